This design comes from an exercise in tuning for small area and a short achievable clock period on the open sky130 flow, not from production work.
At most, simulation tests tie the RTL to the original design; equivalence was not proved.
Order is by start time. A run may have started before the one above it ended, and the first run may already hold edits.
Not every run is shown, and edits may drop behaviour that the tests do not exercise.
No functional check of the RTL was part of runs 3, 4, 6, 14, 16 and 18.
Power is estimated from default activity; no workload was simulated.

$ cat design/flow/run.sh
#!/bin/bash
# synth_recipe.tcl (not shown) runs the flow's synth.tcl, then flattens the netlist and writes it again
# the make line also repeats each setting of config.mk as NAME=value (left out here)
make -C /OpenROAD-flow-scripts/flow DESIGN_CONFIG=/design/flow/config.mk WORK_HOME=/design/flow/orfs CLKGATE_MAP_FILE= SYNTH_SCRIPT=/design/flow/synth_recipe.tcl finish
$ cat design/flow/config.mk
export PLATFORM = sky130hd
export DESIGN_NAME = maxpool_tree_cell
export DESIGN_NICKNAME = maxpool_tree_cell
export VERILOG_FILES = /design/flow/design.v
export SDC_FILE = /design/flow/constraint.sdc
export NUM_CORES = 4
export LEC_CHECK = 0
export CAP_MARGIN = 20
export CORE_MARGIN = 2
export CORE_UTILIZATION = 40
export SLEW_MARGIN = 20
$ cat design/flow/constraint.sdc
create_clock -name core_clock -period 3.6 [get_ports {C_IN_CLK}]
set_input_delay 0.7200 -clock core_clock [delete_from_list [all_inputs] [get_ports {C_IN_CLK}]]
set_output_delay 0.7200 -clock core_clock [all_outputs]
set_load 0.01 [all_outputs]
$ cat design/flow/design.v
package maxpool_pkg;
  localparam logic MODE_MAX = 1'b0;
  localparam logic MODE_MIN = 1'b1;
  localparam int KEY_W = 64;
  function automatic int clog2(input int value);
    int res;
    res = 0;
    for (int i = 0; i < 31; i++) begin
      if ((1 << i) < value) res = i + 1;
    end
    clog2 = res;
  endfunction
  function automatic int level_count(input int window, input int level);
    int cnt;
    cnt = window;
    for (int k = 0; k < 32; k++) begin
      if (k < level) cnt = (cnt + 1) / 2;
    end
    level_count = cnt;
  endfunction
  function automatic int node_offset(input int window, input int level);
    int acc;
    acc = 0;
    for (int k = 1; k < 32; k++) begin
      if (k < level) acc += level_count(window, k);
    end
    node_offset = acc;
  endfunction
  function automatic logic [KEY_W-1:0] order_key(input logic [KEY_W-1:0] value,
                                                 input int width);
    logic [KEY_W-1:0] mask;
    logic [KEY_W-1:0] sign;
    mask = (KEY_W'(1) << width) - KEY_W'(1);
    sign = KEY_W'(1) << (width - 1);
    if ((value & sign) == '0) order_key = value ^ sign;
    else                      order_key = ~value & mask;
  endfunction
endpackage
module maxpool_cmp #(
  parameter int DATA_WIDTH = 32
) (
  input  logic [DATA_WIDTH-1:0] a,
  input  logic [DATA_WIDTH-1:0] b,
  input  logic                  mode,
  output logic [DATA_WIDTH-1:0] y
);
  logic [maxpool_pkg::KEY_W-1:0] key_a;
  logic [maxpool_pkg::KEY_W-1:0] key_b;
  logic             take_b;
  assign key_a = maxpool_pkg::order_key(maxpool_pkg::KEY_W'(a), DATA_WIDTH);
  assign key_b = maxpool_pkg::order_key(maxpool_pkg::KEY_W'(b), DATA_WIDTH);
  always_comb begin
    take_b = 1'b0;
    if (mode == maxpool_pkg::MODE_MIN) take_b = (key_b < key_a);
    else                  take_b = (key_b > key_a);
    y = take_b ? b : a;
  end
endmodule
module maxpool_tree_cell #(
  parameter int DATA_WIDTH = 32,
  parameter int WINDOW     = 9
) (
  input  logic                         C_IN_CLK,
  input  logic                         C_IN_RST,
  input  logic                         C_IN_FLUSH,
  input  logic                         C_IN_MODE,
  input  logic                         C_IN_DATA_VALID,
  input  logic [WINDOW*DATA_WIDTH-1:0] D_IN_DATA,
  output logic                         C_OUT_IN_READY,
  input  logic                         C_IN_OUT_READY,
  output logic                         C_OUT_DATA_VALID,
  output logic [DATA_WIDTH-1:0]        C_OUT_DATA
);
  localparam int LEVELS  = maxpool_pkg::clog2(WINDOW);
  localparam int NODES   = maxpool_pkg::node_offset(WINDOW, LEVELS + 1);
  localparam int OUT_OFF = maxpool_pkg::node_offset(WINDOW, LEVELS);
  localparam int MD_W    = (LEVELS > 1) ? LEVELS - 1 : 1;
  logic                        en;
  logic [LEVELS-1:0]           vld_q;
  logic [LEVELS-1:0]           lvl_vld_in;
  logic [MD_W-1:0]             md_q;
  logic [MD_W-1:0]             md_nxt;
  logic [NODES*DATA_WIDTH-1:0] node_q;
  logic [NODES*DATA_WIDTH-1:0] node_d;
  logic [DATA_WIDTH-1:0]       res;
  assign C_OUT_DATA_VALID = vld_q[LEVELS-1];
  assign en               = !C_OUT_DATA_VALID || C_IN_OUT_READY;
  assign C_OUT_IN_READY   = en;
  assign res              = node_q[OUT_OFF*DATA_WIDTH +: DATA_WIDTH];
  for (genvar l = 0; l < LEVELS; l++) begin : g_lvl
    localparam int N_IN    = maxpool_pkg::level_count(WINDOW, l);
    localparam int N_OUT   = maxpool_pkg::level_count(WINDOW, l + 1);
    localparam int OFF_OUT = maxpool_pkg::node_offset(WINDOW, l + 1);
    logic [N_IN*DATA_WIDTH-1:0] src;
    logic                       src_md;
    if (l == 0) begin : g_src_in
      assign src           = D_IN_DATA;
      assign src_md        = C_IN_MODE;
      assign lvl_vld_in[0] = C_IN_DATA_VALID;
    end else begin : g_src_q
      localparam int OFF_IN = maxpool_pkg::node_offset(WINDOW, l);
      assign src           = node_q[OFF_IN*DATA_WIDTH +: N_IN*DATA_WIDTH];
      assign src_md        = md_q[l-1];
      assign lvl_vld_in[l] = vld_q[l-1];
    end
    for (genvar j = 0; j < N_OUT; j++) begin : g_node
      if (2*j + 1 < N_IN) begin : g_pair
        maxpool_cmp #(.DATA_WIDTH(DATA_WIDTH)) u_cmp (
          .a    (src[(2*j)*DATA_WIDTH +: DATA_WIDTH]),
          .b    (src[(2*j+1)*DATA_WIDTH +: DATA_WIDTH]),
          .mode (src_md),
          .y    (node_d[(OFF_OUT+j)*DATA_WIDTH +: DATA_WIDTH])
        );
      end else begin : g_pass
        assign node_d[(OFF_OUT+j)*DATA_WIDTH +: DATA_WIDTH] = src[(2*j)*DATA_WIDTH +: DATA_WIDTH];
      end
    end
  end
  always_comb begin
    md_nxt    = md_q;
    md_nxt[0] = C_IN_MODE;
    for (int k = 1; k < MD_W; k++) md_nxt[k] = md_q[k-1];
  end
  always_ff @(posedge C_IN_CLK or posedge C_IN_RST) begin
    if (C_IN_RST) begin
      vld_q  <= '0;
      md_q   <= '0;
      node_q <= '0;
    end else if (C_IN_FLUSH) begin
      vld_q                                     <= '0;
      node_q[OUT_OFF*DATA_WIDTH +: DATA_WIDTH] <= '0;
    end else if (en) begin
      vld_q  <= lvl_vld_in;
      md_q   <= md_nxt;
      node_q <= node_d;
      if (!lvl_vld_in[LEVELS-1]) node_q[OUT_OFF*DATA_WIDTH +: DATA_WIDTH] <= '0;
    end
  end
  assign C_OUT_DATA = res;
endmodule
==> qor.yml, run 1 <==
total_power_mw: 19.9
antenna_found_initial: 0
dpl.hpwl_microns: 64400
synth_seq_cells: 359
max_cap_viol_count: 0
die_w_microns: 266
wirelength_microns: 85200
antenna_cells: 0
setup_violations: 0
final-instance-count-excl-fill: 4418
clock-sinks: 359
rrSetupSlack_ns: 0.20
utilization_pct: 49.5
drt_iter0_drc: 1919
grt_max_degree: 130
worstPathArrival_ns: 3.88
initial_core_util_pct: 40.2
via_count: 24300
grt_pass1_vias: 23400
cts_setup_buffers: 0
period_share_pct: 94.5
grt_first_pass_wirelength_microns: 135000
fmaxAchievable_ghz: 0.294
cts_max_level: 2
gr-usage-all-layers_pct: 24.0
clk_pin_slew_ns: 0.06
vdd_drop_max_mv: 0.369
tightest_slew_ns: 0.838
clk-insertion-delay-late_ns: 0.58
ys_types: 54
clockBufferDepth: 3
min_period_ns: 3.40
yosys-top-cells-count: "618 x nand2_1, 359 x dfrtp_1, 274 x nand3_1"
start_kind: "flip-flop"
postPlaceCellArea_sq_mm: 0.0323
cts_resized: 0
drive_above_1_share_pct: 6.84
fin_ws_ns: 0.199
worst_r2r_endpoint: "node_q[223]"
synth_edf_count: 0
die_y_microns: 266
yosys_warnings: 2
status: "complete, no violations"
dieArea_sq_mm: 0.0707
syn-cell-area_sq_mm: 0.0274
fp.coreArea_sq_mm: 0.0682
leakage_nw: 14.9
powerDensity_mw_per_mm2: 589
placedCellCount: 4341
cts_buffers: 43
drc: 0
min_path_type: "in -> async"
ios: 328
grt_overflow: 0
hold_violations: 0
synthToLayoutAreaGrowth_pct: 23.1
firstDrtPassIters: 5
rr_startpoint: "node_q[127]"
cts_hold_buffers: 0
worst_setup_path_end_kind: "flip-flop"
maxSlewHeadroom_pct: 44.1
rsz0062_at_grt: "no"
antenna_left: 0
post-synth-top-count-cell: "nand2_1"
dpl_worst_slack_ns: 0.0420
fin_nets: 4054
row_count: 96
via_per_inst: 5.51
required_ns: 4.08
design_area_sq_mm: 0.0338
synth_top_area_share_pct: 32.7
synth_ff_type: "dfrtp_1"
reg2reg_depth: 11
cts_tree: "built"
synth_area_leaders: "dfrtp_1 33%, ha_1 12%, nand2_1 8.5%"
async_flop_share_pct: 100
finalWeightedCongestion: 0.893
seq_area_frac_synth_pct: 32.7
crit_type: "reg -> reg"
synth_area_leader_cell: "dfrtp_1"
cp_max_fo: 33
io_buffer_count: 327
wl_per_cell_microns: 19.3
root_buffer: "clkbuf_16"
synth_area_per_cell_sq_um: 8.43
drv_slew: 0
clock-skew-final_ns: 0.0186
syn_inst: 3254
==> how the worst max path moves through the flow <==
stage | start | endpoint
after CTS | node_q[127] | node_q[223]
after floorplan | C_IN_RST | md_q[0]
after global placement | D_IN_DATA[189] | node_q[68]
after global routing | node_q[127] | node_q[223]
after detailed placement | D_IN_DATA[207] | node_q[111]
final | node_q[127] | node_q[223]
==> critical path: stages (launching register included) <==
cell,delay [ns]
dfrtp_1,0.38
buf_12,0.25
xor2_1,0.29
ha_1,0.31
a41oi_1,0.22
o21ai_0,0.11
a221oi_1,0.34
a311oi_1,0.16
or3_2,0.60
buf_4,0.24
a211o_1,0.29
o211ai_1,0.10
==> cell families after synthesis <==
logic type	Yosys count	synth area share, %
AO/OA/AOI/OAI	580	13.3
XOR/XNOR	496	15.8
adder cells (fa/ha/maj)	256	11.7
buffers and inverters	297	4.77
flip-flops	359	32.7
multiplexers	3	0.109
AND/OR/NAND/NOR	1263	21.5
==> flip-flops by register name, indices dropped and copies added, names as in the netlist <==
register / cells
md_q: 3
vld_q: 4
node_q: 352
==> per-stage QoR <==
| stage | TNS, ns | hold slack [ns] |
|---|---|---|
| detailed placement | 0 | 0.451 |
| CTS | 0 | 0.397 |
| global placement | 0 | 0.453 |
| finish | 0 | 0.431 |
| floorplan | -693.69 | 0.439 |
| global route | 0 | 0.418 |
==> power by group <==
group	switching, mW	internal, mW
clock	1.78	2.71
sequential	1.21	4.90
combinational	5.16	4.13
total	8.15	11.7
==> routing by layer <==
metal / vias up / part of all wire [%] / track usage [%]
met1: 11800 / 48 / 34.8
met5: - / 0 / 0
met4: 0 / 2.5 / 6.85
li1: 11900 / - / -
met2: 564 / 45 / 37.7
met3: 122 / 4.4 / 2.51
==> cell usage in the layout (no fill, tap or decap), drive strengths merged, types with 3 or more instances in the layout <==
master,instances
nor4,13
xor2,248
nand4b,64
nand2,618
a21oi,115
nand3,274
dfrtp,359
nor3,10
clkinv,9
nor2,111
inv,31
o21ai,146
nor2b,9
o211a,5
xnor2,248
a31oi,103
a21o,102
clkdlybuf4s50,319
and4,4
a22oi,4
or4,5
nand4,142
o21a,7
mux2i,3
a211o,4
clkbuf,64
bufinv,4
o211ai,75
a41oi,4
o31ai,4
or3,4
ha,256
buf,151
==> cell type report <==
type | count | area [sq um]
clock inverters | 13 | 165
clock buffers | 64 | 1270
well taps | 882 | 1100
flip-flops and latches | 359 | 8980
fillers | 6606 | 34400
multi-input cells | 2598 | 17200
inverters | 32 | 124
repair buffers | 470 | 4890
==> inputs of run 2 (changes only) <==
==> design/flow/design.v (replaced) <==
package maxpool_pkg;
  localparam logic MODE_MAX = 1'b0;
  localparam logic MODE_MIN = 1'b1;
endpackage
module maxpool_cmp (
  input  logic [31:0] a,
  input  logic [31:0] b,
  output logic        beat
);
  logic mag_gt;
  assign mag_gt = a[30:0] > b[30:0];
  assign beat = (a[31] ^ b[31]) ? b[31] : (a[31] ^ mag_gt);
endmodule
module maxpool_sel3 (
  input  logic [31:0] a,
  input  logic [31:0] b,
  input  logic [31:0] c,
  input  logic        mode,
  output logic [31:0] y
);
  logic ab, ac, bc;
  logic p_ab, p_ac, p_bc;
  logic wa, wb, wc;
  maxpool_cmp u_ab (.a(a), .b(b), .beat(ab));
  maxpool_cmp u_ac (.a(a), .b(c), .beat(ac));
  maxpool_cmp u_bc (.a(b), .b(c), .beat(bc));
  assign p_ab = ab ^ mode;
  assign p_ac = ac ^ mode;
  assign p_bc = bc ^ mode;
  assign wa =  p_ab &  p_ac;
  assign wb = ~p_ab &  p_bc;
  assign wc = ~p_ac & ~p_bc;
  assign y = ({32{wa}} & a) | ({32{wb}} & b) | ({32{wc}} & c);
endmodule
module maxpool_tree_cell #(
  parameter int DATA_WIDTH = 32,
  parameter int WINDOW     = 9
) (
  input  logic                         C_IN_CLK,
  input  logic                         C_IN_RST,
  input  logic                         C_IN_FLUSH,
  input  logic                         C_IN_MODE,
  input  logic                         C_IN_DATA_VALID,
  input  logic [WINDOW*DATA_WIDTH-1:0] D_IN_DATA,
  output logic                         C_OUT_IN_READY,
  input  logic                         C_IN_OUT_READY,
  output logic                         C_OUT_DATA_VALID,
  output logic [DATA_WIDTH-1:0]        C_OUT_DATA
);
  logic        en;
  logic [3:0]  vld_q;
  logic        md1_q;
  logic [95:0] s1_d;
  logic [95:0] s1_q;
  logic [31:0] s2_d;
  logic [31:0] s2_q, s3_q, s4_q;
  assign C_OUT_DATA_VALID = vld_q[3];
  assign en               = !vld_q[3] || C_IN_OUT_READY;
  assign C_OUT_IN_READY   = en;
  for (genvar g = 0; g < 3; g++) begin : g_s1
    maxpool_sel3 u_sel (
      .a    (D_IN_DATA[(3*g)*32   +: 32]),
      .b    (D_IN_DATA[(3*g+1)*32 +: 32]),
      .c    (D_IN_DATA[(3*g+2)*32 +: 32]),
      .mode (C_IN_MODE),
      .y    (s1_d[32*g +: 32])
    );
  end
  maxpool_sel3 u_s2 (
    .a    (s1_q[31:0]),
    .b    (s1_q[63:32]),
    .c    (s1_q[95:64]),
    .mode (md1_q),
    .y    (s2_d)
  );
  always_ff @(posedge C_IN_CLK or posedge C_IN_RST) begin
    if (C_IN_RST)        vld_q <= '0;
    else if (C_IN_FLUSH) vld_q <= '0;
    else if (en)         vld_q <= {vld_q[2:0], C_IN_DATA_VALID};
  end
  always_ff @(posedge C_IN_CLK) begin
    if (en) begin
      md1_q <= C_IN_MODE;
      s1_q  <= s1_d;
      s2_q  <= s2_d;
      s3_q  <= s2_q;
      s4_q  <= s3_q;
    end
  end
  assign C_OUT_DATA = s4_q & {32{vld_q[3]}};
endmodule
==> run 2 against run 1 <==
  * Now fails the layout checks on negative setup slack
  * Register-to-register slack improved by 0.04 ns
  * Final area fell by 20%
  * Clock power fell by 57%
  * First-iteration DRC count fell by 28%
  * Worst hold slack got worse by 0.023 ns
  * Critical path type is now in -> reg
==> qor.yml, run 2 <==
status: "failed layout checks"
check.faults: "negative setup slack"
max_cap_viol_count: 0  # unchanged
use_met3_pct: 4.41  # +1.9 points
clock-sinks: 197  # -45%
post-synth-top-count-cell: "ha_1"
p_int_mw: 6.58  # -44%
fin_ws_ns: -0.00844  # -0.207 ns
gr-usage-all-layers_pct: 26.6  # +2.7 points
synth_edf_count: 193  # +193
dieArea_sq_mm: 0.0476  # -33%
placedCellCount: 3207  # -26%
yosys_warnings: 1  # -1
via_count: 18300  # -25%
clock_power_share_pct: 18.8  # -3.8 points
via_per_inst: 5.59  # +1.4%
synth_area_leaders: "edfxtp_1 32%, ha_1 25%, a221o_1 7.1%"
synth_area_leader_cell: "edfxtp_1"
cts_hold_buffers: 0  # unchanged
sw_frac_of_total_pct: 35.2  # -5.8 points
grt_overflow: 0  # unchanged
met1_usage_pct: 34.3  # -0.45 points
seq_area_frac_synth_pct: 32.2  # -0.58 points
layout_commonest_cell: "buf_4"
setup_violations: 1  # +1
fmaxAchievable_ghz: 0.277  # -5.7%
sequentialPowerShare_pct: 38.6  # +7.9 points
ios: 328  # unchanged
worstPathArrival_ns: 3.77  # -0.11 ns
syn-cell-area_sq_mm: 0.0183  # -33%
period_share_pct: 100  # +5.8 points
grt_max_degree: 159  # +22%
antenna_left: 0  # unchanged
fillers: 3925  # -41%
synth_area_per_cell_sq_um: 9.57  # +14%
min_period_ns: 3.61  # +0.207 ns
drc: 0  # unchanged
grt.busiest_layer: "met2"
synthToLayoutAreaGrowth_pct: 47.7
cp_max_fo: 6  # -82%
tightest_slew_ns: 0.833  # -0.00492 ns
clockBufferDepth: 2  # -1
powerDensity_mw_per_mm2: 375  # -36%
synth_seq_cells: 197  # -45%
p_switching_mw: 3.57  # -56%
dpl_worst_slack_ns: -0.743  # -0.785 ns
vdd_drop_max_mv: 0.362  # -1.9%
maxSlewHeadroom_pct: 44.5  # +0.34 points
grt_first_pass_wirelength_microns: 98800  # -27%
syn_inst: 1915  # -41%
cts_buffers: 17  # -60%
synth_top_area_share_pct: 31.6  # -1.1 points
wl_per_cell_microns: 19.9  # +3.1%
firstDrtPassIters: 7  # +2
die_w_microns: 218  # -18%
crit_type: "in -> reg"
root_buffer: "clkbuf_16"
drt_iter0_drc: 1384  # -28%
grt_use_met2_pct: 46.2  # +8.5 points
p_comb_share_pct: 42.7  # -4.0 points
clk-insertion-delay-late_ns: 0.44  # -0.14 ns
min_path_type: "reg -> reg"
hold_violations: 0  # unchanged
start_kind: "input pin"
antenna_found_initial: 16  # +16
finalWeightedCongestion: 0.933  # +4.4%
regMostFlops: "s1_q"
io_buffer_count: 327  # unchanged
worst_setup_path_end_kind: "flip-flop"
die_y_microns: 218  # -18%
required_ns: 3.76  # -0.32 ns
cts_max_level: 4  # +2
design_area_sq_mm: 0.0271  # -20%
cts_tree: "built"
wirelength_microns: 65100  # -24%
clk_pin_slew_ns: 0.08  # +0.02 ns
total_power_mw: 10.2  # -49%
leakage_nw: 12.7  # -15%
tns_ns: -0.00844  # -0.00844 ns
row_count: 78  # -19%
fin_nets: 3320  # -18%
drive_above_1_share_pct: 22.3  # +15 points
grt_pass1_vias: 18200  # -22%
async_flop_share_pct: 2.03  # -98 points
dpl.hpwl_microns: 53600  # -17%
final-instance-count-excl-fill: 3274  # -26%
ys_types: 78  # +44%
clock-skew-final_ns: 0.0140  # -0.00461 ns
fp.coreArea_sq_mm: 0.0453  # -34%
postPlaceCellArea_sq_mm: 0.0254  # -21%
largest_register_ffs: 96  # -73%
drv_slew: 0  # unchanged
synth_ff_type: "edfxtp_1"
yosys-top-cells-count: "372 x ha_1, 277 x inv_1, 193 x edfxtp_1"
layout_common_cells: "430 x buf_4, 349 x ha_1, 286 x clkdlybuf4s50_1"
initial_core_util_pct: 40.5  # +0.26 points
[run 2: final cells by class]
class,count,area [sq um],share of cell area [%]
antenna,7,17.5,0.0647
sequential,197,5900,21.8
clock inverter,13,164,0.605
inverter,278,1040,3.85
tap,600,751,2.77
multi-input combinational,1375,11700,43.3
clock buffer,19,433,1.60
timing repair buffer,785,7040,26.0
[run 2: cells by family after synthesis]
| kind of cell | count (synthesis) | synth area share, % |
|---|---|---|
| adder cells (fa/ha/maj) | 372 | 25.4 |
| AND/OR/NAND/NOR | 514 | 15.3 |
| multiplexers | 5 | 0.273 |
| flip-flops | 197 | 32.2 |
| AO/OA/AOI/OAI | 478 | 19.1 |
| XOR/XNOR | 5 | 0.239 |
| buffers and inverters | 344 | 7.54 |
[run 2: layer usage]
metal | vias up | wire length [microns]
met1 | 8722 | 27900
met4 | 20 | 1470
met5 | - | 127
met2 | 605 | 31700
li1 | 8845 | -
met3 | 104 | 3910
[run 2: worst paths after layout]
| check | depth (start not counted) | slack, ns | end | from |
|---|---|---|---|---|
| worst max-delay path | 16 | -0.008 | s1_q[62] | D_IN_DATA[181] |
| worst min-delay path | 0 | 0.41 | s3_q[27] | s2_q[27] |
| worst max register to register | 11 | 0.24 | s2_q[0] | s1_q[61] |
| worst min register to register | 0 | 0.41 | s3_q[27] | s2_q[27] |
| max in group asynchronous | 2 | 2.97 | vld_q[3] | C_IN_RST |
| min in group asynchronous | 2 | 0.47 | vld_q[0] | C_IN_RST |
[run 2: power groups by stage]
stage / Clock, mW / Sequential, mW / Combinational [mW]
6_report: 1.91 / 3.92 / 4.33
5_1_grt: 2.04 / 3.99 / 4.75
4_1_cts: 1.95 / 3.92 / 4.17
3_5_place_dp: 0 / 3.97 / 4.07
3_3_place_gp: 0 / 3.95 / 3.94
2_1_floorplan: 0 / 3.73 / 2.35
[run 2: stage by stage]
| stage | hold slack (ns) | util, % |
|---|---|---|
| floorplan | 0.400 | - |
| detailed placement | 0.405 | 56.2 |
| global placement | 0.403 | 56.2 |
| CTS | 0.411 | 58.2 |
| finish | 0.408 | 59.8 |
| global route | 0.419 | 59.8 |
[run 2: worst max-delay path: stages]
cell             delay (ns)
clkdlybuf4s50_1        0.50
inv_2                  0.06
buf_4                  0.14
ha_4                   0.26
nand4_1                0.18
buf_4                  0.20
nor3_2                 0.21
a221o_1                0.20
a22oi_2                0.09
and2_4                 0.16
buf_4                  0.14
a211oi_4               0.23
buf_12                 0.16
buf_8                  0.13
nor3b_1                0.05
a221o_1                0.34
[run 2: repair_timing]
item / 4_1_cts / 5_1_grt
resized for setup: 51 / 108
setup buffers: 11 / 12
gates cloned: 4 / 1
pin swaps: 26 / 69
setup endpoints to repair: 94 / 115
==> inputs of run 3 (changes only) <==
--- a/design/flow/design.v
+++ b/design/flow/design.v
@@ -7,8 +7,22 @@
   input  logic [31:0] b,
   output logic        beat
 );
-  logic mag_gt;
-  assign mag_gt = a[30:0] > b[30:0];
+  logic       mag_gt;
+  logic [31:0] g [6];
+  logic [31:0] p [6];
+  always_comb begin
+    g[0] = {1'b0, a[30:0] & ~b[30:0]};
+    p[0] = {1'b1, a[30:0] | ~b[30:0]};
+    for (int l = 1; l < 6; l++) begin
+      g[l] = '0;
+      p[l] = '0;
+      for (int j = 0; j < (32 >> l); j++) begin
+        g[l][j] = g[l-1][2*j+1] | (p[l-1][2*j+1] & g[l-1][2*j]);
+        p[l][j] = p[l-1][2*j+1] & p[l-1][2*j];
+      end
+    end
+    mag_gt = g[5][0];
+  end
   assign beat = (a[31] ^ b[31]) ? b[31] : (a[31] ^ mag_gt);
 endmodule
 module maxpool_sel3 (
--- a/design/flow/config.mk
+++ b/design/flow/config.mk
@@ -7,5 +7,6 @@
 export LEC_CHECK = 0
 export CAP_MARGIN = 20
 export CORE_MARGIN = 2
-export CORE_UTILIZATION = 40
+export CORE_UTILIZATION = 60
+export GPL_TIMING_DRIVEN = 0
 export SLEW_MARGIN = 20
==> run 3 against run 2 <==
  * Still fails the layout checks on negative setup slack
  * Critical endpoint is now s1_q[65]
  * Sequential power increased by 3%
  * Routed wire length decreased by 1.4%
  * Critical path type unchanged
  * Non-clock buffer count decreased by 331
  * Worst hold slack improved by 0.0075 ns
  * Critical path depth decreased by 3
  * Sequential share of layout area increased by 4.8 points
  * Die area decreased by 41%
  * Final area decreased by 18%
  * Fmax decreased by 1.3%
  * Utilization increased by 23 points
  * Combinational power decreased by 6.0%
==> qor.yml, run 3 <==
reg2reg_depth: 11  # unchanged
utilization_pct: 83.1  # +23 points
vdd_drop_max_mv: 0.417  # +15%
start_kind: "input pin"
largest_register_ffs: 96  # unchanged
check.faults: "negative setup slack"
cp_max_fo: 10  # +4
period_share_pct: 102  # +1.3 points
hold_violations: 0  # unchanged
gr-usage-all-layers_pct: 41.9  # +15 points
min_path_type: "reg -> reg"
regMostFlops: "s1_q"
max_cap_viol_count: 0  # unchanged
worst_setup_path_end_kind: "flip-flop"
grt_overflow: 0  # unchanged
grt_pass1_vias: 17100  # -6.1%
setup_violations: 27  # +26
cp_slowest_cell: "clkdlybuf4s50_1"
dieArea_sq_mm: 0.0282  # -41%
wirelength_microns: 64200  # -1.4%
synth_comb_area_leader: "compound AO/OA/AOI/OAI gates"
drt_iter0_drc: 3403  # +150%
ios: 328  # unchanged
drv_slew: 0  # unchanged
clk_pin_slew_ns: 0.08  # about the same
maxSlewHeadroom_pct: 46.9  # +2.4 points
rrSetupSlack_ns: 0.01  # -0.23 ns
muxShareOfSynthArea_pct: 0.822  # +0.55 points
syn-cell-area_sq_mm: 0.0161  # -12%
tightest_slew_ns: 0.790  # -0.0427 ns
endpoint: "s1_q[65]"
die_w_microns: 168  # -23%
min_period_ns: 3.66  # +0.0466 ns
cts_hold_buffers: 0  # unchanged
yosys-top-cells-count: "252 x inv_1, 193 x edfxtp_1, 162 x nand2_1"
clock-sinks: 197  # unchanged
path_cells: "clkdlybuf4s50_1 -> nand2b_1 -> maj3_2 -> maj3_2 -> o2111ai_2 -> a31oi_4 -> o31ai_4 -> mux2_4 -> nor2b_1 -> a22oi_2 -> buf_6 -> buf_8 -> o221ai_1"
post-synth-top-count-cell: "inv_1"
synth_edf_count: 193  # unchanged
synth_top_area_share_pct: 35.9  # +4.3 points
synth-compound-area-share_pct: 27.3  # +8.2 points
grt_max_degree: 40  # -75%
clockBufferDepth: 2  # unchanged
drc: 0  # unchanged
grt_first_pass_wirelength_microns: 93600  # -5.3%
antenna_found_initial: 2  # -14
total_power_mw: 10.0  # -1.2%
powerDensity_mw_per_mm2: 453  # +21%
finalWeightedCongestion: 1.02  # +9.4%
hp-start: "s2_q[8]"
synth_ff_type: "edfxtp_1"
async_flop_share_pct: 2.03  # unchanged
rr_startpoint: "s1_q[4]"
dpl_worst_slack_ns: -1.29  # -0.549 ns
yosys_warnings: 4  # +3
via_count: 18800  # +2.7%
cts_tree: "built"
dpl.hpwl_microns: 45300  # -15%
via_per_inst: 7.23  # +29%
worst_path_largest_cell_delay_ns: 0.48  # -0.02 ns
seq_area_frac_synth_pct: 36.6  # +4.4 points
layout_common_cells: "240 x inv_1, 222 x clkdlybuf4s50_1, 193 x edfxtp_1"
fin_ws_ns: -0.0550  # -0.0466 ns
synth-simple-area-share_pct: 22.6  # +7.4 points
crit_path_frequent_cell: "maj3_2"
cts_max_level: 4  # unchanged
synth_seq_cells: 197  # unchanged
fp.coreArea_sq_mm: 0.0267  # -41%
cts_buffers: 17  # unchanged
worst_r2r_endpoint: "s2_q[17]"
crit_type: "in -> reg"
synth_xor_area_share_pct: 0.163  # -0.076 points
firstDrtPassIters: 10  # +3
io_buffer_count: 324  # -0.92%
cp-startpoint: "D_IN_DATA[192]"
hold_depth: 0  # unchanged
status: "failed layout checks"
syn_inst: 1846  # -3.6%
wl_per_cell_microns: 24.7  # +24%
initial_core_util_pct: 60.5  # +20 points
clock-skew-final_ns: 0.0158  # +0.00181 ns
root_buffer: "clkbuf_16"
synth_fa_ha_area_share_pct: 4.72  # -21 points
layout_commonest_cell: "inv_1"
fmaxAchievable_ghz: 0.274  # -1.3%
worstPathArrival_ns: 3.83  # +0.06 ns
synthToLayoutAreaGrowth_pct: 37.4
ys_types: 75  # -3.8%
die_y_microns: 168  # -23%
clk-insertion-delay-late_ns: 0.46  # +0.02 ns
synth_area_leader_cell: "edfxtp_1"
rsz0062_at_grt: "yes"
row_count: 60  # -23%
antenna_left: 0  # unchanged
required_ns: 3.78  # +0.02 ns
leakage_nw: 9.18  # -27%
synth_area_per_cell_sq_um: 8.74  # -8.7%
fin_nets: 2540  # -23%
synth_area_leaders: "edfxtp_1 36%, inv_1 5.9%, maj3_1 4.7%"
drive_above_1_share_pct: 13.9  # -8.4 points
==> run 3: cell types whose count changed after synthesis, moves of 78 or more <==
cell and change:
ha_1 -372, a21oi_1 -96, nor2b_1 +91, nand2b_1 +81
nor3_1 -79, nand2_1 +78
==> run 3: critical path, delay by kind of cell <==
kind / cells / cell delay [ns]
compound gates: 5 / 1.00
fa+ha+maj: 2 / 0.70
buf+inv: 3 / 0.80
mux: 1 / 0.36
simple gates: 2 / 0.23
==> run 3: logic make-up (layout without fill, tap and decap cells) <==
family / Yosys count / after routing
buffers and inverters: 325 / 738
muxes: 13 / 13
AOI/OAI and AO/OA: 563 / 563
and+or+nand+nor: 669 / 669
adders and majority gates: 76 / 76
xor gates and xnor gates: 3 / 3
DFF: 197 / 197
other: 0 / 1
==> run 3: cell type report <==
type                       count  area, sq um
clock buffer                  17          425
sequential                   197         5900
multi-input combinational   1324         9990
clock inverter                15          169
tap                          341          427
fill                        1506         4490
inverter                     252          950
antenna                        1         2.50
timing repair buffer         382         3810
buffer                        72          488
==> run 3: worst min-delay path by stage <==
stage,endpoint,slack [ns]
global route,s4_q[26],0.43
global placement,s4_q[18],0.40
CTS,s3_q[8],0.41
floorplan,s3_q[0],0.40
finish,s3_q[8],0.42
detailed placement,s3_q[20],0.40
==> run 3: through the flow <==
step	instance area, sq um	hold WS (ns)	std cells	TNS, ns
floorplan	16100	0.400	1846	-133.66
global placement	19800	0.401	2511	-450.87
detailed placement	19900	0.405	2516	-100.37
CTS	21200	0.412	2571	-0.0742
global route	22200	0.428	2600	-7.30
finish	22200	0.415	2601	-0.487
==> run 3: per-layer routing <==
layer | share of wire, % | global-route usage [%] | vias up
met5 | 0.0047 | 0 | -
met4 | 6.0 | 17.4 | 2
met3 | 14 | 8.91 | 415
met2 | 46 | 68.4 | 1798
met1 | 35 | 54.5 | 8609
li1 | - | - | 7972
==> run 3: power breakdown <==
part	internal (mW)	total (mW)	switching (mW)
Clock	0.941	1.93	0.989
Combinational	1.78	4.07	2.28
Sequential	3.45	4.05	0.598
Total	6.17	10.0	3.87
==> run 3: repair_timing <==
item / in CTS / in global routing
pin swaps: 32 / 80
gates cloned: 3 / 0
setup buffers: 20 / 30
endpoints found under the setup margin: 125 / 127
hold endpoints to repair: 0 / 0
gates resized for setup: 196 / 254
==> inputs of run 4 (changes only) <==
--- a/design/flow/config.mk
+++ b/design/flow/config.mk
@@ -5,8 +5,8 @@
 export SDC_FILE = /design/flow/constraint.sdc
 export NUM_CORES = 4
 export LEC_CHECK = 0
-export CAP_MARGIN = 20
+export CAP_MARGIN = 0
 export CORE_MARGIN = 2
 export CORE_UTILIZATION = 60
 export GPL_TIMING_DRIVEN = 0
-export SLEW_MARGIN = 20
+export SLEW_MARGIN = 0
==> run 4 against run 3 <==
  * Still fails the layout checks on negative setup slack
  * Utilization shrank 0.39 points
  * Clock power about the same
  * Final area is 0.46% lower
  * Critical path depth is 2 lower
  * Sequential power decreased by 1%
  * Critical path type is now reg -> reg
  * Critical endpoint is now s2_q[19]
  * Largest power group is now sequential cells
==> qor.yml, run 4 <==
synth_top_area_share_pct: 35.9  # unchanged
clock_power_share_pct: 19.4  # +0.2 points
synth_ff_type: "edfxtp_1"
row_count: 60  # unchanged
worst_path_largest_cell_delay_ns: 0.48  # about the same
fin_ws_ns: -0.111  # -0.0562 ns
hold_depth: 0  # unchanged
regArea_sq_mm: 0.00590  # unchanged
status: "failed layout checks"
fp.coreArea_sq_mm: 0.0267  # unchanged
hold_violations: 0  # unchanged
sw_frac_of_total_pct: 37.9  # -0.68 points
holdPathEnd: "s4_q[19]"
clock-sinks: 197  # unchanged
layout_common_cells: "243 x inv_1, 240 x clkdlybuf4s50_1, 193 x edfxtp_1"
fin_nets: 2535  # -0.20%
required_ns: 3.88  # +0.10 ns
rsz0062_at_grt: "yes"
root_buffer: "clkbuf_16"
wl_per_cell_microns: 23.7  # -4.0%
initial_core_util_pct: 60.5  # unchanged
rr_startpoint: "s1_q[6]"
synth_area_per_cell_sq_um: 8.74  # unchanged
dpl.hpwl_microns: 45100  # -0.52%
maxSlewHeadroom_pct: 52.9  # +6.1 points
powerDensity_mw_per_mm2: 450  # -0.69%
worstPathArrival_ns: 3.99  # +0.16 ns
grt_max_degree: 52  # +30%
worst_r2r_endpoint: "s2_q[19]"
path_cells: "nor2b_1 -> maj3_1 -> a211oi_1 -> o211ai_1 -> o21a_1 -> maj3_1 -> a21oi_2 -> mux2i_1 -> mux2i_2 -> clkbuf_4 -> a221o_1"
check.faults: "negative setup slack"
yosys-top-cells-count: "252 x inv_1, 193 x edfxtp_1, 162 x nand2_1"
die_w_microns: 168  # unchanged
clock-skew-final_ns: 0.0161  # +0.000274 ns
fmaxAchievable_ghz: 0.269  # -1.5%
crit_type: "reg -> reg"
cp_max_fo: 10  # unchanged
largest_register_ffs: 96  # unchanged
grt_first_pass_wirelength_microns: 92500  # -1.1%
regMostFlops: "s1_q"
placedCellCount: 2515  # -0.040%
rrSetupSlack_ns: -0.11  # -0.12 ns
ios: 328  # unchanged
synth_area_leader_cell: "edfxtp_1"
antenna_left: 0  # unchanged
wirelength_microns: 61400  # -4.3%
setup_violations: 57  # +110%
post-synth-top-count-cell: "inv_1"
p_switching_mw: 3.76  # -2.9%
clk-insertion-delay-late_ns: 0.45  # about the same
cts_max_level: 4  # unchanged
drt_iter0_drc: 3333  # -2.1%
clk_pin_slew_ns: 0.08  # about the same
sequentialPowerShare_pct: 40.4  # about the same
synth_seq_cells: 197  # unchanged
grt_overflow: 0  # unchanged
layout_commonest_cell: "inv_1"
cts_buffers: 17  # unchanged
io_buffer_count: 324  # unchanged
worst_setup_path_end_kind: "flip-flop"
via_per_inst: 7.16  # -0.94%
leakage_nw: 9.05  # -1.4%
dieArea_sq_mm: 0.0282  # unchanged
tightest_slew_ns: 0.706  # -0.0841 ns
seq_area_frac_synth_pct: 36.6  # unchanged
tns_ns: -2.22  # -1.74 ns
drc: 0  # unchanged
period_share_pct: 103  # +1.6 points
cts_tree: "built"
clockBufferDepth: 2  # unchanged
drive_above_1_share_pct: 12.5  # -1.4 points
cp_slowest_cell: "edfxtp_1"
synthToLayoutAreaGrowth_pct: 36.8
die_y_microns: 168  # unchanged
firstDrtPassIters: 12  # +2
grt_pass1_vias: 17100  # +0.11%
min_path_type: "reg -> reg"
synth_area_leaders: "edfxtp_1 36%, inv_1 5.9%, maj3_1 4.7%"
gr-usage-all-layers_pct: 41.1  # -0.79 points
antenna_found_initial: 2  # unchanged
min_period_ns: 3.71  # +0.0562 ns
max_cap_viol_count: 0  # unchanged
syn_inst: 1846  # unchanged
hp-start: "s3_q[19]"
p_int_mw: 6.17  # about the same
async_flop_share_pct: 2.03  # unchanged
hold_ws_ns: 0.416  # +0.000731 ns
fillers: 1594  # +5.8%
p_comb_share_pct: 40.2  # -0.3 points
via_count: 18600  # -1.2%
crit_path_frequent_cell: "maj3_1"
finalWeightedCongestion: 1.02  # unchanged
start_kind: "flip-flop"
drv_slew: 0  # unchanged
reg2reg_depth: 11  # unchanged
antenna_cells: 0  # -1
cts_hold_buffers: 0  # unchanged
multiInputGateArea_sq_mm: 0.00986  # -1.2%
vdd_drop_max_mv: 0.356  # -15%
yosys_warnings: 4  # unchanged
ys_types: 75  # unchanged
final-instance-count-excl-fill: 2595  # -0.23%
synth_edf_count: 193  # unchanged
syn-cell-area_sq_mm: 0.0161  # unchanged
## run 4: routing by layer
layer	vias to the layer above	global-route usage (%)	routed length [microns]
li1	7953	-	-
met1	8496	53.9	21900
met2	1748	65.5	27500
met3	376	8.74	8290
met4	4	19.4	3770
met5	-	0	23
## run 4: worst max-delay path: cells and delay by family, from the launching register on
kind                       cells  cell delay (ns)
AOI/OAI and AO/OA              5             1.09
DFF                            1             0.48
buffers and inverters          1             0.28
muxes                          2             0.76
adders and majority gates      2             0.77
and+or+nand+nor                1             0.18
## run 4: kinds of logic (layout without fill, tap and decap cells)
kind of cell    count (synthesis)  count (layout)  synth area share (%)
xor+xnor                        3               3                 0.163
flops                         197             197                  36.6
mux                            13              13                 0.822
simple gates                  669             669                  22.6
buf+inv                       325             733                  7.76
compound gates                563             563                  27.3
fa+ha+maj                      76              76                  4.72
## run 4: worst max-delay path by stage
| stage | depth (start not counted) | end | from | slack (ns) |
|---|---|---|---|---|
| finish | 11 | s2_q[19] | s1_q[6] | -0.11 |
| global route | 11 | s2_q[17] | s1_q[6] | -0.17 |
| CTS | 10 | s1_q[12] | D_IN_DATA[59] | -0.01 |
| detailed placement | 12 | s1_q[80] | D_IN_DATA[250] | -1.27 |
| global placement | 5 | C_OUT_IN_READY | C_IN_OUT_READY | -2.38 |
| floorplan | 3 | md1_q | C_IN_OUT_READY | -0.69 |
## run 4: what timing repair did
item                                    in CTS  in global routing
hold endpoints to repair                     0                  0
gates cloned                                 4                  2
endpoints found under the setup margin     125                126
pin swaps                                   31                 56
setup buffers                               22                 20
resized for setup                          183                199
## run 4: cell type report
cell class	count	share of cell area (%)
Multi-Input combinational cell	1324	44.7
Sequential cell	197	26.7
Timing Repair Buffer	376	17.2
Inverter	252	4.31
Buffer	73	2.26
Tap cell	341	1.93
Clock buffer	17	1.93
Clock inverter	15	0.885
## run 4: per-stage QoR
stage	setup WS, ns	power (mW)	cell area, sq um	utilization [%]
global route	-0.172	10.3	22100	82.8
finish	-0.111	9.93	22100	82.8
floorplan	-0.691	5.80	16100	-
detailed placement	-1.27	7.29	19900	74.6
CTS	-0.0101	9.47	21300	79.9
global placement	-2.38	7.12	19800	74.3
## run 4: power by group through the flow
stage,Combinational (mW),Sequential [mW],Clock (mW)
2_1_floorplan,2.08,3.72,0
3_3_place_gp,3.18,3.93,0
3_5_place_dp,3.29,4.00,0
4_1_cts,3.57,3.96,1.94
5_1_grt,4.19,4.05,2.01
6_report,3.99,4.01,1.93
==> inputs of run 5 (changes only) <==
--- a/design/flow/design.v
+++ b/design/flow/design.v
@@ -29,7 +29,9 @@
   input  logic [31:0] a,
   input  logic [31:0] b,
   input  logic [31:0] c,
+  input  logic [31:0] q,
   input  logic        mode,
+  input  logic        en,
   output logic [31:0] y
 );
   logic ab, ac, bc;
@@ -44,7 +46,8 @@
   assign wa =  p_ab &  p_ac;
   assign wb = ~p_ab &  p_bc;
   assign wc = ~p_ac & ~p_bc;
-  assign y = ({32{wa}} & a) | ({32{wb}} & b) | ({32{wc}} & c);
+  assign y = ({32{wa & en}} & a) | ({32{wb & en}} & b) | ({32{wc & en}} & c) |
+             ({32{~en}} & q);
 endmodule
 module maxpool_tree_cell #(
   parameter int DATA_WIDTH = 32,
@@ -76,7 +79,9 @@
       .a    (D_IN_DATA[(3*g)*32   +: 32]),
       .b    (D_IN_DATA[(3*g+1)*32 +: 32]),
       .c    (D_IN_DATA[(3*g+2)*32 +: 32]),
+      .q    (s1_q[32*g +: 32]),
       .mode (C_IN_MODE),
+      .en   (en),
       .y    (s1_d[32*g +: 32])
     );
   end
@@ -84,7 +89,9 @@
     .a    (s1_q[31:0]),
     .b    (s1_q[63:32]),
     .c    (s1_q[95:64]),
+    .q    (s2_q),
     .mode (md1_q),
+    .en   (en),
     .y    (s2_d)
   );
   always_ff @(posedge C_IN_CLK or posedge C_IN_RST) begin
@@ -93,10 +100,10 @@
     else if (en)         vld_q <= {vld_q[2:0], C_IN_DATA_VALID};
   end
   always_ff @(posedge C_IN_CLK) begin
+    s1_q <= s1_d;
+    s2_q <= s2_d;
     if (en) begin
       md1_q <= C_IN_MODE;
-      s1_q  <= s1_d;
-      s2_q  <= s2_d;
       s3_q  <= s2_q;
       s4_q  <= s3_q;
     end
==> design/flow/flow/run.sh (new file) <==
#!/bin/bash
# Standard ORFS layout, except that the port buffers are plain buf_2 cells
# instead of the delay cells buffer_ports picks by default.
set -euo pipefail
export BUFFER_PORTS_ARGS="-buffer_cell sky130_fd_sc_hd__buf_2"
bash standard.sh BUFFER_PORTS_ARGS="$BUFFER_PORTS_ARGS" finish > standard_flow.log 2>&1
==> design/flow/standard.sh (new file) <==
#!/bin/bash
# synth_recipe.tcl (not shown) runs the flow's synth.tcl, then flattens the netlist and writes it again
# the make line also repeats each setting of config.mk as NAME=value (left out here)
make -C /OpenROAD-flow-scripts/flow DESIGN_CONFIG=/design/flow/config.mk WORK_HOME=/design/flow/orfs CLKGATE_MAP_FILE= SYNTH_SCRIPT=/design/flow/synth_recipe.tcl "${@:-finish}"
==> design/flow/config.mk (replaced) <==
export PLATFORM = sky130hd
export DESIGN_NAME = maxpool_tree_cell
export DESIGN_NICKNAME = maxpool_tree_cell
export VERILOG_FILES = /design/flow/design.v
export SDC_FILE = /design/flow/constraint.sdc
export NUM_CORES = 4
export LEC_CHECK = 0
export ABC_AREA = 1
export CAP_MARGIN = 20
export CORE_MARGIN = 2
export CORE_UTILIZATION = 50
export GPL_TIMING_DRIVEN = 0
export SLEW_MARGIN = 20
removed: design/flow/run.sh
==> run 5 against run 4 <==
  * Now clean on timing, DRC and antenna
  * Register-to-register slack improved by 0.76 ns
  * Global-route usage is 8.1 points lower
  * Worst hold slack lost 0.28 ns
  * Utilization decreased by 24 points
  * Critical path type is now reg -> out
  * Largest cell class unchanged
  * Largest power group unchanged
  * Highest routed layer unchanged
==> qor.yml, run 5 <==
status: "complete, no violations"
ys_types: 34  # -55%
initial_core_util_pct: 50.4  # -10 points
hold_ws_ns: 0.132  # -0.284 ns
fin_nets: 3873  # +53%
firstDrtPassIters: 6  # -6
hold_violations: 0  # unchanged
root_buffer: "clkbuf_16"
clk_pin_slew_ns: 0.08  # about the same
yosys-top-cells-count: "914 x nand2_1, 626 x inv_1, 600 x nor2_1"
worst_setup_path_end_kind: "output pin"
tightest_slew_ns: 1.06  # +0.358 ns
die_w_microns: 193  # +15%
dpl.hpwl_microns: 52600  # +17%
utilization_pct: 58.7  # -24 points
drive_above_1_share_pct: 13.1  # +0.62 points
syn-cell-area_sq_mm: 0.0178  # +10%
fillers: 3655  # +130%
sw_frac_of_total_pct: 41.6  # +3.7 points
wl_per_cell_microns: 15.5  # -34%
max_cap_viol_count: 0  # unchanged
cts_hold_buffers: 0  # unchanged
clock-skew-final_ns: 0.0149  # -0.00118 ns
synth_area_per_cell_sq_um: 5.51  # -37%
grt_pass1_vias: 19300  # +13%
min_path_type: "in -> async"
synth_area_leaders: "nand2_1 19%, dfxtp_1 14%, inv_1 13%"
required_ns: 2.88  # -1.00 ns
synthToLayoutAreaGrowth_pct: 16.3
gr-usage-all-layers_pct: 33.1  # -8.1 points
period_share_pct: 96.1  # -7.0 points
finalWeightedCongestion: 1.01  # -1.3%
async_flop_share_pct: 2.03  # unchanged
leakage_nw: 11.9  # +32%
worstPathArrival_ns: 2.74  # -1.25 ns
layout_common_cells: "914 x nand2_1, 626 x inv_1, 600 x nor2_1"
total_power_mw: 9.40  # -5.3%
powerDensity_mw_per_mm2: 454  # +0.84%
setup_violations: 0  # -100%
grt_max_degree: 39  # -25%
regMostFlops: "s1_q"
rsz0062_at_grt: "no"
yosys_warnings: 4  # unchanged
drc: 0  # unchanged
antenna_found_initial: 16  # +14
dieArea_sq_mm: 0.0371  # +32%
synth_edf_count: 65  # -66%
multiInputGateArea_sq_mm: 0.0101  # +2.8%
synth_seq_cells: 197  # unchanged
min_period_ns: 3.46  # -0.253 ns
p_switching_mw: 3.91  # +4.1%
layout_commonest_cell: "nand2_1"
drv_slew: 0  # unchanged
seq_area_frac_synth_pct: 25.9  # -11 points
regArea_sq_mm: 0.00461  # -22%
design_area_sq_mm: 0.0207  # -6.1%
largest_register_ffs: 96  # unchanged
reg2reg_depth: 10  # -1
clockBufferDepth: 2  # unchanged
grt_overflow: 0  # unchanged
p_comb_share_pct: 39.1  # -1.1 points
via_per_inst: 5.27  # -26%
synth_ff_type: "dfxtp_1"
clk-insertion-delay-late_ns: 0.45  # about the same
wirelength_microns: 63100  # +2.6%
p_int_mw: 5.49  # -11%
vdd_drop_max_mv: 0.371  # +4.3%
io_buffer_count: 327  # +0.93%
via_count: 21400  # +15%
synth_area_leader_cell: "nand2_1"
synth_top_area_share_pct: 19.3  # -17 points
ios: 328  # unchanged
cp_max_fo: 38  # +28
cts_buffers: 17  # unchanged
sequentialPowerShare_pct: 39.3  # -1.1 points
start_kind: "flip-flop"
clock-sinks: 197  # unchanged
crit_type: "reg -> out"
fp.coreArea_sq_mm: 0.0353  # +32%
antenna_left: 0  # unchanged
clock_power_share_pct: 21.5  # +2.1 points
drt_iter0_drc: 1933  # -42%
fmaxAchievable_ghz: 0.289  # +7.3%
grt_first_pass_wirelength_microns: 97300  # +5.2%
maxSlewHeadroom_pct: 29.1  # -24 points
post-synth-top-count-cell: "nand2_1"
postPlaceCellArea_sq_mm: 0.0200  # +0.80%
syn_inst: 3233  # +75%
row_count: 69  # +15%
cts_tree: "built"
die_y_microns: 193  # +15%
cts_max_level: 4  # unchanged
[run 5: what timing repair did]
action                                 CTS  global route
setup endpoints to repair                1             1
resized for setup                        1             1
cloned                                   0             0
endpoints found under the hold margin    0             0
setup buffers                            0             0
[run 5: cell families after synthesis]
group                  after synthesis  synth area share (%)
AOI/OAI and AO/OA                  287                  8.97
buffers and inverters              750                  17.1
DFF                                197                  25.9
and+or+nand+nor                   1999                  48.0
[run 5: worst paths after layout]
| path | from | slack (ns) | endpoint |
|---|---|---|---|
| hold reg to reg | s3_q[19] | 0.41 | s4_q[19] |
| setup / recovery | vld_q[3] | 0.14 | C_OUT_IN_READY |
| setup reg to reg | vld_q[3] | 0.65 | s1_q[63] |
| hold / removal | C_IN_RST | 0.13 | vld_q[1] |
| max in group asynchronous | C_IN_RST | 3.32 | vld_q[2] |
| min in group core_clock | s3_q[19] | 0.41 | s4_q[19] |
[run 5: through the flow]
step / TNS (ns) / cells / setup WS, ns
3_3_place_gp: -3.66 / 4021 / -0.682
3_5_place_dp: -0.0930 / 4022 / -0.0930
6_report: 0 / 4063 / 0.142
4_1_cts: 0 / 4053 / 0.0653
5_1_grt: 0 / 4060 / 0.00648
2_1_floorplan: 0 / 3233 / 0.574
[run 5: critical path, stage by stage, from the launching register on]
cell and delay [ns]:
dfrtp_1 0.36, clkbuf_1 0.36, inv_1 0.07, nor2_1 0.29, inv_1 0.16, clkbuf_4 0.33
buf_6 0.30, buf_12 0.22, buf_2 0.16
[run 5: power groups by stage]
| stage | registers (mW) | logic [mW] | clock network (mW) |
|---|---|---|---|
| floorplan | 3.52 | 2.58 | 0 |
| detailed placement | 3.71 | 3.59 | 0 |
| CTS | 3.68 | 3.62 | 2.05 |
| global placement | 3.68 | 3.51 | 0 |
| finish | 3.70 | 3.68 | 2.03 |
| global route | 3.77 | 4.14 | 2.13 |
[run 5: cell type report]
cell class                 instances  share of cell area (%)
inverter                         640                    11.6
buffer                           109                    3.15
clock inverter                    15                    1.06
tap                              461                    2.78
timing repair buffer             328                    8.00
antenna                           10                   0.121
sequential                       197                    22.3
multi-input combinational       2286                    49.0
clock buffer                      17                    2.05
[run 5: metal layers]
metal	up-vias	track usage [%]	routed length [microns]
met5	-	0	67
met4	12	9.89	1610
met3	117	6.35	6210
met2	965	52.7	27200
met1	9389	45.2	28000
li1	10900	-	-
==> inputs of run 6 (changes only) <==
--- a/design/flow/design.v
+++ b/design/flow/design.v
@@ -65,15 +65,18 @@
   output logic [DATA_WIDTH-1:0]        C_OUT_DATA
 );
   logic        en;
+  logic        en_o;
   logic [3:0]  vld_q;
+  logic        vld_o_q;
   logic        md1_q;
   logic [95:0] s1_d;
   logic [95:0] s1_q;
   logic [31:0] s2_d;
   logic [31:0] s2_q, s3_q, s4_q;
-  assign C_OUT_DATA_VALID = vld_q[3];
+  assign C_OUT_DATA_VALID = vld_o_q;
+  assign en_o             = !vld_o_q || C_IN_OUT_READY;
+  assign C_OUT_IN_READY   = en_o;
   assign en               = !vld_q[3] || C_IN_OUT_READY;
-  assign C_OUT_IN_READY   = en;
   for (genvar g = 0; g < 3; g++) begin : g_s1
     maxpool_sel3 u_sel (
       .a    (D_IN_DATA[(3*g)*32   +: 32]),
@@ -99,6 +102,11 @@
     else if (C_IN_FLUSH) vld_q <= '0;
     else if (en)         vld_q <= {vld_q[2:0], C_IN_DATA_VALID};
   end
+  always_ff @(posedge C_IN_CLK or posedge C_IN_RST) begin
+    if (C_IN_RST)        vld_o_q <= 1'b0;
+    else if (C_IN_FLUSH) vld_o_q <= 1'b0;
+    else if (en_o)       vld_o_q <= vld_q[2];
+  end
   always_ff @(posedge C_IN_CLK) begin
     s1_q <= s1_d;
     s2_q <= s2_d;
==> design/flow/flow/run.sh (replaced) <==
#!/bin/bash
# Standard ORFS layout, except that the port buffers are plain buf_2 cells
# instead of the delay cells buffer_ports picks by default, and the buffers
# ABC inserts are removed at floorplan so placement rebuilds the fanout trees.
set -euo pipefail
bash standard.sh BUFFER_PORTS_ARGS="-buffer_cell sky130_fd_sc_hd__buf_2" REMOVE_ABC_BUFFERS=1 finish > standard_flow.log 2>&1
==> run 6 against run 5 <==
  * Still clean on timing, DRC and antenna
  * Combinational power down 12%
  * Sequential cell count increased by 1
  * Count of clock-buffer cells in the layout rose by 2
  * Critical path depth unchanged
  * Synthesized area decreased by 0.74%
  * Final area decreased by 3.4%
  * Die area down 0.72%
  * Largest cell class unchanged
  * Highest routed layer unchanged
==> qor.yml, run 6 <==
status: "complete, no violations"
design_area_sq_mm: 0.0200  # -3.4%
synth_seq_cells: 198  # +0.51%
cts_buffers: 17  # unchanged
p_comb_share_pct: 38.3  # -0.8 points
cp-startpoint: "vld_q[3]"
crit_family: "simple AND/OR/NAND/NOR gates"
largest_register_ffs: 96  # unchanged
reg2reg_depth: 8  # -2
wirelength_microns: 56100  # -11%
hold_violations: 0  # unchanged
clock_power_share_pct: 22.2  # +0.7 points
drive_above_1_share_pct: 15.6  # +2.5 points
fp.coreArea_sq_mm: 0.0347  # -1.7%
vdd_drop_max_mv: 0.272  # -27%
die_y_microns: 192  # -0.36%
cp_slowest_cell: "dfrtp_2"
p_switching_mw: 3.42  # -13%
powerDensity_mw_per_mm2: 423  # -6.8%
worst_path_largest_cell_delay_ns: 0.69  # +0.33 ns
tns_ns: 0  # unchanged
rr_startpoint: "vld_q[3]"
gr-usage-all-layers_pct: 29.7  # -3.3 points
max_cap_viol_count: 0  # unchanged
min_path_type: "in -> async"
fin_nets: 3674  # -5.1%
clock-skew-final_ns: 0.0144  # -0.000504 ns
wl_per_cell_microns: 14.5  # -6.5%
drt_iter0_drc: 1951  # +0.93%
clk_pin_slew_ns: 0.08  # about the same
cts_tree: "built"
via_count: 20200  # -5.4%
synth_edf_count: 65  # unchanged
dieArea_sq_mm: 0.0369  # -0.72%
ios: 328  # unchanged
drc: 0  # unchanged
seq_area_frac_synth_pct: 26.2  # +0.33 points
dpl.hpwl_microns: 44400  # -16%
worst_setup_path_end_kind: "flip-flop"
worstPathArrival_ns: 3.48  # +0.74 ns
grt_overflow: 0  # unchanged
worstSetupPathDepth: 8  # unchanged
fin_ws_ns: 0.490  # +0.348 ns
yosys_warnings: 4  # unchanged
initial_core_util_pct: 50.9  # +0.49 points
antenna_left: 0  # unchanged
p_int_mw: 5.05  # -8.0%
grt_pass1_vias: 17800  # -7.8%
via_per_inst: 5.24  # -0.55%
crit_path_frequent_cell: "buf_12"
maxSlewHeadroom_pct: 32.6  # +3.5 points
yosys-top-cells-count: "912 x nand2_1, 539 x nor2_1, 529 x inv_1"
synth_area_leaders: "nand2_1 19%, dfxtp_1 14%, nor2_1 11%"
fmaxAchievable_ghz: 0.322  # +11%
syn_inst: 3125  # -3.3%
root_buffer: "clkbuf_16"
layout_commonest_cell: "nand2_1"
synth_top_area_share_pct: 19.4  # +0.10 points
async_flop_share_pct: 2.53  # +0.49 points
rrSetupSlack_ns: 0.49  # -0.16 ns
synthToLayoutAreaGrowth_pct: 13.2
utilization_pct: 57.6  # -1.0 points
sequentialPowerShare_pct: 39.4  # about the same
leakage_nw: 11.4  # -4.7%
crit_type: "reg -> reg"
syn-cell-area_sq_mm: 0.0177  # -0.74%
antenna_found_initial: 23  # +7
finalWeightedCongestion: 1.02  # +0.79%
rsz0062_at_grt: "no"
start_kind: "flip-flop"
path_cells: "nand2_8 -> buf_12 -> buf_12 -> buf_16 -> nand3_1 -> nor2_4 -> a21boi_0 -> nand2_1"
path_buf_inv: 3  # -4
regMostFlops: "s1_q"
firstDrtPassIters: 8  # +2
drv_slew: 0  # unchanged
worst_r2r_endpoint: "s2_q[16]"
setup_violations: 0  # unchanged
postPlaceCellArea_sq_mm: 0.0194  # -3.3%
synth_ff_type: "dfxtp_1"
clk-insertion-delay-late_ns: 0.43  # -0.02 ns
post-synth-top-count-cell: "nand2_1"
tightest_slew_ns: 1.01  # -0.0587 ns
cp_max_fo: 62  # +63%
required_ns: 3.97  # +1.09 ns
synth_area_per_cell_sq_um: 5.66  # +2.7%
total_power_mw: 8.47  # -10%
grt_first_pass_wirelength_microns: 88800  # -8.7%
dpl_worst_slack_ns: 0.202  # +0.295 ns
min_period_ns: 3.11  # -0.348 ns
cts_max_level: 4  # unchanged
synth_area_leader_cell: "nand2_1"
sw_frac_of_total_pct: 40.4  # -1.3 points
grt_max_degree: 63  # +62%
cts_setup_buffers: 0  # unchanged
clockBufferDepth: 2  # unchanged
ys_types: 41  # +21%
die_w_microns: 192  # -0.36%
cts_hold_buffers: 0  # unchanged
layout_common_cells: "908 x nand2_1, 539 x nor2_1, 529 x inv_1"
clock-sinks: 198  # +0.51%
io_buffer_count: 327  # unchanged
period_share_pct: 86.4  # -9.7 points
row_count: 68  # -1.4%
-- run 6: changes by cell type after synthesis, sizes merged, moves of 6 or more --
| cell | before | now |
|---|---|---|
| clkbuf | 37 | 30 |
| nand2 | 921 | 930 |
| buf | 73 | 67 |
| a21boi | 0 | 32 |
| inv | 639 | 574 |
| a21oi | 68 | 61 |
| nand4 | 263 | 199 |
-- run 6: final cells by class --
type,count,area [sq um]
Timing Repair Buffer,333,1760
Clock inverter,13,145
Clock buffer,19,433
Tap cell,455,569
Antenna cell,15,37.5
Sequential cell,198,4640
Inverter,576,2160
Multi-Input combinational cell,2254,10300
Fill cell,3644,14700
-- run 6: how the worst max path moves through the flow --
stage / end / slack (ns)
6_report: s2_q[16] / 0.49
5_1_grt: s2_q[12] / 0.15
4_1_cts: s2_q[16] / 0.28
3_5_place_dp: s1_q[33] / 0.20
3_3_place_gp: s2_q[26] / -12.32
2_1_floorplan: vld_q[1] / -7.63
-- run 6: routing by layer --
metal  vias to the layer above  GRT usage (%)  routed length, microns
met5                         -              0                      85
met4                        16           7.72                     953
met3                        81           5.77                    5900
met2                       956           44.2                   22700
met1                      8785           43.7                   26400
li1                      10400              -                       -
-- run 6: per-stage QoR --
stage	std cells	hold slack, ns
2_1_floorplan	3028	0.400
3_3_place_gp	3810	0.401
3_5_place_dp	3816	0.405
4_1_cts	3848	0.159
5_1_grt	3859	0.165
6_report	3863	0.167
-- run 6: power by group through the flow --
stage,combinational (mW),sequential (mW),clock (mW)
2_1_floorplan,2.23,3.26,0
3_3_place_gp,3.16,3.36,0
3_5_place_dp,3.18,3.38,0
4_1_cts,3.20,3.33,1.92
5_1_grt,3.67,3.41,2.01
6_report,3.25,3.34,1.88
-- run 6: logic make-up (layout without fill, tap and decap cells) --
| kind of cell | count (synthesis) | count (layout) | share of synthesized area [%] |
|---|---|---|---|
| flip-flops | 198 | 198 | 26.2 |
| AND/OR/NAND/NOR | 1936 | 1936 | 47.3 |
| AO/OA/AOI/OAI | 318 | 318 | 10.6 |
| buffers and inverters | 673 | 941 | 15.8 |
| other | 0 | 15 | 0 |
-- run 6: what timing repair did --
| action | 4_1_cts | 5_1_grt |
|---|---|---|
| setup endpoints to repair | 0 | 3 |
| gates resized for setup | 0 | 1 |
| endpoints found under the hold margin | 0 | 0 |
==> inputs of run 7 (changes only) <==
--- a/design/flow/design.v
+++ b/design/flow/design.v
@@ -65,18 +65,15 @@
   output logic [DATA_WIDTH-1:0]        C_OUT_DATA
 );
   logic        en;
-  logic        en_o;
   logic [3:0]  vld_q;
-  logic        vld_o_q;
   logic        md1_q;
   logic [95:0] s1_d;
   logic [95:0] s1_q;
   logic [31:0] s2_d;
   logic [31:0] s2_q, s3_q, s4_q;
-  assign C_OUT_DATA_VALID = vld_o_q;
-  assign en_o             = !vld_o_q || C_IN_OUT_READY;
-  assign C_OUT_IN_READY   = en_o;
+  assign C_OUT_DATA_VALID = vld_q[3];
   assign en               = !vld_q[3] || C_IN_OUT_READY;
+  assign C_OUT_IN_READY   = en;
   for (genvar g = 0; g < 3; g++) begin : g_s1
     maxpool_sel3 u_sel (
       .a    (D_IN_DATA[(3*g)*32   +: 32]),
@@ -102,11 +99,6 @@
     else if (C_IN_FLUSH) vld_q <= '0;
     else if (en)         vld_q <= {vld_q[2:0], C_IN_DATA_VALID};
   end
-  always_ff @(posedge C_IN_CLK or posedge C_IN_RST) begin
-    if (C_IN_RST)        vld_o_q <= 1'b0;
-    else if (C_IN_FLUSH) vld_o_q <= 1'b0;
-    else if (en_o)       vld_o_q <= vld_q[2];
-  end
   always_ff @(posedge C_IN_CLK) begin
     s1_q <= s1_d;
     s2_q <= s2_d;
==> design/flow/run.sh (new file) <==
#!/bin/bash
# synth_recipe.tcl (not shown) runs the flow's synth.tcl, then flattens the netlist and writes it again
# the make line also repeats each setting of config.mk as NAME=value (left out here)
make -C /OpenROAD-flow-scripts/flow DESIGN_CONFIG=/design/flow/config.mk WORK_HOME=/design/flow/orfs CLKGATE_MAP_FILE= SYNTH_SCRIPT=/design/flow/synth_recipe.tcl finish
removed: design/flow/flow/run.sh
removed: design/flow/standard.sh
==> run 7 against run 6 <==
  * First-iteration DRC count is 16% higher
  * Critical endpoint is now C_OUT_IN_READY
  * Sequential power grew about 10%
  * Utilization grew 5.7 points
  * Synthesized cell count up 3.5%
  * Via count increased by 7.6%
  * Register-to-register slack better by 0.23 ns
  * Routed wire length rose by 14%
  * Synthesized area is 0.74% higher
==> qor.yml, run 7 <==
rsz0062_at_grt: "no"
maxSlewHeadroom_pct: 32.6  # about the same
root_buffer: "clkbuf_16"
async_flop_share_pct: 2.03  # -0.49 points
cts_max_level: 4  # unchanged
via_count: 21800  # +7.6%
synth_fa_ha_area_share_pct: 0  # unchanged
min_period_ns: 3.42  # +0.305 ns
powerDensity_mw_per_mm2: 432  # +2.2%
synth-simple-area-share_pct: 48.0  # +0.71 points
wl_met3_microns: 6760  # +15%
post-synth-top-count-cell: "nand2_1"
fin_nets: 3873  # +5.4%
cp_max_fo: 30  # -52%
wirelength_microns: 64200  # +14%
worstPathArrival_ns: 2.70  # -0.78 ns
via_per_inst: 5.37  # +2.6%
grt_overflow: 0  # unchanged
antenna_cells: 0  # -15
grt_pass1_vias: 19800  # +11%
clock-skew-final_ns: 0.0104  # -0.00399 ns
synthToLayoutAreaGrowth_pct: 25.7
cts_tree: "built"
clockBufferDepth: 2  # unchanged
synth_area_per_cell_sq_um: 5.51  # -2.6%
clk_pin_slew_ns: 0.09  # about the same
worst_setup_path_end_kind: "output pin"
drt-met1-wl_microns: 27500  # +4.3%
drc: 0  # unchanged
muxShareOfSynthArea_pct: 0  # unchanged
synth_xor_area_share_pct: 0  # unchanged
vdd_drop_max_mv: 0.372  # +37%
finalWeightedCongestion: 0.989  # -2.6%
yosys-top-cells-count: "914 x nand2_1, 626 x inv_1, 600 x nor2_1"
cts_hold_buffers: 0  # unchanged
layout_common_cells: "914 x nand2_1, 626 x inv_1, 600 x nor2_1"
holdPathEnd: "s4_q[15]"
fin_ws_ns: 0.185  # -0.305 ns
max_cap_viol_count: 0  # unchanged
synth_comb_area_leader: "simple AND/OR/NAND/NOR gates"
clock-sinks: 197  # -0.51%
min_path_type: "reg -> reg"
ys_types: 34  # -17%
hp-start: "s3_q[15]"
dpl.hpwl_microns: 52900  # +19%
status: "complete, no violations"
top_layer_used: "met5"
drive_above_1_share_pct: 4.01  # -12 points
worst_r2r_endpoint: "s1_q[64]"
hold_violations: 0  # unchanged
period_share_pct: 94.9  # +8.5 points
reg2reg_depth: 9  # +1
wl_per_cell_microns: 15.8  # +9.1%
row_count: 69  # +1.5%
grt_max_degree: 48  # -24%
synth_top_area_share_pct: 19.3  # -0.10 points
yosys_warnings: 4  # unchanged
syn_inst: 3233  # +3.5%
drt_iter0_drc: 2265  # +16%
fp.coreArea_sq_mm: 0.0353  # +1.7%
hold_depth: 0
met2_length_microns: 27800  # +23%
leakage_nw: 11.9  # +4.5%
die_y_microns: 193  # +0.36%
synth_area_leader_cell: "nand2_1"
die_w_microns: 193  # +0.36%
seq_area_frac_synth_pct: 25.9  # -0.33 points
syn-cell-area_sq_mm: 0.0178  # +0.74%
regMostFlops: "s1_q"
antenna_left: 0  # unchanged
dieArea_sq_mm: 0.0371  # +0.73%
synth_ff_type: "dfxtp_1"
drv_slew: 0  # unchanged
cp-startpoint: "C_IN_OUT_READY"
rr_startpoint: "vld_q[3]"
setup_violations: 0  # unchanged
crit_type: "in -> out"
layout_commonest_cell: "nand2_1"
ios: 328  # unchanged
synth-compound-area-share_pct: 8.97  # -1.7 points
start_kind: "input pin"
tightest_slew_ns: 1.01  # +0.00634 ns
synth_area_leaders: "nand2_1 19%, dfxtp_1 14%, inv_1 13%"
antenna_found_initial: 1  # -96%
cts_buffers: 17  # unchanged
total_power_mw: 9.67  # +14%
gr-usage-all-layers_pct: 33.6  # +3.9 points
rrSetupSlack_ns: 0.72  # +0.23 ns
required_ns: 2.88  # -1.09 ns
synth_edf_count: 65  # unchanged
dpl_worst_slack_ns: -0.773  # -0.975 ns
initial_core_util_pct: 50.4  # -0.49 points
largest_register_ffs: 96  # unchanged
grt_first_pass_wirelength_microns: 99000  # +12%
clk-insertion-delay-late_ns: 0.45  # +0.02 ns
synth_seq_cells: 197  # -0.51%
io_buffer_count: 327  # unchanged
fmaxAchievable_ghz: 0.293  # -8.9%
firstDrtPassIters: 8  # unchanged
-- run 7: cell types whose count changed in the layout (fill, tap and decap cells not counted), sizes merged, moves of 4 or more --
cell,change
a21boi,-32
a21oi,+7
buf,-259
clkbuf,+34
clkdlybuf4s50,+327
clkinv,-5
diode,-15
inv,+73
nand2,-9
nand4,+64
o21ai,-4
-- run 7: kinds of logic (layout without fill, tap and decap cells) --
kind of cell / count (synthesis) / after routing
buffers and inverters: 750 / 1109
AOI/OAI and AO/OA: 287 / 287
DFF: 197 / 197
and+or+nand+nor: 1999 / 1999
-- run 7: how the worst max path moves through the flow --
stage	to	slack, ns	depth (start not counted)
6_report	C_OUT_IN_READY	0.18	7
2_1_floorplan	C_OUT_IN_READY	0.57	5
3_5_place_dp	C_OUT_IN_READY	-0.77	8
5_1_grt	C_OUT_IN_READY	0.09	7
4_1_cts	C_OUT_IN_READY	0.003	8
3_3_place_gp	C_OUT_IN_READY	-1.53	7
-- run 7: critical path, cell delays in order --
cell	delay [ns]
clkdlybuf4s50_1	0.45
nor2_1	0.09
inv_1	0.15
buf_8	0.24
buf_12	0.25
buf_16	0.20
clkdlybuf4s50_1	0.56
-- run 7: layer usage --
layer,vias to the layer above,GRT usage [%]
met4,2,12.2
met1,9642,45.5
li1,10900,-
met2,1110,53.8
met3,133,5.62
met5,-,0
-- run 7: where the power goes --
| group | internal [mW] | switching, mW |
|---|---|---|
| combinational | 1.43 | 2.46 |
| sequential | 3.20 | 0.478 |
| clock | 1.05 | 1.05 |
| total | 5.69 | 3.99 |
-- run 7: final cells by class --
class,instances,area (sq um)
inverter,640,2400
multi-input combinational,2286,10100
sequential,197,4610
clock inverter,15,225
buffer,108,666
fill,3332,12900
clock buffer,17,425
timing repair buffer,329,3330
tap,461,577
-- run 7: timing repair --
item | in CTS | in global routing
setup buffers | 0 | 0
gates cloned | 0 | 1
endpoints found under the setup margin | 1 | 1
resized for setup | 4 | 3
hold endpoints to repair | 0 | 0
-- run 7: per-stage QoR --
step | TNS [ns] | hold WS, ns | util, % | std cells | instance area [sq um]
floorplan | 0 | 0.400 | - | 3233 | 17800
global placement | -35.09 | 0.401 | 61.3 | 4021 | 21700
detailed placement | -0.773 | 0.405 | 61.4 | 4022 | 21700
CTS | 0 | 0.422 | 63.3 | 4053 | 22300
global route | 0 | 0.424 | 63.4 | 4053 | 22400
finish | 0 | 0.422 | 63.4 | 4053 | 22400
==> inputs of run 8 (changes only) <==
--- a/design/flow/design.v
+++ b/design/flow/design.v
@@ -64,16 +64,18 @@
   output logic                         C_OUT_DATA_VALID,
   output logic [DATA_WIDTH-1:0]        C_OUT_DATA
 );
-  logic        en;
-  logic [3:0]  vld_q;
-  logic        md1_q;
-  logic [95:0] s1_d;
-  logic [95:0] s1_q;
-  logic [31:0] s2_d;
-  logic [31:0] s2_q, s3_q, s4_q;
-  assign C_OUT_DATA_VALID = vld_q[3];
-  assign en               = !vld_q[3] || C_IN_OUT_READY;
-  assign C_OUT_IN_READY   = en;
+  localparam int NV = 5;
+  logic [NV-1:0] v4_q;
+  logic [NV-1:0] en;
+  logic [2:0]    vld_q;
+  logic          md1_q;
+  logic [95:0]   s1_d;
+  logic [95:0]   s1_q;
+  logic [31:0]   s2_d;
+  logic [31:0]   s2_q, s3_q, s4_q;
+  assign en               = ~v4_q | {NV{C_IN_OUT_READY}};
+  assign C_OUT_IN_READY   = en[0];
+  assign C_OUT_DATA_VALID = v4_q[0];
   for (genvar g = 0; g < 3; g++) begin : g_s1
     maxpool_sel3 u_sel (
       .a    (D_IN_DATA[(3*g)*32   +: 32]),
@@ -81,7 +83,7 @@
       .c    (D_IN_DATA[(3*g+2)*32 +: 32]),
       .q    (s1_q[32*g +: 32]),
       .mode (C_IN_MODE),
-      .en   (en),
+      .en   (en[(g == 2) ? 3 : 2]),
       .y    (s1_d[32*g +: 32])
     );
   end
@@ -91,22 +93,29 @@
     .c    (s1_q[95:64]),
     .q    (s2_q),
     .mode (md1_q),
-    .en   (en),
+    .en   (en[3]),
     .y    (s2_d)
   );
   always_ff @(posedge C_IN_CLK or posedge C_IN_RST) begin
     if (C_IN_RST)        vld_q <= '0;
     else if (C_IN_FLUSH) vld_q <= '0;
-    else if (en)         vld_q <= {vld_q[2:0], C_IN_DATA_VALID};
+    else if (en[4])      vld_q <= {vld_q[1:0], C_IN_DATA_VALID};
+  end
+  for (genvar k = 0; k < NV; k++) begin : g_v4
+    always_ff @(posedge C_IN_CLK or posedge C_IN_RST) begin
+      if (C_IN_RST)        v4_q[k] <= 1'b0;
+      else if (C_IN_FLUSH) v4_q[k] <= 1'b0;
+      else if (en[k])      v4_q[k] <= vld_q[2];
+    end
   end
   always_ff @(posedge C_IN_CLK) begin
     s1_q <= s1_d;
     s2_q <= s2_d;
-    if (en) begin
+    if (en[4]) begin
       md1_q <= C_IN_MODE;
       s3_q  <= s2_q;
       s4_q  <= s3_q;
     end
   end
-  assign C_OUT_DATA = s4_q & {32{vld_q[3]}};
+  assign C_OUT_DATA = s4_q & {32{v4_q[1]}};
 endmodule
==> design/flow/flow/run.sh (new file) <==
#!/bin/bash
# Standard ORFS layout, except that the port buffers are plain buf_2 cells
# instead of the delay cells buffer_ports picks by default, and the buffers
# ABC inserts are removed at floorplan so placement rebuilds the fanout trees.
set -euo pipefail
bash standard.sh BUFFER_PORTS_ARGS="-buffer_cell sky130_fd_sc_hd__buf_2" REMOVE_ABC_BUFFERS=1 finish > standard_flow.log 2>&1
==> design/flow/standard.sh (new file) <==
#!/bin/bash
# synth_recipe.tcl (not shown) runs the flow's synth.tcl, then flattens the netlist and writes it again
# the make line also repeats each setting of config.mk as NAME=value (left out here)
make -C /OpenROAD-flow-scripts/flow DESIGN_CONFIG=/design/flow/config.mk WORK_HOME=/design/flow/orfs CLKGATE_MAP_FILE= SYNTH_SCRIPT=/design/flow/synth_recipe.tcl "${@:-finish}"
removed: design/flow/run.sh
==> run 8 against run 7 <==
  * Non-clock buffer count fell by 102
  * Routed wire length decreased by 5.3%
  * Via count fell by 2.1%
  * Die area up 0.97%
  * Combinational power is 9.5% lower
  * Global-route usage decreased by 2.5 points
  * Clock power increased by 12%
  * Clock skew grew 0.0032 ns
  * Final cell count decreased by 2.1%
==> qor.yml, run 8 <==
dpl_worst_slack_ns: 0.0110  # +0.783 ns
synth_comb_area_leader: "simple AND/OR/NAND/NOR gates"
fin_ws_ns: 0.467  # +0.282 ns
grt_max_degree: 82  # +71%
hold_ws_ns: 0.156  # -0.266 ns
clk_pin_slew_ns: 0.06  # -0.03 ns
firstDrtPassIters: 6  # -2
yosys-top-cells-count: "938 x nand2_1, 618 x inv_1, 574 x nor2_1"
synth_area_leaders: "nand2_1 20%, dfxtp_1 14%, inv_1 13%"
worstPathArrival_ns: 3.48  # +0.78 ns
drc: 0  # unchanged
die_w_microns: 194  # +0.48%
synth_seq_cells: 201  # +2.0%
cts_tree: "built"
fin_nets: 3783  # -2.3%
ios: 328  # unchanged
antenna_left: 0  # unchanged
synthToLayoutAreaGrowth_pct: 13.9
ys_types: 34  # unchanged
setup_violations: 0  # unchanged
powerDensity_mw_per_mm2: 469  # +8.5%
grt_overflow: 0  # unchanged
initial_core_util_pct: 50.7  # +0.25 points
seq_area_frac_synth_pct: 26.2  # +0.30 points
wirelength_microns: 60800  # -5.3%
synth_area_leader_cell: "nand2_1"
cp_max_fo: 32  # +6.7%
cts_max_level: 1  # -3
start_kind: "input pin"
cts_buffers: 22  # +5
synth-simple-area-share_pct: 48.1  # +0.089 points
crit_path_frequent_cell: "nand2_1"
synth_ff_type: "dfxtp_1"
syn-cell-area_sq_mm: 0.0180  # +0.98%
cp_slowest_cell: "clkinv_1"
clock-sinks: 201  # +2.0%
antenna_cells: 0  # unchanged
drt_iter0_drc: 1711  # -24%
via_count: 21300  # -2.1%
worst_path_largest_cell_delay_ns: 0.71  # +0.15 ns
min_period_ns: 3.13  # -0.282 ns
wl_per_cell_microns: 15.3  # -3.2%
min_path_type: "in -> async"
fmaxAchievable_ghz: 0.319  # +9.0%
synth_edf_count: 65  # unchanged
vdd_drop_max_mv: 0.497  # +34%
layout_commonest_cell: "nand2_1"
antenna_found_initial: 1  # unchanged
required_ns: 3.95  # +1.07 ns
drive_above_1_share_pct: 12.6  # +8.6 points
path_cells: "buf_2 -> clkinv_1 -> nand3_1 -> nand2_1 -> nand4_1 -> nand2_1 -> inv_1 -> nand2_1"
muxShareOfSynthArea_pct: 0  # unchanged
row_count: 69  # unchanged
tightest_slew_ns: 1.08  # +0.0700 ns
via_per_inst: 5.38  # about the same
post-synth-top-count-cell: "nand2_1"
io_buffer_count: 327  # unchanged
maxSlewHeadroom_pct: 27.7  # -4.8 points
yosys_warnings: 4  # unchanged
leakage_nw: 11.9  # -0.30%
layout_common_cells: "931 x nand2_1, 618 x inv_1, 574 x nor2_1"
synth_fa_ha_area_share_pct: 0  # unchanged
root_buffer: "clkbuf_16"
synth-compound-area-share_pct: 8.82  # -0.15 points
die_y_microns: 194  # +0.48%
postPlaceCellArea_sq_mm: 0.0197  # -9.1%
worst_setup_path_end_kind: "flip-flop"
dieArea_sq_mm: 0.0375  # +0.97%
syn_inst: 3239  # +0.19%
cts_hold_buffers: 0  # unchanged
fp.coreArea_sq_mm: 0.0355  # +0.49%
gr-usage-all-layers_pct: 31.1  # -2.5 points
design_area_sq_mm: 0.0205  # -8.5%
synth_xor_area_share_pct: 0  # unchanged
tns_ns: 0  # unchanged
total_power_mw: 9.61  # -0.67%
placedCellCount: 3925  # -2.4%
regMostFlops: "s1_q"
grt_first_pass_wirelength_microns: 97200  # -1.9%
finalWeightedCongestion: 0.929  # -6.1%
drv_slew: 0  # unchanged
clockBufferDepth: 3  # +1
grt_pass1_vias: 19600  # -1.1%
crit_type: "in -> reg"
max_cap_viol_count: 0  # unchanged
period_share_pct: 87.0  # -7.8 points
synth_area_per_cell_sq_um: 5.55  # +0.80%
cts_setup_buffers: 0  # unchanged
clk-insertion-delay-late_ns: 0.51  # +0.06 ns
synth_top_area_share_pct: 19.6  # +0.31 points
async_flop_share_pct: 3.98  # +1.9 points
dpl.hpwl_microns: 47900  # -9.4%
rsz0062_at_grt: "no"
largest_register_ffs: 96  # unchanged
status: "complete, no violations"
utilization_pct: 57.7  # -5.7 points
cts_resized: 0  # -4
clock-skew-final_ns: 0.0136  # +0.00317 ns
final-instance-count-excl-fill: 3966  # -2.1%
hold_violations: 0  # unchanged
## run 8: cell count changes after synthesis, sizes merged, moves of 2 or more
| cell | before | now |
|---|---|---|
| dfrtp | 4 | 8 |
| inv | 639 | 630 |
| nand3 | 186 | 184 |
| o211ai | 10 | 7 |
| nor2 | 602 | 593 |
| nor3 | 14 | 11 |
| nand2 | 921 | 948 |
## run 8: path summary, 6_finish.rpt
check                                from  endpoint  slack, ns  cells past startpoint
worst max-delay path            C_IN_MODE   s1_q[4]       0.47                      8
worst min-delay path             C_IN_RST   v4_q[0]       0.16                      2
worst max register to register    s1_q[3]   s2_q[7]       0.66                     17
worst min register to register   s3_q[16]  s4_q[16]       0.42                      0
max in group asynchronous        C_IN_RST   v4_q[1]       3.19                      2
min in group core_clock          s3_q[16]  s4_q[16]       0.42                      0
## run 8: power breakdown
group	leakage [nW]	internal, mW	switching (mW)
sequential	1.93	3.23	0.500
combinational	9.56	1.08	2.45
clock	0.360	1.41	0.946
## run 8: cell families (layout without fill, tap and decap cells)
kind of cell           after synthesis  count (layout)
DFF                                201             201
AOI/OAI and AO/OA                  284             284
and+or+nand+nor                   2014            2014
buffers and inverters              740            1006
## run 8: per-layer routing
metal / vias to the layer above / routed length (microns) / global-route usage [%]
met4: 0 / 1940 / 9.64
li1: 10700 / - / -
met3: 136 / 4480 / 2.33
met1: 9519 / 25700 / 41.2
met5: - / 0 / 0
met2: 953 / 28700 / 54.0
## run 8: area by class of cell
| cell class | count | area, sq um |
|---|---|---|
| Clock buffer | 28 | 604 |
| Clock inverter | 12 | 144 |
| Fill cell | 3732 | 15000 |
| Inverter | 631 | 2370 |
| Multi-Input combinational cell | 2298 | 10300 |
| Sequential cell | 201 | 4720 |
| Tap cell | 461 | 577 |
| Timing Repair Buffer | 335 | 1810 |
## run 8: critical path, delay by kind of cell
kind	cells	cell delay [ns]
and+or+nand+nor	5	1.56
buffers and inverters	3	1.18
==> inputs of run 9 (changes only) <==
==> design/flow/flow/run.sh (replaced) <==
#!/bin/bash
# Standard ORFS layout with three changes:
#  - synthesis maps with flow/abc_map.script (same passes and names otherwise);
#  - the port buffers are plain buf_2 cells instead of buffer_ports' default
#    delay cells;
#  - the buffers ABC inserts are removed at floorplan so placement rebuilds
#    the fanout trees.
set -euo pipefail
W=$PWD
export FLOW_ABC_SCRIPT=$W/flow/abc_map.script
export FLOW_SYNTH_TCL=$W/synth_recipe.tcl
bash standard.sh SYNTH_SCRIPT=$W/flow/synth_wrap.tcl synth > synth.log 2>&1
bash standard.sh SYNTH_SCRIPT=$W/flow/synth_wrap.tcl \
  BUFFER_PORTS_ARGS="-buffer_cell sky130_fd_sc_hd__buf_2" REMOVE_ABC_BUFFERS=1 \
  finish > layout.log 2>&1
==> design/flow/flow/abc_map.script (new file) <==
strash
dch
map -D 1000
topo
stime -c
buffer -c
upsize -c -D 1000
dnsize -c -D 1000
==> design/flow/flow/synth_wrap.tcl (new file) <==
# The standard flow's synthesis script unchanged, except that ABC maps the logic with
# flow/abc_map.script: delay-driven mapping with area recovery.
proc abc {args} {
  set i [lsearch $args -script]
  lset args [expr {$i + 1}] $::env(FLOW_ABC_SCRIPT)
  yosys abc {*}$args
}
source $::env(FLOW_SYNTH_TCL)
--- a/design/flow/config.mk
+++ b/design/flow/config.mk
@@ -10,4 +10,5 @@
 export CORE_MARGIN = 2
 export CORE_UTILIZATION = 50
 export GPL_TIMING_DRIVEN = 0
-export SLEW_MARGIN = 20
+export SETUP_SLACK_MARGIN = 1.2
+export SLEW_MARGIN = 70
==> run 9 against run 8 <==
  * Still clean
  * Combinational power is 17% higher
  * Routed wire length grew 8.0%
  * Critical path depth is 4 higher
  * Final area down 0.75%
  * Register-to-register slack improved by 0.48 ns
  * Count of clock-buffer cells in the layout decreased by 2
  * Setup slack better by 0.67 ns
  * Fmax is 27% higher
  * Worst hold slack got worse by 0.034 ns
  * Via count decreased by 2.9%
  * Critical path type is now reg -> reg
==> qor.yml, run 9 <==
status: "complete, no violations"
synth_xor_area_share_pct: 0  # unchanged
die_y_microns: 185  # -4.4%
crit_type: "reg -> reg"
firstDrtPassIters: 9  # +3
maxSlewHeadroom_pct: 58.2  # +31 points
dpl.hpwl_microns: 44600  # -6.9%
rrSetupSlack_ns: 1.14  # +0.48 ns
synth_seq_cells: 201  # unchanged
hold_violations: 0  # unchanged
period_share_pct: 68.3  # -19 points
p_int_mw: 6.02  # +5.3%
rsz0062_at_grt: "yes"
dieArea_sq_mm: 0.0343  # -8.6%
muxShareOfSynthArea_pct: 0  # unchanged
setup_violations: 0  # unchanged
root_buffer: "clkbuf_16"
synth_ff_type: "dfxtp_1"
leakage_nw: 8.82  # -26%
start_kind: "flip-flop"
layout_common_cells: "543 x nand4_1, 369 x nand2_1, 326 x buf_2"
grt_max_degree: 43  # -48%
synth_area_leader_cell: "nand4_1"
wl_per_cell_microns: 21.0  # +37%
synth_edf_count: 65  # unchanged
finalWeightedCongestion: 0.945  # +1.8%
postPlaceCellArea_sq_mm: 0.0185  # -6.3%
layout_commonest_cell: "nand4_1"
drive_above_1_share_pct: 23.0  # +10 points
initial_core_util_pct: 50.6  # -0.11 points
synth_fa_ha_area_share_pct: 0  # unchanged
synthToLayoutAreaGrowth_pct: 23.8
row_count: 66  # -4.3%
antenna_cells: 0  # unchanged
vdd_drop_max_mv: 0.383  # -23%
fmaxAchievable_ghz: 0.407  # +27%
clk_pin_slew_ns: 0.06  # about the same
antenna_found_initial: 0  # -1
fin_nets: 2964  # -22%
clock-sinks: 201  # unchanged
regMostFlops: "s1_q"
yosys_warnings: 4  # unchanged
clock-skew-final_ns: 0.00949  # -0.00407 ns
largest_register_ffs: 96  # unchanged
worst_setup_path_end_kind: "flip-flop"
tns_ns: 0  # unchanged
cts_max_level: 1  # unchanged
yosys-top-cells-count: "543 x nand4_1, 380 x nand2_1, 307 x inv_1"
ys_types: 51  # +50%
multiInputGateArea_sq_mm: 0.0106  # +3.7%
min_period_ns: 2.46  # -0.674 ns
wirelength_microns: 65700  # +8.0%
async_flop_share_pct: 3.98  # unchanged
ios: 328  # unchanged
clk-insertion-delay-late_ns: 0.53  # +0.02 ns
drt_iter0_drc: 2659  # +55%
cts_buffers: 22  # unchanged
dpl_worst_slack_ns: 0.695  # +0.684 ns
syn-cell-area_sq_mm: 0.0164  # -8.7%
regArea_sq_mm: 0.00478  # +1.4%
cts_tree: "built"
sequentialPowerShare_pct: 37.7  # -1.1 points
via_per_inst: 6.62  # +23%
clockBufferDepth: 3  # unchanged
utilization_pct: 62.6  # +4.9 points
powerDensity_mw_per_mm2: 516  # +10%
synth_top_area_share_pct: 20.7  # +1.1 points
fp.coreArea_sq_mm: 0.0325  # -8.5%
synth_area_leaders: "nand4_1 21%, dfxtp_1 16%, edfxtp_1 12%"
synth-simple-area-share_pct: 37.4  # -11 points
antenna_left: 0  # unchanged
syn_inst: 2386  # -26%
synth_comb_area_leader: "simple AND/OR/NAND/NOR gates"
sw_frac_of_total_pct: 42.7  # +2.1 points
grt_pass1_vias: 18000  # -7.9%
placedCellCount: 3041  # -23%
p_switching_mw: 4.48  # +15%
via_count: 20700  # -2.9%
grt_overflow: 0  # unchanged
cp_max_fo: 8  # -75%
max_cap_viol_count: 0  # unchanged
p_comb_share_pct: 39.1  # +2.4 points
io_buffer_count: 327  # unchanged
required_ns: 4.07  # +0.12 ns
post-synth-top-count-cell: "nand4_1"
drc: 0  # unchanged
clock_power_share_pct: 23.1  # -1.4 points
synth_area_per_cell_sq_um: 6.88  # +24%
final-instance-count-excl-fill: 3128  # -21%
grt_first_pass_wirelength_microns: 92900  # -4.4%
tightest_slew_ns: 0.627  # -0.455 ns
design_area_sq_mm: 0.0203  # -0.75%
fillers: 2969  # -20%
fin_ws_ns: 1.14  # +0.674 ns
synth-compound-area-share_pct: 21.7  # +13 points
drv_slew: 0  # unchanged
min_path_type: "in -> async"
gr-usage-all-layers_pct: 33.5  # +2.4 points
seq_area_frac_synth_pct: 28.7  # +2.5 points
die_w_microns: 185  # -4.4%
worstPathArrival_ns: 2.93  # -0.55 ns
[run 9: changes by cell type after synthesis, sizes merged, moves of 40 or more]
cell    change
a21oi      +66
nand2     -551
o21ai      -50
nand3      -71
o211ai     +40
a22oi      +75
nand4     +279
inv       -308
o221ai     +51
nor2      -469
[run 9: repair_timing]
action,in CTS,in global routing
pin swaps,0,50
resized for setup,5,149
endpoints found under the setup margin,32,128
hold buffers,0,0
setup buffers,0,25
gates cloned,0,21
[run 9: area by class of cell]
cell class | instances | area share [%]
Clock buffer | 26 | 3.04
Clock inverter | 14 | 0.782
Inverter | 323 | 6.06
Multi-Input combinational cell | 1749 | 52.4
Sequential cell | 201 | 23.5
Tap cell | 442 | 2.72
Timing Repair Buffer | 373 | 11.5
[run 9: path summary, 6_finish.rpt]
check / depth (start not counted) / start / endpoint
min reg2reg: 0 / s3_q[1] / s4_q[1]
min in group core_clock: 2 / C_IN_OUT_READY / v4_q[1]
min: 2 / C_IN_RST / v4_q[3]
max: 12 / s1_q[73] / s2_q[3]
max reg2reg: 12 / s1_q[73] / s2_q[3]
max in group asynchronous: 2 / C_IN_RST / v4_q[0]
[run 9: stage by stage]
stage               hold WS (ns)  total power, mW
floorplan                  0.400             5.70
global placement           0.401             6.94
detailed placement         0.405             7.10
CTS                        0.117             9.54
global route               0.154             10.9
finish                     0.122             10.5
[run 9: cell families (layout without fill, tap and decap cells)]
| family | after synthesis | in the layout |
|---|---|---|
| buffers and inverters | 457 | 736 |
| AO/OA/AOI/OAI | 529 | 529 |
| AND/OR/NAND/NOR | 1199 | 1220 |
| flip-flops | 201 | 201 |
[run 9: layer usage]
| layer | up-vias | part of all wire [%] | GRT usage [%] |
|---|---|---|---|
| met5 | - | 0 | 0 |
| met4 | 0 | 3.8 | 11.8 |
| met3 | 212 | 11 | 4.44 |
| met2 | 1317 | 46 | 56.8 |
| met1 | 9632 | 39 | 43.8 |
| li1 | 9550 | - | - |
[run 9: power groups by stage]
stage,clock [mW],sequential (mW),combinational [mW]
6_report,2.43,3.96,4.11
5_1_grt,2.53,4.02,4.39
4_1_cts,2.43,3.89,3.22
3_5_place_dp,0,3.93,3.17
3_3_place_gp,0,3.91,3.03
2_1_floorplan,0,3.59,2.11
[run 9: worst max-delay path: stages (launching register included)]
cell,delay [ns]
dfxtp_2,0.44
inv_1,0.12
nor2_1,0.15
a21oi_1,0.06
nand2_1,0.05
nand2_1,0.06
a21oi_1,0.33
a21oi_2,0.16
o21ai_2,0.29
nand3_4,0.26
nand2_4,0.26
nand4_1,0.10
nand4_1,0.11
==> inputs of run 10 (changes only) <==
--- a/design/flow/config.mk
+++ b/design/flow/config.mk
@@ -10,5 +10,5 @@
 export CORE_MARGIN = 2
 export CORE_UTILIZATION = 50
 export GPL_TIMING_DRIVEN = 0
-export SETUP_SLACK_MARGIN = 1.2
+export SETUP_SLACK_MARGIN = 1.3
 export SLEW_MARGIN = 70
==> run 10 against run 9 <==
  * Still clean on timing, DRC and antenna
  * Utilization grew 4.6 points
  * Final area grew 7.4%
  * Total power grew 7.5%
  * Sequential share of layout area shrank 1.4 points
  * Worst hold slack lost 0.0089 ns
  * Via count grew 4.4%
  * Synthesized area is the same
  * Clock power is essentially flat
  * Die area is the same
  * Fmax grew 3.3%
  * Register-to-register slack gained 0.09 ns
  * Sequential power grew 1%
==> qor.yml, run 10 <==
cts_buffers: 22  # unchanged
synth_edf_count: 65  # unchanged
via_count: 21600  # +4.4%
seq_area_frac_synth_pct: 28.7  # unchanged
antenna_found_initial: 0  # unchanged
sequentialPowerShare_pct: 35.5  # -2.2 points
yosys_warnings: 4  # unchanged
synth_area_leaders: "nand4_1 21%, dfxtp_1 16%, edfxtp_1 12%"
leakage_nw: 9.22  # +4.5%
synth_top_area_share_pct: 20.7  # unchanged
wl_per_cell_microns: 22.7  # +8.3%
syn-cell-area_sq_mm: 0.0164  # unchanged
total_power_mw: 11.3  # +7.5%
vdd_drop_max_mv: 0.431  # +12%
syn_inst: 2386  # unchanged
drt_iter0_drc: 3183  # +20%
layout_commonest_cell: "nand4_1"
cts_tree: "built"
firstDrtPassIters: 8  # -1
synth_seq_cells: 201  # unchanged
hold_violations: 0  # unchanged
clock-skew-final_ns: 0.0111  # +0.00157 ns
async_flop_share_pct: 3.98  # unchanged
clockBufferDepth: 3  # unchanged
wirelength_microns: 72000  # +9.6%
synth_area_leader_cell: "nand4_1"
max_cap_viol_count: 0  # unchanged
required_ns: 3.98  # -0.09 ns
drc: 0  # unchanged
worstPathArrival_ns: 2.76  # -0.17 ns
rsz0062_at_grt: "yes"
synth_area_per_cell_sq_um: 6.88  # unchanged
period_share_pct: 66.2  # -2.2 points
fin_ws_ns: 1.22  # +0.0778 ns
clock_power_share_pct: 21.7  # -1.4 points
grt_overflow: 0  # unchanged
min_period_ns: 2.38  # -0.0778 ns
drive_above_1_share_pct: 29.3  # +6.2 points
dpl_worst_slack_ns: 0.695  # unchanged
io_buffer_count: 327  # unchanged
tightest_slew_ns: 0.642  # +0.0155 ns
clk_pin_slew_ns: 0.07  # about the same
die_w_microns: 185  # unchanged
via_per_inst: 6.82  # +3.1%
crit_type: "in -> reg"
status: "complete, no violations"
p_comb_share_pct: 42.7  # +3.6 points
p_switching_mw: 4.99  # +11%
hold_ws_ns: 0.113  # -0.00888 ns
root_buffer: "clkbuf_16"
row_count: 66  # unchanged
finalWeightedCongestion: 0.945  # unchanged
cts_hold_buffers: 0  # unchanged
start_kind: "input pin"
grt_max_degree: 43  # unchanged
grt_pass1_vias: 18200  # +0.81%
ios: 328  # unchanged
initial_core_util_pct: 50.6  # unchanged
synthToLayoutAreaGrowth_pct: 33.0
fmaxAchievable_ghz: 0.420  # +3.3%
dieArea_sq_mm: 0.0343  # unchanged
clock-sinks: 201  # unchanged
regMostFlops: "s1_q"
largest_register_ffs: 96  # unchanged
antenna_cells: 0  # unchanged
clk-insertion-delay-late_ns: 0.54  # about the same
synth_ff_type: "dfxtp_1"
powerDensity_mw_per_mm2: 517  # about the same
gr-usage-all-layers_pct: 34.3  # +0.75 points
worst_setup_path_end_kind: "flip-flop"
cts_max_level: 1  # unchanged
ys_types: 51  # unchanged
min_path_type: "in -> async"
yosys-top-cells-count: "543 x nand4_1, 380 x nand2_1, 307 x inv_1"
cp_max_fo: 8  # unchanged
maxSlewHeadroom_pct: 57.2  # -1.0 points
p_int_mw: 6.29  # +4.6%
grt_first_pass_wirelength_microns: 94600  # +1.9%
fp.coreArea_sq_mm: 0.0325  # unchanged
antenna_left: 0  # unchanged
post-synth-top-count-cell: "nand4_1"
die_y_microns: 185  # unchanged
layout_common_cells: "543 x nand4_1, 363 x nand2_1, 314 x buf_2"
fin_nets: 3003  # +1.3%
dpl.hpwl_microns: 44600  # unchanged
sw_frac_of_total_pct: 44.2  # +1.5 points
setup_violations: 0  # unchanged
tns_ns: 0  # unchanged
drv_slew: 0  # unchanged
-- run 10: power groups by stage --
stage	Combinational (mW)	Clock, mW	Sequential [mW]
3_3_place_gp	3.03	0	3.91
5_1_grt	5.07	2.53	4.06
3_5_place_dp	3.17	0	3.93
6_report	4.82	2.45	4.01
4_1_cts	3.42	2.43	3.89
2_1_floorplan	2.11	0	3.59
-- run 10: metrics by stage --
stage / utilization (%) / instance area, sq um / cells
3_5_place_dp: 56.9 / 18500 / 3041
3_3_place_gp: 54.9 / 17800 / 3021
2_1_floorplan: - / 15600 / 2252
6_report: 67.3 / 21800 / 3167
5_1_grt: 67.3 / 21800 / 3167
4_1_cts: 60.1 / 19500 / 3086
-- run 10: path summary, 6_finish.rpt --
kind / from / endpoint / slack [ns] / cells after the start
worst max-delay path: D_IN_DATA[187] / s1_q[63] / 1.22 / 12
worst min-delay path: C_IN_RST / v4_q[3] / 0.11 / 2
worst max register to register: s1_q[50] / s2_q[11] / 1.23 / 11
worst min register to register: s3_q[26] / s4_q[26] / 0.41 / 0
max in group asynchronous: C_IN_RST / v4_q[0] / 3.26 / 2
min in group core_clock: C_IN_OUT_READY / v4_q[1] / 0.39 / 2
-- run 10: kinds of logic after synthesis --
kind of cell | synth area share (%)
AO/OA/AOI/OAI | 21.7
buffers and inverters | 12.1
flip-flops | 28.7
AND/OR/NAND/NOR | 37.4
-- run 10: repair_timing --
item / in CTS / in global routing
gates cloned: 5 / 37
endpoints found under the setup margin: 74 / 131
pin swaps: 6 / 140
resized for setup: 41 / 370
setup buffers: 0 / 43
-- run 10: per-layer routing --
layer	share of wire, %	GRT usage [%]	vias up
met5	0	0	-
li1	-	-	9683
met4	5.6	13.4	0
met1	37	44.6	9939
met2	44	57.4	1650
met3	13	4.92	341
-- run 10: area by class of cell --
cell class	count	area, sq um
repair buffers	391	2590
inverters	323	1250
clock buffers	26	618
well taps	442	553
flip-flops and latches	201	4830
clock inverters	14	159
multi-input cells	1770	11800
fillers	2761	10600
-- run 10: worst max-delay path, cell delays in order --
cell,delay (ns)
buf_2,0.11
inv_1,0.09
o221ai_1,0.28
o21ai_2,0.11
a211oi_2,0.30
o21a_1,0.23
nand3_1,0.16
o211ai_1,0.14
buf_4,0.26
nand2_8,0.12
nand4_1,0.10
nand4_1,0.14
==> inputs of run 11 (changes only) <==
--- a/design/flow/config.mk
+++ b/design/flow/config.mk
@@ -10,5 +10,5 @@
 export CORE_MARGIN = 2
 export CORE_UTILIZATION = 50
 export GPL_TIMING_DRIVEN = 0
-export SETUP_SLACK_MARGIN = 1.3
+export SETUP_SLACK_MARGIN = 1.0
 export SLEW_MARGIN = 70
==> run 11 against run 10 <==
  * Sequential cell count unchanged
  * Routed wire length decreased by 18%
  * First-iteration DRC count decreased by 41%
  * Final area decreased by 12%
  * Largest power group is now sequential cells
  * Final cell count decreased by 2.7%
  * Register-to-register slack got worse by 0.16 ns
  * Utilization decreased by 7.7 points
  * Setup slack got worse by 0.15 ns
  * Count of clock-buffer cells in the layout unchanged
  * Clock power about the same
  * Fmax decreased by 5.8%
==> qor.yml, run 11 <==
tns_ns: 0  # unchanged
root_buffer: "clkbuf_16"
cp_max_fo: 32  # +24
seq_area_frac_synth_pct: 28.7  # unchanged
fin_nets: 2918  # -2.8%
synth_top_area_share_pct: 20.7  # unchanged
ys_types: 51  # unchanged
synth_ff_type: "dfxtp_1"
cts_hold_buffers: 0  # unchanged
ios: 328  # unchanged
clockBufferDepth: 3  # unchanged
initial_core_util_pct: 50.6  # unchanged
clk_pin_slew_ns: 0.06  # about the same
dieArea_sq_mm: 0.0343  # unchanged
powerDensity_mw_per_mm2: 499  # -3.5%
gr-usage-all-layers_pct: 33.5  # -0.79 points
clock_power_share_pct: 25.1  # +3.4 points
leakage_nw: 8.50  # -7.8%
synth_xor_area_share_pct: 0  # unchanged
firstDrtPassIters: 16  # +8
fin_ws_ns: 1.07  # -0.147 ns
clock-skew-final_ns: 0.00803  # -0.00303 ns
min_path_type: "in -> async"
synth_edf_count: 65  # unchanged
max_cap_viol_count: 0  # unchanged
start_kind: "flip-flop"
wl_per_cell_microns: 19.3  # -15%
clock-sinks: 201  # unchanged
yosys_warnings: 4  # unchanged
maxSlewHeadroom_pct: 67.7  # +10 points
synth_area_leaders: "nand4_1 21%, dfxtp_1 16%, edfxtp_1 12%"
grt_max_degree: 43  # unchanged
worst_setup_path_end_kind: "flip-flop"
vdd_drop_max_mv: 0.347  # -19%
tightest_slew_ns: 0.484  # -0.158 ns
min_period_ns: 2.53  # +0.147 ns
antenna_found_initial: 0  # unchanged
clk-insertion-delay-late_ns: 0.53  # about the same
cts_resized: 0  # -100%
synth_seq_cells: 201  # unchanged
p_comb_share_pct: 34.3  # -8.4 points
required_ns: 4.06  # +0.08 ns
yosys-top-cells-count: "543 x nand4_1, 380 x nand2_1, 307 x inv_1"
status: "complete, no violations"
dpl.hpwl_microns: 44600  # unchanged
grt_first_pass_wirelength_microns: 92700  # -2.0%
rr_startpoint: "s1_q[73]"
die_y_microns: 185  # unchanged
finalWeightedCongestion: 0.945  # unchanged
rsz0062_at_grt: "no"
antenna_cells: 0  # unchanged
synth-simple-area-share_pct: 37.4  # unchanged
synth_area_leader_cell: "nand4_1"
regArea_sq_mm: 0.00472  # -2.3%
largest_register_ffs: 96  # unchanged
fmaxAchievable_ghz: 0.395  # -5.8%
synth_comb_area_leader: "simple AND/OR/NAND/NOR gates"
wirelength_microns: 59300  # -18%
crit_type: "reg -> reg"
p_switching_mw: 3.90  # -22%
p_int_mw: 5.73  # -9.0%
drc: 0  # unchanged
cts_buffers: 22  # unchanged
cts_max_level: 1  # unchanged
io_buffer_count: 327  # unchanged
fp.coreArea_sq_mm: 0.0325  # unchanged
grt_overflow: 0  # unchanged
cp-startpoint: "s1_q[73]"
multiInputGateArea_sq_mm: 0.00992  # -16%
grt_pass1_vias: 18000  # -0.98%
period_share_pct: 70.2  # +4.1 points
sequentialPowerShare_pct: 40.6  # +5.1 points
worstPathArrival_ns: 2.98  # +0.22 ns
cts_tree: "built"
syn_inst: 2386  # unchanged
synthToLayoutAreaGrowth_pct: 17.7
antenna_left: 0  # unchanged
layout_common_cells: "543 x nand4_1, 370 x nand2_1, 326 x buf_2"
fillers: 3094  # +12%
layout_commonest_cell: "nand4_1"
synth-compound-area-share_pct: 21.7  # unchanged
drv_slew: 0  # unchanged
via_per_inst: 6.44  # -5.6%
regMostFlops: "s1_q"
post-synth-top-count-cell: "nand4_1"
sw_frac_of_total_pct: 40.5  # -3.7 points
drt_iter0_drc: 1889  # -41%
async_flop_share_pct: 3.98  # unchanged
hold_violations: 0  # unchanged
drive_above_1_share_pct: 17.9  # -11 points
muxShareOfSynthArea_pct: 0  # unchanged
die_w_microns: 185  # unchanged
cts_setup_buffers: 0  # unchanged
synth_area_per_cell_sq_um: 6.88  # unchanged
via_count: 19900  # -8.1%
row_count: 66  # unchanged
setup_violations: 0  # unchanged
synth_fa_ha_area_share_pct: 0  # unchanged
syn-cell-area_sq_mm: 0.0164  # unchanged
dpl_worst_slack_ns: 0.695  # unchanged
## run 11: cell counts after synthesis
No cell type changed its count.
## run 11: layout make-up
type                            instances  area share (%)
Multi-Input combinational cell       1728            51.3
Sequential cell                       201            24.4
Timing Repair Buffer                  348            11.0
Inverter                              323            6.37
Clock buffer                           26            3.20
Tap cell                              442            2.86
Clock inverter                         14           0.823
## run 11: final timing paths
kind                                  to  slack, ns  cells after the start
max in group asynchronous        v4_q[0]       3.25                      2
worst min register to register  s4_q[26]       0.42                      0
worst min-delay path             v4_q[3]       0.12                      2
min in group core_clock          v4_q[1]       0.40                      2
worst max register to register  s2_q[12]       1.07                     12
worst max-delay path            s2_q[12]       1.07                     12
## run 11: power groups by stage
stage          clock (mW)  combinational [mW]  sequential [mW]
2_1_floorplan           0                2.11             3.59
3_3_place_gp            0                3.03             3.91
3_5_place_dp            0                3.17             3.93
4_1_cts              2.43                3.18             3.89
5_1_grt              2.53                3.64             3.98
6_report             2.42                3.30             3.91
## run 11: metal layers
metal,part of all wire [%],global-route usage (%),vias up
li1,-,-,9426
met1,41,43.8,9302
met2,47,56.7,986
met3,8.7,4.40,139
met4,3.5,11.8,0
met5,0,0,-
## run 11: logic make-up after synthesis
group                  after synthesis
AND/OR/NAND/NOR                   1199
AO/OA/AOI/OAI                      529
buffers and inverters              457
flip-flops                         201
## run 11: metrics by stage
stage	instances	hold slack [ns]	instance area [sq um]	power, mW	util, %
finish	3082	0.124	19300	9.63	59.5
global route	3082	0.154	19300	10.1	59.5
CTS	3081	0.117	19300	9.50	59.3
detailed placement	3041	0.405	18500	7.10	56.9
global placement	3021	0.401	17800	6.94	54.9
floorplan	2252	0.400	15600	5.70	-
## run 11: critical path: stages (launching register included)
cell and delay, ns:
dfxtp_1 0.53, inv_1 0.15, nor2_1 0.16, a21oi_1 0.06, nand2_1 0.05, nand2_1 0.07, a21oi_1 0.24, a21oi_1 0.15
o21ai_1 0.20, nand3_1 0.15, nand2_4 0.37, nand4_1 0.16, nand4_1 0.14
==> inputs of run 12 (changes only) <==
==> design/flow/flow/abc_map.script (replaced) <==
strash
dch
map -D 1400
topo
stime -c
buffer -c
upsize -c -D 1400
dnsize -c -D 1400
--- a/design/flow/config.mk
+++ b/design/flow/config.mk
@@ -10,5 +10,5 @@
 export CORE_MARGIN = 2
 export CORE_UTILIZATION = 50
 export GPL_TIMING_DRIVEN = 0
-export SETUP_SLACK_MARGIN = 1.0
+export SETUP_SLACK_MARGIN = 1.2
 export SLEW_MARGIN = 70
==> run 12 against run 11 <==
  * Sequential share of layout area decreased by 2.9 points
  * Total power rose by 15%
  * Non-clock buffer count is 100 higher
  * Clock skew increased by 0.0072 ns
  * First-iteration DRC count increased by 52%
  * Largest cell class unchanged
==> qor.yml, run 12 <==
leakage_nw: 9.47  # +11%
cts_max_level: 1  # unchanged
initial_core_util_pct: 50.4  # -0.16 points
regMostFlops: "s1_q"
grt_overflow: 0  # unchanged
rsz0062_at_grt: "yes"
drive_above_1_share_pct: 31.1  # +13 points
utilization_pct: 71.1  # +12 points
die_w_microns: 182  # -1.9%
postPlaceCellArea_sq_mm: 0.0179  # -2.9%
yosys_warnings: 4  # unchanged
worst_setup_path_end_kind: "flip-flop"
synth_ff_type: "dfxtp_1"
sw_frac_of_total_pct: 42.3  # +1.8 points
gr-usage-all-layers_pct: 37.8  # +4.3 points
drc: 0  # unchanged
ys_types: 56  # +9.8%
wl_per_cell_microns: 23.4  # +21%
synth-simple-area-share_pct: 37.2  # -0.24 points
tightest_slew_ns: 0.505  # +0.0219 ns
seq_area_frac_synth_pct: 29.9  # +1.1 points
layout_common_cells: "516 x nand4_1, 331 x nand2_1, 281 x buf_2"
dieArea_sq_mm: 0.0330  # -3.7%
layout_commonest_cell: "nand4_1"
fp.coreArea_sq_mm: 0.0313  # -3.5%
grt_first_pass_wirelength_microns: 100000  # +8.3%
finalWeightedCongestion: 0.969  # +2.5%
status: "complete, no violations"
synth_seq_cells: 201  # unchanged
syn_inst: 2325  # -2.6%
crit_type: "in -> reg"
drv_slew: 0  # unchanged
worstPathArrival_ns: 2.88  # -0.10 ns
io_buffer_count: 327  # unchanged
synthToLayoutAreaGrowth_pct: 41.1
required_ns: 3.99  # -0.07 ns
grt_max_degree: 51  # +19%
antenna_cells: 0  # unchanged
maxSlewHeadroom_pct: 65.8  # -1.9 points
firstDrtPassIters: 8  # -8
synth_area_leaders: "nand4_1 20%, dfxtp_1 16%, edfxtp_1 12%"
synth_area_leader_cell: "nand4_1"
fin_nets: 3012  # +3.2%
max_cap_viol_count: 0  # unchanged
fmaxAchievable_ghz: 0.401  # +1.3%
synth_edf_count: 65  # unchanged
cts_buffers: 23  # +4.5%
placedCellCount: 2940  # -3.3%
final-instance-count-excl-fill: 3137  # +1.8%
via_count: 21600  # +8.7%
syn-cell-area_sq_mm: 0.0158  # -3.8%
min_path_type: "in -> async"
via_per_inst: 6.88  # +6.8%
root_buffer: "clkbuf_16"
start_kind: "input pin"
setup_violations: 0  # unchanged
p_int_mw: 6.37  # +11%
p_comb_share_pct: 42.8  # +8.5 points
antenna_found_initial: 0  # unchanged
cp_max_fo: 8  # -75%
drt_iter0_drc: 2873  # +52%
hold_violations: 0  # unchanged
clock-sinks: 201  # unchanged
p_switching_mw: 4.68  # +20%
synth_fa_ha_area_share_pct: 0.0634  # +0.063 points
period_share_pct: 69.3  # -0.90 points
cts_tree: "built"
synth_area_per_cell_sq_um: 6.79  # -1.3%
async_flop_share_pct: 3.98  # unchanged
grt_pass1_vias: 18700  # +3.7%
dpl.hpwl_microns: 43400  # -2.8%
powerDensity_mw_per_mm2: 496  # -0.49%
clock_power_share_pct: 21.4  # -3.7 points
reg2reg_depth: 15  # +3
clock-skew-final_ns: 0.0152  # +0.00721 ns
synth-compound-area-share_pct: 20.9  # -0.76 points
sequentialPowerShare_pct: 35.7  # -4.9 points
wirelength_microns: 73400  # +24%
die_y_microns: 182  # -1.9%
min_period_ns: 2.50  # -0.0323 ns
ios: 328  # unchanged
row_count: 65  # -1.5%
clk_pin_slew_ns: 0.06  # about the same
synth_top_area_share_pct: 20.5  # -0.25 points
yosys-top-cells-count: "516 x nand4_1, 383 x nand2_1, 311 x inv_1"
clockBufferDepth: 3  # unchanged
vdd_drop_max_mv: 0.348  # +0.26%
muxShareOfSynthArea_pct: 0  # unchanged
clk-insertion-delay-late_ns: 0.53  # about the same
post-synth-top-count-cell: "nand4_1"
largest_register_ffs: 96  # unchanged
design_area_sq_mm: 0.0223  # +15%
synth_comb_area_leader: "simple AND/OR/NAND/NOR gates"
synth_xor_area_share_pct: 0  # unchanged
antenna_left: 0  # unchanged
-- run 12: cell types whose count changed in the layout (fill, tap and decap cells not counted), sizes merged, moves of 9 or more --
| cell | delta |
|---|---|
| o21bai | -13 |
| buf | +98 |
| o221ai | -21 |
| a22oi | -34 |
| o21ai | +13 |
| nor2 | +14 |
| nand4 | -27 |
| clkbuf | +9 |
| o311ai | +9 |
| nor3 | +14 |
| a21oi | -15 |
| nand3 | -22 |
| nand2 | +41 |
| o211ai | +13 |
-- run 12: power groups by stage --
| stage | sequential, mW | clock, mW | combinational [mW] |
|---|---|---|---|
| after detailed placement | 3.90 | 0 | 3.01 |
| after floorplan | 3.58 | 0 | 1.95 |
| after global routing | 4.00 | 2.47 | 4.95 |
| after CTS | 3.88 | 2.37 | 3.86 |
| final | 3.94 | 2.37 | 4.73 |
| after global placement | 3.87 | 0 | 2.84 |
-- run 12: worst paths after layout --
kind / startpoint / slack (ns) / endpoint
worst max-delay path: D_IN_DATA[222] / 1.10 / s1_q[88]
worst min-delay path: C_IN_RST / 0.16 / v4_q[0]
worst max register to register: s1_q[30] / 1.12 / s2_q[12]
worst min register to register: s3_q[26] / 0.42 / s4_q[26]
max in group asynchronous: C_IN_RST / 3.21 / vld_q[2]
min in group core_clock: C_IN_OUT_READY / 0.40 / v4_q[1]
-- run 12: cell families after synthesis --
kind of cell	Yosys count
simple gates	1165
compound gates	506
buf+inv	452
flops	201
fa+ha+maj	1
-- run 12: through the flow --
| stage | hold WS [ns] | total power [mW] | TNS (ns) | setup slack, ns |
|---|---|---|---|---|
| after floorplan | 0.400 | 5.54 | -250.55 | -1.95 |
| after global placement | 0.401 | 6.71 | -508.99 | -4.11 |
| after detailed placement | 0.405 | 6.91 | 0 | 0.310 |
| after CTS | 0.150 | 10.1 | 0 | 1.12 |
| after global routing | 0.178 | 11.4 | 0 | 0.956 |
| final | 0.155 | 11.0 | 0 | 1.10 |
-- run 12: worst max-delay path: stages --
cell and delay (ns):
buf_2 0.13, inv_1 0.06, nand2_1 0.08, nand2_1 0.07, a21oi_1 0.17, nor3b_1 0.37
a221oi_1 0.14, buf_2 0.16, a21boi_4 0.15, o211ai_1 0.20, buf_4 0.29, nand2_8 0.13
nand4_1 0.11, nand4_1 0.11
-- run 12: final cells by class --
type / instances / area (sq um)
Multi-Input combinational cell: 1725 / 11500
Clock inverter: 9 / 101
Fill cell: 2524 / 9050
Timing Repair Buffer: 448 / 3390
Tap cell: 402 / 503
Inverter: 319 / 1280
Sequential cell: 201 / 4800
Clock buffer: 33 / 654
-- run 12: repair_timing --
item | CTS | global route
resized for setup | 153 | 433
cloned | 28 | 27
hold buffers | 0 | 0
endpoints found under the hold margin | 0 | 0
setup buffers | 66 | 33
endpoints found under the setup margin | 128 | 128
pin swaps | 120 | 208
-- run 12: metal layers --
| metal | GRT usage, % | share of wire (%) | up-vias |
|---|---|---|---|
| met5 | 0 | 0.063 | - |
| met1 | 47.1 | 35 | 9971 |
| met4 | 17.1 | 6.5 | 2 |
| li1 | - | - | 9592 |
| met3 | 7.94 | 13 | 445 |
| met2 | 63.1 | 45 | 1562 |
==> inputs of run 13 (changes only) <==
==> design/flow/flow/abc_map.script (replaced) <==
strash
dch
map -D 1000
topo
stime -c
buffer -c
upsize -c -D 1000
dnsize -c -D 1000
--- a/design/flow/config.mk
+++ b/design/flow/config.mk
@@ -8,7 +8,7 @@
 export ABC_AREA = 1
 export CAP_MARGIN = 20
 export CORE_MARGIN = 2
-export CORE_UTILIZATION = 50
+export CORE_UTILIZATION = 60
 export GPL_TIMING_DRIVEN = 0
-export SETUP_SLACK_MARGIN = 1.2
+export SETUP_SLACK_MARGIN = 1.0
 export SLEW_MARGIN = 70
==> run 13 against run 12 <==
  * Final cell count decreased by 4.8%
  * Sequential power about the same
  * Clock skew about the same
  * Setup slack improved by 0.053 ns
  * Still clean
  * Via count decreased by 5.6%
  * Critical path depth decreased by 3
  * Count of clock-buffer cells in the layout decreased by 2
  * Global-route usage increased by 1.3 points
  * Clock power increased by 5%
  * Register-to-register slack improved by 0.06 ns
  * Die area decreased by 13%
  * Worst hold slack got worse by 0.020 ns
  * Largest cell class unchanged
==> qor.yml, run 13 <==
status: "complete, no violations"
reg2reg_depth: 11  # -4
cts_tree: "built"
dpl.hpwl_microns: 43000  # -0.87%
drt_iter0_drc: 2394  # -17%
final-instance-count-excl-fill: 2985  # -4.8%
cts_hold_buffers: 0  # unchanged
layout_common_cells: "543 x nand4_1, 370 x nand2_1, 327 x buf_2"
grt_max_degree: 43  # -16%
ys_types: 51  # -8.9%
leakage_nw: 8.50  # -10%
synthToLayoutAreaGrowth_pct: 17.2
worst_setup_path_end_kind: "flip-flop"
required_ns: 4.06  # +0.07 ns
synth_area_per_cell_sq_um: 6.88  # +1.3%
dieArea_sq_mm: 0.0287  # -13%
endpoint: "s1_q[70]"
cts_buffers: 24  # +4.3%
fillers: 2167  # -14%
syn-cell-area_sq_mm: 0.0164  # +4.0%
root_buffer: "clkbuf_16"
wl_per_cell_microns: 19.5  # -17%
synth_ff_type: "dfxtp_1"
gr-usage-all-layers_pct: 39.1  # +1.3 points
synth_area_leaders: "nand4_1 21%, dfxtp_1 16%, edfxtp_1 12%"
antenna_left: 0  # unchanged
grt_first_pass_wirelength_microns: 92500  # -7.8%
setup_violations: 0  # unchanged
powerDensity_mw_per_mm2: 505  # +1.8%
crit_type: "in -> reg"
die_y_microns: 169  # -6.8%
rsz0062_at_grt: "yes"
fmaxAchievable_ghz: 0.409  # +2.2%
synth_top_area_share_pct: 20.7  # +0.25 points
min_path_type: "in -> async"
layout_commonest_cell: "nand4_1"
via_count: 20400  # -5.6%
syn_inst: 2386  # +2.6%
yosys_warnings: 4  # unchanged
finalWeightedCongestion: 0.965  # -0.38%
cp-startpoint: "D_IN_DATA[262]"
ios: 328  # unchanged
met1_usage_pct: 50.7  # +3.7 points
worstPathArrival_ns: 2.90  # +0.02 ns
antenna_found_initial: 2  # +2
clk_pin_slew_ns: 0.06  # about the same
rrSetupSlack_ns: 1.18  # +0.06 ns
placedCellCount: 2939  # -0.034%
synth_seq_cells: 201  # unchanged
row_count: 60  # -7.7%
tightest_slew_ns: 0.435  # -0.0705 ns
total_power_mw: 9.71  # -12%
min_period_ns: 2.44  # -0.0535 ns
seq_area_frac_synth_pct: 28.7  # -1.1 points
wirelength_microns: 58200  # -21%
cp_max_fo: 32  # +24
drive_above_1_share_pct: 17.5  # -14 points
maxSlewHeadroom_pct: 70.9  # +5.2 points
via_per_inst: 6.83  # -0.75%
initial_core_util_pct: 61.1  # +11 points
grt_overflow: 0  # unchanged
rr_startpoint: "s1_q[62]"
regMostFlops: "s1_q"
clockBufferDepth: 3  # unchanged
io_buffer_count: 327  # unchanged
grt_use_met2_pct: 64.4  # +1.3 points
vdd_drop_max_mv: 0.348  # about the same
synth_area_leader_cell: "nand4_1"
clock-skew-final_ns: 0.0152  # -0.0000329 ns
period_share_pct: 67.9  # -1.5 points
fp.coreArea_sq_mm: 0.0269  # -14%
dpl_worst_slack_ns: 0.745  # +0.435 ns
hold_ws_ns: 0.135  # -0.0201 ns
use_met3_pct: 6.34  # -1.6 points
largest_register_ffs: 96  # unchanged
post-synth-top-count-cell: "nand4_1"
drv_slew: 0  # unchanged
yosys-top-cells-count: "543 x nand4_1, 380 x nand2_1, 307 x inv_1"
fin_ws_ns: 1.16  # +0.0535 ns
synth_edf_count: 65  # unchanged
clk-insertion-delay-late_ns: 0.52  # about the same
start_kind: "input pin"
clock-sinks: 201  # unchanged
hold_violations: 0  # unchanged
worst_r2r_endpoint: "s2_q[7]"
async_flop_share_pct: 3.98  # unchanged
drc: 0  # unchanged
cts_max_level: 1  # unchanged
fin_nets: 2918  # -3.1%
die_w_microns: 169  # -6.8%
max_cap_viol_count: 0  # unchanged
grt.busiest_layer: "met2"
firstDrtPassIters: 6  # -2
grt_pass1_vias: 18400  # -1.4%
[run 13: cell types whose count changed after synthesis, moves of 15 or more]
cell	delta
buf_2	-15
nand4_1	+27
nor3_1	-15
buf_4	+17
o21ai_1	+27
a22oi_1	+26
o221ai_1	+20
o21ai_0	-40
nand3_1	+21
[run 13: critical path, cell delays in order]
cell,delay [ns]
buf_2,0.11
inv_1,0.08
o221ai_1,0.23
o221ai_1,0.15
a21oi_1,0.24
o21bai_2,0.13
a21oi_1,0.34
o211ai_1,0.22
nand2_4,0.34
nand4_1,0.18
nand4_1,0.12
[run 13: area by class of cell]
type	instances	area, sq um	share of cell area [%]
clock inverter	13	144	0.748
inverter	323	1230	6.40
antenna	2	5.00	0.0260
clock buffer	31	658	3.42
timing repair buffer	346	2100	10.9
sequential	201	4720	24.5
multi-input combinational	1728	9940	51.7
tap	341	427	2.22
[run 13: timing repair]
| item | in CTS | in global routing |
|---|---|---|
| resized for setup | 0 | 10 |
| endpoints found under the setup margin | 0 | 64 |
| setup buffers | 0 | 0 |
[run 13: cell families (layout without fill, tap and decap cells)]
kind of cell,after synthesis,count (layout),share of synthesized area [%]
AO/OA/AOI/OAI,529,529,21.7
AND/OR/NAND/NOR,1199,1199,37.4
buffers and inverters,457,713,12.1
other,0,2,0
flip-flops,201,201,28.7
[run 13: per-layer routing]
metal	vias up	routed length [microns]
met5	-	0
met1	9387	22600
met3	187	6160
met2	1369	26900
met4	0	2500
li1	9430	-
[run 13: report_power, final]
part | switching, mW | internal (mW) | total [mW]
sequential | 0.680 | 3.23 | 3.91
clock | 0.975 | 1.50 | 2.48
combinational | 2.21 | 1.11 | 3.33
[run 13: how the worst min path moves through the flow]
stage / depth (start not counted) / startpoint / endpoint
6_report: 2 / C_IN_RST / vld_q[0]
2_1_floorplan: 0 / s3_q[0] / s4_q[0]
4_1_cts: 2 / C_IN_RST / vld_q[1]
3_5_place_dp: 0 / s3_q[11] / s4_q[11]
3_3_place_gp: 0 / s3_q[9] / s4_q[9]
5_1_grt: 2 / C_IN_RST / vld_q[0]
[run 13: through the flow]
step	instance area [sq um]	TNS [ns]	util [%]
3_5_place_dp	18300	0	68.2
2_1_floorplan	15600	-252.94	-
3_3_place_gp	17700	-489.91	65.8
5_1_grt	19200	0	71.5
6_report	19200	0	71.5
4_1_cts	19100	0	71.2
==> inputs of run 14 (changes only) <==
--- a/design/flow/design.v
+++ b/design/flow/design.v
@@ -64,7 +64,7 @@
   output logic                         C_OUT_DATA_VALID,
   output logic [DATA_WIDTH-1:0]        C_OUT_DATA
 );
-  localparam int NV = 5;
+  localparam int NV = 4;
   logic [NV-1:0] v4_q;
   logic [NV-1:0] en;
   logic [2:0]    vld_q;
@@ -83,7 +83,7 @@
       .c    (D_IN_DATA[(3*g+2)*32 +: 32]),
       .q    (s1_q[32*g +: 32]),
       .mode (C_IN_MODE),
-      .en   (en[(g == 2) ? 3 : 2]),
+      .en   (en[(g == 2) ? 2 : 1]),
       .y    (s1_d[32*g +: 32])
     );
   end
@@ -93,13 +93,13 @@
     .c    (s1_q[95:64]),
     .q    (s2_q),
     .mode (md1_q),
-    .en   (en[3]),
+    .en   (en[2]),
     .y    (s2_d)
   );
   always_ff @(posedge C_IN_CLK or posedge C_IN_RST) begin
     if (C_IN_RST)        vld_q <= '0;
     else if (C_IN_FLUSH) vld_q <= '0;
-    else if (en[4])      vld_q <= {vld_q[1:0], C_IN_DATA_VALID};
+    else if (en[3])      vld_q <= {vld_q[1:0], C_IN_DATA_VALID};
   end
   for (genvar k = 0; k < NV; k++) begin : g_v4
     always_ff @(posedge C_IN_CLK or posedge C_IN_RST) begin
@@ -111,11 +111,15 @@
   always_ff @(posedge C_IN_CLK) begin
     s1_q <= s1_d;
     s2_q <= s2_d;
-    if (en[4]) begin
+    if (en[3]) begin
       md1_q <= C_IN_MODE;
       s3_q  <= s2_q;
-      s4_q  <= s3_q;
     end
   end
-  assign C_OUT_DATA = s4_q & {32{v4_q[1]}};
+  always_ff @(posedge C_IN_CLK or posedge C_IN_RST) begin
+    if (C_IN_RST)        s4_q <= '0;
+    else if (C_IN_FLUSH) s4_q <= '0;
+    else if (en[3])      s4_q <= vld_q[2] ? s3_q : '0;
+  end
+  assign C_OUT_DATA = s4_q;
 endmodule
==> design/flow/flow/run.sh (replaced) <==
#!/bin/bash
# Standard ORFS layout with three changes:
#  - synthesis maps with flow/abc_map.script (same passes and names otherwise);
#  - the port buffers are plain buf_1 cells instead of buffer_ports' default
#    delay cells;
#  - the buffers ABC inserts are removed at floorplan so placement rebuilds
#    the fanout trees.
set -euo pipefail
W=$PWD
export FLOW_ABC_SCRIPT=$W/flow/abc_map.script
export FLOW_SYNTH_TCL=$W/synth_recipe.tcl
bash standard.sh SYNTH_SCRIPT=$W/flow/synth_wrap.tcl synth > synth.log 2>&1
bash standard.sh SYNTH_SCRIPT=$W/flow/synth_wrap.tcl \
  BUFFER_PORTS_ARGS="-buffer_cell sky130_fd_sc_hd__buf_1" REMOVE_ABC_BUFFERS=1 \
  finish > layout.log 2>&1
--- a/design/flow/config.mk
+++ b/design/flow/config.mk
@@ -8,7 +8,7 @@
 export ABC_AREA = 1
 export CAP_MARGIN = 20
 export CORE_MARGIN = 2
-export CORE_UTILIZATION = 60
+export CORE_UTILIZATION = 50
 export GPL_TIMING_DRIVEN = 0
 export SETUP_SLACK_MARGIN = 1.0
 export SLEW_MARGIN = 70
==> run 14 against run 13 <==
  * Still clean
  * Count of clock-buffer cells in the layout down 13
  * Non-clock buffer count up 25
  * Routed wire length up 6.6%
  * Fmax down 4.5%
  * Synthesized cell count up 1.9%
  * Critical endpoint is now s1_q[2]
  * Largest power group unchanged
==> qor.yml, run 14 <==
status: "complete, no violations"
worst_path_largest_cell_delay_ns: 0.35  # about the same
drc: 0  # unchanged
synth_seq_cells: 200  # -0.50%
cp_max_fo: 32  # unchanged
clock_power_share_pct: 22.3  # -3.2 points
grt_first_pass_wirelength_microns: 93700  # +1.2%
cts_max_level: 4  # +3
setup_violations: 0  # unchanged
fmaxAchievable_ghz: 0.391  # -4.5%
powerDensity_mw_per_mm2: 463  # -8.3%
wirelength_microns: 62000  # +6.6%
rr_startpoint: "s1_q[62]"
cp_slowest_cell: "o21bai_1"
async_flop_share_pct: 19.5  # +16 points
antenna_found_initial: 0  # -2
tightest_slew_ns: 0.463  # +0.0276 ns
gr-usage-all-layers_pct: 34.1  # -5.0 points
drt_iter0_drc: 2072  # -13%
placedCellCount: 3088  # +5.1%
grt_pass1_vias: 17900  # -2.9%
dieArea_sq_mm: 0.0340  # +19%
synth_area_leaders: "nand4_1 21%, dfxtp_1 16%, nand2_1 11%"
cts_buffers: 17  # -29%
path_cells: "buf_1 -> inv_2 -> a22oi_1 -> nand4_1 -> o21bai_1 -> a21oi_2 -> o211ai_1 -> nand2_4 -> nand4_1 -> nand4_1"
max_cap_viol_count: 0  # unchanged
path_buf_inv: 2  # unchanged
grt_max_degree: 51  # +19%
layout_common_cells: "547 x nand4_1, 442 x nand2_1, 325 x buf_1"
crit_family: "compound AO/OA/AOI/OAI gates"
layout_commonest_cell: "nand4_1"
syn_inst: 2432  # +1.9%
antenna_left: 0  # unchanged
rrSetupSlack_ns: 1.15  # -0.03 ns
clockBufferDepth: 2  # -1
regMostFlops: "s1_q"
antenna_cells: 0  # -2
cp-startpoint: "D_IN_DATA[15]"
die_y_microns: 184  # +8.9%
ios: 328  # unchanged
p_comb_share_pct: 37.2  # +3.0 points
ys_types: 51  # unchanged
via_per_inst: 6.49  # -4.9%
cts_hold_buffers: 0  # unchanged
tns_ns: 0  # unchanged
via_count: 20400  # +0.21%
sw_frac_of_total_pct: 43.9  # +4.1 points
dpl.hpwl_microns: 45700  # +6.2%
period_share_pct: 71.0  # +3.2 points
drive_above_1_share_pct: 5.96  # -12 points
synth_area_per_cell_sq_um: 6.70  # -2.7%
clk_pin_slew_ns: 0.09  # +0.03 ns
p_int_mw: 4.95  # -15%
synth_top_area_share_pct: 21.0  # +0.32 points
cts_tree: "built"
clk-insertion-delay-late_ns: 0.45  # -0.07 ns
largest_register_ffs: 96  # unchanged
rsz0062_at_grt: "yes"
firstDrtPassIters: 6  # unchanged
root_buffer: "clkbuf_16"
start_kind: "input pin"
yosys_warnings: 4  # unchanged
worstPathArrival_ns: 2.89  # about the same
drv_slew: 0  # unchanged
worst_setup_path_end_kind: "flip-flop"
leakage_nw: 7.86  # -7.6%
min_period_ns: 2.56  # +0.114 ns
sequentialPowerShare_pct: 40.5  # +0.3 points
synth_ff_type: "dfxtp_1"
die_w_microns: 184  # +8.9%
p_switching_mw: 3.88  # +0.33%
seq_area_frac_synth_pct: 27.8  # -0.91 points
fillers: 3137  # +45%
grt_overflow: 0  # unchanged
crit_type: "in -> reg"
yosys-top-cells-count: "547 x nand4_1, 462 x nand2_1, 289 x inv_1"
finalWeightedCongestion: 0.938  # -2.8%
row_count: 66  # +10%
hold_violations: 0  # unchanged
synthToLayoutAreaGrowth_pct: 17.1  # about the same
clock-sinks: 200  # -0.50%
synth_edf_count: 33  # -49%
vdd_drop_max_mv: 0.394  # +13%
syn-cell-area_sq_mm: 0.0163  # -0.78%
wl_per_cell_microns: 19.7  # +1.2%
min_path_type: "in -> async"
required_ns: 3.93  # -0.13 ns
maxSlewHeadroom_pct: 69.0  # -1.9 points
io_buffer_count: 327  # unchanged
clock-skew-final_ns: 0.0186  # +0.00338 ns
final-instance-count-excl-fill: 3144  # +5.3%
fp.coreArea_sq_mm: 0.0323  # +20%
initial_core_util_pct: 50.4  # -11 points
synth_area_leader_cell: "nand4_1"
post-synth-top-count-cell: "nand4_1"
fin_nets: 2983  # +2.2%
crit_path_frequent_cell: "nand4_1"
[run 14: cell types whose count changed after synthesis, moves of 25 or more]
cell / change
dfrtp_1: +31
nand2_1: +82
nor2_1: -29
nand3_1: +25
buf_4: -27
edfxtp_1: -32
[run 14: through the flow]
step                      area, sq um  hold WS (ns)  worst slack [ns]  power (mW)  utilization [%]
after global routing            19100         0.185             0.913        9.29             59.0
after floorplan                 15600         0.409             -1.97        5.30                -
after global placement          17300         0.416             -4.21        6.47             53.7
final                           19100         0.186              1.04        8.83             59.0
after CTS                       18700         0.186              1.05        8.57             58.0
after detailed placement        18100         0.414             0.586        6.62             56.1
[run 14: cell type report]
class	instances	area [sq um]	share of cell area (%)
Clock buffer	18	429	2.25
Clock inverter	14	178	0.932
Inverter	296	1140	5.96
Multi-Input combinational cell	1803	10300	54.1
Sequential cell	200	4530	23.8
Tap cell	442	553	2.90
Timing Repair Buffer	371	1920	10.1
[run 14: power groups by stage]
stage | clock (mW) | combinational (mW) | sequential [mW]
after floorplan | 0 | 2.01 | 3.29
after global placement | 0 | 2.88 | 3.58
after detailed placement | 0 | 3.03 | 3.59
after CTS | 1.99 | 3.04 | 3.54
after global routing | 2.08 | 3.59 | 3.62
final | 1.97 | 3.29 | 3.57
[run 14: timing repair]
item	in CTS	in global routing
resized for setup	0	27
setup buffers	0	17
endpoints found under the setup margin	0	121
[run 14: cell families (layout without fill, tap and decap cells)]
logic type | after synthesis | count (layout) | synth area share [%]
simple gates | 1273 | 1280 | 39.6
compound gates | 523 | 523 | 21.3
flops | 200 | 200 | 27.8
buf+inv | 436 | 699 | 11.3
[run 14: final timing paths]
| kind | end | cells after the start |
|---|---|---|
| hold reg to reg | s3_q[5] | 0 |
| max in group asynchronous | s4_q[17] | 3 |
| setup / recovery | s1_q[2] | 10 |
| min in group core_clock | s3_q[5] | 0 |
| hold / removal | s4_q[9] | 2 |
| setup reg to reg | s2_q[28] | 12 |
[run 14: metal layers]
metal	routed length, microns	global-route usage [%]	share of wire, %
met1	25700	44.8	41
met2	28700	56.5	46
met3	5350	5.35	8.6
met4	2240	12.8	3.6
met5	0	0	0
==> inputs of run 15 (changes only) <==
--- a/design/flow/design.v
+++ b/design/flow/design.v
@@ -64,7 +64,7 @@
   output logic                         C_OUT_DATA_VALID,
   output logic [DATA_WIDTH-1:0]        C_OUT_DATA
 );
-  localparam int NV = 4;
+  localparam int NV = 5;
   logic [NV-1:0] v4_q;
   logic [NV-1:0] en;
   logic [2:0]    vld_q;
@@ -83,7 +83,7 @@
       .c    (D_IN_DATA[(3*g+2)*32 +: 32]),
       .q    (s1_q[32*g +: 32]),
       .mode (C_IN_MODE),
-      .en   (en[(g == 2) ? 2 : 1]),
+      .en   (en[(g == 2) ? 3 : 2]),
       .y    (s1_d[32*g +: 32])
     );
   end
@@ -93,13 +93,13 @@
     .c    (s1_q[95:64]),
     .q    (s2_q),
     .mode (md1_q),
-    .en   (en[2]),
+    .en   (en[3]),
     .y    (s2_d)
   );
   always_ff @(posedge C_IN_CLK or posedge C_IN_RST) begin
     if (C_IN_RST)        vld_q <= '0;
     else if (C_IN_FLUSH) vld_q <= '0;
-    else if (en[3])      vld_q <= {vld_q[1:0], C_IN_DATA_VALID};
+    else if (en[4])      vld_q <= {vld_q[1:0], C_IN_DATA_VALID};
   end
   for (genvar k = 0; k < NV; k++) begin : g_v4
     always_ff @(posedge C_IN_CLK or posedge C_IN_RST) begin
@@ -111,15 +111,11 @@
   always_ff @(posedge C_IN_CLK) begin
     s1_q <= s1_d;
     s2_q <= s2_d;
-    if (en[3]) begin
+    if (en[4]) begin
       md1_q <= C_IN_MODE;
       s3_q  <= s2_q;
+      s4_q  <= s3_q;
     end
   end
-  always_ff @(posedge C_IN_CLK or posedge C_IN_RST) begin
-    if (C_IN_RST)        s4_q <= '0;
-    else if (C_IN_FLUSH) s4_q <= '0;
-    else if (en[3])      s4_q <= vld_q[2] ? s3_q : '0;
-  end
-  assign C_OUT_DATA = s4_q;
+  assign C_OUT_DATA = s4_q & {32{v4_q[1]}};
 endmodule
--- a/design/flow/config.mk
+++ b/design/flow/config.mk
@@ -8,7 +8,7 @@
 export ABC_AREA = 1
 export CAP_MARGIN = 20
 export CORE_MARGIN = 2
-export CORE_UTILIZATION = 50
+export CORE_UTILIZATION = 60
 export GPL_TIMING_DRIVEN = 0
 export SETUP_SLACK_MARGIN = 1.0
 export SLEW_MARGIN = 70
==> run 15 against run 14 <==
  * Setup slack got worse by 0.0066 ns
  * Combinational power about the same
  * Highest routed layer unchanged
  * Critical path depth rose by 1
  * Fmax is 0.26% lower
  * Synthesized area grew 0.78%
  * Non-clock buffer count decreased by 23
  * Via count is 0.61% lower
  * Critical path type is now reg -> reg
  * Routed wire length shrank 6.1%
  * Worst hold slack got worse by 0.062 ns
==> qor.yml, run 15 <==
status: "complete, no violations"
cts_max_level: 1  # -3
cts_tree: "built"
drive_above_1_share_pct: 5.49  # -0.47 points
sw_frac_of_total_pct: 40.9  # -3.0 points
gr-usage-all-layers_pct: 38.6  # +4.5 points
grt_overflow: 0  # unchanged
hold_ws_ns: 0.123  # -0.0622 ns
io_buffer_count: 327  # unchanged
cp-startpoint: "s1_q[7]"
cts_hold_buffers: 0  # unchanged
cts_buffers: 23  # +6
largest_register_ffs: 96  # unchanged
clock-skew-final_ns: 0.0123  # -0.00626 ns
crit_type: "reg -> reg"
required_ns: 4.05  # +0.12 ns
fmaxAchievable_ghz: 0.390  # -0.26%
root_buffer: "clkbuf_16"
grt_first_pass_wirelength_microns: 91000  # -2.9%
antenna_cells: 0  # unchanged
post-synth-top-count-cell: "nand4_1"
leakage_nw: 7.57  # -3.6%
fin_nets: 2921  # -2.1%
setup_violations: 0  # unchanged
wl_per_cell_microns: 19.5  # -1.1%
rsz0062_at_grt: "yes"
clock-sinks: 201  # +0.50%
fin_ws_ns: 1.04  # -0.00662 ns
firstDrtPassIters: 6  # unchanged
layout_commonest_cell: "nand4_1"
row_count: 60  # -9.1%
reg2reg_depth: 11  # -1
sequentialPowerShare_pct: 41.2  # +0.7 points
via_count: 20300  # -0.61%
synth_area_leader_cell: "nand4_1"
yosys_warnings: 4  # unchanged
drv_slew: 0  # unchanged
clockBufferDepth: 3  # +1
fillers: 2359  # -25%
cts_setup_buffers: 0  # unchanged
synth_edf_count: 65  # +97%
finalWeightedCongestion: 0.957  # +1.9%
max_cap_viol_count: 0  # unchanged
fp.coreArea_sq_mm: 0.0269  # -17%
rr_startpoint: "s1_q[7]"
yosys-top-cells-count: "543 x nand4_1, 380 x nand2_1, 307 x inv_1"
postPlaceCellArea_sq_mm: 0.0180  # -0.83%
p_switching_mw: 3.90  # +0.42%
grt_max_degree: 44  # -14%
synth_ff_type: "dfxtp_1"
total_power_mw: 9.52  # +7.8%
syn-cell-area_sq_mm: 0.0164  # +0.78%
wirelength_microns: 58200  # -6.1%
grt_pass1_vias: 18200  # +2.1%
p_int_mw: 5.62  # +14%
powerDensity_mw_per_mm2: 507  # +9.3%
dieArea_sq_mm: 0.0287  # -16%
clk_pin_slew_ns: 0.07  # -0.02 ns
tns_ns: 0  # unchanged
dpl_worst_slack_ns: 0.722  # +0.136 ns
clk-insertion-delay-late_ns: 0.51  # +0.06 ns
tightest_slew_ns: 0.444  # -0.0185 ns
clock_power_share_pct: 23.9  # +1.6 points
worstPathArrival_ns: 3.01  # +0.12 ns
cp_max_fo: 16  # -50%
worst_setup_path_end_kind: "flip-flop"
vdd_drop_max_mv: 0.386  # -2.0%
die_y_microns: 169  # -8.2%
min_path_type: "in -> async"
synth_area_per_cell_sq_um: 6.88  # +2.7%
drt_iter0_drc: 2183  # +5.4%
regMostFlops: "s1_q"
ios: 328  # unchanged
dpl.hpwl_microns: 43000  # -5.8%
p_comb_share_pct: 34.9  # -2.3 points
via_per_inst: 6.80  # +4.7%
antenna_found_initial: 0  # unchanged
rrSetupSlack_ns: 1.04  # -0.11 ns
antenna_left: 0  # unchanged
maxSlewHeadroom_pct: 70.4  # +1.3 points
async_flop_share_pct: 3.98  # -16 points
design_area_sq_mm: 0.0188  # -1.4%
synth_area_leaders: "nand4_1 21%, dfxtp_1 16%, edfxtp_1 12%"
start_kind: "flip-flop"
synth_seq_cells: 201  # +0.50%
min_period_ns: 2.56  # +0.00662 ns
hold_violations: 0  # unchanged
synthToLayoutAreaGrowth_pct: 14.5
ys_types: 51  # unchanged
synth_top_area_share_pct: 20.7  # -0.32 points
drc: 0  # unchanged
seq_area_frac_synth_pct: 28.7  # +0.91 points
syn_inst: 2386  # -1.9%
worst_r2r_endpoint: "s2_q[8]"
period_share_pct: 71.2  # +0.18 points
initial_core_util_pct: 61.1  # +11 points
die_w_microns: 169  # -8.2%
layout_common_cells: "543 x nand4_1, 370 x nand2_1, 326 x buf_1"
[run 15: cell types whose count changed in the layout (fill, tap and decap cells not counted), sizes merged, moves of 8 or more]
cell,previous run,this run
buf,370,348
clkbuf,19,30
nor2,95,124
inv,302,323
nand3,137,113
dfrtp,39,8
nand2,476,399
a22oi,67,75
edfxtp,33,65
[run 15: worst max-delay path, cell delays in order (launching register included)]
cell and delay (ns):
dfxtp_1 0.42, inv_1 0.17, nand2_1 0.11, o211ai_1 0.11, o221ai_1 0.15, o21bai_1 0.29, a21oi_1 0.14, o21ai_1 0.26
nand3_2 0.25, nand2_4 0.32, nand4_1 0.14, nand4_1 0.13
[run 15: power groups by stage]
stage / sequential, mW / combinational (mW) / clock [mW]
finish: 3.92 / 3.32 / 2.28
global route: 3.98 / 3.62 / 2.37
CTS: 3.88 / 3.12 / 2.27
detailed placement: 3.92 / 3.09 / 0
global placement: 3.88 / 2.94 / 0
floorplan: 3.59 / 2.11 / 0
[run 15: cells by family after synthesis]
| family | share of synthesized area [%] |
|---|---|
| AND/OR/NAND/NOR | 37.4 |
| AO/OA/AOI/OAI | 21.7 |
| buffers and inverters | 12.1 |
| flip-flops | 28.7 |
[run 15: what timing repair did]
| item | CTS | global route |
|---|---|---|
| setup endpoints to repair | 0 | 30 |
| endpoints found under the hold margin | 0 | 0 |
| resized for setup | 0 | 9 |
[run 15: final cells by class]
type                            instances  area [sq um]  share of cell area [%]
Sequential cell                       201          4710                    25.1
Inverter                              323          1230                    6.57
Multi-Input combinational cell       1730          9950                    52.9
Clock inverter                         11          83.8                   0.446
Tap cell                              341           427                    2.27
Clock buffer                           30           643                    3.42
Timing Repair Buffer                  348          1740                    9.25
[run 15: per-layer routing]
layer / GRT usage (%) / vias up / share of wire, %
li1: - / 9445 / -
met5: 0 / - / 0
met1: 49.6 / 9367 / 38
met2: 63.1 / 1274 / 46
met4: 19.5 / 0 / 5.1
met3: 6.20 / 205 / 11
[run 15: worst max-delay path by stage]
stage | end | cells past startpoint
floorplan | s1_q[64] | 5
global placement | s1_q[16] | 6
detailed placement | s1_q[16] | 10
CTS | s2_q[1] | 10
global route | s1_q[9] | 10
finish | s2_q[8] | 11
[run 15: per-stage QoR]
step                instances  utilization [%]
floorplan                2252                -
CTS                      2982             69.6
detailed placement       2941             66.9
finish                   2984             69.9
global route             2984             69.9
global placement         2920             64.3
==> inputs of run 16 (changes only) <==
--- a/design/flow/design.v
+++ b/design/flow/design.v
@@ -64,7 +64,7 @@
   output logic                         C_OUT_DATA_VALID,
   output logic [DATA_WIDTH-1:0]        C_OUT_DATA
 );
-  localparam int NV = 5;
+  localparam int NV = 4;
   logic [NV-1:0] v4_q;
   logic [NV-1:0] en;
   logic [2:0]    vld_q;
@@ -83,7 +83,7 @@
       .c    (D_IN_DATA[(3*g+2)*32 +: 32]),
       .q    (s1_q[32*g +: 32]),
       .mode (C_IN_MODE),
-      .en   (en[(g == 2) ? 3 : 2]),
+      .en   (en[(g == 2) ? 2 : 1]),
       .y    (s1_d[32*g +: 32])
     );
   end
@@ -93,13 +93,13 @@
     .c    (s1_q[95:64]),
     .q    (s2_q),
     .mode (md1_q),
-    .en   (en[3]),
+    .en   (en[2]),
     .y    (s2_d)
   );
   always_ff @(posedge C_IN_CLK or posedge C_IN_RST) begin
     if (C_IN_RST)        vld_q <= '0;
     else if (C_IN_FLUSH) vld_q <= '0;
-    else if (en[4])      vld_q <= {vld_q[1:0], C_IN_DATA_VALID};
+    else if (en[3])      vld_q <= {vld_q[1:0], C_IN_DATA_VALID};
   end
   for (genvar k = 0; k < NV; k++) begin : g_v4
     always_ff @(posedge C_IN_CLK or posedge C_IN_RST) begin
@@ -111,11 +111,15 @@
   always_ff @(posedge C_IN_CLK) begin
     s1_q <= s1_d;
     s2_q <= s2_d;
-    if (en[4]) begin
+    if (en[3]) begin
       md1_q <= C_IN_MODE;
       s3_q  <= s2_q;
-      s4_q  <= s3_q;
     end
   end
-  assign C_OUT_DATA = s4_q & {32{v4_q[1]}};
+  always_ff @(posedge C_IN_CLK or posedge C_IN_RST) begin
+    if (C_IN_RST)        s4_q <= '0;
+    else if (C_IN_FLUSH) s4_q <= '0;
+    else if (en[3])      s4_q <= vld_q[2] ? s3_q : '0;
+  end
+  assign C_OUT_DATA = s4_q;
 endmodule
==> run 16 against run 15 <==
  * Largest power group unchanged
  * Highest routed layer unchanged
  * Still clean on timing, DRC and antenna
  * Register-to-register slack better by 0.11 ns
  * Sequential power fell by 8.9%
  * Global-route usage is 0.30 points higher
  * Fmax grew 1.3%
  * Largest cell class unchanged
  * Critical endpoint is now s1_q[63]
  * Combinational power decreased by 2%
  * Count of clock-buffer cells in the layout fell by 11
  * Synthesized area shrank 0.78%
  * Utilization grew 0.45 points
  * Critical path depth up 1
==> qor.yml, run 16 <==
status: "complete, no violations"
dieArea_sq_mm: 0.0285  # -0.76%
row_count: 60  # unchanged
powerDensity_mw_per_mm2: 464  # -8.5%
clockBufferDepth: 2  # -1
max_cap_viol_count: 0  # unchanged
grt_max_degree: 55  # +25%
rsz0062_at_grt: "yes"
drc: 0  # unchanged
syn_inst: 2432  # +1.9%
setup_violations: 0  # unchanged
clk-insertion-delay-late_ns: 0.45  # -0.06 ns
cts_buffers: 17  # -26%
leakage_nw: 7.79  # +2.9%
clock-sinks: 200  # -0.50%
path_cells: "buf_1 -> inv_1 -> o221ai_1 -> o21ai_1 -> a211oi_2 -> o21ai_1 -> a21oi_2 -> o211ai_1 -> buf_4 -> nand2_4 -> nand4_1 -> nand4_1"
fmaxAchievable_ghz: 0.395  # +1.3%
via_count: 20800  # +2.5%
vdd_drop_max_mv: 0.408  # +5.7%
syn-cell-area_sq_mm: 0.0163  # -0.78%
drive_above_1_share_pct: 5.57  # +0.086 points
postPlaceCellArea_sq_mm: 0.0180  # about the same
required_ns: 3.98  # -0.07 ns
final-instance-count-excl-fill: 3033  # +1.6%
cts_tree: "built"
initial_core_util_pct: 60.8  # -0.31 points
cp_max_fo: 16  # unchanged
synth_seq_cells: 200  # -0.50%
yosys_warnings: 4  # unchanged
tightest_slew_ns: 0.508  # +0.0636 ns
seq_area_frac_synth_pct: 27.8  # -0.91 points
antenna_found_initial: 0  # unchanged
fillers: 2283  # -3.2%
synth_ff_type: "dfxtp_1"
ios: 328  # unchanged
dpl.hpwl_microns: 43400  # +0.96%
die_y_microns: 169  # -0.38%
grt_pass1_vias: 18100  # -0.50%
crit_type: "in -> reg"
root_buffer: "clkbuf_16"
io_buffer_count: 327  # unchanged
drt_iter0_drc: 2900  # +33%
cp_slowest_cell: "a211oi_2"
regMostFlops: "s1_q"
cts_max_level: 4  # +3
placedCellCount: 2984  # +1.5%
fp.coreArea_sq_mm: 0.0268  # -0.28%
die_w_microns: 169  # -0.38%
start_kind: "input pin"
worst_path_largest_cell_delay_ns: 0.29  # -0.13 ns
synth_area_per_cell_sq_um: 6.70  # -2.7%
largest_register_ffs: 96  # unchanged
firstDrtPassIters: 9  # +3
total_power_mw: 8.75  # -8.1%
worstPathArrival_ns: 2.91  # -0.10 ns
period_share_pct: 70.3  # -0.93 points
layout_common_cells: "547 x nand4_1, 442 x nand2_1, 325 x buf_1"
grt_first_pass_wirelength_microns: 90700  # -0.35%
utilization_pct: 70.4  # +0.45 points
regArea_sq_mm: 0.00453  # -3.9%
antenna_left: 0  # unchanged
fin_nets: 2973  # +1.8%
clock-skew-final_ns: 0.0224  # +0.0101 ns
layout_commonest_cell: "nand4_1"
min_path_type: "in -> async"
wl_per_cell_microns: 19.7  # +0.99%
worst_setup_path_end_kind: "flip-flop"
min_period_ns: 2.53  # -0.0335 ns
grt_overflow: 0  # unchanged
async_flop_share_pct: 19.5  # +16 points
drv_slew: 0  # unchanged
wirelength_microns: 59800  # +2.6%
synth_area_leaders: "nand4_1 21%, dfxtp_1 16%, nand2_1 11%"
yosys-top-cells-count: "547 x nand4_1, 462 x nand2_1, 289 x inv_1"
hold_violations: 0  # unchanged
design_area_sq_mm: 0.0189  # +0.37%
synth_top_area_share_pct: 21.0  # +0.32 points
synth_edf_count: 33  # -49%
gr-usage-all-layers_pct: 38.9  # +0.30 points
synth_area_leader_cell: "nand4_1"
synthToLayoutAreaGrowth_pct: 15.8
ys_types: 51  # unchanged
via_per_inst: 6.86  # +0.89%
maxSlewHeadroom_pct: 66.0  # -4.4 points
clk_pin_slew_ns: 0.08  # about the same
finalWeightedCongestion: 0.994  # +3.9%
post-synth-top-count-cell: "nand4_1"
multiInputGateArea_sq_mm: 0.0103  # +3.8%
tns_ns: 0  # unchanged
antenna_cells: 0  # unchanged
## run 16: cell types whose count changed in the layout (fill, tap and decap cells not counted), sizes merged, moves of 4 or more
| cell | before | now |
|---|---|---|
| a22oi | 75 | 67 |
| clkinv | 10 | 5 |
| dfrtp | 8 | 39 |
| clkbuf | 30 | 20 |
| nand3b | 1 | 5 |
| inv | 323 | 300 |
| nor2 | 124 | 95 |
| buf | 348 | 362 |
| nand3 | 113 | 137 |
| nand2 | 399 | 474 |
| a21oi | 133 | 137 |
| edfxtp | 65 | 33 |
| nand4 | 543 | 547 |
## run 16: cell type report
type                       instances  area share (%)
multi-input combinational       1801            54.7
sequential                       200            24.0
timing repair buffer             363            9.95
inverter                         296            6.00
clock buffer                      19            2.30
tap                              341            2.26
clock inverter                    13           0.730
## run 16: repair_timing
| item | CTS | global route |
|---|---|---|
| setup endpoints to repair | 0 | 92 |
| resized for setup | 0 | 27 |
| setup buffers | 0 | 12 |
| hold buffers | 0 | 0 |
## run 16: through the flow
| step | setup WS, ns | hold WS, ns |
|---|---|---|
| 2_1_floorplan | -1.97 | 0.409 |
| 3_3_place_gp | -3.94 | 0.413 |
| 3_5_place_dp | 0.621 | 0.415 |
| 4_1_cts | 1.07 | 0.203 |
| 5_1_grt | 0.933 | 0.202 |
| 6_report | 1.07 | 0.200 |
## run 16: logic make-up after synthesis
logic type,share of synthesized area [%]
AO/OA/AOI/OAI,21.3
buffers and inverters,11.3
flip-flops,27.8
AND/OR/NAND/NOR,39.6
## run 16: report_power, final
part	internal [mW]	leakage (nW)	switching [mW]
clock	0.979	0.271	0.940
combinational	1.05	5.52	2.21
sequential	2.94	2.00	0.626
total	4.97	7.79	3.78
## run 16: final timing paths
path,startpoint,to,slack [ns],cells after the start
max in group asynchronous,C_IN_RST,s4_q[16],3.01,3
worst max register to register,s1_q[11],s2_q[9],1.15,11
worst max-delay path,D_IN_DATA[187],s1_q[63],1.07,12
worst min-delay path,C_IN_RST,s4_q[11],0.20,2
min in group core_clock,s2_q[11],s3_q[11],0.43,0
worst min register to register,s2_q[11],s3_q[11],0.43,0
## run 16: critical path, delay by kind of cell
kind	cells	cell delay, ns
buf+inv	3	0.49
compound gates	6	1.24
simple gates	3	0.45
## run 16: per-layer routing
layer | part of all wire [%] | vias to the layer above | global-route usage, %
li1 | - | 9604 | -
met5 | 0 | - | 0
met4 | 4.7 | 0 | 16.7
met2 | 45 | 1462 | 64.2
met1 | 38 | 9482 | 50.1
met3 | 12 | 259 | 7.06
==> inputs of run 17 (changes only) <==
--- a/design/flow/design.v
+++ b/design/flow/design.v
@@ -64,7 +64,7 @@
   output logic                         C_OUT_DATA_VALID,
   output logic [DATA_WIDTH-1:0]        C_OUT_DATA
 );
-  localparam int NV = 4;
+  localparam int NV = 5;
   logic [NV-1:0] v4_q;
   logic [NV-1:0] en;
   logic [2:0]    vld_q;
@@ -83,7 +83,7 @@
       .c    (D_IN_DATA[(3*g+2)*32 +: 32]),
       .q    (s1_q[32*g +: 32]),
       .mode (C_IN_MODE),
-      .en   (en[(g == 2) ? 2 : 1]),
+      .en   (en[(g == 2) ? 3 : 2]),
       .y    (s1_d[32*g +: 32])
     );
   end
@@ -93,13 +93,13 @@
     .c    (s1_q[95:64]),
     .q    (s2_q),
     .mode (md1_q),
-    .en   (en[2]),
+    .en   (en[3]),
     .y    (s2_d)
   );
   always_ff @(posedge C_IN_CLK or posedge C_IN_RST) begin
     if (C_IN_RST)        vld_q <= '0;
     else if (C_IN_FLUSH) vld_q <= '0;
-    else if (en[3])      vld_q <= {vld_q[1:0], C_IN_DATA_VALID};
+    else if (en[4])      vld_q <= {vld_q[1:0], C_IN_DATA_VALID};
   end
   for (genvar k = 0; k < NV; k++) begin : g_v4
     always_ff @(posedge C_IN_CLK or posedge C_IN_RST) begin
@@ -111,15 +111,11 @@
   always_ff @(posedge C_IN_CLK) begin
     s1_q <= s1_d;
     s2_q <= s2_d;
-    if (en[3]) begin
+    if (en[4]) begin
       md1_q <= C_IN_MODE;
       s3_q  <= s2_q;
+      s4_q  <= s3_q;
     end
   end
-  always_ff @(posedge C_IN_CLK or posedge C_IN_RST) begin
-    if (C_IN_RST)        s4_q <= '0;
-    else if (C_IN_FLUSH) s4_q <= '0;
-    else if (en[3])      s4_q <= vld_q[2] ? s3_q : '0;
-  end
-  assign C_OUT_DATA = s4_q;
+  assign C_OUT_DATA = s4_q & {32{v4_q[1]}};
 endmodule
--- a/design/flow/config.mk
+++ b/design/flow/config.mk
@@ -8,7 +8,7 @@
 export ABC_AREA = 1
 export CAP_MARGIN = 20
 export CORE_MARGIN = 2
-export CORE_UTILIZATION = 60
+export CORE_UTILIZATION = 50
 export GPL_TIMING_DRIVEN = 0
 export SETUP_SLACK_MARGIN = 1.0
 export SLEW_MARGIN = 70
==> run 17 against run 16 <==
  * Critical path depth stayed put
  * Non-clock buffer count fell by 12
  * Sequential share of layout area grew 0.78 points
  * Synthesized area increased by 0.78%
  * Die area is 20% higher
  * Count of clock-buffer cells in the layout increased by 10
  * Total power up 11%
  * Combinational power rose by 5%
  * Largest power group unchanged
==> qor.yml, run 17 <==
status: "complete, no violations"
clock-sinks: 201  # +0.50%
worst_setup_path_end_kind: "flip-flop"
grt_first_pass_wirelength_microns: 91900  # +1.3%
tightest_slew_ns: 0.446  # -0.0619 ns
synth_seq_cells: 201  # +0.50%
crit_type: "reg -> reg"
die_y_microns: 185  # +9.7%
seq_area_frac_synth_pct: 28.7  # +0.91 points
drv_slew: 0  # unchanged
largest_register_ffs: 96  # unchanged
drc: 0  # unchanged
clk_pin_slew_ns: 0.06  # -0.02 ns
yosys-top-cells-count: "543 x nand4_1, 380 x nand2_1, 307 x inv_1"
clk-insertion-delay-late_ns: 0.54  # +0.09 ns
max_cap_viol_count: 0  # unchanged
drive_above_1_share_pct: 5.97  # +0.39 points
crit_family: "simple AND/OR/NAND/NOR gates"
dpl.hpwl_microns: 44400  # +2.2%
antenna_cells: 0  # unchanged
firstDrtPassIters: 7  # -2
tns_ns: 0  # unchanged
io_buffer_count: 327  # unchanged
placedCellCount: 3041  # +1.9%
postPlaceCellArea_sq_mm: 0.0181  # +0.54%
dieArea_sq_mm: 0.0343  # +20%
fmaxAchievable_ghz: 0.402  # +1.6%
min_path_type: "in -> async"
layout_common_cells: "543 x nand4_1, 370 x nand2_1, 326 x buf_1"
grt_max_degree: 51  # -7.3%
reg2reg_depth: 12  # +1
regMostFlops: "s1_q"
ys_types: 51  # unchanged
cp_slowest_cell: "dfxtp_1"
syn-cell-area_sq_mm: 0.0164  # +0.78%
fin_nets: 2925  # -1.6%
via_per_inst: 6.47  # -5.8%
powerDensity_mw_per_mm2: 509  # +9.7%
wl_per_cell_microns: 19.4  # -1.7%
fin_ws_ns: 1.11  # +0.0402 ns
worstSetupPathDepth: 12  # unchanged
worstPathArrival_ns: 2.97  # +0.06 ns
synth_ff_type: "dfxtp_1"
finalWeightedCongestion: 0.943  # -5.1%
drt_iter0_drc: 2064  # -29%
antenna_found_initial: 1  # +1
grt_pass1_vias: 17700  # -2.4%
clock-skew-final_ns: 0.0148  # -0.00762 ns
syn_inst: 2386  # -1.9%
leakage_nw: 7.59  # -2.5%
synth_area_leader_cell: "nand4_1"
fp.coreArea_sq_mm: 0.0325  # +21%
crit_path_frequent_cell: "nand4_1"
antenna_left: 0  # unchanged
cts_max_level: 1  # -3
async_flop_share_pct: 3.98  # -16 points
initial_core_util_pct: 50.6  # -10 points
layout_commonest_cell: "nand4_1"
multiInputGateArea_sq_mm: 0.0100  # -2.9%
die_w_microns: 185  # +9.7%
maxSlewHeadroom_pct: 70.2  # +4.2 points
min_period_ns: 2.49  # -0.0402 ns
wirelength_microns: 59900  # +0.17%
synth_area_leaders: "nand4_1 21%, dfxtp_1 16%, edfxtp_1 12%"
regArea_sq_mm: 0.00472  # +4.2%
dpl_worst_slack_ns: 0.587  # -0.0342 ns
synth_area_per_cell_sq_um: 6.88  # +2.7%
via_count: 20000  # -4.0%
ios: 328  # unchanged
cts_tree: "built"
row_count: 66  # +10%
cts_buffers: 23  # +6
setup_violations: 0  # unchanged
fillers: 3196  # +40%
cp_max_fo: 12  # -4
grt_overflow: 0  # unchanged
path_buf_inv: 2  # -1
required_ns: 4.08  # +0.10 ns
gr-usage-all-layers_pct: 33.2  # -5.7 points
synth_edf_count: 65  # +97%
vdd_drop_max_mv: 0.439  # +7.5%
hold_violations: 0  # unchanged
yosys_warnings: 4  # unchanged
clockBufferDepth: 3  # +1
synthToLayoutAreaGrowth_pct: 15.9
worst_path_largest_cell_delay_ns: 0.54  # +0.25 ns
path_cells: "inv_1 -> nand2_1 -> o211ai_1 -> o221ai_1 -> o21bai_2 -> a21o_1 -> nand3_1 -> nand3_2 -> nand2_4 -> buf_12 -> nand4_1 -> nand4_1"
final-instance-count-excl-fill: 3090  # +1.9%
synth_top_area_share_pct: 20.7  # -0.32 points
period_share_pct: 69.2  # -1.1 points
rsz0062_at_grt: "no"
start_kind: "flip-flop"
post-synth-top-count-cell: "nand4_1"
design_area_sq_mm: 0.0190  # +0.90%
root_buffer: "clkbuf_16"
-- run 17: what timing repair did --
action,CTS,global route
endpoints found under the setup margin,0,34
setup buffers,0,2
hold buffers,0,0
resized for setup,0,21
-- run 17: cell families after synthesis --
kind of cell	after synthesis	synth area share [%]
simple gates	1199	37.4
flops	201	28.7
buf+inv	457	12.1
compound gates	529	21.7
-- run 17: worst reg2reg max path, delay by kind of cell, from the launching register on --
family	cells	cell delay, ns
AOI/OAI and AO/OA	4	0.70
DFF	1	0.54
and+or+nand+nor	6	0.90
buffers and inverters	2	0.31
-- run 17: cell type report --
type                       count  share of cell area (%)
clock inverter                13                   0.671
timing repair buffer         351                    9.21
clock buffer                  29                    3.25
sequential                   201                    24.8
multi-input combinational   1731                    52.7
inverter                     323                    6.49
tap                          442                    2.91
-- run 17: layer usage --
| layer | GRT usage [%] | vias up | routed length, microns |
|---|---|---|---|
| met1 | 43.2 | 9299 | 24500 |
| li1 | - | 9446 | - |
| met5 | 0 | - | 0 |
| met3 | 4.48 | 165 | 5150 |
| met4 | 13.9 | 0 | 2640 |
| met2 | 55.4 | 1069 | 27600 |
-- run 17: where the power goes --
group	internal (mW)	leakage (nW)	total, mW	switching [mW]
registers	3.23	1.94	3.91	0.684
logic	1.12	5.29	3.42	2.30
clock network	1.32	0.363	2.34	1.03
-- run 17: metrics by stage --
step           utilization, %  total power, mW  hold slack (ns)
2_1_floorplan               -             5.70            0.400
3_3_place_gp             53.6             6.90            0.401
3_5_place_dp             55.7             7.05            0.405
4_1_cts                  58.0             9.39           0.0862
5_1_grt                  58.6             10.2            0.120
6_report                 58.6             9.68           0.0871
-- run 17: final timing paths --
kind | slack (ns) | startpoint | to
max | 1.11 | s1_q[7] | s2_q[11]
min | 0.09 | C_IN_RST | vld_q[1]
max reg2reg | 1.11 | s1_q[7] | s2_q[11]
min reg2reg | 0.42 | s3_q[1] | s4_q[1]
max in group asynchronous | 3.29 | C_IN_RST | v4_q[3]
min in group core_clock | 0.39 | C_IN_OUT_READY | v4_q[1]
==> inputs of run 18 (changes only) <==
--- a/design/flow/design.v
+++ b/design/flow/design.v
@@ -64,7 +64,7 @@
   output logic                         C_OUT_DATA_VALID,
   output logic [DATA_WIDTH-1:0]        C_OUT_DATA
 );
-  localparam int NV = 5;
+  localparam int NV = 4;
   logic [NV-1:0] v4_q;
   logic [NV-1:0] en;
   logic [2:0]    vld_q;
@@ -83,7 +83,7 @@
       .c    (D_IN_DATA[(3*g+2)*32 +: 32]),
       .q    (s1_q[32*g +: 32]),
       .mode (C_IN_MODE),
-      .en   (en[(g == 2) ? 3 : 2]),
+      .en   (en[(g == 2) ? 2 : 1]),
       .y    (s1_d[32*g +: 32])
     );
   end
@@ -93,13 +93,13 @@
     .c    (s1_q[95:64]),
     .q    (s2_q),
     .mode (md1_q),
-    .en   (en[3]),
+    .en   (en[2]),
     .y    (s2_d)
   );
   always_ff @(posedge C_IN_CLK or posedge C_IN_RST) begin
     if (C_IN_RST)        vld_q <= '0;
     else if (C_IN_FLUSH) vld_q <= '0;
-    else if (en[4])      vld_q <= {vld_q[1:0], C_IN_DATA_VALID};
+    else if (en[3])      vld_q <= {vld_q[1:0], C_IN_DATA_VALID};
   end
   for (genvar k = 0; k < NV; k++) begin : g_v4
     always_ff @(posedge C_IN_CLK or posedge C_IN_RST) begin
@@ -111,11 +111,15 @@
   always_ff @(posedge C_IN_CLK) begin
     s1_q <= s1_d;
     s2_q <= s2_d;
-    if (en[4]) begin
+    if (en[3]) begin
       md1_q <= C_IN_MODE;
       s3_q  <= s2_q;
-      s4_q  <= s3_q;
     end
   end
-  assign C_OUT_DATA = s4_q & {32{v4_q[1]}};
+  always_ff @(posedge C_IN_CLK or posedge C_IN_RST) begin
+    if (C_IN_RST)        s4_q <= '0;
+    else if (C_IN_FLUSH) s4_q <= '0;
+    else if (en[3])      s4_q <= vld_q[2] ? s3_q : '0;
+  end
+  assign C_OUT_DATA = s4_q;
 endmodule
--- a/design/flow/config.mk
+++ b/design/flow/config.mk
@@ -11,4 +11,4 @@
 export CORE_UTILIZATION = 50
 export GPL_TIMING_DRIVEN = 0
 export SETUP_SLACK_MARGIN = 1.0
-export SLEW_MARGIN = 70
+export SLEW_MARGIN = 20
==> run 18 against run 17 <==
  * Still clean on timing, DRC and antenna
  * Total power fell by 9.1%
  * Clock power decreased by 16%
  * Routed wire length increased by 2.2%
  * Worst hold slack better by 0.12 ns
  * Sequential share of layout area down 0.48 points
  * Final area is 2.1% lower
  * Count of clock-buffer cells in the layout fell by 11
  * Combinational power fell by 5%
  * Global-route usage rose by 0.78 points
==> qor.yml, run 18 <==
period_share_pct: 70.9  # +1.8 points
antenna_found_initial: 1  # unchanged
path_cells: "buf_1 -> inv_1 -> nand2_1 -> nand2_1 -> a21oi_1 -> nand2_1 -> nor4_4 -> a21oi_2 -> o211ai_1 -> nand2_4 -> nand4_1 -> nand4_1"
drv_slew: 0  # unchanged
sequentialPowerShare_pct: 40.6  # +0.2 points
clock-skew-final_ns: 0.0209  # +0.00612 ns
antenna_left: 0  # unchanged
rsz0062_at_grt: "yes"
setup_violations: 0  # unchanged
wirelength_microns: 61200  # +2.2%
grt_max_degree: 89  # +75%
clock_power_share_pct: 22.3  # -1.9 points
crit_path_frequent_cell: "nand2_1"
synth_comb_area_leader: "simple AND/OR/NAND/NOR gates"
clockBufferDepth: 2  # -1
io_buffer_count: 327  # unchanged
finalWeightedCongestion: 0.938  # -0.53%
muxShareOfSynthArea_pct: 0  # unchanged
clk-insertion-delay-late_ns: 0.45  # -0.09 ns
synth_edf_count: 33  # -49%
synth_area_per_cell_sq_um: 6.70  # -2.7%
worstPathArrival_ns: 2.87  # -0.10 ns
seq_area_frac_synth_pct: 27.8  # -0.91 points
post-synth-top-count-cell: "nand4_1"
start_kind: "input pin"
async_flop_share_pct: 19.5  # +16 points
synth-simple-area-share_pct: 39.6  # +2.2 points
drc: 0  # unchanged
tns_ns: 0  # unchanged
root_buffer: "clkbuf_16"
placedCellCount: 3070  # +0.95%
vdd_drop_max_mv: 0.351  # -20%
tightest_slew_ns: 0.728  # +0.282 ns
fin_nets: 2962  # +1.3%
fmaxAchievable_ghz: 0.392  # -2.5%
grt.busiest_layer: "met2"
synth_fa_ha_area_share_pct: 0  # unchanged
sw_frac_of_total_pct: 43.8  # +2.4 points
clock-sinks: 200  # -0.50%
row_count: 66  # unchanged
min_path_type: "in -> async"
cts_tree: "built"
synth_ff_type: "dfxtp_1"
initial_core_util_pct: 50.4  # -0.14 points
gr-usage-all-layers_pct: 34.0  # +0.78 points
synth-compound-area-share_pct: 21.3  # -0.44 points
dieArea_sq_mm: 0.0340  # -0.76%
drt_iter0_drc: 2316  # +12%
p_comb_share_pct: 37.0  # +1.7 points
wl_per_cell_microns: 19.6  # +1.1%
die_w_microns: 184  # -0.38%
via_count: 20200  # +0.97%
met1_usage_pct: 45.3  # +2.2 points
firstDrtPassIters: 6  # -1
fp.coreArea_sq_mm: 0.0323  # -0.51%
min_period_ns: 2.55  # +0.0638 ns
synth_top_area_share_pct: 21.0  # +0.32 points
yosys-top-cells-count: "547 x nand4_1, 462 x nand2_1, 289 x inv_1"
drive_above_1_share_pct: 5.22  # -0.74 points
syn-cell-area_sq_mm: 0.0163  # -0.78%
hold_violations: 0  # unchanged
synth_seq_cells: 200  # -0.50%
syn_inst: 2432  # +1.9%
via_per_inst: 6.46  # -0.10%
status: "complete, no violations"
yosys_warnings: 4  # unchanged
antenna_cells: 0  # unchanged
leakage_nw: 7.64  # +0.63%
cp_max_fo: 16  # +4
cts_buffers: 17  # -26%
postPlaceCellArea_sq_mm: 0.0176  # -2.8%
grt_use_met2_pct: 56.8  # +1.3 points
largest_register_ffs: 96  # unchanged
powerDensity_mw_per_mm2: 472  # -7.2%
grt_first_pass_wirelength_microns: 93400  # +1.6%
final-instance-count-excl-fill: 3123  # +1.1%
ios: 328  # unchanged
dpl_worst_slack_ns: -0.617  # -1.20 ns
design_area_sq_mm: 0.0186  # -2.1%
synth_area_leaders: "nand4_1 21%, dfxtp_1 16%, nand2_1 11%"
regMostFlops: "s1_q"
cts_hold_buffers: 0  # unchanged
synth_area_leader_cell: "nand4_1"
ys_types: 51  # unchanged
grt_pass1_vias: 17700  # +0.18%
maxSlewHeadroom_pct: 51.5  # -19 points
synthToLayoutAreaGrowth_pct: 14.4
layout_commonest_cell: "nand4_1"
worst_path_largest_cell_delay_ns: 0.42  # -0.12 ns
p_switching_mw: 3.85  # -4.0%
cts_max_level: 4  # +3
grt_overflow: 0  # unchanged
die_y_microns: 184  # -0.38%
cp_slowest_cell: "o211ai_1"
p_int_mw: 4.94  # -13%
use_met3_pct: 4.96  # +0.48 points
layout_common_cells: "547 x nand4_1, 442 x nand2_1, 325 x buf_1"
max_cap_viol_count: 0  # unchanged
required_ns: 3.92  # -0.16 ns
clk_pin_slew_ns: 0.09  # +0.03 ns
dpl.hpwl_microns: 44700  # +0.82%
worst_setup_path_end_kind: "flip-flop"
fin_ws_ns: 1.05  # -0.0638 ns
crit_type: "in -> reg"
synth_xor_area_share_pct: 0  # unchanged
-- run 18: kinds of logic (layout without fill, tap and decap cells) --
group | count (synthesis) | after routing
simple gates | 1273 | 1278
compound gates | 523 | 523
buf+inv | 436 | 680
flops | 200 | 200
-- run 18: final timing paths --
check	from	end	slack, ns	cells after the start
worst min-delay path	C_IN_RST	s4_q[9]	0.21	2
worst max register to register	s1_q[8]	s2_q[3]	1.14	11
max in group asynchronous	C_IN_RST	s4_q[16]	2.92	3
worst min register to register	s2_q[15]	s3_q[15]	0.43	0
min in group core_clock	s2_q[15]	s3_q[15]	0.43	0
worst max-delay path	D_IN_DATA[29]	s1_q[2]	1.05	12
-- run 18: metal layers --
layer / vias to the layer above / wire, microns / share of wire, %
met5: - / 0 / 0
met4: 0 / 1980 / 3.2
met3: 145 / 5390 / 8.8
met2: 1040 / 28600 / 47
met1: 9414 / 25300 / 41
li1: 9573 / - / -
-- run 18: power by group through the flow --
| stage | logic [mW] | registers [mW] | clock network [mW] |
|---|---|---|---|
| 3_5_place_dp | 2.96 | 3.59 | 0 |
| 5_1_grt | 3.56 | 3.62 | 2.09 |
| 6_report | 3.26 | 3.57 | 1.96 |
| 4_1_cts | 3.01 | 3.54 | 1.98 |
| 2_1_floorplan | 2.01 | 3.29 | 0 |
| 3_3_place_gp | 2.88 | 3.58 | 0 |
-- run 18: per-stage QoR --
stage               hold WS [ns]  util (%)  power (mW)
floorplan                  0.409         -        5.30
global placement           0.416      53.7        6.47
detailed placement         0.414      54.4        6.55
CTS                        0.214      56.6        8.53
global route               0.222      57.7        9.27
finish                     0.211      57.7        8.79
-- run 18: timing repair --
item | 4_1_cts | 5_1_grt
cloned | 0 | 5
pin swaps | 0 | 15
setup endpoints to repair | 128 | 128
setup buffers | 0 | 16
gates resized for setup | 25 | 43
-- run 18: cell type report --
cell class | instances | area [sq um]
Multi-Input combinational cell | 1801 | 10300
Inverter | 296 | 1120
Clock inverter | 14 | 173
Fill cell | 3266 | 13700
Sequential cell | 200 | 4530
Tap cell | 442 | 553
Timing Repair Buffer | 352 | 1540
Clock buffer | 18 | 429
-- run 18: worst max-delay path: cells and delay by family --
kind	cells	cell delay [ns]
AOI/OAI and AO/OA	3	0.75
and+or+nand+nor	7	1.13
buffers and inverters	2	0.28
==> inputs of run 19 (changes only) <==
--- a/design/flow/design.v
+++ b/design/flow/design.v
@@ -64,7 +64,7 @@
   output logic                         C_OUT_DATA_VALID,
   output logic [DATA_WIDTH-1:0]        C_OUT_DATA
 );
-  localparam int NV = 4;
+  localparam int NV = 5;
   logic [NV-1:0] v4_q;
   logic [NV-1:0] en;
   logic [2:0]    vld_q;
@@ -83,7 +83,7 @@
       .c    (D_IN_DATA[(3*g+2)*32 +: 32]),
       .q    (s1_q[32*g +: 32]),
       .mode (C_IN_MODE),
-      .en   (en[(g == 2) ? 2 : 1]),
+      .en   (en[(g == 2) ? 3 : 2]),
       .y    (s1_d[32*g +: 32])
     );
   end
@@ -93,13 +93,13 @@
     .c    (s1_q[95:64]),
     .q    (s2_q),
     .mode (md1_q),
-    .en   (en[2]),
+    .en   (en[3]),
     .y    (s2_d)
   );
   always_ff @(posedge C_IN_CLK or posedge C_IN_RST) begin
     if (C_IN_RST)        vld_q <= '0;
     else if (C_IN_FLUSH) vld_q <= '0;
-    else if (en[3])      vld_q <= {vld_q[1:0], C_IN_DATA_VALID};
+    else if (en[4])      vld_q <= {vld_q[1:0], C_IN_DATA_VALID};
   end
   for (genvar k = 0; k < NV; k++) begin : g_v4
     always_ff @(posedge C_IN_CLK or posedge C_IN_RST) begin
@@ -111,15 +111,11 @@
   always_ff @(posedge C_IN_CLK) begin
     s1_q <= s1_d;
     s2_q <= s2_d;
-    if (en[3]) begin
+    if (en[4]) begin
       md1_q <= C_IN_MODE;
       s3_q  <= s2_q;
+      s4_q  <= s3_q;
     end
   end
-  always_ff @(posedge C_IN_CLK or posedge C_IN_RST) begin
-    if (C_IN_RST)        s4_q <= '0;
-    else if (C_IN_FLUSH) s4_q <= '0;
-    else if (en[3])      s4_q <= vld_q[2] ? s3_q : '0;
-  end
-  assign C_OUT_DATA = s4_q;
+  assign C_OUT_DATA = s4_q & {32{v4_q[1]}};
 endmodule
--- a/design/flow/config.mk
+++ b/design/flow/config.mk
@@ -8,7 +8,7 @@
 export ABC_AREA = 1
 export CAP_MARGIN = 20
 export CORE_MARGIN = 2
-export CORE_UTILIZATION = 50
+export CORE_UTILIZATION = 60
 export GPL_TIMING_DRIVEN = 0
 export SETUP_SLACK_MARGIN = 1.0
 export SLEW_MARGIN = 20
==> run 19 against run 18 <==
  * Utilization is 11 points higher
  * Die area is 16% lower
  * Fmax is 0.99% higher
==> qor.yml, run 19 <==
status: "complete, no violations"
tightest_slew_ns: 0.722  # -0.00567 ns
drive_above_1_share_pct: 4.68  # -0.54 points
clk-insertion-delay-late_ns: 0.51  # +0.06 ns
dieArea_sq_mm: 0.0287  # -16%
antenna_cells: 0  # unchanged
reg2reg_depth: 11  # unchanged
cts_tree: "built"
yosys_warnings: 4  # unchanged
largest_register_ffs: 96  # unchanged
grt_max_degree: 85  # -4.5%
antenna_left: 0  # unchanged
sequentialPowerShare_pct: 41.2  # +0.6 points
leakage_nw: 7.38  # -3.5%
clock-sinks: 201  # +0.50%
drt_iter0_drc: 2374  # +2.5%
fin_ws_ns: 1.07  # +0.0250 ns
cts_max_level: 1  # -3
min_period_ns: 2.53  # -0.0250 ns
sw_frac_of_total_pct: 40.1  # -3.8 points
powerDensity_mw_per_mm2: 516  # +9.4%
wl_per_cell_microns: 19.3  # -1.6%
post-synth-top-count-cell: "nand4_1"
grt_overflow: 0  # unchanged
via_count: 20100  # -0.42%
period_share_pct: 70.2  # -0.70 points
synth_edf_count: 65  # +97%
p_switching_mw: 3.81  # -1.2%
grt_first_pass_wirelength_microns: 89100  # -4.5%
synth_area_leaders: "nand4_1 21%, dfxtp_1 16%, edfxtp_1 12%"
synth_top_area_share_pct: 20.7  # -0.32 points
max_cap_viol_count: 0  # unchanged
dpl_worst_slack_ns: -0.454  # +0.163 ns
wirelength_microns: 57200  # -6.5%
regMostFlops: "s1_q"
syn-cell-area_sq_mm: 0.0164  # +0.78%
worstPathArrival_ns: 2.97  # +0.10 ns
drv_slew: 0  # unchanged
postPlaceCellArea_sq_mm: 0.0174  # -0.78%
firstDrtPassIters: 9  # +3
initial_core_util_pct: 61.1  # +11 points
layout_commonest_cell: "nand4_1"
die_y_microns: 169  # -8.2%
layout_common_cells: "543 x nand4_1, 370 x nand2_1, 326 x buf_1"
clockBufferDepth: 3  # +1
yosys-top-cells-count: "543 x nand4_1, 380 x nand2_1, 307 x inv_1"
finalWeightedCongestion: 0.957  # +1.9%
synth_ff_type: "dfxtp_1"
fin_nets: 2905  # -1.9%
synth_area_leader_cell: "nand4_1"
cts_buffers: 23  # +6
cp_max_fo: 32  # +16
utilization_pct: 68.5  # +11 points
vdd_drop_max_mv: 0.363  # +3.5%
worst_setup_path_end_kind: "flip-flop"
seq_area_frac_synth_pct: 28.7  # +0.91 points
clock-skew-final_ns: 0.0159  # -0.00503 ns
async_flop_share_pct: 3.98  # -16 points
hold_violations: 0  # unchanged
final-instance-count-excl-fill: 2968  # -5.0%
grt_pass1_vias: 17800  # +0.32%
ys_types: 51  # unchanged
antenna_found_initial: 0  # -1
total_power_mw: 9.50  # +8.1%
synth_seq_cells: 201  # +0.50%
die_w_microns: 169  # -8.2%
synthToLayoutAreaGrowth_pct: 12.2
syn_inst: 2386  # -1.9%
setup_violations: 0  # unchanged
start_kind: "input pin"
required_ns: 4.04  # +0.12 ns
maxSlewHeadroom_pct: 51.9  # +0.38 points
clk_pin_slew_ns: 0.06  # -0.03 ns
hold_ws_ns: 0.134  # -0.0770 ns
ios: 328  # unchanged
synth_area_per_cell_sq_um: 6.88  # +2.7%
tns_ns: 0  # unchanged
fmaxAchievable_ghz: 0.395  # +0.99%
crit_type: "in -> reg"
design_area_sq_mm: 0.0184  # -1.2%
via_per_inst: 6.77  # +4.8%
p_comb_share_pct: 33.8  # -3.2 points
rsz0062_at_grt: "yes"
placedCellCount: 2925  # -4.7%
p_int_mw: 5.70  # +15%
io_buffer_count: 327  # unchanged
root_buffer: "clkbuf_16"
clock_power_share_pct: 25.0  # +2.7 points
gr-usage-all-layers_pct: 37.9  # +3.9 points
fp.coreArea_sq_mm: 0.0269  # -17%
drc: 0  # unchanged
dpl.hpwl_microns: 41800  # -6.5%
row_count: 60  # -9.1%
min_path_type: "in -> async"
## run 19: kinds of logic (layout without fill, tap and decap cells)
logic type	Yosys count	in the layout	share of synthesized area, %
AND/OR/NAND/NOR	1199	1199	37.4
AO/OA/AOI/OAI	529	529	21.7
buffers and inverters	457	698	12.1
flip-flops	201	201	28.7
## run 19: repair_timing
item                                   in CTS  in global routing
gates resized for setup                    11                 28
cloned                                      1                  0
hold buffers                                0                  0
endpoints found under the hold margin       0                  0
setup endpoints to repair                 152                152
pin swaps                                   0                  1
setup buffers                               0                  1
## run 19: area by class of cell
cell class | count | area [sq um]
Multi-Input combinational cell | 1728 | 9900
Fill cell | 2378 | 8460
Sequential cell | 201 | 4710
Timing Repair Buffer | 333 | 1380
Inverter | 323 | 1220
Clock buffer | 28 | 614
Tap cell | 341 | 427
Clock inverter | 13 | 150
Timing Repair inverter | 1 | 7.51
## run 19: worst paths after layout
check                                from       end  slack, ns
min                              C_IN_RST   v4_q[3]       0.13
max in group asynchronous        C_IN_RST   v4_q[1]       3.22
max reg2reg                       s1_q[7]  s2_q[21]       1.14
max                        D_IN_DATA[229]  s1_q[65]       1.07
min reg2reg                      s3_q[27]  s4_q[27]       0.41
min in group core_clock          s3_q[27]  s4_q[27]       0.41
## run 19: critical path, cell delays in order
cell and delay [ns]:
buf_1 0.19, inv_1 0.07, a22oi_1 0.19, o221ai_1 0.14, o21bai_1 0.44, a21oi_1 0.17, o21ai_1 0.22, nand3_1 0.15
nand2_4 0.36, nand4_1 0.15, nand4_1 0.14
## run 19: power by group through the flow
stage	registers [mW]	logic, mW	clock network, mW
after global placement	3.88	2.94	0
after floorplan	3.59	2.11	0
after detailed placement	3.92	3.01	0
after global routing	3.97	3.54	2.47
final	3.91	3.22	2.38
after CTS	3.88	3.05	2.39
## run 19: routing by layer
| metal | part of all wire, % | vias up | GRT usage (%) | routed length [microns] |
|---|---|---|---|---|
| li1 | - | 9399 | - | - |
| met1 | 39 | 9222 | 48.6 | 22200 |
| met3 | 10 | 217 | 5.95 | 5990 |
| met4 | 5.5 | 0 | 18.4 | 3140 |
| met2 | 45 | 1250 | 62.4 | 25900 |
| met5 | 0 | - | 0 | 0 |
==> inputs of run 20 (changes only) <==
--- a/design/flow/config.mk
+++ b/design/flow/config.mk
@@ -8,7 +8,7 @@
 export ABC_AREA = 1
 export CAP_MARGIN = 20
 export CORE_MARGIN = 2
-export CORE_UTILIZATION = 60
+export CORE_UTILIZATION = 50
 export GPL_TIMING_DRIVEN = 0
 export SETUP_SLACK_MARGIN = 1.0
 export SLEW_MARGIN = 20
==> run 20 against run 19 <==
  * Still clean on timing, DRC and antenna
  * Non-clock buffer count grew 7
  * First-iteration DRC count shrank 19%
  * Clock power grew 8%
  * Sequential power is essentially flat
  * Critical endpoint is now s2_q[0]
==> qor.yml, run 20 <==
status: "complete, no violations"
antenna_left: 0  # unchanged
yosys_warnings: 4  # unchanged
hold_violations: 0  # unchanged
wirelength_microns: 59600  # +4.1%
drive_above_1_share_pct: 5.39  # +0.70 points
dieArea_sq_mm: 0.0343  # +20%
initial_core_util_pct: 50.6  # -10 points
grt_overflow: 0  # unchanged
post-synth-top-count-cell: "nand4_1"
hold_ws_ns: 0.0926  # -0.0409 ns
total_power_mw: 9.77  # +2.8%
cts_tree: "built"
cts_buffers: 23  # unchanged
period_share_pct: 69.4  # -0.88 points
clk_pin_slew_ns: 0.06  # about the same
via_count: 19900  # -0.94%
start_kind: "flip-flop"
clock-skew-final_ns: 0.0120  # -0.00383 ns
io_buffer_count: 327  # unchanged
firstDrtPassIters: 6  # -3
rrSetupSlack_ns: 1.10  # -0.04 ns
cts_max_level: 1  # unchanged
async_flop_share_pct: 3.98  # unchanged
synth_seq_cells: 201  # unchanged
worst_setup_path_end_kind: "flip-flop"
wl_per_cell_microns: 19.3  # +0.35%
drt_iter0_drc: 1918  # -19%
placedCellCount: 3028  # +3.5%
leakage_nw: 7.45  # +1.0%
dpl_worst_slack_ns: -0.600  # -0.147 ns
die_y_microns: 185  # +9.3%
min_period_ns: 2.50  # -0.0317 ns
dpl.hpwl_microns: 43500  # +4.1%
crit_type: "reg -> reg"
utilization_pct: 57.7  # -11 points
max_cap_viol_count: 0  # unchanged
postPlaceCellArea_sq_mm: 0.0176  # +0.94%
syn-cell-area_sq_mm: 0.0164  # unchanged
grt_pass1_vias: 17700  # -0.67%
grt_first_pass_wirelength_microns: 90900  # +2.0%
ys_types: 51  # unchanged
drc: 0  # unchanged
synth_ff_type: "dfxtp_1"
drv_slew: 0  # unchanged
cp_max_fo: 32  # unchanged
clk-insertion-delay-late_ns: 0.54  # +0.03 ns
vdd_drop_max_mv: 0.404  # +11%
tightest_slew_ns: 0.712  # -0.00981 ns
die_w_microns: 185  # +9.3%
worstPathArrival_ns: 2.90  # -0.07 ns
row_count: 66  # +10%
final-instance-count-excl-fill: 3079  # +3.7%
yosys-top-cells-count: "543 x nand4_1, 380 x nand2_1, 307 x inv_1"
synth_edf_count: 65  # unchanged
tns_ns: 0  # unchanged
gr-usage-all-layers_pct: 32.8  # -5.1 points
finalWeightedCongestion: 0.943  # -1.4%
antenna_found_initial: 0  # unchanged
maxSlewHeadroom_pct: 52.5  # +0.65 points
reg2reg_depth: 11  # unchanged
setup_violations: 0  # unchanged
synth_area_per_cell_sq_um: 6.88  # unchanged
synthToLayoutAreaGrowth_pct: 14.1
ios: 328  # unchanged
synth_area_leader_cell: "nand4_1"
min_path_type: "in -> async"
powerDensity_mw_per_mm2: 522  # +1.1%
regMostFlops: "s1_q"
fin_ws_ns: 1.10  # +0.0317 ns
synth_top_area_share_pct: 20.7  # unchanged
layout_commonest_cell: "nand4_1"
clockBufferDepth: 3  # unchanged
rsz0062_at_grt: "no"
synth_area_leaders: "nand4_1 21%, dfxtp_1 16%, edfxtp_1 12%"
seq_area_frac_synth_pct: 28.7  # unchanged
root_buffer: "clkbuf_16"
clock-sinks: 201  # unchanged
fp.coreArea_sq_mm: 0.0325  # +21%
cts_hold_buffers: 0  # unchanged
fmaxAchievable_ghz: 0.401  # +1.3%
design_area_sq_mm: 0.0187  # +1.7%
layout_common_cells: "543 x nand4_1, 370 x nand2_1, 324 x buf_1"
fin_nets: 2913  # +0.28%
required_ns: 4.01  # -0.03 ns
largest_register_ffs: 96  # unchanged
syn_inst: 2386  # unchanged
via_per_inst: 6.46  # -4.5%
grt_max_degree: 88  # +3.5%
[run 20: cell counts after synthesis]
No cell type changed its count.
[run 20: power breakdown]
part	total [mW]	internal [mW]	switching (mW)
Clock	2.58	1.56	1.02
Combinational	3.28	1.06	2.21
Sequential	3.91	3.23	0.679
Total	9.77	5.86	3.91
[run 20: critical path: stages (launching register included)]
cell	delay [ns]
dfxtp_1	0.58
inv_1	0.14
nand2_1	0.10
o211ai_1	0.09
o221ai_1	0.26
o21bai_2	0.16
a21oi_1	0.21
o21ai_1	0.12
nand3_1	0.21
nand2_8	0.21
nand4_1	0.16
nand4_1	0.11
[run 20: path summary, 6_finish.rpt]
check	start	endpoint
max	s1_q[5]	s2_q[0]
min	C_IN_RST	v4_q[2]
max reg2reg	s1_q[5]	s2_q[0]
min reg2reg	s3_q[28]	s4_q[28]
max in group asynchronous	C_IN_RST	v4_q[4]
min in group core_clock	C_IN_OUT_READY	v4_q[1]
[run 20: final cells by class]
class	instances	area (sq um)
multi-input combinational	1729	9940
sequential	201	4720
antenna	1	2.50
clock inverter	12	189
fill	3227	13700
timing repair buffer	340	1440
tap	442	553
clock buffer	30	643
inverter	323	1220
timing repair inverter	1	7.51
[run 20: timing repair]
item,4_1_cts,5_1_grt
gates resized for setup,15,35
pin swaps,0,4
setup endpoints to repair,160,153
endpoints found under the hold margin,0,0
cloned,1,1
setup buffers,0,6
[run 20: layer usage]
layer / wire, microns / part of all wire, % / track usage (%) / up-vias
li1: - / - / - / 9433
met1: 24900 / 42 / 42.5 / 9352
met2: 27700 / 46 / 55.3 / 968
met3: 4720 / 7.9 / 4.21 / 147
met4: 2310 / 3.9 / 13.4 / 0
met5: 0 / 0 / 0 / -
[run 20: cells by family after synthesis]
family	Yosys count	share of synthesized area (%)
AO/OA/AOI/OAI	529	21.7
flip-flops	201	28.7
buffers and inverters	457	12.1
AND/OR/NAND/NOR	1199	37.4
==> inputs of run 21 (changes only) <==
--- a/design/flow/config.mk
+++ b/design/flow/config.mk
@@ -10,5 +10,5 @@
 export CORE_MARGIN = 2
 export CORE_UTILIZATION = 50
 export GPL_TIMING_DRIVEN = 0
-export SETUP_SLACK_MARGIN = 1.0
+export SETUP_SLACK_MARGIN = 0.8
 export SLEW_MARGIN = 20
==> run 21 against run 20 <==
  * Still clean on timing, DRC and antenna
  * Final area fell by 1.0%
  * Final cell count fell by 0.23%
  * Die area did not move
  * Critical path depth fell by 1
  * Via count fell by 0.26%
  * Sequential power barely moved
  * Sequential cell count did not move
  * First-iteration DRC count rose by 2.4%
  * Fmax fell by 9.6%
  * Global-route usage fell by 0.080 points
  * Utilization fell by 0.57 points
  * Synthesized area did not move
  * Largest power group unchanged
==> qor.yml, run 21 <==
status: "complete, no violations"
worstPathArrival_ns: 3.16  # +0.26 ns
grt_pass1_vias: 17600  # -0.25%
via_count: 19800  # -0.26%
synth_edf_count: 65  # unchanged
required_ns: 4.00  # about the same
row_count: 66  # unchanged
fillers: 3232  # +0.15%
maxSlewHeadroom_pct: 50.0  # -2.5 points
grt_overflow: 0  # unchanged
post-synth-top-count-cell: "nand4_1"
vdd_drop_max_mv: 0.419  # +3.7%
io_buffer_count: 327  # unchanged
rsz0062_at_grt: "no"
powerDensity_mw_per_mm2: 521  # -0.15%
synth_area_per_cell_sq_um: 6.88  # unchanged
clk_pin_slew_ns: 0.06  # about the same
period_share_pct: 76.7  # +7.3 points
yosys-top-cells-count: "543 x nand4_1, 380 x nand2_1, 307 x inv_1"
placedCellCount: 3028  # unchanged
dpl.hpwl_microns: 43500  # unchanged
dieArea_sq_mm: 0.0343  # unchanged
clock-sinks: 201  # unchanged
synth_top_area_share_pct: 20.7  # unchanged
async_flop_share_pct: 3.98  # unchanged
largest_register_ffs: 96  # unchanged
drive_above_1_share_pct: 4.79  # -0.59 points
dpl_worst_slack_ns: -0.600  # unchanged
antenna_found_initial: 0  # unchanged
tns_ns: 0  # unchanged
layout_common_cells: "543 x nand4_1, 370 x nand2_1, 326 x buf_1"
wl_per_cell_microns: 19.2  # -1.0%
layout_commonest_cell: "nand4_1"
worst_setup_path_end_kind: "flip-flop"
clock-skew-final_ns: 0.0127  # +0.000681 ns
ios: 328  # unchanged
grt_first_pass_wirelength_microns: 90700  # -0.24%
die_w_microns: 185  # unchanged
fin_nets: 2906  # -0.24%
regArea_sq_mm: 0.00471  # about the same
min_period_ns: 2.76  # +0.265 ns
synth_area_leaders: "nand4_1 21%, dfxtp_1 16%, edfxtp_1 12%"
synth_area_leader_cell: "nand4_1"
fmaxAchievable_ghz: 0.362  # -9.6%
finalWeightedCongestion: 0.943  # unchanged
grt_max_degree: 88  # unchanged
max_cap_viol_count: 0  # unchanged
grt.busiest_layer: "met2"
final-instance-count-excl-fill: 3072  # -0.23%
via_per_inst: 6.46  # about the same
synth_ff_type: "dfxtp_1"
cts_tree: "built"
root_buffer: "clkbuf_16"
initial_core_util_pct: 50.6  # unchanged
drc: 0  # unchanged
clk-insertion-delay-late_ns: 0.53  # about the same
setup_violations: 0  # unchanged
synth_seq_cells: 201  # unchanged
fp.coreArea_sq_mm: 0.0325  # unchanged
drv_slew: 0  # unchanged
postPlaceCellArea_sq_mm: 0.0176  # unchanged
syn_inst: 2386  # unchanged
synthToLayoutAreaGrowth_pct: 12.9
cts_buffers: 23  # unchanged
antenna_left: 0  # unchanged
gr-usage-all-layers_pct: 32.7  # -0.080 points
leakage_nw: 7.39  # -0.80%
drt_iter0_drc: 1964  # +2.4%
use_met3_pct: 4.15  # -0.059 points
tightest_slew_ns: 0.748  # +0.0352 ns
cts_max_level: 1  # unchanged
cp_max_fo: 32  # unchanged
syn-cell-area_sq_mm: 0.0164  # unchanged
ys_types: 51  # unchanged
firstDrtPassIters: 6  # unchanged
regMostFlops: "s1_q"
yosys_warnings: 4  # unchanged
cts_hold_buffers: 0  # unchanged
met1_usage_pct: 42.4  # about the same
fin_ws_ns: 0.839  # -0.265 ns
multiInputGateArea_sq_mm: 0.00981  # -1.3%
crit_type: "in -> reg"
die_y_microns: 185  # unchanged
design_area_sq_mm: 0.0185  # -1.0%
grt_use_met2_pct: 55.3  # about the same
clockBufferDepth: 3  # unchanged
wirelength_microns: 58800  # -1.2%
hold_violations: 0  # unchanged
min_path_type: "in -> async"
seq_area_frac_synth_pct: 28.7  # unchanged
total_power_mw: 9.65  # -1.1%
start_kind: "input pin"
==> run 21: cell types whose count changed in the layout (fill, tap and decap cells not counted), moves of 2 or more <==
cell	previous run	this run
buf_1	324	326
buf_4	6	0
clkbuf_2	2	0
dfxtp_1	126	128
dfxtp_2	2	0
nand2_2	1	11
nand2_4	21	16
nand2_8	6	0
o21bai_1	6	9
o21bai_2	8	5
==> run 21: final timing paths <==
path,startpoint,endpoint,slack (ns),cells after the start
max,D_IN_DATA[6],s1_q[17],0.84,10
min,C_IN_RST,vld_q[1],0.1,2
max reg2reg,s1_q[7],s2_q[16],1.00,11
min reg2reg,s3_q[28],s4_q[28],0.41,0
max in group asynchronous,C_IN_RST,v4_q[1],3.28,2
min in group core_clock,C_IN_OUT_READY,v4_q[1],0.41,2
==> run 21: critical path, stage by stage <==
cell	delay, ns
buf_1	0.23
o221ai_1	0.22
o221ai_1	0.24
a21oi_1	0.09
o21bai_1	0.40
a21oi_2	0.15
o211ai_1	0.22
nand2_2	0.46
nand4_1	0.28
nand4_1	0.13
==> run 21: layer usage <==
metal | wire (microns) | vias to the layer above
met5 | 0 | -
met4 | 2210 | 0
met3 | 4930 | 144
met2 | 27400 | 994
met1 | 24300 | 9304
li1 | - | 9407
==> run 21: what timing repair did <==
item,in CTS,in global routing
resized for setup,7,15
setup buffers,0,0
endpoints found under the hold margin,0,0
endpoints found under the setup margin,99,91
gates cloned,0,1
==> run 21: power breakdown <==
part           internal (mW)  total (mW)  switching [mW]
Combinational           1.02        3.18            2.16
Clock                   1.56        2.57            1.01
Sequential              3.23        3.90           0.674
==> run 21: per-stage QoR <==
step / hold WS (ns) / util (%)
floorplan: 0.400 / -
global placement: 0.401 / 53.6
detailed placement: 0.405 / 54.2
CTS: 0.0872 / 56.9
global route: 0.128 / 57.1
finish: 0.0967 / 57.1
==> run 21: area by class of cell <==
type	instances	share of cell area [%]
clock inverters	12	1.02
flip-flops and latches	201	25.4
well taps	442	2.98
repair buffers	334	7.53
repair inverters	1	0.0270
clock buffers	30	3.47
inverters	323	6.60
multi-input cells	1728	52.9
diodes	1	0.0135
==> run 21: logic make-up (layout without fill, tap and decap cells) <==
logic type	Yosys count	count (layout)	share of synthesized area (%)
AOI/OAI and AO/OA	529	529	21.7
buffers and inverters	457	700	12.1
DFF	201	201	28.7
other	0	1	0
and+or+nand+nor	1199	1199	37.4
==> inputs of run 22 (changes only) <==
--- a/design/flow/config.mk
+++ b/design/flow/config.mk
@@ -10,5 +10,5 @@
 export CORE_MARGIN = 2
 export CORE_UTILIZATION = 50
 export GPL_TIMING_DRIVEN = 0
-export SETUP_SLACK_MARGIN = 0.8
+export SETUP_SLACK_MARGIN = 1.1
 export SLEW_MARGIN = 20
==> run 22 against run 21 <==
  * Still clean
  * Synthesized cell count is the same
  * Sequential cell count is the same
  * Clock skew grew 0.0060 ns
  * Combinational power grew 8.5%
  * Final cell count grew 0.49%
  * Total power grew 3.1%
  * Utilization grew 1.3 points
  * Fmax grew 12%
  * Critical endpoint is now s1_q[67]
  * Largest power group unchanged
==> qor.yml, run 22 <==
rrSetupSlack_ns: 1.16  # +0.16 ns
period_share_pct: 68.7  # -8.0 points
wirelength_microns: 61100  # +3.9%
total_power_mw: 9.95  # +3.1%
finalWeightedCongestion: 0.943  # unchanged
fp.coreArea_sq_mm: 0.0325  # unchanged
synth_top_area_share_pct: 20.7  # unchanged
synth_ff_type: "dfxtp_1"
cts_tree: "built"
crit_type: "in -> reg"
initial_core_util_pct: 50.6  # unchanged
drt_iter0_drc: 2284  # +16%
regArea_sq_mm: 0.00473  # +0.40%
grt_first_pass_wirelength_microns: 90900  # +0.27%
setup_violations: 0  # unchanged
grt_max_degree: 88  # unchanged
leakage_nw: 7.52  # +1.7%
clockBufferDepth: 3  # unchanged
clock-skew-final_ns: 0.0187  # +0.00598 ns
postPlaceCellArea_sq_mm: 0.0176  # unchanged
dieArea_sq_mm: 0.0343  # unchanged
fin_ws_ns: 1.13  # +0.289 ns
dpl.hpwl_microns: 43500  # unchanged
rr_startpoint: "s1_q[73]"
cp-startpoint: "D_IN_DATA[281]"
antenna_found_initial: 0  # unchanged
clock-sinks: 201  # unchanged
max_cap_viol_count: 0  # unchanged
placedCellCount: 3028  # unchanged
synth_area_per_cell_sq_um: 6.88  # unchanged
drive_above_1_share_pct: 6.62  # +1.8 points
synthToLayoutAreaGrowth_pct: 15.6
ys_types: 51  # unchanged
drc: 0  # unchanged
antenna_left: 0  # unchanged
required_ns: 4.06  # +0.06 ns
vdd_drop_max_mv: 0.381  # -9.1%
drv_slew: 0  # unchanged
multiInputGateArea_sq_mm: 0.0101  # +3.4%
final-instance-count-excl-fill: 3087  # +0.49%
start_kind: "input pin"
largest_register_ffs: 96  # unchanged
root_buffer: "clkbuf_16"
fmaxAchievable_ghz: 0.404  # +12%
async_flop_share_pct: 3.98  # unchanged
cts_max_level: 1  # unchanged
cp_max_fo: 32  # unchanged
reg2reg_depth: 12  # +1
cts_buffers: 23  # unchanged
clk_pin_slew_ns: 0.06  # about the same
hold_violations: 0  # unchanged
die_y_microns: 185  # unchanged
yosys_warnings: 4  # unchanged
fillers: 3189  # -1.3%
rsz0062_at_grt: "yes"
status: "complete, no violations"
min_path_type: "in -> async"
regMostFlops: "s1_q"
layout_commonest_cell: "nand4_1"
worstPathArrival_ns: 2.94  # -0.22 ns
synth_edf_count: 65  # unchanged
grt_overflow: 0  # unchanged
syn-cell-area_sq_mm: 0.0164  # unchanged
clk-insertion-delay-late_ns: 0.54  # about the same
endpoint: "s1_q[67]"
io_buffer_count: 327  # unchanged
via_per_inst: 6.55  # +1.4%
syn_inst: 2386  # unchanged
worst_r2r_endpoint: "s2_q[0]"
design_area_sq_mm: 0.0190  # +2.3%
wl_per_cell_microns: 19.8  # +3.4%
worst_setup_path_end_kind: "flip-flop"
fin_nets: 2921  # +0.52%
grt_pass1_vias: 17700  # +0.23%
hold_ws_ns: 0.0980  # +0.00135 ns
die_w_microns: 185  # unchanged
seq_area_frac_synth_pct: 28.7  # unchanged
via_count: 20200  # +1.8%
powerDensity_mw_per_mm2: 525  # +0.74%
yosys-top-cells-count: "543 x nand4_1, 380 x nand2_1, 307 x inv_1"
layout_common_cells: "543 x nand4_1, 370 x nand2_1, 324 x buf_1"
dpl_worst_slack_ns: -0.600  # unchanged
firstDrtPassIters: 6  # unchanged
row_count: 66  # unchanged
synth_area_leaders: "nand4_1 21%, dfxtp_1 16%, edfxtp_1 12%"
maxSlewHeadroom_pct: 51.9  # +2.0 points
post-synth-top-count-cell: "nand4_1"
gr-usage-all-layers_pct: 32.8  # +0.076 points
tightest_slew_ns: 0.721  # -0.0267 ns
synth_seq_cells: 201  # unchanged
synth_area_leader_cell: "nand4_1"
min_period_ns: 2.47  # -0.289 ns
ios: 328  # unchanged
## run 22: cell counts after synthesis
Identical to the previous run, type by type.
## run 22: critical path, stage by stage
cell,delay (ns)
buf_1,0.18
inv_1,0.12
o221ai_1,0.23
o21ai_0,0.11
a21oi_1,0.30
o21ai_0,0.18
a21oi_2,0.22
o211ai_1,0.18
nand2_4,0.38
nand4_1,0.15
nand4_1,0.13
## run 22: layout make-up
class | instances | share of cell area, %
diodes | 1 | 0.0132
clock buffers | 30 | 3.39
clock inverters | 12 | 0.996
inverters | 323 | 6.45
multi-input cells | 1734 | 53.5
flip-flops and latches | 201 | 25.0
well taps | 442 | 2.92
repair buffers | 343 | 7.79
repair inverters | 1 | 0.0396
## run 22: layer usage
layer | up-vias | GRT usage, % | wire, microns | part of all wire (%)
li1 | 9446 | - | - | -
met1 | 9461 | 42.4 | 25100 | 41
met2 | 1150 | 55.3 | 28300 | 46
met3 | 159 | 4.25 | 5390 | 8.8
met4 | 0 | 13.6 | 2340 | 3.8
met5 | - | 0 | 0 | 0
## run 22: repair_timing
action                                  in CTS  in global routing
gates cloned                                 1                  6
hold buffers                                 0                  0
pin swaps                                    0                 20
setup buffers                                1                  8
resized for setup                           26                 62
endpoints found under the setup margin     160                128
## run 22: worst min path at each step
stage              end  slack (ns)  depth (start not counted)
2_1_floorplan  s4_q[0]        0.40                          0
3_3_place_gp   s4_q[6]        0.40                          0
3_5_place_dp   s4_q[0]        0.40                          0
4_1_cts        v4_q[2]        0.09                          2
5_1_grt        v4_q[2]        0.13                          2
6_report       v4_q[2]         0.1                          2
## run 22: power by group
part | switching, mW | total, mW | internal (mW) | leakage [nW]
logic | 2.34 | 3.45 | 1.11 | 5.17
clock network | 1.01 | 2.58 | 1.56 | 0.406
registers | 0.685 | 3.92 | 3.24 | 1.94
total | 4.04 | 9.95 | 5.91 | 7.52
## run 22: logic make-up (layout without fill, tap and decap cells)
group / count (synthesis) / in the layout / share of synthesized area [%]
simple gates: 1199 / 1205 / 37.4
compound gates: 529 / 529 / 21.7
buf+inv: 457 / 709 / 12.1
flops: 201 / 201 / 28.7
other cells: 0 / 1 / 0
## run 22: through the flow
stage	util, %	setup TNS, ns
floorplan	-	-252.94
global placement	53.6	-519.60
finish	58.4	0
global route	58.4	0
detailed placement	54.2	-42.44
CTS	57.2	0

-- re-timing with driven ports --
Ports are ideal in the flow. The routed layouts listed here were re-timed in OpenROAD.
Step 1, drivers: a clkbuf_16 drives C_IN_CLK and a buf_2 each remaining input, both assumed.
Step 2, shift: input delay + t, output delay - t, t = (earliest + latest rising clock arrival at the registers) / 2. This alone moves slack from input paths to output paths.
Slacks: no drivers / after step 1 / after step 2; pairs: no drivers / after step 1.
run	shift t [ns]	setup WS [ns]	worst setup path after step 2	latest minus earliest clock arrival (ns)	pins driven straight from the clock port
run 1	0.624	0.199 / 0.199 / 0.011	input to register	0.020 / 0.020	1
run 2	0.481	-0.008 / 0.002 / -0.479	input to register	0.014 / 0.014	1
run 3	0.498	-0.055 / -0.035 / -0.533	input to register	0.016 / 0.016	1
run 4	0.492	-0.111 / -0.111 / -0.527	input to register	0.016 / 0.016	1
run 5	0.492	0.142 / 0.091 / 0.417	input to register	0.015 / 0.015	1
run 6	0.479	0.490 / 0.490 / 0.241	input to register	0.015 / 0.015	1
run 7	0.494	0.185 / 0.160 / -0.047	input to register	0.013 / 0.013	1
run 8	0.553	0.467 / 0.462 / -0.091	input to register	0.015 / 0.016	1
run 9	0.581	1.141 / 1.141 / 0.725	input to register	0.010 / 0.009	1
run 10	0.585	1.219 / 1.233 / 0.665	input to register	0.011 / 0.011	1
run 11	0.575	1.071 / 1.071 / 0.610	input to register	0.009 / 0.008	1
run 12	0.571	1.104 / 1.114 / 0.543	input to register	0.015 / 0.015	1
run 13	0.566	1.157 / 1.184 / 0.624	input to register	0.016 / 0.016	1
run 14	0.497	1.043 / 1.061 / 0.563	input to register	0.019 / 0.019	1
run 15	0.557	1.037 / 1.037 / 0.588	input to register	0.012 / 0.012	1
run 16	0.492	1.070 / 1.099 / 0.607	input to register	0.024 / 0.024	1
run 17	0.587	1.110 / 1.110 / 0.581	input to register	0.015 / 0.015	1
run 18	0.493	1.046 / 1.067 / 0.574	input to register	0.021 / 0.021	1
run 19	0.554	1.072 / 1.101 / 0.546	input to register	0.019 / 0.019	1
run 20	0.585	1.103 / 1.103 / 0.580	input to register	0.013 / 0.013	1
run 21	0.583	0.839 / 0.869 / 0.286	input to register	0.013 / 0.013	1
run 22	0.583	1.128 / 1.160 / 0.577	input to register	0.019 / 0.019	1
With both steps, setup timing fails in run 7 and run 8, where it was met with ideal ports. For run 12, which loses most, drivers alone change the setup slack by +0.010 ns; drivers and shift together by -0.561 ns.
